This is an optimization exercise on Yosys and OpenROAD, whose aim is small area, not a production implementation. The RTL was checked by simulation tests, not by an equivalence proof against the original design. Runs are listed by start time; runs that overlapped did not see each other's results, and the first one shown may already differ from the original design. The series may have gaps, and a smaller design here may also do less where the tests do not look.

<file path="flow/config.mk">
export PLATFORM = sky130hd
export DESIGN_NAME = hb_interp
export DESIGN_NICKNAME = hb_interp
export VERILOG_FILES = /design/flow/design.v
export SDC_FILE = /design/flow/constraint.sdc
export NUM_CORES = 4
export LEC_CHECK = 0
export CAP_MARGIN = 20
export CORE_MARGIN = 2
export CORE_UTILIZATION = 40
export SLEW_MARGIN = 20
</file>
<file path="flow/constraint.sdc">
create_clock -name core_clock -period 14.0 [get_ports {clk}]
set_input_delay 2.8000 -clock core_clock [delete_from_list [all_inputs] [get_ports {clk}]]
set_output_delay 2.8000 -clock core_clock [all_outputs]
set_load 0.01 [all_outputs]
</file>
<file path="flow/design.v">
module hb_interp #(
    parameter int WIDTH = 16
) (
    input  logic             clk,
    input  logic             rst,
    input  logic             bypass,
    input  logic             run,
    input  logic [8:0]       cpo,
    input  logic             stb_in,
    input  logic [WIDTH-1:0] data_in,
    output logic             stb_out,
    output logic [WIDTH-1:0] data_out,
    output logic             ovf
);
    localparam int PIPE = 6;
    localparam logic signed [WIDTH-1:0] MAX_W = {1'b0, {(WIDTH-1){1'b1}}};
    localparam logic signed [WIDTH-1:0] MIN_W = {1'b1, {(WIDTH-1){1'b0}}};
    localparam logic signed [37:0] SAT_MAX = (38'sd1 <<< (WIDTH-1)) - 38'sd1;
    localparam logic signed [37:0] SAT_MIN = -(38'sd1 <<< (WIDTH-1));
    typedef enum logic [2:0] {
        PH_IDLE = 3'd0,
        PH_1    = 3'd1,
        PH_2    = 3'd2,
        PH_3    = 3'd3,
        PH_4    = 3'd4
    } phase_e;
    function automatic logic signed [17:0] coef(input logic [2:0] idx);
        case (idx)
            3'd0:    coef = -18'sd107;
            3'd1:    coef = 18'sd445;
            3'd2:    coef = -18'sd1271;
            3'd3:    coef = 18'sd2959;
            3'd4:    coef = -18'sd6107;
            3'd5:    coef = 18'sd11953;
            3'd6:    coef = -18'sd24706;
            default: coef = 18'sd82359;
        endcase
    endfunction
    function automatic logic signed [17:0] sx(input logic signed [WIDTH-1:0] v);
        sx = {{(18-WIDTH){v[WIDTH-1]}}, v};
    endfunction
    logic signed [WIDTH-1:0] dly_q [16];
    phase_e                  phase_q;
    logic signed [37:0]      acc_q;
    logic signed [WIDTH-1:0] ctr_hold_q;
    logic [PIPE-1:0]         pv_q;
    logic signed [WIDTH-1:0] pf_q [PIPE];
    logic signed [WIDTH-1:0] pc_q [PIPE];
    logic                    c_pend_q;
    logic [8:0]              c_cnt_q;
    logic signed [WIDTH-1:0] c_val_q;
    logic                    stb_out_q;
    logic [WIDTH-1:0]        data_out_q;
    logic                    ovf_q;
    logic [1:0]              k_d;
    logic [3:0]              ia_d, ib_d, ic_d, id_d;
    logic signed [17:0]      pre_a_d, pre_b_d;
    logic signed [35:0]      prod_a_d, prod_b_d;
    logic signed [37:0]      acc_base_d, acc_sum_d, rnd_d, shifted_d;
    logic signed [WIDTH-1:0] f_sat_d;
    logic                    slot_free_d, accept_d, drop_d;
    logic                    f_emit_d, c_emit_d, overrun_d;
    always_comb begin
        k_d = 2'd0;
        case (phase_q)
            PH_2:    k_d = 2'd1;
            PH_3:    k_d = 2'd2;
            PH_4:    k_d = 2'd3;
            default: k_d = 2'd0;
        endcase
        ia_d = {2'b00, k_d};
        ib_d = 4'd15 - ia_d;
        ic_d = ia_d + 4'd4;
        id_d = 4'd11 - ia_d;
        pre_a_d  = sx(dly_q[ia_d]) + sx(dly_q[ib_d]);
        pre_b_d  = sx(dly_q[ic_d]) + sx(dly_q[id_d]);
        prod_a_d = pre_a_d * coef({1'b0, k_d});
        prod_b_d = pre_b_d * coef({1'b1, k_d});
        acc_base_d = (phase_q == PH_1) ? 38'sd0 : acc_q;
        acc_sum_d  = acc_base_d + $signed({{2{prod_a_d[35]}}, prod_a_d})
                                + $signed({{2{prod_b_d[35]}}, prod_b_d});
        rnd_d      = acc_sum_d + 38'sd65536;
        shifted_d  = rnd_d >>> 17;
        if (shifted_d > SAT_MAX) begin
            f_sat_d = MAX_W;
        end else if (shifted_d < SAT_MIN) begin
            f_sat_d = MIN_W;
        end else begin
            f_sat_d = shifted_d[WIDTH-1:0];
        end
    end
    always_comb begin
        slot_free_d = (phase_q == PH_IDLE) || (phase_q == PH_4);
        accept_d    = !bypass && run && stb_in && slot_free_d;
        drop_d      = !bypass && run && stb_in && !slot_free_d;
        f_emit_d    = run && pv_q[PIPE-1];
        c_emit_d    = run && c_pend_q && (c_cnt_q == 9'd1);
        overrun_d   = f_emit_d && c_pend_q;
    end
    always_ff @(posedge clk) begin
        if (rst) begin
            for (int i = 0; i < 16; i++) dly_q[i] <= '0;
            phase_q    <= PH_IDLE;
            acc_q      <= '0;
            ctr_hold_q <= '0;
            pv_q       <= '0;
            for (int i = 0; i < PIPE; i++) begin
                pf_q[i] <= '0;
                pc_q[i] <= '0;
            end
            c_pend_q   <= 1'b0;
            c_cnt_q    <= '0;
            c_val_q    <= '0;
            stb_out_q  <= 1'b0;
            data_out_q <= '0;
            ovf_q      <= 1'b0;
        end else begin
            if (accept_d) begin
                for (int i = 15; i > 0; i--) dly_q[i] <= dly_q[i-1];
                dly_q[0]   <= $signed(data_in);
                ctr_hold_q <= dly_q[6];
            end
            if (!run) begin
                phase_q <= PH_IDLE;
            end else if (accept_d) begin
                phase_q <= PH_1;
            end else begin
                case (phase_q)
                    PH_1:    phase_q <= PH_2;
                    PH_2:    phase_q <= PH_3;
                    PH_3:    phase_q <= PH_4;
                    default: phase_q <= PH_IDLE;
                endcase
            end
            if (phase_q == PH_1 || phase_q == PH_2 || phase_q == PH_3) begin
                acc_q <= acc_sum_d;
            end
            if (!run) begin
                pv_q <= '0;
            end else begin
                pv_q <= {pv_q[PIPE-2:0], (phase_q == PH_4)};
            end
            for (int i = PIPE-1; i > 0; i--) begin
                pf_q[i] <= pf_q[i-1];
                pc_q[i] <= pc_q[i-1];
            end
            pf_q[0] <= f_sat_d;
            pc_q[0] <= ctr_hold_q;
            if (!run) begin
                c_pend_q <= 1'b0;
                c_cnt_q  <= '0;
            end else if (f_emit_d) begin
                c_pend_q <= 1'b1;
                c_cnt_q  <= cpo;
                c_val_q  <= pc_q[PIPE-1];
            end else if (c_pend_q) begin
                if (c_cnt_q == 9'd1) begin
                    c_pend_q <= 1'b0;
                end
                c_cnt_q <= c_cnt_q - 9'd1;
            end
            if (drop_d || overrun_d) begin
                ovf_q <= 1'b1;
            end
            if (bypass) begin
                stb_out_q <= stb_in;
                if (stb_in) begin
                    data_out_q <= data_in;
                end
            end else begin
                stb_out_q <= f_emit_d || c_emit_d;
                if (f_emit_d) begin
                    data_out_q <= pf_q[PIPE-1];
                end else if (c_emit_d) begin
                    data_out_q <= c_val_q;
                end
            end
        end
    end
    assign stb_out  = stb_out_q;
    assign data_out = data_out_q;
    assign ovf      = ovf_q;
endmodule
</file>
<file path="flow/run.sh">
#!/bin/bash
# synth_recipe.tcl (not shown) runs the flow's synth.tcl, then flattens the netlist and writes it again
# the make line also repeats each setting of config.mk as NAME=value (left out here)
make -C /OpenROAD-flow-scripts/flow DESIGN_CONFIG=/design/flow/config.mk WORK_HOME=/design/flow/orfs CLKGATE_MAP_FILE= SYNTH_SCRIPT=/design/flow/synth_recipe.tcl finish
</file>
==> out/qor.yml, run 1 <==
status: "finished clean"
slew_headroom: 0.212
drive_above_1_share: 0.0419
dp_hpwl_um: 91200
tightest_slew_ps: 1170
cts.root.buffer_cell: "clkbuf_16"
layout_min_cycle_time_ps: 13280
rows: 122
htreeDepth: 2
cp-end-kind: "register"
synth_area_um2: 44500
rsz0062_at_grt: "no"
crit_buf_inv: 8
vias_per_cell: 5.04
die-area_um2: 114000
path_max_fanout: 25
ys_warn_count: 4
crit_family: "adder cells"
wirelength_um: 117000
startpoint_type: "register"
synth.most_common_cell: "inv_1"
seq_area_frac_synth: 0.243
wl_per_cell_um: 18.3
fill_cells: 10900
seq_area_um2: 10800
hp-class: "reg2reg"
synth_top_area_cell: "fa_1"
grt_max_degree: 215
cpMaxStageDelayCell: "o31ai_1"
critical-path-max-stage-delay_ps: 890
antenna_found_initial: 7
tritoncts: "built"
grt_overflow_total: 0
yosysUniqueCellTypes: 78
first_pass_iters: 6
num_vias: 32300
synth_edf_count: 0
hold_viol_final: 0
grt_pass1_vias: 32600
final_antenna_net_count: 0
ys_async_sr_fraction: 0
setup_violations: 0
slew_violations: 0
skew_ps: 65.1
drc_errors: 0
die_h_um: 337
tns_ps: 0
numCtsBuffers: 59
path_clk_slew_ps: 60
ctsHoldBuffers: 0
area_growth_pct: 9.33
fmax_mhz: 75.3
synthTopCellsByArea: "fa_1, dfxtp_1, inv_1, ha_1, nand2_1"
synth-xor-area-share: 0.0173
place_congestion: 0.931
multi_input_area_um2: 29600
initial_core_util: 0.402
crit_type: "reg2reg"
ioPinCount: 48
syn_area_per_cell_um2: 9.00
cp.required_ps: 14520
synthFlopType: "dfxtp_1"
core_area_um2: 111000
first_iter_violations: 2353
finalCritPeriodShare: 0.949
synthCells: 4942
grt_use_total: 0.210
r2r_slack_ps: 720
synth_comb_area_leader: "adder cells"
syn_nets: 5926
critical_path_arrival_ps: 13800
ys_top_cells_by_count: "inv_1, nand2_1, fa_1"
maxCapViolCount: 0
synth-compound-area-share: 0.0976
fin_nets: 5859
clockBufferDepth: 3
grt_pass1_wl_um: 185000
synthMuxAreaShare: 0.00473
yosysTopAreaCellShare: 0.313
cts.sinks: 539
insertion_delay_ps: 680
yosys.area_share.simple: 0.156
die_x_um: 337
numPortBuffers: 47
synth_seq_cells: 539
synthAdderAreaFrac: 0.386
crit_top_cell: "fa_1"
[layout by cell type, fill, tap and decap left out, types with 8 or more instances in the layout]
cell type	count
and3_1	13
a21oi_1	409
and2_1	70
ha_1	253
or2_2	10
nand4_1	8
or3_1	12
bufinv_16	9
nor2b_1	243
a22oi_1	96
o32ai_1	14
o21bai_1	12
xor2_1	22
dfxtp_1	539
nor2_1	173
nor3_1	24
clkdlybuf4s50_1	46
fa_1	696
o211ai_1	12
nand2b_1	58
a21o_1	17
clkbuf_1	8
a211oi_1	24
xnor2_1	64
nand2_1	837
mux2i_1	20
o21ai_0	29
clkbuf_16	59
a222oi_1	16
inv_1	883
buf_4	54
nand3_1	27
clkbuf_8	9
[cell type report]
cell class | instances | area share
multi-input cells | 3280 | 0.609
flip-flops and latches | 539 | 0.222
inverters | 892 | 0.0689
well taps | 1488 | 0.0383
clock buffers | 76 | 0.0335
repair buffers | 103 | 0.0189
clock inverters | 29 | 0.00958
diodes | 1 | 0.0000515
[flip-flops by register name (all words and copies together), names as in the netlist]
| name | count |
|---|---|
| stb_out_q | 1 |
| pv_q | 6 |
| phase_q | 3 |
| pf_q | 96 |
| pc_q | 96 |
| c_val_q | 16 |
| ovf_q | 1 |
| c_cnt_q | 9 |
| dly_q | 256 |
| data_out_q | 16 |
| c_pend_q | 1 |
| acc_q | 38 |
[repair_timing]
action / in CTS / in global routing
endpoints found under the hold margin: 0 / 0
gates resized for setup: 0 / 16
endpoints found under the setup margin: 0 / 16
setup buffers: 0 / 2
[cells by family (layout without fill, tap and decap cells)]
| group | Yosys count | count (layout) |
|---|---|---|
| flip-flops | 539 | 539 |
| AND/OR/NAND/NOR | 1516 | 1516 |
| XOR/XNOR | 87 | 87 |
| adder cells (fa/ha/maj) | 954 | 954 |
| multiplexers | 21 | 21 |
| other | 0 | 1 |
| buffers and inverters | 1123 | 1100 |
| AO/OA/AOI/OAI | 702 | 702 |
[stage by stage]
step / instance area [um2] / cells / hold slack [ps] / setup slack [ps] / util
2_1_floorplan: 44500 / 4942 / 406 / 1050 / -
3_3_place_gp: 46400 / 6300 / 409 / 553 / 0.420
3_5_place_dp: 46400 / 6300 / 415 / 434 / 0.420
4_1_cts: 48500 / 6405 / 415 / 387 / 0.439
5_1_grt: 48600 / 6407 / 427 / 3.03 / 0.440
6_report: 48600 / 6408 / 414 / 719 / 0.440
[routing by layer]
layer  wire (um)  part of all wire  vias up  track usage
met3        6230             0.053      172       0.0288
met2       57600              0.49      830        0.355
met1       49500              0.42    16200        0.278
li1            -                 -    15100            -
met5           0                 0        -            0
met4        3700             0.032        0       0.0646
[final timing paths]
path                               from                    end  cells past startpoint
setup / recovery  phase_q[1]$_SDFF_PP0_  pf_q[0][1]$_SDFF_PP0_                     44
hold / removal    pc_q[1][6]$_SDFF_PP0_  pc_q[2][6]$_SDFF_PP0_                      1
setup reg to reg  phase_q[1]$_SDFF_PP0_  pf_q[0][1]$_SDFF_PP0_                     44
hold reg to reg   pc_q[1][6]$_SDFF_PP0_  pc_q[2][6]$_SDFF_PP0_                      1
[worst register-to-register path: cells and delay by family (launching register included)]
| kind | cells | cell delay (ps) |
|---|---|---|
| AO/OA/AOI/OAI | 13 | 3220 |
| flip-flops | 1 | 460 |
| adder cells (fa/ha/maj) | 11 | 5070 |
| AND/OR/NAND/NOR | 10 | 2350 |
| XOR/XNOR | 2 | 860 |
| buffers and inverters | 8 | 1160 |
Power of run 1 is not shown: the default activity estimate is doubtful for this run.
==> run 2: changes to the inputs <==
==> flow/design.v (replaced) <==
module hb_interp #(
    parameter int WIDTH = 16
) (
    input  logic             clk,
    input  logic             rst,
    input  logic             bypass,
    input  logic             run,
    input  logic [8:0]       cpo,
    input  logic             stb_in,
    input  logic [WIDTH-1:0] data_in,
    output logic             stb_out,
    output logic [WIDTH-1:0] data_out,
    output logic             ovf
);
    logic [9:0]              s_q;
    logic [WIDTH-1:0]        dly_q [16];
    logic [4:0]              vcnt_q;
    logic signed [33:0]      acc_q;
    logic [WIDTH-1:0]        fbuf_q;
    logic                    c_pend_q;
    logic [8:0]              c_cnt_q;
    logic [1:0]              c_off_q;
    logic                    stb_out_q;
    logic [WIDTH-1:0]        data_out_q;
    logic                    ovf_q;
    logic ph_a, ph_b, ph_c, ph_d, o_c, o_d;
    logic slot_free_d, accept_d, drop_d, f_emit_d, c_emit_d;
    logic [15:0] vld;
    logic [WIDTH-1:0] l1, h1, l2, h2, cval;
    logic signed [16:0] p1, p2;
    logic signed [17:0] k1, k2;
    logic signed [33:0] base, sum;
    logic [WIDTH-1:0] f_sat;
    logic [1:0] off_e;
    function automatic logic [WIDTH-1:0] pick4(input logic [WIDTH-1:0] a, b, c, d,
                                               input logic sa, sb, sc, sd);
        pick4 = ({WIDTH{sa}} & a) | ({WIDTH{sb}} & b) | ({WIDTH{sc}} & c) | ({WIDTH{sd}} & d);
    endfunction
    always_comb begin
        ph_a = s_q[2];
        ph_b = s_q[3];
        ph_c = s_q[4];
        ph_d = s_q[5];
        o_c  = s_q[0];
        o_d  = s_q[0] | s_q[1];
        for (int i = 0; i < 16; i++) vld[i] = (vcnt_q > 5'(i));
        l1 = pick4(dly_q[0], dly_q[1], dly_q[2], dly_q[3],
                   ph_a & vld[0], ph_c & !o_c & vld[1], ((ph_c & o_c) | (ph_d & !o_d)) & vld[2],
                   (ph_b | (ph_d & o_d)) & vld[3]);
        h1 = pick4(dly_q[12], dly_q[13], dly_q[14], dly_q[15],
                   ph_b & vld[12], ph_d & !o_d & vld[13], ((ph_d & o_d) | (ph_c & !o_c)) & vld[14],
                   (ph_a | (ph_c & o_c)) & vld[15]);
        l2 = pick4(dly_q[4], dly_q[5], dly_q[6], dly_q[7],
                   ph_a & vld[4], ph_c & !o_c & vld[5], ((ph_c & o_c) | (ph_d & !o_d)) & vld[6],
                   (ph_b | (ph_d & o_d)) & vld[7]);
        h2 = pick4(dly_q[8], dly_q[9], dly_q[10], dly_q[11],
                   ph_b & vld[8], ph_d & !o_d & vld[9], ((ph_d & o_d) | (ph_c & !o_c)) & vld[10],
                   (ph_a | (ph_c & o_c)) & vld[11]);
        p1 = $signed({l1[15], l1}) + $signed({h1[15], h1});
        p2 = $signed({l2[15], l2}) + $signed({h2[15], h2});
        k1 = ph_a ? -18'sd107  : ph_b ? 18'sd2959  : ph_c ? 18'sd445   : -18'sd1271;
        k2 = ph_a ? -18'sd6107 : ph_b ? 18'sd82359 : ph_c ? 18'sd11953 : -18'sd24706;
        base = ph_a ? 34'sd65536 : acc_q;
        sum  = base + p1 * k1 + p2 * k2;
        if (sum[33] != sum[32]) f_sat = sum[33] ? 16'h8000 : 16'h7fff;
        else                    f_sat = sum[32:17];
        slot_free_d = !(s_q[0] | s_q[1] | s_q[2]);
        accept_d    = !bypass && run && stb_in && slot_free_d;
        drop_d      = !bypass && run && stb_in && !slot_free_d;
        f_emit_d    = run && s_q[9];
        c_emit_d    = run && c_pend_q && (c_cnt_q == 9'd1);
        off_e = 2'(s_q[0]) + 2'(s_q[1]) + 2'(s_q[2]) + 2'(s_q[3]) + 2'(s_q[4]) + 2'(s_q[5]) + 2'(accept_d);
        cval = pick4(dly_q[7], dly_q[8], dly_q[9], dly_q[10],
                     c_off_q == 2'd0 && vld[7], c_off_q == 2'd1 && vld[8],
                     c_off_q == 2'd2 && vld[9], c_off_q == 2'd3 && vld[10]);
    end
    always_ff @(posedge clk) begin
        if (accept_d) begin
            for (int i = 15; i > 0; i--) dly_q[i] <= dly_q[i-1];
            dly_q[0] <= data_in;
        end
        if (ph_a | ph_b | ph_c) acc_q <= sum;
        if (ph_d) fbuf_q <= f_sat;
        if (f_emit_d) begin
            c_cnt_q <= cpo;
            c_off_q <= off_e;
        end else begin
            c_cnt_q <= c_cnt_q - 9'd1;
            c_off_q <= c_off_q + 2'(accept_d);
        end
        if (rst) begin
            s_q        <= '0;
            vcnt_q     <= '0;
            c_pend_q   <= 1'b0;
            stb_out_q  <= 1'b0;
            data_out_q <= '0;
            ovf_q      <= 1'b0;
        end else begin
            s_q <= {s_q[8:0] & {9{run}}, accept_d};
            if (accept_d && !vcnt_q[4]) vcnt_q <= vcnt_q + 5'd1;
            if (!run)            c_pend_q <= 1'b0;
            else if (f_emit_d)   c_pend_q <= 1'b1;
            else if (c_emit_d)   c_pend_q <= 1'b0;
            if (drop_d || (f_emit_d && c_pend_q)) ovf_q <= 1'b1;
            if (bypass) begin
                stb_out_q <= stb_in;
                if (stb_in) data_out_q <= data_in;
            end else begin
                stb_out_q <= f_emit_d || c_emit_d;
                if (f_emit_d)      data_out_q <= fbuf_q;
                else if (c_emit_d) data_out_q <= cval;
            end
        end
    end
    assign stb_out  = stb_out_q;
    assign data_out = data_out_q;
    assign ovf      = ovf_q;
endmodule
==> out/qor.yml, run 2 <==
die-area_um2: 92300  # was 114,000 um2
first_pass_iters: 7  # was 6
ys_async_sr_fraction: 0  # unchanged
final_core_util: 0.443  # was 0.440
crit_buf_inv: 6  # was 8
fmax_mhz: 74.8  # was 75.3 MHz
ys_warn_count: 2  # was 4
slew_headroom: 0.265  # was 0.212
area_growth_pct: 9.28  # was 9.33%
ys_top_cells_by_count: "inv_1, fa_1, nand2_1"  # was inv_1, nand2_1, fa_1
syn_area_per_cell_um2: 10.9  # was 9.00 um2
grt_use_total: 0.224  # was 0.210
rsz0062_at_grt: "no"  # unchanged
synth_comb_area_leader: "adder cells"  # unchanged
place_congestion: 0.953  # was 0.931
largest_reg_flops: 256  # unchanged
crit_top_cell: "fa_1"  # unchanged
r2r_slack_ps: 640  # was 720 ps
tns_ps: 0  # unchanged
synthFlopType: "edfxtp_1"  # was dfxtp_1
syn_nets: 4218  # was 5,926
numCtsBuffers: 37  # was 59
startpoint_type: "register"  # unchanged
synthMuxAreaShare: 0.000313  # was 0.00473
num_vias: 23600  # was 32,300
regMostFlops: "dly_q"  # unchanged
synth-xor-area-share: 0.0227  # was 0.0173
tightest_slew_ps: 1100  # was 1170 ps
first_iter_violations: 2329  # was 2,353
critical_path_arrival_ps: 13780  # was 13,800 ps
drive_above_1_share: 0.0452  # was 0.0419
ioPinCount: 48  # unchanged
synth_seq_cells: 351  # was 539
antenna_found_initial: 0  # was 7
synth_area_um2: 36000  # was 44,500 um2
fin_hold_ws_ps: 425  # was 414 ps
numPortBuffers: 47  # unchanged
initial_core_util: 0.405  # was 0.402
yosysUniqueCellTypes: 62  # was 78
largest_registers: "dly_q: 256 flops, acc_q: 34 flops"  # was dly_q: 256 flops, pc_q: 96 flops, pf_q: 96 flops
ctsHoldBuffers: 0  # unchanged
placed_cell_area_um2: 38100  # was 46,400 um2
hold_viol_final: 0  # unchanged
crit_type: "reg2reg"  # unchanged
seq_area_frac_synth: 0.281  # was 0.243
grt_pass1_wl_um: 155000  # was 185,000 um
grt_overflow_total: 0  # unchanged
layout_min_cycle_time_ps: 13360  # was 13,280 ps
final_area_um2: 39300  # was 48,600 um2
synthCells: 3289  # was 4,942
wl_per_cell_um: 22.0  # was 18.3 um
rows: 109  # was 122
cts.root.buffer_cell: "clkbuf_16"  # unchanged
synth_edf_count: 306  # was 0
grt_pass1_vias: 25100  # was 32,600
synth_top_area_cell: "fa_1"  # unchanged
cpMaxStageDelayCell: "clkinv_1"  # was o31ai_1
n_antenna_cell: 0  # was 1
fin_nets: 4286  # was 5,859
grt_max_degree: 93  # was 215
maxCapViolCount: 0  # unchanged
yosysTopAreaCellShare: 0.361  # was 0.313
clockBufferDepth: 3  # unchanged
slew_violations: 0  # unchanged
cp-end-kind: "register"  # unchanged
yosys.area_share.simple: 0.0844  # was 0.156
wirelength_um: 100000  # was 117,000 um
hp-class: "reg2reg"  # unchanged
drc_errors: 0  # unchanged
final_antenna_net_count: 0  # unchanged
cts_resized: 0  # unchanged
synthTopCellsByArea: "fa_1, edfxtp_1, ha_1, inv_1, nand2_1"  # was fa_1, dfxtp_1, inv_1, ha_1, nand2_1
critical-path-max-stage-delay_ps: 600  # was 890 ps
die_h_um: 304  # was 337 um
path_max_fanout: 20  # was 25
synthAdderAreaFrac: 0.448  # was 0.386
finalCritPeriodShare: 0.954  # was 0.949
core_area_um2: 88800  # was 111,000 um2
synth-compound-area-share: 0.0707  # was 0.0976
status: "finished clean"  # unchanged
die_x_um: 304  # was 337 um
path_clk_slew_ps: 60  # about the same
cp.required_ps: 14410  # was 14,520 ps
layout_common_cells: "inv_1, fa_1, nand2_1, edfxtp_1, ha_1"  # was inv_1, nand2_1, fa_1, dfxtp_1, a21oi_1
htreeDepth: 2  # unchanged
crit_family: "adder cells"  # unchanged
tritoncts: "built"  # unchanged
setup_violations: 0  # unchanged
cts.sinks: 351  # was 539
cts_setup_buffers: 0  # unchanged
skew_ps: 17.9  # was 65.1 ps
dp_hpwl_um: 81400  # was 91,200 um
vias_per_cell: 5.19  # was 5.04
synth.most_common_cell: "inv_1"  # unchanged
insertion_delay_ps: 550  # was 680 ps
final_common_cell: "inv_1"  # unchanged
[run 2: cell count changes in the layout (fill, tap and decap cells not counted), moves of 43 or more]
cell,change
edfxtp_1,+306
nor2b_1,-195
and2_1,-43
a21oi_1,-331
dfxtp_1,-495
a22oi_1,-63
nand2_1,-519
inv_1,-89
nor2_1,+49
fa_1,-47
[run 2: path summary, 6_finish.rpt]
check	startpoint	endpoint	cells past startpoint
min	s_q[8]$_SDFF_PP0_	s_q[9]$_SDFF_PP0_	1
max	s_q[5]$_SDFF_PP0_	fbuf_q[3]$_DFFE_PP_	41
max reg2reg	s_q[5]$_SDFF_PP0_	fbuf_q[3]$_DFFE_PP_	41
min reg2reg	s_q[8]$_SDFF_PP0_	s_q[9]$_SDFF_PP0_	1
[run 2: per-stage QoR]
step           cells  worst slack, ps
2_1_floorplan   3289             2170
3_3_place_gp    4483             1020
3_5_place_dp    4483              786
4_1_cts         4551              732
5_1_grt         4551             53.1
6_report        4551              640
[run 2: worst reg2reg max path, delay by kind of cell, from the launching register on]
kind | cells | cell delay (ps)
adder cells (fa/ha/maj) | 12 | 5540
XOR/XNOR | 1 | 520
AND/OR/NAND/NOR | 7 | 1440
buffers and inverters | 6 | 1220
flip-flops | 1 | 570
AO/OA/AOI/OAI | 15 | 3960
[run 2: layout make-up]
type                    count  area [um2]
repair buffers            113         966
clock inverters            16         183
fillers                  8349       49500
multi-input cells        2052       22600
well taps                1165        1460
inverters                 802        3020
flip-flops and latches    351       10100
clock buffers              52        1020
[run 2: kinds of logic after synthesis]
logic type,Yosys count
AND/OR/NAND/NOR,707
flip-flops,351
adder cells (fa/ha/maj),899
multiplexers,1
buffers and inverters,886
XOR/XNOR,93
AO/OA/AOI/OAI,352
[run 2: metal layers]
metal,track usage,vias up,routed length (um)
met5,0,-,0
met4,0.0719,0,3760
met3,0.0467,153,8210
met2,0.349,932,45600
met1,0.313,12000,42500
li1,-,10500,-
Power of run 2 is not shown: the default activity estimate is doubtful for this run.
==> run 3: changes to the inputs <==
==> flow/design.v (replaced) <==
module hb_interp #(
    parameter int WIDTH = 16
) (
    input  logic             clk,
    input  logic             rst,
    input  logic             bypass,
    input  logic             run,
    input  logic [8:0]       cpo,
    input  logic             stb_in,
    input  logic [WIDTH-1:0] data_in,
    output logic             stb_out,
    output logic [WIDTH-1:0] data_out,
    output logic             ovf
);
    logic [9:0]              s_q;
    logic [WIDTH-1:0]        dly_q [16];
    logic [4:0]              vcnt_q;
    logic [22:0]             acc_q;
    logic [1-1:0]           cr_q;
    logic [WIDTH-1:0]        fb0_q, fb1_q;
    logic                    c_pend_q;
    logic [8:0]              c_cnt_q;
    logic [1:0]              c_off_q;
    logic                    stb_out_q;
    logic [WIDTH-1:0]        data_out_q;
    logic                    ovf_q;
    logic [3:0] ph;
    logic slot_free_d, accept_d, drop_d, f_emit_d, c_emit_d;
    logic [15:0] vld;
    logic [3:0] lane [16];
    logic [4:0] r0, r1, r2, r3, r4, r5, r6, r7;
    logic [WIDTH-1:0] cval;
    logic [22:0] acc_d, res_v, res;
    logic [17:0] fv;
    logic [1-1:0] cr_d;
    logic [WIDTH-1:0] f_sat;
    logic [1:0] off_e;
    function automatic logic [WIDTH-1:0] pick4(input logic [WIDTH-1:0] a, b, c, d,
                                               input logic sa, sb, sc, sd);
        pick4 = ({WIDTH{sa}} & a) | ({WIDTH{sb}} & b) | ({WIDTH{sc}} & c) | ({WIDTH{sd}} & d);
    endfunction
    function automatic logic [4:0] add4(input logic [3:0] a, b);
        logic c;
        c = 1'b0;
        for (int i = 0; i < 4; i++) begin
            add4[i] = a[i] ^ b[i] ^ c;
            c = (a[i] & b[i]) | (a[i] & c) | (b[i] & c);
        end
        add4[4] = c;
    endfunction
    function automatic logic [22:0] add23(input logic [22:0] a, b);
        logic c;
        c = 1'b0;
        for (int i = 0; i < 23; i++) begin
            add23[i] = a[i] ^ b[i] ^ c;
            c = (a[i] & b[i]) | (a[i] & c) | (b[i] & c);
        end
    endfunction
    function automatic logic [15:0] thermo(input logic [3:0] n);
        case (n)
            4'd0: thermo = 16'h0000;
            4'd1: thermo = 16'h0001;
            4'd2: thermo = 16'h0003;
            4'd3: thermo = 16'h0007;
            4'd4: thermo = 16'h000f;
            4'd5: thermo = 16'h001f;
            4'd6: thermo = 16'h003f;
            4'd7: thermo = 16'h007f;
            4'd8: thermo = 16'h00ff;
            4'd9: thermo = 16'h01ff;
            4'd10: thermo = 16'h03ff;
            4'd11: thermo = 16'h07ff;
            4'd12: thermo = 16'h0fff;
            4'd13: thermo = 16'h1fff;
            4'd14: thermo = 16'h3fff;
            4'd15: thermo = 16'h7fff;
            default: thermo = 16'h0000;
        endcase
    endfunction
    function automatic logic [8:0] dec9(input logic [8:0] a);
        logic b;
        b = 1'b1;
        for (int i = 0; i < 9; i++) begin
            dec9[i] = a[i] ^ b;
            b = b & !a[i];
        end
    endfunction
    function automatic logic [4:0] inc5(input logic [4:0] a);
        logic c;
        c = 1'b1;
        for (int i = 0; i < 5; i++) begin
            inc5[i] = a[i] ^ c;
            c = c & a[i];
        end
    endfunction
    always_comb begin
        ph = s_q[3:0];
        vld = vcnt_q[4] ? 16'hffff : thermo(vcnt_q[3:0]);
        for (int i = 0; i < 16; i++) begin
            for (int b = 0; b < 3; b++) begin
                lane[i][b] = vld[i] & ((ph[0] & dly_q[i][b]) | (ph[1] & dly_q[i][4+b]) |
                                       (ph[2] & dly_q[i][8+b]) | (ph[3] & dly_q[i][12+b]));
            end
            lane[i][3] = (vld[i] & ((ph[0] & dly_q[i][3]) | (ph[1] & dly_q[i][7]) | (ph[2] & dly_q[i][11]))) |
                         (ph[3] & !(vld[i] & dly_q[i][15]));
        end
        r0 = add4(lane[0], lane[15]);
        r1 = add4(lane[1], lane[14]);
        r2 = add4(lane[2], lane[13]);
        r3 = add4(lane[3], lane[12]);
        r4 = add4(lane[4], lane[11]);
        r5 = add4(lane[5], lane[10]);
        r6 = add4(lane[6], lane[9]);
        r7 = add4(lane[7], lane[8]);
        res = add23(acc_q, res_v);
        fv  = {~res[22], res[21:5]};
        if (fv[17] != fv[16] || fv[16] != fv[15]) f_sat = fv[17] ? 16'h8000 : 16'h7fff;
        else                                      f_sat = fv[15:0];
        slot_free_d = !(s_q[0] | s_q[1] | s_q[2]);
        accept_d    = !bypass && run && stb_in && slot_free_d;
        drop_d      = !bypass && run && stb_in && !slot_free_d;
        f_emit_d    = run && s_q[9];
        c_emit_d    = run && c_pend_q && (c_cnt_q == 9'd1);
        off_e[0] = ^{s_q[5:0], accept_d};
        off_e[1] = (|{s_q[5:0], accept_d}) & !off_e[0];
        cval = pick4(dly_q[7], dly_q[8], dly_q[9], dly_q[10],
                     c_off_q == 2'd0 && vld[7], c_off_q == 2'd1 && vld[8],
                     c_off_q == 2'd2 && vld[9], c_off_q == 2'd3 && vld[10]);
    end
    logic bs0, bs1, bs2, bs3, bs4, bs5, bs6, bs7, bs8, bs9, bs10, bs11, bs12, bs13, bs14, bs15, bs16, bs17, bs18, bs19, bs20, bs21, bs22, kc5, kc6, kc8, kc12, kc13, kc16, kc18, kc20, kc21, s1, c1, s2, c2, s3, c3, s4, c4, s5, c5, s6, c6, s7, c7, s8, c8, s9, c9, s10, c10, s11, c11, s12, c12, s13, c13, s14, c14, s15, c15, s16, c16, s17, c17, s18, c18, s19, c19, s20, c20, s21, c21, s22, c22, s23, c23, s24, c24, s25, c25, s26, c26, s27, c27, s28, c28, s29, c29, s30, c30, s31, c31, s32, c32, s33, c33, s34, c34, s35, c35, s36, c36, s37, c37, s38, c38, s39, c39, s40, c40, s41, c41, s42, c42, s43, c43, s44, c44, s45, c45, s46, c46, s47, c47, s48, c48, s49, c49, s50, c50, s51, c51, s52, c52, s53, c53, s54, c54, s55, c55, s56, c56, s57, c57, s58, c58, s59, c59, s60, c60, s61, c61, s62, c62, s63, c63, s64, c64, s65, c65, s66, c66, s67, c67, s68, c68, s69, c69, s70, c70, s71, c71, s72, c72, s73, c73, s74, c74, s75, c75, s76, c76, s77, c77, s78, c78, s79, c79, s80, c80, s81, c81, s82, c82, s83, c83, s84, c84, s85, c85, s86, c86, s87, c87, s88, c88, s89, c89, s90, c90, s91, c91, s92, c92, s93, c93, s94, c94, s95, c95, s96, c96, s97, c97, s98, c98, s99, c99, s100, c100, s101, c101, s102, c102, s103, c103, s104, c104, s105, c105, s106, c106, s107, c107, s108, c108, s109, c109, s110, c110, s111, c111, s112, c112, s113, c113, s114, c114, s115, c115, s116, c116, s117, c117, s118, c118, s119, c119, s120, c120, s121, c121, s122, c122, s123, c123, s124, c124, s125, c125, s126, c126, s127, c127, s128, c128, s129, c129, s130, c130, s131, c131, s132, c132, s133, c133, s134, c134, s135, c135, s136, c136, s137, c137, s138, c138, s139, c139, s140, c140, s141, c141, s142, c142, s143, c143, s144, c144, s145, c145, s146, c146, s147, c147, s148, c148, s149, c149, s150, c150, s151, c151, s152, c152, s153, c153, s154, c154, s155, c155, s156, c156, s157, c157, s158, c158, s159, c159, s160, c160, s161, c161, s162, c162, s163, c163, s164, c164, s165, c165, s166, c166, s167, c167, s168, c168, s169, c169, s170, c170, s171, c171, s172, c172, s173, c173, s174, c174, s175, c175, s176, c176, s177, c177, s178, c178, s179, c179, s180, c180, s181, c181, s182, c182, s183, c183, s184, c184, s185, c185, s186, c186, s187, c187, s188, c188, s189, c189, s190, c190, s191, c191, s192, c192, s193, c193, s194, c194, s195, c195, s196, c196, s197, c197, s198, c198, s199, c199, s200, c200, s201, c201, s202, c202, s203, c203, s204, c204, s205, c205, s206, c206, s207, c207, s208, c208, s209, c209, s210, c210, s211, c211, s212, c212, s213, c213, s214, c214, s215, c215;
    assign bs0 = ph[0] ? 1'b0 : acc_q[4];
    assign bs1 = ph[0] ? 1'b0 : acc_q[5];
    assign bs2 = ph[0] ? 1'b0 : acc_q[6];
    assign bs3 = ph[0] ? 1'b0 : acc_q[7];
    assign bs4 = ph[0] ? 1'b0 : acc_q[8];
    assign bs5 = ph[0] ? 1'b1 : acc_q[9];
    assign kc5 = !ph[0];
    assign bs6 = ph[0] ? 1'b1 : acc_q[10];
    assign kc6 = !ph[0] & !ph[3];
    assign bs7 = ph[0] ? 1'b0 : acc_q[11];
    assign bs8 = ph[0] ? 1'b0 : acc_q[12];
    assign kc8 = ph[3];
    assign bs9 = ph[0] ? 1'b0 : acc_q[13];
    assign bs10 = ph[0] ? 1'b0 : acc_q[14];
    assign bs11 = ph[0] ? 1'b0 : acc_q[15];
    assign bs12 = ph[0] ? 1'b1 : acc_q[16];
    assign kc12 = !ph[0];
    assign bs13 = ph[0] ? 1'b1 : acc_q[17];
    assign kc13 = !ph[0];
    assign bs14 = ph[0] ? 1'b0 : acc_q[18];
    assign bs15 = ph[0] ? 1'b0 : acc_q[19];
    assign bs16 = ph[0] ? 1'b1 : acc_q[20];
    assign kc16 = !ph[0];
    assign bs17 = ph[0] ? 1'b0 : acc_q[21];
    assign bs18 = ph[0] ? 1'b0 : acc_q[22];
    assign kc18 = !ph[0];
    assign bs19 = ph[0] & 1'b1;
    assign bs20 = ph[0] & 1'b0;
    assign kc20 = ph[3];
    assign bs21 = ph[0] & 1'b1;
    assign kc21 = !ph[0] & !ph[3];
    assign bs22 = ph[0] & 1'b0;
    assign s1 = r0[3] ^ r0[1];
    assign c1 = r0[3] & r0[1];
    assign s2 = r0[4] ^ r0[2] ^ r0[0];
    assign c2 = (r0[4] & r0[2]) | (r0[4] & r0[0]) | (r0[2] & r0[0]);
    assign s3 = r1[4] ^ ~r1[2] ^ r2[4];
    assign c3 = (r1[4] & ~r1[2]) | (r1[4] & r2[4]) | (~r1[2] & r2[4]);
    assign s4 = r2[1] ^ ~r3[4];
    assign c4 = r2[1] & ~r3[4];
    assign s5 = r0[3] ^ r0[1] ^ ~r1[3];
    assign c5 = (r0[3] & r0[1]) | (r0[3] & ~r1[3]) | (r0[1] & ~r1[3]);
    assign s6 = r0[4] ^ r0[2] ^ ~r1[4];
    assign c6 = (r0[4] & r0[2]) | (r0[4] & ~r1[4]) | (r0[2] & ~r1[4]);
    assign s7 = r0[3] ^ ~r0[0];
    assign c7 = r0[3] & ~r0[0];
    assign s8 = r0[4] ^ ~r0[1] ^ ~r1[2];
    assign c8 = (r0[4] & ~r0[1]) | (r0[4] & ~r1[2]) | (~r0[1] & ~r1[2]);
    assign s9 = r0[2] ^ r0[0] ^ r1[2];
    assign c9 = (r0[2] & r0[0]) | (r0[2] & r1[2]) | (r0[0] & r1[2]);
    assign s10 = ~r1[0] ^ r2[2];
    assign c10 = ~r1[0] & r2[2];
    assign s11 = s1 ^ r1[3] ^ ~r1[1];
    assign c11 = (s1 & r1[3]) | (s1 & ~r1[1]) | (r1[3] & ~r1[1]);
    assign s12 = r2[3] ^ r2[0] ^ ~r3[3];
    assign c12 = (r2[3] & r2[0]) | (r2[3] & ~r3[3]) | (r2[0] & ~r3[3]);
    assign s13 = r4[3] ^ r4[1] ^ r5[3];
    assign c13 = (r4[3] & r4[1]) | (r4[3] & r5[3]) | (r4[1] & r5[3]);
    assign s14 = c1 ^ s2 ^ s3;
    assign c14 = (c1 & s2) | (c1 & s3) | (s2 & s3);
    assign s15 = s4 ^ r3[0] ^ r4[4];
    assign c15 = (s4 & r3[0]) | (s4 & r4[4]) | (r3[0] & r4[4]);
    assign s16 = r4[2] ^ r5[4] ^ ~r5[0];
    assign c16 = (r4[2] & r5[4]) | (r4[2] & ~r5[0]) | (r5[4] & ~r5[0]);
    assign s17 = ~r6[3] ^ ~r7[4];
    assign c17 = ~r6[3] & ~r7[4];
    assign s18 = c2 ^ c3 ^ c4;
    assign c18 = (c2 & c3) | (c2 & c4) | (c3 & c4);
    assign s19 = s5 ^ r2[2] ^ r3[1];
    assign c19 = (s5 & r2[2]) | (s5 & r3[1]) | (r2[2] & r3[1]);
    assign s20 = r4[3] ^ r4[0] ^ ~r5[1];
    assign c20 = (r4[3] & r4[0]) | (r4[3] & ~r5[1]) | (r4[0] & ~r5[1]);
    assign s21 = ~r6[4] ^ ~r7[2] ^ bs5;
    assign c21 = (~r6[4] & ~r7[2]) | (~r6[4] & bs5) | (~r7[2] & bs5);
    assign s22 = c5 ^ s6 ^ ~r1[0];
    assign c22 = (c5 & s6) | (c5 & ~r1[0]) | (s6 & ~r1[0]);
    assign s23 = r2[3] ^ r3[2] ^ r4[4];
    assign c23 = (r2[3] & r3[2]) | (r2[3] & r4[4]) | (r3[2] & r4[4]);
    assign s24 = r4[1] ^ ~r5[2] ^ ~r5[0];
    assign c24 = (r4[1] & ~r5[2]) | (r4[1] & ~r5[0]) | (~r5[2] & ~r5[0]);
    assign s25 = ~r7[3] ^ ~r7[0] ^ bs6;
    assign c25 = (~r7[3] & ~r7[0]) | (~r7[3] & bs6) | (~r7[0] & bs6);
    assign s26 = c6 ^ s7 ^ ~r1[1];
    assign c26 = (c6 & s7) | (c6 & ~r1[1]) | (s7 & ~r1[1]);
    assign s27 = r2[4] ^ r3[3] ^ ~r3[0];
    assign c27 = (r2[4] & r3[3]) | (r2[4] & ~r3[0]) | (r3[3] & ~r3[0]);
    assign s28 = r4[2] ^ ~r5[3] ^ ~r5[1];
    assign c28 = (r4[2] & ~r5[3]) | (r4[2] & ~r5[1]) | (~r5[3] & ~r5[1]);
    assign s29 = ~r6[0] ^ ~r7[4] ^ ~r7[1];
    assign c29 = (~r6[0] & ~r7[4]) | (~r6[0] & ~r7[1]) | (~r7[4] & ~r7[1]);
    assign s30 = c7 ^ s8 ^ ~r2[0];
    assign c30 = (c7 & s8) | (c7 & ~r2[0]) | (s8 & ~r2[0]);
    assign s31 = r3[4] ^ ~r3[1] ^ r4[3];
    assign c31 = (r3[4] & ~r3[1]) | (r3[4] & r4[3]) | (~r3[1] & r4[3]);
    assign s32 = ~r5[4] ^ ~r5[2] ^ ~r5[0];
    assign c32 = (~r5[4] & ~r5[2]) | (~r5[4] & ~r5[0]) | (~r5[2] & ~r5[0]);
    assign s33 = ~r6[1] ^ ~r7[2] ^ bs8;
    assign c33 = (~r6[1] & ~r7[2]) | (~r6[1] & bs8) | (~r7[2] & bs8);
    assign s34 = c8 ^ ~r0[2] ^ ~r1[3];
    assign c34 = (c8 & ~r0[2]) | (c8 & ~r1[3]) | (~r0[2] & ~r1[3]);
    assign s35 = r1[0] ^ ~r2[1] ^ ~r3[2];
    assign c35 = (r1[0] & ~r2[1]) | (r1[0] & ~r3[2]) | (~r2[1] & ~r3[2]);
    assign s36 = r4[4] ^ ~r5[3] ^ ~r5[1];
    assign c36 = (r4[4] & ~r5[3]) | (r4[4] & ~r5[1]) | (~r5[3] & ~r5[1]);
    assign s37 = ~r6[2] ^ ~r7[3] ^ r7[0];
    assign c37 = (~r6[2] & ~r7[3]) | (~r6[2] & r7[0]) | (~r7[3] & r7[0]);
    assign s38 = ~r0[3] ^ ~r1[4] ^ r1[1];
    assign c38 = (~r0[3] & ~r1[4]) | (~r0[3] & r1[1]) | (~r1[4] & r1[1]);
    assign s39 = ~r2[2] ^ ~r2[0] ^ ~r3[3];
    assign c39 = (~r2[2] & ~r2[0]) | (~r2[2] & ~r3[3]) | (~r2[0] & ~r3[3]);
    assign s40 = ~r3[0] ^ ~r5[4] ^ ~r5[2];
    assign c40 = (~r3[0] & ~r5[4]) | (~r3[0] & ~r5[2]) | (~r5[4] & ~r5[2]);
    assign s41 = ~r6[3] ^ ~r7[4] ^ r7[1];
    assign c41 = (~r6[3] & ~r7[4]) | (~r6[3] & r7[1]) | (~r7[4] & r7[1]);
    assign s42 = ~r0[4] ^ r1[2] ^ ~r2[3];
    assign c42 = (~r0[4] & r1[2]) | (~r0[4] & ~r2[3]) | (r1[2] & ~r2[3]);
    assign s43 = ~r2[1] ^ ~r3[4] ^ ~r3[1];
    assign c43 = (~r2[1] & ~r3[4]) | (~r2[1] & ~r3[1]) | (~r3[4] & ~r3[1]);
    assign s44 = r4[0] ^ ~r5[3] ^ ~r6[4];
    assign c44 = (r4[0] & ~r5[3]) | (r4[0] & ~r6[4]) | (~r5[3] & ~r6[4]);
    assign s45 = r1[3] ^ ~r2[4] ^ ~r2[2];
    assign c45 = (r1[3] & ~r2[4]) | (r1[3] & ~r2[2]) | (~r2[4] & ~r2[2]);
    assign s46 = ~r3[2] ^ r3[0] ^ r4[1];
    assign c46 = (~r3[2] & r3[0]) | (~r3[2] & r4[1]) | (r3[0] & r4[1]);
    assign s47 = ~r5[4] ^ ~r5[0];
    assign c47 = ~r5[4] & ~r5[0];
    assign s48 = r1[4] ^ ~r2[3] ^ ~r3[3];
    assign c48 = (r1[4] & ~r2[3]) | (r1[4] & ~r3[3]) | (~r2[3] & ~r3[3]);
    assign s49 = r3[1] ^ r4[2] ^ ~r4[0];
    assign c49 = (r3[1] & r4[2]) | (r3[1] & ~r4[0]) | (r4[2] & ~r4[0]);
    assign s50 = ~r5[1] ^ r6[0];
    assign c50 = ~r5[1] & r6[0];
    assign s51 = ~r2[4] ^ ~r3[4] ^ r3[2];
    assign c51 = (~r2[4] & ~r3[4]) | (~r2[4] & r3[2]) | (~r3[4] & r3[2]);
    assign s52 = r4[3] ^ ~r4[1] ^ ~r5[2];
    assign c52 = (r4[3] & ~r4[1]) | (r4[3] & ~r5[2]) | (~r4[1] & ~r5[2]);
    assign s53 = r3[3] ^ r4[4] ^ ~r4[2];
    assign c53 = (r3[3] & r4[4]) | (r3[3] & ~r4[2]) | (r4[4] & ~r4[2]);
    assign s54 = r3[4] ^ ~r4[3] ^ ~r5[4];
    assign c54 = (r3[4] & ~r4[3]) | (r3[4] & ~r5[4]) | (~r4[3] & ~r5[4]);
    assign s55 = r0[0] ^ r1[0] ^ r2[0];
    assign c55 = (r0[0] & r1[0]) | (r0[0] & r2[0]) | (r1[0] & r2[0]);
    assign s56 = r0[1] ^ r1[1] ^ r2[1];
    assign c56 = (r0[1] & r1[1]) | (r0[1] & r2[1]) | (r1[1] & r2[1]);
    assign s57 = ~r3[1] ^ r4[1] ^ r5[1];
    assign c57 = (~r3[1] & r4[1]) | (~r3[1] & r5[1]) | (r4[1] & r5[1]);
    assign s58 = s9 ^ s10 ^ ~r3[2];
    assign c58 = (s9 & s10) | (s9 & ~r3[2]) | (s10 & ~r3[2]);
    assign s59 = r4[2] ^ r4[0] ^ r5[2];
    assign c59 = (r4[2] & r4[0]) | (r4[2] & r5[2]) | (r4[0] & r5[2]);
    assign s60 = ~r6[1] ^ ~r7[2];
    assign c60 = ~r6[1] & ~r7[2];
    assign s61 = c9 ^ c10 ^ s11;
    assign c61 = (c9 & c10) | (c9 & s11) | (c10 & s11);
    assign s62 = s12 ^ s13 ^ ~r6[2];
    assign c62 = (s12 & s13) | (s12 & ~r6[2]) | (s13 & ~r6[2]);
    assign s63 = ~r7[3] ^ ~r7[0] ^ bs3;
    assign c63 = (~r7[3] & ~r7[0]) | (~r7[3] & bs3) | (~r7[0] & bs3);
    assign s64 = c11 ^ c12 ^ c13;
    assign c64 = (c11 & c12) | (c11 & c13) | (c12 & c13);
    assign s65 = s14 ^ s15 ^ s16;
    assign c65 = (s14 & s15) | (s14 & s16) | (s15 & s16);
    assign s66 = s17 ^ ~r7[1] ^ bs4;
    assign c66 = (s17 & ~r7[1]) | (s17 & bs4) | (~r7[1] & bs4);
    assign s67 = c14 ^ c15 ^ c16;
    assign c67 = (c14 & c15) | (c14 & c16) | (c15 & c16);
    assign s68 = c17 ^ s18 ^ s19;
    assign c68 = (c17 & s18) | (c17 & s19) | (s18 & s19);
    assign s69 = s20 ^ s21 ^ kc5;
    assign c69 = (s20 & s21) | (s20 & kc5) | (s21 & kc5);
    assign s70 = c18 ^ c19 ^ c20;
    assign c70 = (c18 & c19) | (c18 & c20) | (c19 & c20);
    assign s71 = c21 ^ s22 ^ s23;
    assign c71 = (c21 & s22) | (c21 & s23) | (s22 & s23);
    assign s72 = s24 ^ s25 ^ kc6;
    assign c72 = (s24 & s25) | (s24 & kc6) | (s25 & kc6);
    assign s73 = c22 ^ c23 ^ c24;
    assign c73 = (c22 & c23) | (c22 & c24) | (c23 & c24);
    assign s74 = c25 ^ s26 ^ s27;
    assign c74 = (c25 & s26) | (c25 & s27) | (s26 & s27);
    assign s75 = s28 ^ s29 ^ bs7;
    assign c75 = (s28 & s29) | (s28 & bs7) | (s29 & bs7);
    assign s76 = c26 ^ c27 ^ c28;
    assign c76 = (c26 & c27) | (c26 & c28) | (c27 & c28);
    assign s77 = c29 ^ s30 ^ s31;
    assign c77 = (c29 & s30) | (c29 & s31) | (s30 & s31);
    assign s78 = s32 ^ s33 ^ kc8;
    assign c78 = (s32 & s33) | (s32 & kc8) | (s33 & kc8);
    assign s79 = c30 ^ c31 ^ c32;
    assign c79 = (c30 & c31) | (c30 & c32) | (c31 & c32);
    assign s80 = c33 ^ s34 ^ s35;
    assign c80 = (c33 & s34) | (c33 & s35) | (s34 & s35);
    assign s81 = s36 ^ s37 ^ bs9;
    assign c81 = (s36 & s37) | (s36 & bs9) | (s37 & bs9);
    assign s82 = c34 ^ c35 ^ c36;
    assign c82 = (c34 & c35) | (c34 & c36) | (c35 & c36);
    assign s83 = c37 ^ s38 ^ s39;
    assign c83 = (c37 & s38) | (c37 & s39) | (s38 & s39);
    assign s84 = s40 ^ s41 ^ bs10;
    assign c84 = (s40 & s41) | (s40 & bs10) | (s41 & bs10);
    assign s85 = c38 ^ c39 ^ c40;
    assign c85 = (c38 & c39) | (c38 & c40) | (c39 & c40);
    assign s86 = c41 ^ s42 ^ s43;
    assign c86 = (c41 & s42) | (c41 & s43) | (s42 & s43);
    assign s87 = s44 ^ r7[2] ^ bs11;
    assign c87 = (s44 & r7[2]) | (s44 & bs11) | (r7[2] & bs11);
    assign s88 = c42 ^ c43 ^ c44;
    assign c88 = (c42 & c43) | (c42 & c44) | (c43 & c44);
    assign s89 = s45 ^ s46 ^ s47;
    assign c89 = (s45 & s46) | (s45 & s47) | (s46 & s47);
    assign s90 = r7[3] ^ bs12 ^ kc12;
    assign c90 = (r7[3] & bs12) | (r7[3] & kc12) | (bs12 & kc12);
    assign s91 = c45 ^ c46 ^ c47;
    assign c91 = (c45 & c46) | (c45 & c47) | (c46 & c47);
    assign s92 = s48 ^ s49 ^ s50;
    assign c92 = (s48 & s49) | (s48 & s50) | (s49 & s50);
    assign s93 = r7[4] ^ bs13 ^ kc13;
    assign c93 = (r7[4] & bs13) | (r7[4] & kc13) | (bs13 & kc13);
    assign s94 = c48 ^ c49 ^ c50;
    assign c94 = (c48 & c49) | (c48 & c50) | (c49 & c50);
    assign s95 = s51 ^ s52 ^ r5[0];
    assign c95 = (s51 & s52) | (s51 & r5[0]) | (s52 & r5[0]);
    assign s96 = r6[1] ^ r7[0] ^ bs14;
    assign c96 = (r6[1] & r7[0]) | (r6[1] & bs14) | (r7[0] & bs14);
    assign s97 = c51 ^ c52 ^ s53;
    assign c97 = (c51 & c52) | (c51 & s53) | (c52 & s53);
    assign s98 = ~r5[3] ^ r5[1] ^ r6[2];
    assign c98 = (~r5[3] & r5[1]) | (~r5[3] & r6[2]) | (r5[1] & r6[2]);
    assign s99 = ~r6[0] ^ r7[1] ^ bs15;
    assign c99 = (~r6[0] & r7[1]) | (~r6[0] & bs15) | (r7[1] & bs15);
    assign s100 = c53 ^ s54 ^ r5[2];
    assign c100 = (c53 & s54) | (c53 & r5[2]) | (s54 & r5[2]);
    assign s101 = r6[3] ^ ~r6[1] ^ r7[2];
    assign c101 = (r6[3] & ~r6[1]) | (r6[3] & r7[2]) | (~r6[1] & r7[2]);
    assign s102 = r7[0] ^ bs16 ^ kc16;
    assign c102 = (r7[0] & bs16) | (r7[0] & kc16) | (bs16 & kc16);
    assign s103 = c54 ^ ~r4[4] ^ r5[3];
    assign c103 = (c54 & ~r4[4]) | (c54 & r5[3]) | (~r4[4] & r5[3]);
    assign s104 = r6[4] ^ ~r6[2] ^ r7[3];
    assign c104 = (r6[4] & ~r6[2]) | (r6[4] & r7[3]) | (~r6[2] & r7[3]);
    assign s105 = r7[1] ^ bs17;
    assign c105 = r7[1] & bs17;
    assign s106 = r5[4] ^ ~r6[3] ^ r7[4];
    assign c106 = (r5[4] & ~r6[3]) | (r5[4] & r7[4]) | (~r6[3] & r7[4]);
    assign s107 = r7[2] ^ bs18;
    assign c107 = r7[2] & bs18;
    assign s108 = s55 ^ ~r3[0] ^ r4[0];
    assign c108 = (s55 & ~r3[0]) | (s55 & r4[0]) | (~r3[0] & r4[0]);
    assign s109 = c55 ^ s56 ^ s57;
    assign c109 = (c55 & s56) | (c55 & s57) | (s56 & s57);
    assign s110 = ~r6[0] ^ ~r7[1];
    assign c110 = ~r6[0] & ~r7[1];
    assign s111 = c56 ^ c57 ^ s58;
    assign c111 = (c56 & c57) | (c56 & s58) | (c57 & s58);
    assign s112 = s59 ^ s60 ^ bs2;
    assign c112 = (s59 & s60) | (s59 & bs2) | (s60 & bs2);
    assign s113 = c58 ^ c59 ^ c60;
    assign c113 = (c58 & c59) | (c58 & c60) | (c59 & c60);
    assign s114 = s61 ^ s62 ^ s63;
    assign c114 = (s61 & s62) | (s61 & s63) | (s62 & s63);
    assign s115 = c61 ^ c62 ^ c63;
    assign c115 = (c61 & c62) | (c61 & c63) | (c62 & c63);
    assign s116 = s64 ^ s65 ^ s66;
    assign c116 = (s64 & s65) | (s64 & s66) | (s65 & s66);
    assign s117 = c64 ^ c65 ^ c66;
    assign c117 = (c64 & c65) | (c64 & c66) | (c65 & c66);
    assign s118 = s67 ^ s68 ^ s69;
    assign c118 = (s67 & s68) | (s67 & s69) | (s68 & s69);
    assign s119 = c67 ^ c68 ^ c69;
    assign c119 = (c67 & c68) | (c67 & c69) | (c68 & c69);
    assign s120 = s70 ^ s71 ^ s72;
    assign c120 = (s70 & s71) | (s70 & s72) | (s71 & s72);
    assign s121 = c70 ^ c71 ^ c72;
    assign c121 = (c70 & c71) | (c70 & c72) | (c71 & c72);
    assign s122 = s73 ^ s74 ^ s75;
    assign c122 = (s73 & s74) | (s73 & s75) | (s74 & s75);
    assign s123 = c73 ^ c74 ^ c75;
    assign c123 = (c73 & c74) | (c73 & c75) | (c74 & c75);
    assign s124 = s76 ^ s77 ^ s78;
    assign c124 = (s76 & s77) | (s76 & s78) | (s77 & s78);
    assign s125 = c76 ^ c77 ^ c78;
    assign c125 = (c76 & c77) | (c76 & c78) | (c77 & c78);
    assign s126 = s79 ^ s80 ^ s81;
    assign c126 = (s79 & s80) | (s79 & s81) | (s80 & s81);
    assign s127 = c79 ^ c80 ^ c81;
    assign c127 = (c79 & c80) | (c79 & c81) | (c80 & c81);
    assign s128 = s82 ^ s83 ^ s84;
    assign c128 = (s82 & s83) | (s82 & s84) | (s83 & s84);
    assign s129 = c82 ^ c83 ^ c84;
    assign c129 = (c82 & c83) | (c82 & c84) | (c83 & c84);
    assign s130 = s85 ^ s86 ^ s87;
    assign c130 = (s85 & s86) | (s85 & s87) | (s86 & s87);
    assign s131 = c85 ^ c86 ^ c87;
    assign c131 = (c85 & c86) | (c85 & c87) | (c86 & c87);
    assign s132 = s88 ^ s89 ^ s90;
    assign c132 = (s88 & s89) | (s88 & s90) | (s89 & s90);
    assign s133 = c88 ^ c89 ^ c90;
    assign c133 = (c88 & c89) | (c88 & c90) | (c89 & c90);
    assign s134 = s91 ^ s92 ^ s93;
    assign c134 = (s91 & s92) | (s91 & s93) | (s92 & s93);
    assign s135 = c91 ^ c92 ^ c93;
    assign c135 = (c91 & c92) | (c91 & c93) | (c92 & c93);
    assign s136 = s94 ^ s95 ^ s96;
    assign c136 = (s94 & s95) | (s94 & s96) | (s95 & s96);
    assign s137 = c94 ^ c95 ^ c96;
    assign c137 = (c94 & c95) | (c94 & c96) | (c95 & c96);
    assign s138 = s97 ^ s98 ^ s99;
    assign c138 = (s97 & s98) | (s97 & s99) | (s98 & s99);
    assign s139 = c97 ^ c98 ^ c99;
    assign c139 = (c97 & c98) | (c97 & c99) | (c98 & c99);
    assign s140 = s100 ^ s101 ^ s102;
    assign c140 = (s100 & s101) | (s100 & s102) | (s101 & s102);
    assign s141 = c100 ^ c101 ^ c102;
    assign c141 = (c100 & c101) | (c100 & c102) | (c101 & c102);
    assign s142 = s103 ^ s104 ^ s105;
    assign c142 = (s103 & s104) | (s103 & s105) | (s104 & s105);
    assign s143 = c103 ^ c104 ^ c105;
    assign c143 = (c103 & c104) | (c103 & c105) | (c104 & c105);
    assign s144 = s106 ^ s107 ^ kc18;
    assign c144 = (s106 & s107) | (s106 & kc18) | (s107 & kc18);
    assign s145 = c106 ^ c107 ^ ~r6[4];
    assign c145 = (c106 & c107) | (c106 & ~r6[4]) | (c107 & ~r6[4]);
    assign s146 = r7[3] ^ bs19;
    assign c146 = r7[3] & bs19;
    assign s147 = r7[4] ^ bs20;
    assign c147 = r7[4] & bs20;
    assign s148 = s108 ^ r5[0];
    assign c148 = s108 & r5[0];
    assign s149 = c108 ^ s109 ^ s110;
    assign c149 = (c108 & s109) | (c108 & s110) | (s109 & s110);
    assign s150 = c109 ^ c110 ^ s111;
    assign c150 = (c109 & c110) | (c109 & s111) | (c110 & s111);
    assign s151 = c111 ^ c112 ^ s113;
    assign c151 = (c111 & c112) | (c111 & s113) | (c112 & s113);
    assign s152 = c113 ^ c114 ^ s115;
    assign c152 = (c113 & c114) | (c113 & s115) | (c114 & s115);
    assign s153 = c115 ^ c116 ^ s117;
    assign c153 = (c115 & c116) | (c115 & s117) | (c116 & s117);
    assign s154 = c117 ^ c118 ^ s119;
    assign c154 = (c117 & c118) | (c117 & s119) | (c118 & s119);
    assign s155 = c119 ^ c120 ^ s121;
    assign c155 = (c119 & c120) | (c119 & s121) | (c120 & s121);
    assign s156 = c121 ^ c122 ^ s123;
    assign c156 = (c121 & c122) | (c121 & s123) | (c122 & s123);
    assign s157 = c123 ^ c124 ^ s125;
    assign c157 = (c123 & c124) | (c123 & s125) | (c124 & s125);
    assign s158 = c125 ^ c126 ^ s127;
    assign c158 = (c125 & c126) | (c125 & s127) | (c126 & s127);
    assign s159 = c127 ^ c128 ^ s129;
    assign c159 = (c127 & c128) | (c127 & s129) | (c128 & s129);
    assign s160 = c129 ^ c130 ^ s131;
    assign c160 = (c129 & c130) | (c129 & s131) | (c130 & s131);
    assign s161 = c131 ^ c132 ^ s133;
    assign c161 = (c131 & c132) | (c131 & s133) | (c132 & s133);
    assign s162 = c133 ^ c134 ^ s135;
    assign c162 = (c133 & c134) | (c133 & s135) | (c134 & s135);
    assign s163 = c135 ^ c136 ^ s137;
    assign c163 = (c135 & c136) | (c135 & s137) | (c136 & s137);
    assign s164 = c137 ^ c138 ^ s139;
    assign c164 = (c137 & c138) | (c137 & s139) | (c138 & s139);
    assign s165 = c139 ^ c140 ^ s141;
    assign c165 = (c139 & c140) | (c139 & s141) | (c140 & s141);
    assign s166 = c141 ^ c142 ^ s143;
    assign c166 = (c141 & c142) | (c141 & s143) | (c142 & s143);
    assign s167 = c143 ^ c144 ^ s145;
    assign c167 = (c143 & c144) | (c143 & s145) | (c144 & s145);
    assign s168 = c145 ^ c146 ^ s147;
    assign c168 = (c145 & c146) | (c145 & s147) | (c146 & s147);
    assign s169 = c147 ^ bs21;
    assign c169 = c147 & bs21;
    assign s170 = s148 ^ ~r7[0];
    assign c170 = s148 & ~r7[0];
    assign s171 = c148 ^ s149 ^ bs1;
    assign c171 = (c148 & s149) | (c148 & bs1) | (s149 & bs1);
    assign s172 = c149 ^ s150 ^ s112;
    assign c172 = (c149 & s150) | (c149 & s112) | (s150 & s112);
    assign s173 = c150 ^ s151 ^ s114;
    assign c173 = (c150 & s151) | (c150 & s114) | (s151 & s114);
    assign s174 = c151 ^ s152 ^ s116;
    assign c174 = (c151 & s152) | (c151 & s116) | (s152 & s116);
    assign s175 = c152 ^ s153 ^ s118;
    assign c175 = (c152 & s153) | (c152 & s118) | (s153 & s118);
    assign s176 = c153 ^ s154 ^ s120;
    assign c176 = (c153 & s154) | (c153 & s120) | (s154 & s120);
    assign s177 = c154 ^ s155 ^ s122;
    assign c177 = (c154 & s155) | (c154 & s122) | (s155 & s122);
    assign s178 = c155 ^ s156 ^ s124;
    assign c178 = (c155 & s156) | (c155 & s124) | (s156 & s124);
    assign s179 = c156 ^ s157 ^ s126;
    assign c179 = (c156 & s157) | (c156 & s126) | (s157 & s126);
    assign s180 = c157 ^ s158 ^ s128;
    assign c180 = (c157 & s158) | (c157 & s128) | (s158 & s128);
    assign s181 = c158 ^ s159 ^ s130;
    assign c181 = (c158 & s159) | (c158 & s130) | (s159 & s130);
    assign s182 = c159 ^ s160 ^ s132;
    assign c182 = (c159 & s160) | (c159 & s132) | (s160 & s132);
    assign s183 = c160 ^ s161 ^ s134;
    assign c183 = (c160 & s161) | (c160 & s134) | (s161 & s134);
    assign s184 = c161 ^ s162 ^ s136;
    assign c184 = (c161 & s162) | (c161 & s136) | (s162 & s136);
    assign s185 = c162 ^ s163 ^ s138;
    assign c185 = (c162 & s163) | (c162 & s138) | (s163 & s138);
    assign s186 = c163 ^ s164 ^ s140;
    assign c186 = (c163 & s164) | (c163 & s140) | (s164 & s140);
    assign s187 = c164 ^ s165 ^ s142;
    assign c187 = (c164 & s165) | (c164 & s142) | (s165 & s142);
    assign s188 = c165 ^ s166 ^ s144;
    assign c188 = (c165 & s166) | (c165 & s144) | (s166 & s144);
    assign s189 = c166 ^ s167 ^ s146;
    assign c189 = (c166 & s167) | (c166 & s146) | (s167 & s146);
    assign s190 = c167 ^ s168 ^ kc20;
    assign c190 = (c167 & s168) | (c167 & kc20) | (s168 & kc20);
    assign s191 = c168 ^ s169 ^ kc21;
    assign c191 = (c168 & s169) | (c168 & kc21) | (s169 & kc21);
    assign s192 = c169 ^ bs22;
    assign c192 = c169 & bs22;
    assign s193 = s170 ^ bs0;
    assign c193 = s170 & bs0;
    assign s194 = c170 ^ s171 ^ c193;
    assign c194 = (c170 & s171) | (c170 & c193) | (s171 & c193);
    assign s195 = c171 ^ s172 ^ c194;
    assign c195 = (c171 & s172) | (c171 & c194) | (s172 & c194);
    assign s196 = c172 ^ s173 ^ c195;
    assign c196 = (c172 & s173) | (c172 & c195) | (s173 & c195);
    assign s197 = c173 ^ s174 ^ c196;
    assign c197 = (c173 & s174) | (c173 & c196) | (s174 & c196);
    assign s198 = c174 ^ s175 ^ c197;
    assign c198 = (c174 & s175) | (c174 & c197) | (s175 & c197);
    assign s199 = c175 ^ s176 ^ c198;
    assign c199 = (c175 & s176) | (c175 & c198) | (s176 & c198);
    assign s200 = c176 ^ s177 ^ c199;
    assign c200 = (c176 & s177) | (c176 & c199) | (s177 & c199);
    assign s201 = c177 ^ s178 ^ c200;
    assign c201 = (c177 & s178) | (c177 & c200) | (s178 & c200);
    assign s202 = c178 ^ s179 ^ c201;
    assign c202 = (c178 & s179) | (c178 & c201) | (s179 & c201);
    assign s203 = c179 ^ s180 ^ c202;
    assign c203 = (c179 & s180) | (c179 & c202) | (s180 & c202);
    assign s204 = c180 ^ s181 ^ c203;
    assign c204 = (c180 & s181) | (c180 & c203) | (s181 & c203);
    assign s205 = c181 ^ s182 ^ c204;
    assign c205 = (c181 & s182) | (c181 & c204) | (s182 & c204);
    assign s206 = c182 ^ s183 ^ c205;
    assign c206 = (c182 & s183) | (c182 & c205) | (s183 & c205);
    assign s207 = c183 ^ s184 ^ c206;
    assign c207 = (c183 & s184) | (c183 & c206) | (s184 & c206);
    assign s208 = c184 ^ s185 ^ c207;
    assign c208 = (c184 & s185) | (c184 & c207) | (s185 & c207);
    assign s209 = c185 ^ s186 ^ c208;
    assign c209 = (c185 & s186) | (c185 & c208) | (s186 & c208);
    assign s210 = c186 ^ s187 ^ c209;
    assign c210 = (c186 & s187) | (c186 & c209) | (s187 & c209);
    assign s211 = c187 ^ s188 ^ c210;
    assign c211 = (c187 & s188) | (c187 & c210) | (s188 & c210);
    assign s212 = c188 ^ s189 ^ c211;
    assign c212 = (c188 & s189) | (c188 & c211) | (s189 & c211);
    assign s213 = c189 ^ s190 ^ c212;
    assign c213 = (c189 & s190) | (c189 & c212) | (s190 & c212);
    assign s214 = c190 ^ s191 ^ c213;
    assign c214 = (c190 & s191) | (c190 & c213) | (s191 & c213);
    assign s215 = c191 ^ s192 ^ c214;
    assign c215 = (c191 & s192) | (c191 & c214) | (s192 & c214);
    assign acc_d = {s215, s214, s213, s212, s211, s210, s209, s208, s207, s206, s205, s204, s203, s202, s201, s200, s199, s198, s197, s196, s195, s194, s193};
    assign cr_d = 1'b0;
    assign res_v = {1'b0, 1'b0, 1'b0, 1'b0, 1'b0, 1'b0, 1'b0, 1'b0, 1'b0, 1'b0, 1'b0, 1'b0, 1'b0, 1'b0, 1'b0, 1'b0, 1'b0, 1'b0, 1'b0, 1'b0, 1'b0, 1'b0, 1'b0};
    always_ff @(posedge clk) begin
        if (accept_d) begin
            for (int i = 15; i > 0; i--) dly_q[i] <= dly_q[i-1];
            dly_q[0] <= data_in;
        end
        acc_q <= acc_d;
        cr_q  <= cr_d;
        if (s_q[4]) begin
            fb1_q <= fb0_q;
            fb0_q <= f_sat;
        end
        if (f_emit_d) begin
            c_cnt_q <= cpo;
            c_off_q <= off_e;
        end else begin
            c_cnt_q <= dec9(c_cnt_q);
            c_off_q <= {c_off_q[1] ^ (c_off_q[0] & accept_d), c_off_q[0] ^ accept_d};
        end
        if (rst) begin
            s_q        <= '0;
            vcnt_q     <= '0;
            c_pend_q   <= 1'b0;
            stb_out_q  <= 1'b0;
            data_out_q <= '0;
            ovf_q      <= 1'b0;
        end else begin
            s_q <= {s_q[8:0] & {9{run}}, accept_d};
            if (accept_d && !vcnt_q[4]) vcnt_q <= inc5(vcnt_q);
            if (!run)            c_pend_q <= 1'b0;
            else if (f_emit_d)   c_pend_q <= 1'b1;
            else if (c_emit_d)   c_pend_q <= 1'b0;
            if (drop_d || (f_emit_d && c_pend_q)) ovf_q <= 1'b1;
            if (bypass) begin
                stb_out_q <= stb_in;
                if (stb_in) data_out_q <= data_in;
            end else begin
                stb_out_q <= f_emit_d || c_emit_d;
                if (f_emit_d)      data_out_q <= s_q[5] ? fb1_q : fb0_q;
                else if (c_emit_d) data_out_q <= cval;
            end
        end
    end
    assign stb_out  = stb_out_q;
    assign data_out = data_out_q;
    assign ovf      = ovf_q;
endmodule
==> out/qor.yml, run 3 <==
status: "finished clean"  # unchanged
grt_overflow_total: 0  # unchanged
route.met2.wl_um: 25000  # was 45,600 um
tritoncts: "built"  # unchanged
startpoint_type: "register"  # unchanged
slew_headroom: 0.324  # was 0.265
setup_violations: 0  # unchanged
ys_top_cells_by_count: "inv_1, edfxtp_1, fa_1"  # was inv_1, fa_1, nand2_1
cts.sinks: 367  # was 351
cts_resized: 0  # unchanged
rsz0062_at_grt: "no"  # unchanged
fmax_mhz: 77.0  # was 74.8 MHz
hold_viol_final: 0  # unchanged
fin_nets: 1875  # was 4,286
synth_top_area_cell: "edfxtp_1"  # was fa_1
core_area_um2: 50000  # was 88,800 um2
drive_above_1_share: 0.0653  # was 0.0452
tightest_slew_ps: 1010  # was 1100 ps
hp-class: "reg2reg"  # unchanged
crit_family: "adder cells"  # unchanged
layout_common_cells: "inv_1, edfxtp_1, fa_1, a22oi_1, dfxtp_1"  # was inv_1, fa_1, nand2_1, edfxtp_1, ha_1
final_core_util: 0.456  # was 0.443
grt_max_degree: 210  # was 93
wl_per_cell_um: 23.9  # was 22.0 um
crit_buf_inv: 6  # unchanged
r2r_start: "vcnt_q[4]$_SDFFE_PP0P_"  # was s_q[5]$_SDFF_PP0_
path_max_fanout: 27  # was 20
syn_nets: 1838  # was 4,218
ioPinCount: 48  # unchanged
die_h_um: 229  # was 304 um
regMostFlops: "dly_q"  # unchanged
final_common_cell: "inv_1"  # unchanged
final_antenna_net_count: 0  # unchanged
antenna_found_initial: 1  # was 0
htreeDepth: 2  # unchanged
crit_type: "reg2reg"  # unchanged
num_vias: 12400  # was 23,600
cp.required_ps: 14440  # was 14,410 ps
cpMaxStageDelayCell: "dfxtp_1"  # was clkinv_1
ys_warn_count: 3  # was 2
vias_per_cell: 5.42  # was 5.19
finalCritPeriodShare: 0.928  # was 0.954
wl_met1_um: 23000  # was 42,500 um
cts.root.buffer_cell: "clkbuf_16"  # unchanged
drc_errors: 0  # unchanged
wirelength_um: 54900  # was 100,000 um
largest_registers: "dly_q: 256 flops, acc_q: 19 flops"  # was dly_q: 256 flops, acc_q: 34 flops
cp-end-kind: "register"  # unchanged
dr_wl_met3_um: 4110  # was 8210 um
clockBufferDepth: 3  # unchanged
ctsHoldBuffers: 0  # unchanged
synth_area_um2: 20200  # was 36,000 um2
area_growth_pct: 13.0  # was 9.28%
grt_pass1_wl_um: 82900  # was 155,000 um
synth_seq_cells: 367  # was 351
yosysUniqueCellTypes: 60  # was 62
yosysTopAreaCellShare: 0.428  # was 0.361
n_antenna_cell: 0  # unchanged
synthTopCellsByArea: "edfxtp_1, fa_1, dfxtp_1, inv_1, a22oi_1"  # was fa_1, edfxtp_1, ha_1, inv_1, nand2_1
ys_async_sr_fraction: 0  # unchanged
numCtsBuffers: 41  # was 37
largest_reg_flops: 256  # unchanged
die-area_um2: 52300  # was 92,300 um2
first_iter_violations: 1406  # was 2,329
cp-startpoint: "vcnt_q[4]$_SDFFE_PP0P_"  # was s_q[5]$_SDFF_PP0_
synthFlopType: "edfxtp_1"  # unchanged
crit_top_cell: "fa_1"  # unchanged
rows: 82  # was 109
numPortBuffers: 47  # unchanged
dp_hpwl_um: 41300  # was 81,400 um
highest_layer: "met4"  # unchanged
syn_area_per_cell_um2: 13.0  # was 10.9 um2
tns_ps: 0  # unchanged
maxCapViolCount: 0  # unchanged
layout_min_cycle_time_ps: 12990  # was 13,360 ps
hp-start: "s_q[8]$_SDFF_PP0_"  # unchanged
slew_violations: 0  # unchanged
insertion_delay_ps: 560  # was 550 ps
critical_path_arrival_ps: 13430  # was 13,780 ps
synth_edf_count: 288  # was 306
synthCells: 1554  # was 3,289
critical-path-max-stage-delay_ps: 900  # was 600 ps
first_pass_iters: 8  # was 7
path_clk_slew_ps: 60  # about the same
die_x_um: 229  # was 304 um
grt_pass1_vias: 12900  # was 25,100
cts_setup_buffers: 0  # unchanged
grt_use_total: 0.215  # was 0.224
fin_hold_ws_ps: 424  # was 425 ps
synth.most_common_cell: "inv_1"  # unchanged
place_congestion: 0.941  # was 0.953
seq_area_frac_synth: 0.507  # was 0.281
skew_ps: 22.2  # was 17.9 ps
initial_core_util: 0.404  # was 0.405
-- run 3: cell types whose count changed after synthesis, sizes merged, moves of 29 or more --
| cell | delta |
|---|---|
| nor2 | -190 |
| a21oi | -45 |
| o211ai | +29 |
| inv | -501 |
| xnor2 | -62 |
| nand2 | -264 |
| fa | -435 |
| nor2b | -37 |
| dfxtp | +34 |
| a22oi | +59 |
| a222oi | -32 |
| ha | -210 |
| nor3b | +30 |
-- run 3: cell type report --
type | count | area, um2
fill | 4459 | 27200
sequential | 367 | 10200
multi-input combinational | 815 | 8560
inverter | 296 | 1110
clock buffer | 51 | 1090
tap | 672 | 841
timing repair buffer | 70 | 676
clock inverter | 24 | 288
-- run 3: cell families after synthesis --
group / share of synthesized area
buf+inv: 0.0705
flops: 0.507
xor+xnor: 0.00533
compound gates: 0.116
fa+ha+maj: 0.237
simple gates: 0.0563
mux: 0.00843
-- run 3: path summary, 6_finish.rpt --
check,to,slack [ps],cells past startpoint
setup / recovery,acc_q[22]$_DFF_P_,1010,37
hold / removal,s_q[9]$_SDFF_PP0_,420,1
setup reg to reg,acc_q[22]$_DFF_P_,1010,37
hold reg to reg,s_q[9]$_SDFF_PP0_,420,1
-- run 3: through the flow --
stage | instance area [um2] | instances | setup WS [ps]
after floorplan | 20200 | 1554 | 1490
after global placement | 21400 | 2219 | 1070
after detailed placement | 21400 | 2219 | 963
after CTS | 22800 | 2294 | 925
after global routing | 22800 | 2295 | 384
final | 22800 | 2295 | 1010
-- run 3: layer usage --
metal	vias up	GRT usage
met5	-	0
met4	0	0.0995
met3	102	0.0444
met2	501	0.325
met1	6383	0.298
li1	5455	-
Power of run 3 is not shown: the default activity estimate is doubtful for this run.
==> run 4: changes to the inputs <==
--- a/flow/config.mk
+++ b/flow/config.mk
@@ -7,5 +7,6 @@
 export LEC_CHECK = 0
 export CAP_MARGIN = 20
 export CORE_MARGIN = 2
-export CORE_UTILIZATION = 40
+export CORE_UTILIZATION = 65
+export CTS_BUF_LIST = sky130_fd_sc_hd__clkbuf_4
 export SLEW_MARGIN = 20
==> out/qor.yml, run 4 <==
status: "finished clean"  # unchanged
die-area_um2: 32500  # was 52,300 um2
startpoint_type: "register"  # unchanged
synthTopCellsByArea: "edfxtp_1, fa_1, dfxtp_1, inv_1, a22oi_1"  # unchanged
numPortBuffers: 47  # unchanged
fmax_mhz: 76.9  # was 77.0 MHz
ys_warn_count: 3  # unchanged
tightest_slew_ps: 1200  # was 1010 ps
cpMaxStageDelayCell: "dfxtp_1"  # unchanged
final_common_cell: "inv_1"  # unchanged
hp-class: "reg2reg"  # unchanged
path_clk_slew_ps: 60  # about the same
grt_pass1_vias: 13500  # was 12,900
rsz0062_at_grt: "no"  # unchanged
rr_worst_depth: 37  # unchanged
setup_violations: 0  # unchanged
r2r-end: "acc_q[22]$_DFF_P_"  # unchanged
core_area_um2: 30600  # was 50,000 um2
synth_seq_cells: 367  # unchanged
cts_resized: 0  # unchanged
placed_cell_area_um2: 21000  # was 21,400 um2
r2r_start: "vcnt_q[4]$_SDFFE_PP0P_"  # unchanged
drc_errors: 0  # unchanged
drive_above_1_share: 0.113  # was 0.0653
die_x_um: 180  # was 229 um
insertion_delay_ps: 840  # was 560 ps
cts.root.buffer_cell: "clkbuf_4"  # was clkbuf_16
finalNonFillerCells: 2118  # was 2,295
seq_area_frac_synth: 0.507  # unchanged
hp-start: "dly_q[2][13]$_DFFE_PP_"  # was s_q[8]$_SDFF_PP0_
synthCells: 1554  # unchanged
yosysUniqueCellTypes: 60  # unchanged
grt_pass1_wl_um: 81900  # was 82,900 um
crit_top_cell: "fa_1"  # unchanged
hold_path_depth: 0  # was 1
synth-xor-area-share: 0.00533  # unchanged
layout_common_cells: "inv_1, edfxtp_1, fa_1, clkbuf_4, a22oi_1"  # was inv_1, edfxtp_1, fa_1, a22oi_1, dfxtp_1
synth_edf_count: 288  # unchanged
grt_overflow_total: 0  # unchanged
rows: 64  # was 82
holdPathEnd: "dly_q[3][13]$_DFFE_PP_"  # was s_q[9]$_SDFF_PP0_
place_congestion: 0.946  # was 0.941
crit_type: "reg2reg"  # unchanged
cp.required_ps: 14710  # was 14,440 ps
synth_comb_area_leader: "adder cells"  # unchanged
area_growth_pct: 10.6  # was 13.0%
fin_hold_ws_ps: 423  # was 424 ps
fin_nets: 1925  # was 1,875
ys_top_cells_by_count: "inv_1, edfxtp_1, fa_1"  # unchanged
first_pass_iters: 6  # was 8
die_h_um: 180  # was 229 um
slew_violations: 0  # unchanged
final_antenna_net_count: 0  # unchanged
synth-compound-area-share: 0.116  # unchanged
path_max_fanout: 20  # was 27
hold_viol_final: 0  # unchanged
synth.most_common_cell: "inv_1"  # unchanged
synthMuxAreaShare: 0.00843  # unchanged
ys_async_sr_fraction: 0  # unchanged
syn_nets: 1838  # unchanged
largest_reg_flops: 256  # unchanged
grt_max_degree: 189  # was 210
cts_setup_buffers: 0  # unchanged
skew_ps: 52.9  # was 22.2 ps
largest_registers: "dly_q: 256 flops, acc_q: 19 flops"  # unchanged
first_iter_violations: 1595  # was 1,406
vias_per_cell: 6.11  # was 5.42
initial_core_util: 0.660  # was 0.404
maxCapViolCount: 0  # unchanged
r2r_slack_ps: 1000  # was 1010 ps
critical_path_arrival_ps: 13700  # was 13,430 ps
slew_headroom: 0.200  # was 0.324
layout_min_cycle_time_ps: 13000  # was 12,990 ps
yosysTopAreaCellShare: 0.428  # unchanged
htreeDepth: 3  # was 2
synth_area_um2: 20200  # unchanged
antenna_found_initial: 2  # was 1
num_vias: 13000  # was 12,400
wl_per_cell_um: 25.2  # was 23.9 um
synthFlopType: "edfxtp_1"  # unchanged
critical-path-max-stage-delay_ps: 790  # was 900 ps
synthAdderAreaFrac: 0.237  # unchanged
regMostFlops: "dly_q"  # unchanged
finalCritPeriodShare: 0.928  # about the same
tritoncts: "built"  # unchanged
cts.sinks: 367  # unchanged
synth_top_area_cell: "edfxtp_1"  # unchanged
syn_area_per_cell_um2: 13.0  # unchanged
cp-end-kind: "register"  # unchanged
place_inst: 1942  # was 2,219
grt_use_total: 0.345  # was 0.215
clockBufferDepth: 3  # unchanged
final_area_um2: 22300  # was 22,800 um2
fill_cells: 2140  # was 4,459
numCtsBuffers: 93  # was 41
ioPinCount: 48  # unchanged
tns_ps: 0  # unchanged
dp_hpwl_um: 39800  # was 41,300 um
ctsHoldBuffers: 0  # unchanged
yosys.area_share.simple: 0.0563  # unchanged
wirelength_um: 53400  # was 54,900 um
[run 4: cell counts after synthesis]
Identical to the previous run, type by type.
[run 4: layout make-up]
type | instances | area [um2] | share of cell area
sequential | 367 | 10200 | 0.459
multi-input combinational | 815 | 8550 | 0.383
inverter | 296 | 1110 | 0.0498
clock buffer | 142 | 1070 | 0.0478
timing repair buffer | 68 | 653 | 0.0293
tap | 396 | 495 | 0.0222
clock inverter | 30 | 196 | 0.00880
antenna | 4 | 10.0 | 0.000448
[run 4: routing by layer]
metal  vias up  track usage  share of wire
met5         -            0              0
met2       718        0.529           0.48
li1       5623            -              -
met4         0        0.161          0.047
met1      6490        0.458           0.38
met3       120        0.105           0.10
[run 4: worst max-delay path: cells and delay by family (launching register included)]
kind                     cells  cell delay (ps)
AO/OA/AOI/OAI                1              230
XOR/XNOR                     1              140
adder cells (fa/ha/maj)     27            10810
buffers and inverters        7              740
flip-flops                   1              790
AND/OR/NAND/NOR              1              130
[run 4: cells by family after synthesis]
family / count (synthesis)
xor+xnor: 9
flops: 367
mux: 17
compound gates: 327
fa+ha+maj: 254
simple gates: 208
buf+inv: 372
[run 4: per-stage QoR]
| stage | setup slack, ps | util |
|---|---|---|
| after floorplan | 1490 | - |
| after global placement | 1140 | 0.688 |
| after detailed placement | 1050 | 0.688 |
| after CTS | 1020 | 0.729 |
| after global routing | 483 | 0.730 |
| final | 1000 | 0.730 |
[run 4: how the worst max path moves through the flow]
stage	from	slack [ps]	end
2_1_floorplan	s_q[0]$_SDFF_PP0_	1490	acc_q[22]$_DFF_P_
3_3_place_gp	vcnt_q[4]$_SDFFE_PP0P_	1140	acc_q[22]$_DFF_P_
3_5_place_dp	vcnt_q[4]$_SDFFE_PP0P_	1050	acc_q[22]$_DFF_P_
4_1_cts	vcnt_q[4]$_SDFFE_PP0P_	1020	acc_q[22]$_DFF_P_
5_1_grt	vcnt_q[4]$_SDFFE_PP0P_	480	acc_q[22]$_DFF_P_
6_report	vcnt_q[4]$_SDFFE_PP0P_	1000	acc_q[22]$_DFF_P_
Power of run 4 is not shown: the default activity estimate is doubtful for this run.
==> run 5: changes to the inputs <==
--- a/flow/config.mk
+++ b/flow/config.mk
@@ -7,6 +7,6 @@
 export LEC_CHECK = 0
 export CAP_MARGIN = 20
 export CORE_MARGIN = 2
-export CORE_UTILIZATION = 65
-export CTS_BUF_LIST = sky130_fd_sc_hd__clkbuf_4
+export CORE_UTILIZATION = 60
+export CTS_BUF_LIST = sky130_fd_sc_hd__clkbuf_8
 export SLEW_MARGIN = 20
==> out/qor.yml, run 5 <==
numPortBuffers: 47  # unchanged
grt_overflow_total: 0  # unchanged
ioPinCount: 48  # unchanged
startpoint_type: "register"  # unchanged
cts.sinks: 367  # unchanged
synthCells: 1554  # unchanged
synthFlopType: "edfxtp_1"  # unchanged
cts_resized: 0  # unchanged
grt_use_total: 0.325  # was 0.345
tritoncts: "built"  # unchanged
yosysUniqueCellTypes: 60  # unchanged
path_max_fanout: 20  # unchanged
finalCritPeriodShare: 0.931  # was 0.928
hp-class: "reg2reg"  # unchanged
fill_cells: 2574  # was 2,140
status: "finished clean"  # unchanged
ys_top_cells_by_count: "inv_1, edfxtp_1, fa_1"  # unchanged
core_area_um2: 33400  # was 30,600 um2
seq_area_um2: 10200  # unchanged
initial_core_util: 0.605  # was 0.660
antenna_found_initial: 0  # was 2
r2r_start: "vcnt_q[4]$_SDFFE_PP0P_"  # unchanged
tns_ps: 0  # unchanged
htreeDepth: 2  # was 3
slew_violations: 0  # unchanged
fin_nets: 1893  # was 1,925
drc_errors: 0  # unchanged
numCtsBuffers: 60  # was 93
die-area_um2: 35100  # was 32,500 um2
maxCapViolCount: 0  # unchanged
ys_async_sr_fraction: 0  # unchanged
r2r_slack_ps: 960  # was 1000 ps
critical-path-max-stage-delay_ps: 800  # was 790 ps
setup_violations: 0  # unchanged
largest_registers: "dly_q: 256 flops, acc_q: 19 flops"  # unchanged
cpMaxStageDelayCell: "dfxtp_1"  # unchanged
crit_type: "reg2reg"  # unchanged
synth_area_um2: 20200  # unchanged
cts.root.buffer_cell: "clkbuf_8"  # was clkbuf_4
final_antenna_net_count: 0  # unchanged
layout_common_cells: "inv_1, edfxtp_1, fa_1, a22oi_1, dfxtp_1"  # was inv_1, edfxtp_1, fa_1, clkbuf_4, a22oi_1
n_antenna_cell: 0  # was 4
cp-startpoint: "vcnt_q[4]$_SDFFE_PP0P_"  # unchanged
cp.required_ps: 14550  # was 14,710 ps
cts_setup_buffers: 0  # unchanged
skew_ps: 29.3  # was 52.9 ps
place_congestion: 0.910  # was 0.946
final_common_cell: "inv_1"  # unchanged
synth_seq_cells: 367  # unchanged
clockBufferDepth: 3  # unchanged
rows: 67  # was 64
die_h_um: 187  # was 180 um
hold_viol_final: 0  # unchanged
area_growth_pct: 10.2  # was 10.6%
first_pass_iters: 8  # was 6
first_iter_violations: 1521  # was 1,595
yosysTopAreaCellShare: 0.428  # unchanged
grt_max_degree: 188  # was 189
largest_reg_flops: 256  # unchanged
grt_pass1_wl_um: 82600  # was 81,900 um
crit_top_cell: "fa_1"  # unchanged
drive_above_1_share: 0.0730  # was 0.113
fmax_mhz: 76.7  # was 76.9 MHz
rsz0062_at_grt: "no"  # unchanged
vias_per_cell: 6.04  # was 6.11
grt_pass1_vias: 12900  # was 13,500
syn_area_per_cell_um2: 13.0  # unchanged
hp-start: "s_q[7]$_SDFF_PP0_"  # was dly_q[2][13]$_DFFE_PP_
slew_headroom: 0.244  # was 0.200
seq_area_frac_synth: 0.507  # unchanged
ctsHoldBuffers: 0  # unchanged
tightest_slew_ps: 1130  # was 1200 ps
path_clk_slew_ps: 60  # about the same
wirelength_um: 54400  # was 53,400 um
synth.most_common_cell: "inv_1"  # unchanged
num_vias: 12700  # was 13,000
layout_min_cycle_time_ps: 13040  # was 13,000 ps
dp_hpwl_um: 40600  # was 39,800 um
synth_top_area_cell: "edfxtp_1"  # unchanged
die_x_um: 187  # was 180 um
cp-end-kind: "register"  # unchanged
critical_path_arrival_ps: 13600  # was 13,700 ps
syn_nets: 1838  # unchanged
multi_input_area_um2: 8560  # was 8550 um2
insertion_delay_ps: 690  # was 840 ps
wl_per_cell_um: 25.9  # was 25.2 um
synthTopCellsByArea: "edfxtp_1, fa_1, dfxtp_1, inv_1, a22oi_1"  # unchanged
ys_warn_count: 3  # unchanged
synth_edf_count: 288  # unchanged
regMostFlops: "dly_q"  # unchanged
## run 5: cell counts after synthesis
No cell type changed its count.
## run 5: worst paths after layout
path                        to  cells after the start
min reg2reg  s_q[8]$_SDFF_PP0_                      1
max          acc_q[22]$_DFF_P_                     37
max reg2reg  acc_q[22]$_DFF_P_                     37
min          s_q[8]$_SDFF_PP0_                      1
## run 5: kinds of logic after synthesis
family	Yosys count	share of synthesized area
buffers and inverters	372	0.0705
DFF	367	0.507
AOI/OAI and AO/OA	327	0.116
adders and majority gates	254	0.237
and+or+nand+nor	208	0.0563
muxes	17	0.00843
xor gates and xnor gates	9	0.00533
## run 5: area by class of cell
cell class | instances | area share
flip-flops and latches | 367 | 0.460
clock inverters | 48 | 0.0120
inverters | 296 | 0.0500
repair buffers | 69 | 0.0291
well taps | 448 | 0.0252
clock buffers | 62 | 0.0384
multi-input cells | 815 | 0.385
## run 5: critical path, delay by kind of cell (launching register included)
kind                       cells  cell delay [ps]
DFF                            1              800
adders and majority gates     26            10630
and+or+nand+nor                1              130
buffers and inverters          6              770
xor gates and xnor gates       1              130
AOI/OAI and AO/OA              3              480
## run 5: metal layers
layer,track usage,up-vias,share of wire
li1,-,5497,-
met1,0.463,6441,0.41
met2,0.504,666,0.47
met3,0.0582,106,0.085
met4,0.127,0,0.041
met5,0,-,0
## run 5: per-stage QoR
stage	utilization	instances	area, um2	hold slack, ps	worst slack, ps
4_1_cts	0.666	2105	22200	435	933
3_5_place_dp	0.632	1995	21100	417	989
2_1_floorplan	-	1554	20200	406	1490
5_1_grt	0.667	2105	22200	451	401
3_3_place_gp	0.632	1995	21100	407	1150
6_report	0.667	2105	22200	428	960
Power of run 5 is not shown: the default activity estimate is doubtful for this run.
==> run 6: changes to the inputs <==
==> flow/flow/run.sh (new file) <==
#!/bin/bash
# Standard synthesis, then inverters pushed through full adders (fixinv.py), then the standard
# layout with clock-tree dummy loads off and single-drive port buffers.
set -euo pipefail
R=orfs/results/${FLOW_PLATFORM}/hb_interp/base
export CTS_ARGS="-sink_clustering_enable -repair_clock_nets -dont_use_dummy_load ${EXTRA_CTS:-}"
export BUFFER_PORTS_ARGS="-buffer_cell sky130_fd_sc_hd__buf_1"
bash standard.sh synth > synth.log 2>&1
openroad -python -no_init -exit flow/fixinv.py "$R/1_synth.odb" "$R/1_synth.odb" > fixinv.log 2>&1
bash standard.sh finish > finish.log 2>&1
==> flow/flow/fixinv.py (new file) <==
# Push inverters through full-adder cells: FA(~a,~b,~c) = ~FA(a,b,c).
# Chooses, for each full adder, whether to implement it on complemented signals so that as few
# inverters as possible remain, then rewires the netlist with at most one inverter per signal.
import odb, sys, random
src, dst = sys.argv[1], sys.argv[2]
db = odb.dbDatabase.create()
odb.read_db(db, src)
block = db.getChip().getBlock()
INVM = db.findMaster("sky130_fd_sc_hd__inv_1")

def is_inv(inst):
    n = inst.getMaster().getName()
    return n.startswith("sky130_fd_sc_hd__inv_") or n.startswith("sky130_fd_sc_hd__clkinv_")
def is_fa(inst):
    return inst.getMaster().getName().startswith("sky130_fd_sc_hd__fa_")
def sig_iterms(inst):
    return [it for it in inst.getITerms() if it.getNet() is not None and it.getNet().getSigType() == "SIGNAL"]
def driver(net):
    for it in net.getITerms():
        if it.isOutputSignal(): return it
    return None

# inverters we may remove: no port on either side
free_inv = []
for inst in block.getInsts():
    if not is_inv(inst): continue
    a = inst.findITerm("A").getNet(); y = inst.findITerm("Y").getNet()
    if a is None or y is None: continue
    if len(a.getBTerms()) or len(y.getBTerms()): continue
    free_inv.append(inst)
free_set = set(i.getName() for i in free_inv)

root_cache = {}
def root(net):
    k = net.getName()
    if k in root_cache: return root_cache[k]
    d = driver(net)
    if d is not None and d.getInst().getName() in free_set:
        r, p = root(d.getInst().findITerm("A").getNet())
        res = (r, p ^ 1)
    else:
        res = (net, 0)
    root_cache[k] = res
    return res

# consumers per root: list of (iterm or bterm, pol, fa_inst_name or None)
cons = {}
roots = {}
for net in block.getNets():
    if net.getSigType() != "SIGNAL": continue
    r, p = root(net)
    rk = r.getName(); roots[rk] = r
    lst = cons.setdefault(rk, [])
    for it in net.getITerms():
        if it.isOutputSignal(): continue
        inst = it.getInst()
        if inst.getName() in free_set: continue
        lst.append((it, p, inst.getName() if is_fa(inst) else None))
    for bt in net.getBTerms():
        if bt.getIoType() == "OUTPUT":
            lst.append((bt, p, None))

fas = [i for i in block.getInsts() if is_fa(i)]
fa_out_roots = {}   # fa name -> root names driven
drv_fa = {}         # root name -> fa name
for f in fas:
    for pin in ("SUM", "COUT"):
        n = f.findITerm(pin).getNet()
        if n is None: continue
        drv_fa[n.getName()] = f.getName()
fa_in_roots = {f.getName(): set() for f in fas}
for rk, lst in cons.items():
    for (it, p, fn) in lst:
        if fn is not None: fa_in_roots[fn].add(rk)
fa_touch = {}
for f in fas:
    fn = f.getName()
    s = set(fa_in_roots[fn])
    for pin in ("SUM", "COUT"):
        n = f.findITerm(pin).getNet()
        if n is not None: s.add(n.getName())
    fa_touch[fn] = s

flip = {f.getName(): 0 for f in fas}
def cost(rk):
    dp = flip[drv_fa[rk]] if rk in drv_fa else 0
    need = set()
    for (it, p, fn) in cons.get(rk, []):
        need.add(p ^ (flip[fn] if fn else 0))
    return 1 if any(q != dp for q in need) else 0

total = sum(cost(rk) for rk in cons)
print("inverters before:", len(free_inv), "signals needing one (no flips):", total)
import math
random.seed(1)
order = [f.getName() for f in fas]
best = (total, dict(flip)); cur = total
N = 60000
for step in range(N):
    T = 1.5 * (1 - step / N) + 0.02
    fn = random.choice(order)
    before = sum(cost(rk) for rk in fa_touch[fn])
    flip[fn] ^= 1
    after = sum(cost(rk) for rk in fa_touch[fn])
    d = after - before
    if d <= 0 or random.random() < math.exp(-d / T):
        cur += d
        if cur < best[0]: best = (cur, dict(flip))
    else:
        flip[fn] ^= 1
flip = best[1]
total = sum(cost(rk) for rk in cons)
print("signals needing an inverter after flips:", total, "flipped:", sum(flip.values()))

# rebuild
cnt = [0]
inv_net = {}
def get_inv(rk):
    if rk in inv_net: return inv_net[rk]
    cnt[0] += 1
    n = odb.dbNet_create(block, f"pinv_n{cnt[0]}")
    i = odb.dbInst_create(block, INVM, f"pinv_{cnt[0]}")
    i.findITerm("A").connect(roots[rk])
    i.findITerm("Y").connect(n)
    inv_net[rk] = n
    return n
moves = []
for rk, lst in cons.items():
    dp = flip[drv_fa[rk]] if rk in drv_fa else 0
    for (it, p, fn) in lst:
        q = p ^ (flip[fn] if fn else 0)
        moves.append((it, rk, q != dp))
for (it, rk, inv) in moves:
    target = get_inv(rk) if inv else roots[rk]
    if isinstance(it, odb.dbITerm):
        if it.getNet() is None or it.getNet().getName() != target.getName():
            it.disconnect(); it.connect(target)
    else:
        if it.getNet().getName() != target.getName():
            raise SystemExit("output port would need rewiring: " + it.getName())
for inst in free_inv:
    odb.dbInst_destroy(inst)
for net in list(block.getNets()):
    if net.getSigType() == "SIGNAL" and len(net.getITerms()) == 0 and len(net.getBTerms()) == 0:
        odb.dbNet_destroy(net)
print("inverters after:", cnt[0])
odb.write_db(db, dst)
==> flow/standard.sh (new file) <==
#!/bin/bash
# synth_recipe.tcl (not shown) runs the flow's synth.tcl, then flattens the netlist and writes it again
# the make line also repeats each setting of config.mk as NAME=value (left out here)
make -C /OpenROAD-flow-scripts/flow DESIGN_CONFIG=/design/flow/config.mk WORK_HOME=/design/flow/orfs CLKGATE_MAP_FILE= SYNTH_SCRIPT=/design/flow/synth_recipe.tcl "${@:-finish}"
--- a/flow/config.mk
+++ b/flow/config.mk
@@ -8,5 +8,4 @@
 export CAP_MARGIN = 20
 export CORE_MARGIN = 2
 export CORE_UTILIZATION = 60
-export CTS_BUF_LIST = sky130_fd_sc_hd__clkbuf_8
 export SLEW_MARGIN = 20
removed: flow/run.sh
==> out/qor.yml, run 6 <==
drive_above_1_share: 0.0618  # was 0.0730
htreeDepth: 2  # unchanged
placed_cell_area_um2: 20200  # was 21,100 um2
syn_area_per_cell_um2: 14.1  # was 13.0 um2
final_common_cell: "edfxtp_1"  # was inv_1
syn_nets: 1667  # was 1,838
wirelength_um: 52400  # was 54,400 um
fmax_mhz: 75.5  # was 76.7 MHz
initial_core_util: 0.605  # about the same
clockBufferDepth: 3  # unchanged
crit_top_cell: "fa_1"  # unchanged
place_inst: 1825  # was 1,995
startpoint_type: "register"  # unchanged
hp-class: "reg2reg"  # unchanged
ctsHoldBuffers: 0  # unchanged
area_growth_pct: 8.68  # was 10.2%
cts.root.buffer_cell: "clkbuf_16"  # was clkbuf_8
core_area_um2: 32300  # was 33,400 um2
antenna_found_initial: 1  # was 0
critical-path-max-stage-delay_ps: 730  # was 800 ps
largest_reg_flops: 256  # unchanged
insertion_delay_ps: 560  # was 690 ps
ioPinCount: 48  # unchanged
cts.sinks: 367  # unchanged
die_x_um: 184  # was 187 um
die-area_um2: 34000  # was 35,100 um2
tns_ps: 0  # unchanged
numCtsBuffers: 40  # was 60
finalCritPeriodShare: 0.946  # was 0.931
tritoncts: "built"  # unchanged
slew_violations: 0  # unchanged
globalRouteMet2Util: 0.511  # was 0.504
busiest_layer: "met2"  # unchanged
path_clk_slew_ps: 60  # about the same
rows: 66  # was 67
maxCapViolCount: 0  # unchanged
numPortBuffers: 47  # unchanged
ys_warn_count: 3  # unchanged
slew_headroom: 0.201  # was 0.244
final_area_um2: 21200  # was 22,200 um2
regMostFlops: "dly_q"  # unchanged
finalNonFillerCells: 1866  # was 2,105
grt_use_total: 0.323  # was 0.325
grt_pass1_vias: 12100  # was 12,900
critical_path_arrival_ps: 13670  # was 13,600 ps
cp-end-kind: "register"  # unchanged
grt_pass1_wl_um: 78100  # was 82,600 um
cp.required_ps: 14430  # was 14,550 ps
cts_setup_buffers: 0  # unchanged
dp_hpwl_um: 39700  # was 40,600 um
skew_ps: 61.1  # was 29.3 ps
synthCells: 1383  # was 1,554
fill_cells: 2399  # was 2,574
grt.met3_usage: 0.0530  # was 0.0582
drc_errors: 0  # unchanged
tightest_slew_ps: 1200  # was 1130 ps
die_h_um: 184  # was 187 um
setup_violations: 0  # unchanged
wl_per_cell_um: 28.1  # was 25.9 um
path_max_fanout: 25  # was 20
first_pass_iters: 6  # was 8
hold_viol_final: 0  # unchanged
layout_common_cells: "edfxtp_1, fa_1, inv_1, a22oi_1, dfxtp_1"  # was inv_1, edfxtp_1, fa_1, a22oi_1, dfxtp_1
first_iter_violations: 1392  # was 1,521
cts_resized: 0  # unchanged
num_vias: 11900  # was 12,700
fin_nets: 1709  # was 1,893
crit_type: "reg2reg"  # unchanged
rsz0062_at_grt: "no"  # unchanged
grt_util_met1: 0.464  # was 0.463
final_antenna_net_count: 0  # unchanged
place_congestion: 0.960  # was 0.910
layout_min_cycle_time_ps: 13240  # was 13,040 ps
synth_area_um2: 19500  # was 20,200 um2
largest_registers: "dly_q: 256 flops, acc_q: 19 flops"  # unchanged
vias_per_cell: 6.36  # was 6.04
grt_max_degree: 195  # was 188
grt_overflow_total: 0  # unchanged
status: "finished clean"  # unchanged
cpMaxStageDelayCell: "dfxtp_2"  # was dfxtp_1
-- run 6: area by class of cell --
class	count	area [um2]	share of cell area
sequential	367	10200	0.482
multi-input combinational	815	8560	0.403
clock buffer	40	1000	0.0471
tap	442	553	0.0260
inverter	125	469	0.0221
timing repair buffer	76	419	0.0197
antenna	1	2.50	0.000118
-- run 6: worst paths after layout --
kind / end / from / cells past startpoint / slack [ps]
hold reg to reg: dly_q[3][6]$_DFFE_PP_ / dly_q[2][6]$_DFFE_PP_ / 0 / 400
hold / removal: dly_q[3][6]$_DFFE_PP_ / dly_q[2][6]$_DFFE_PP_ / 0 / 400
setup reg to reg: acc_q[22]$_DFF_P_ / s_q[1]$_SDFF_PP0_ / 33 / 760
setup / recovery: acc_q[22]$_DFF_P_ / s_q[1]$_SDFF_PP0_ / 33 / 760
-- run 6: critical path, delay by kind of cell, from the launching register on --
kind                     cells  cell delay, ps
flip-flops                   1             730
buffers and inverters        2             140
XOR/XNOR                     1             130
adder cells (fa/ha/maj)     28           11510
AO/OA/AOI/OAI                2             570
-- run 6: per-stage QoR --
| stage | hold slack [ps] | utilization | setup WS [ps] |
|---|---|---|---|
| 6_report | 402 | 0.658 | 758 |
| 5_1_grt | 423 | 0.658 | 258 |
| 4_1_cts | 407 | 0.657 | 751 |
| 3_5_place_dp | 416 | 0.626 | 760 |
| 3_3_place_gp | 409 | 0.626 | 829 |
| 2_1_floorplan | 406 | - | 1240 |
-- run 6: per-layer routing --
metal | share of wire | vias up
li1 | - | 5086
met1 | 0.41 | 6120
met2 | 0.48 | 554
met3 | 0.075 | 106
met4 | 0.033 | 0
met5 | 0 | -
Power of run 6 is not shown: the default activity estimate is doubtful for this run.
==> run 7: changes to the inputs <==
==> flow/flow/run.sh (replaced) <==
#!/bin/bash
# Standard synthesis, then inverters pushed through full adders (fixinv.py), then the standard
# layout with clock-tree dummy loads off and single-drive port buffers.
set -euo pipefail
R=orfs/results/${FLOW_PLATFORM}/hb_interp/base
export CTS_ARGS="-sink_clustering_enable -repair_clock_nets -dont_use_dummy_load -buf_list sky130_fd_sc_hd__clkbuf_16 -sink_clustering_size 30 -sink_clustering_max_diameter 150"
export BUFFER_PORTS_ARGS="-buffer_cell sky130_fd_sc_hd__buf_1"
bash standard.sh synth > synth.log 2>&1
openroad -python -no_init -exit flow/fixinv.py "$R/1_synth.odb" "$R/1_synth.odb" > fixinv.log 2>&1
bash standard.sh finish > finish.log 2>&1
--- a/flow/config.mk
+++ b/flow/config.mk
@@ -7,5 +7,5 @@
 export LEC_CHECK = 0
 export CAP_MARGIN = 20
 export CORE_MARGIN = 2
-export CORE_UTILIZATION = 60
+export CORE_UTILIZATION = 70
 export SLEW_MARGIN = 20
==> out/qor.yml, run 7 <==
hold_viol_final: 0  # unchanged
grt_pass1_vias: 12100  # about the same
cp.required_ps: 14420  # was 14,430 ps
skew_ps: 45.9  # was 61.1 ps
grt.met3_usage: 0.0514  # was 0.0530
grt_use_total: 0.365  # was 0.323
rows: 61  # was 66
fin_nets: 1683  # was 1,709
htreeDepth: 1  # was 2
grt_pass1_wl_um: 76300  # was 78,100 um
die-area_um2: 29300  # was 34,000 um2
first_pass_iters: 7  # was 6
clockBufferDepth: 3  # unchanged
syn_area_per_cell_um2: 14.1  # unchanged
fill_cells: 1804  # was 2,399
path_max_fanout: 25  # unchanged
drc_errors: 0  # unchanged
place_congestion: 0.975  # was 0.960
largest_registers: "dly_q: 256 flops, acc_q: 19 flops"  # unchanged
dp_hpwl_um: 39200  # was 39,700 um
critical-path-max-stage-delay_ps: 710  # was 730 ps
die_h_um: 171  # was 184 um
tns_ps: 0  # unchanged
synthCells: 1383  # unchanged
synth_area_um2: 19500  # unchanged
setup_violations: 0  # unchanged
hp-class: "reg2reg"  # unchanged
core_area_um2: 27600  # was 32,300 um2
initial_core_util: 0.707  # was 0.605
ys_warn_count: 3  # unchanged
largest_reg_flops: 256  # unchanged
wirelength_um: 50800  # was 52,400 um
drive_above_1_share: 0.0444  # was 0.0618
die_x_um: 171  # was 184 um
globalRouteMet2Util: 0.580  # was 0.511
layout_common_cells: "edfxtp_1, fa_1, inv_1, a22oi_1, dfxtp_1"  # unchanged
place_inst: 1759  # was 1,825
crit_type: "reg2reg"  # unchanged
slew_violations: 0  # unchanged
final_common_cell: "edfxtp_1"  # unchanged
grt_util_met1: 0.520  # was 0.464
numPortBuffers: 47  # unchanged
maxCapViolCount: 0  # unchanged
tritoncts: "built"  # unchanged
finalCritPeriodShare: 0.943  # was 0.946
layout_min_cycle_time_ps: 13200  # was 13,240 ps
antenna_found_initial: 0  # was 1
final_antenna_net_count: 0  # unchanged
area_growth_pct: 5.00  # was 8.68%
tightest_slew_ps: 1110  # was 1200 ps
n_antenna_cell: 0  # was 1
startpoint_type: "register"  # unchanged
insertion_delay_ps: 530  # was 560 ps
grt_overflow_total: 0  # unchanged
num_vias: 12000  # was 11,900
cp-end-kind: "register"  # unchanged
ioPinCount: 48  # unchanged
fmax_mhz: 75.7  # was 75.5 MHz
cts.root.buffer_cell: "clkbuf_16"  # unchanged
critical_path_arrival_ps: 13620  # was 13,670 ps
regMostFlops: "dly_q"  # unchanged
rsz0062_at_grt: "no"  # unchanged
cpMaxStageDelayCell: "dfxtp_2"  # unchanged
syn_nets: 1667  # unchanged
slew_headroom: 0.249  # was 0.201
crit_top_cell: "fa_1"  # unchanged
busiest_layer: "met2"  # unchanged
cts_setup_buffers: 0  # unchanged
finalNonFillerCells: 1775  # was 1,866
placed_cell_area_um2: 20100  # was 20,200 um2
numCtsBuffers: 16  # was 40
wl_per_cell_um: 28.6  # was 28.1 um
cts_resized: 0  # unchanged
grt_max_degree: 97  # was 195
cts.sinks: 367  # unchanged
final_area_um2: 20500  # was 21,200 um2
ctsHoldBuffers: 0  # unchanged
path_clk_slew_ps: 120  # was 60 ps
vias_per_cell: 6.76  # was 6.36
status: "finished clean"  # unchanged
first_iter_violations: 1896  # was 1,392
## run 7: worst paths after layout
path | start | cells past startpoint | slack (ps) | end
worst max-delay path | s_q[3]$_SDFF_PP0_ | 33 | 800 | acc_q[22]$_DFF_P_
worst min-delay path | dly_q[11][15]$_DFFE_PP_ | 0 | 410 | dly_q[12][15]$_DFFE_PP_
worst min register to register | dly_q[11][15]$_DFFE_PP_ | 0 | 410 | dly_q[12][15]$_DFFE_PP_
worst max register to register | s_q[3]$_SDFF_PP0_ | 33 | 800 | acc_q[22]$_DFF_P_
## run 7: routing by layer
layer / vias up / wire length [um]
li1: 5030 / -
met2: 701 / 24500
met1: 6142 / 19300
met3: 127 / 4450
met5: - / 0
met4: 0 / 2510
## run 7: area by class of cell
class	count	area [um2]	area share
inverters	125	469	0.0229
repair buffers	74	383	0.0187
multi-input cells	815	8560	0.417
well taps	378	473	0.0230
flip-flops and latches	367	10200	0.499
clock buffers	16	400	0.0195
## run 7: per-stage QoR
step | worst slack, ps | util | hold WS, ps
2_1_floorplan | 1240 | - | 406
3_3_place_gp | 1000 | 0.728 | 408
3_5_place_dp | 803 | 0.728 | 411
4_1_cts | 820 | 0.742 | 426
5_1_grt | 373 | 0.743 | 434
6_report | 798 | 0.743 | 411
## run 7: critical path: cells and delay by family (launching register included)
kind            cells  cell delay (ps)
compound gates      2              450
fa+ha+maj          28            11630
xor+xnor            1              140
buf+inv             2              150
flops               1              710
Power of run 7 is not shown: the default activity estimate is doubtful for this run.
==> run 8: changes to the inputs <==
==> flow/design.v (replaced) <==
module hb_interp #(
    parameter int WIDTH = 16
) (
    input  logic             clk,
    input  logic             rst,
    input  logic             bypass,
    input  logic             run,
    input  logic [8:0]       cpo,
    input  logic             stb_in,
    input  logic [WIDTH-1:0] data_in,
    output logic             stb_out,
    output logic [WIDTH-1:0] data_out,
    output logic             ovf
);
    logic [9:0]              s_q;
    logic [WIDTH-1:0]        dly_q [16];
    logic [4:0]              vcnt_q;
    logic [21:0]             acc_q;
    logic [1-1:0]           cr_q;
    logic [WIDTH-1:0]        fb0_q, fb1_q;
    logic                    c_pend_q;
    logic [8:0]              c_cnt_q;
    logic [1:0]              c_off_q;
    logic                    stb_out_q;
    logic [WIDTH-1:0]        data_out_q;
    logic                    ovf_q;
    logic [3:0] ph;
    logic slot_free_d, accept_d, drop_d, f_emit_d, c_emit_d;
    logic [15:0] vld;
    logic [3:0] lane [16];
    logic [4:0] r0, r1, r2, r3, r4, r5, r6, r7;
    logic [WIDTH-1:0] cval;
    logic [21:0] acc_d, res_v, res;
    logic [16:0] fv;
    logic [1-1:0] cr_d;
    logic [WIDTH-1:0] f_sat;
    logic [1:0] off_e;
    function automatic logic [WIDTH-1:0] pick4(input logic [WIDTH-1:0] a, b, c, d,
                                               input logic sa, sb, sc, sd);
        pick4 = ({WIDTH{sa}} & a) | ({WIDTH{sb}} & b) | ({WIDTH{sc}} & c) | ({WIDTH{sd}} & d);
    endfunction
    function automatic logic [4:0] add4(input logic [3:0] a, b);
        logic c;
        c = 1'b0;
        for (int i = 0; i < 4; i++) begin
            add4[i] = a[i] ^ b[i] ^ c;
            c = (a[i] & b[i]) | (a[i] & c) | (b[i] & c);
        end
        add4[4] = c;
    endfunction
    function automatic logic [21:0] add22(input logic [21:0] a, b);
        logic c;
        c = 1'b0;
        for (int i = 0; i < 22; i++) begin
            add22[i] = a[i] ^ b[i] ^ c;
            c = (a[i] & b[i]) | (a[i] & c) | (b[i] & c);
        end
    endfunction
    function automatic logic [15:0] thermo(input logic [3:0] n);
        case (n)
            4'd0: thermo = 16'h0000;
            4'd1: thermo = 16'h0001;
            4'd2: thermo = 16'h0003;
            4'd3: thermo = 16'h0007;
            4'd4: thermo = 16'h000f;
            4'd5: thermo = 16'h001f;
            4'd6: thermo = 16'h003f;
            4'd7: thermo = 16'h007f;
            4'd8: thermo = 16'h00ff;
            4'd9: thermo = 16'h01ff;
            4'd10: thermo = 16'h03ff;
            4'd11: thermo = 16'h07ff;
            4'd12: thermo = 16'h0fff;
            4'd13: thermo = 16'h1fff;
            4'd14: thermo = 16'h3fff;
            4'd15: thermo = 16'h7fff;
            default: thermo = 16'h0000;
        endcase
    endfunction
    function automatic logic [8:0] dec9(input logic [8:0] a);
        logic b;
        b = 1'b1;
        for (int i = 0; i < 9; i++) begin
            dec9[i] = a[i] ^ b;
            b = b & !a[i];
        end
    endfunction
    function automatic logic [4:0] inc5(input logic [4:0] a);
        logic c;
        c = 1'b1;
        for (int i = 0; i < 5; i++) begin
            inc5[i] = a[i] ^ c;
            c = c & a[i];
        end
    endfunction
    always_comb begin
        ph = s_q[3:0];
        vld = vcnt_q[4] ? 16'hffff : thermo(vcnt_q[3:0]);
        for (int i = 0; i < 16; i++) begin
            for (int b = 0; b < 3; b++) begin
                lane[i][b] = vld[i] & ((ph[0] & dly_q[i][b]) | (ph[1] & dly_q[i][4+b]) |
                                       (ph[2] & dly_q[i][8+b]) | (ph[3] & dly_q[i][12+b]));
            end
            lane[i][3] = (vld[i] & ((ph[0] & dly_q[i][3]) | (ph[1] & dly_q[i][7]) | (ph[2] & dly_q[i][11]))) |
                         (ph[3] & !(vld[i] & dly_q[i][15]));
        end
        r0 = add4(lane[0], lane[15]);
        r1 = add4(lane[1], lane[14]);
        r2 = add4(lane[2], lane[13]);
        r3 = add4(lane[3], lane[12]);
        r4 = add4(lane[4], lane[11]);
        r5 = add4(lane[5], lane[10]);
        r6 = add4(lane[6], lane[9]);
        r7 = add4(lane[7], lane[8]);
        res = add22(acc_q, res_v);
        fv  = {~res[21], res[20:5]};
        if (fv[16] != fv[15]) f_sat = fv[16] ? 16'h8000 : 16'h7fff;
        else                  f_sat = fv[15:0];
        slot_free_d = !(s_q[0] | s_q[1] | s_q[2]);
        accept_d    = !bypass && run && stb_in && slot_free_d;
        drop_d      = !bypass && run && stb_in && !slot_free_d;
        f_emit_d    = run && s_q[9];
        c_emit_d    = run && c_pend_q && (c_cnt_q == 9'd1);
        off_e[0] = ^{s_q[5:0], accept_d};
        off_e[1] = (|{s_q[5:0], accept_d}) & !off_e[0];
        cval = pick4(dly_q[7], dly_q[8], dly_q[9], dly_q[10],
                     c_off_q == 2'd0 && vld[7], c_off_q == 2'd1 && vld[8],
                     c_off_q == 2'd2 && vld[9], c_off_q == 2'd3 && vld[10]);
    end
    logic bs0, bs1, bs2, bs3, bs4, bs5, bs6, bs7, bs8, bs9, bs10, bs11, bs12, bs13, bs14, bs15, bs16, bs17, bs19, bs20, bs21, kc5, kc6, kc8, kc12, kc13, s1, c1, s2, c2, s3, c3, s4, c4, s5, c5, s6, c6, s7, c7, s8, c8, s9, c9, s10, c10, s11, c11, s12, c12, s13, c13, s14, c14, s15, c15, s16, c16, s17, c17, s18, c18, s19, c19, s20, c20, s21, c21, s22, c22, s23, c23, s24, c24, s25, c25, s26, c26, s27, c27, s28, c28, s29, c29, s30, c30, s31, c31, s32, c32, s33, c33, s34, c34, s35, c35, s36, c36, s37, c37, s38, c38, s39, c39, s40, c40, s41, c41, s42, c42, s43, c43, s44, c44, s45, c45, s46, c46, s47, c47, s48, c48, s49, c49, s50, c50, s51, c51, s52, c52, s53, c53, s54, c54, s55, c55, s56, c56, s57, c57, s58, c58, s59, c59, s60, c60, s61, c61, s62, c62, s63, c63, s64, c64, s65, c65, s66, c66, s67, c67, s68, c68, s69, c69, s70, c70, s71, c71, s72, c72, s73, c73, s74, c74, s75, c75, s76, c76, s77, c77, s78, c78, s79, c79, s80, c80, s81, c81, s82, c82, s83, c83, s84, c84, s85, c85, s86, c86, s87, c87, s88, c88, s89, c89, s90, c90, s91, c91, s92, c92, s93, c93, s94, c94, s95, c95, s96, c96, s97, c97, s98, c98, s99, c99, s100, c100, s101, c101, s102, c102, s103, c103, s104, c104, s105, c105, s106, c106, s107, c107, s108, c108, s109, c109, s110, c110, s111, c111, s112, c112, s113, c113, s114, c114, s115, c115, s116, c116, s117, c117, s118, c118, s119, c119, s120, c120, s121, c121, s122, c122, s123, c123, s124, c124, s125, c125, s126, c126, s127, c127, s128, c128, s129, c129, s130, c130, s131, c131, s132, c132, s133, c133, s134, c134, s135, c135, s136, c136, s137, c137, s138, c138, s139, c139, s140, c140, s141, c141, s142, c142, s143, c143, s144, c144, s145, c145, s146, c146, s147, c147, s148, c148, s149, c149, s150, c150, s151, c151, s152, c152, s153, c153, s154, c154, s155, c155, s156, c156, s157, c157, s158, c158, s159, c159, s160, c160, s161, c161, s162, c162, s163, c163, s164, c164, s165, c165, s166, c166, s167, c167, s168, c168, s169, c169, s170, c170, s171, c171, s172, c172, s173, c173, s174, c174, s175, c175, s176, c176, s177, c177, s178, c178, s179, c179, s180, c180, s181, c181, s182, c182, s183, c183, s184, c184, s185, c185, s186, c186, s187, c187, s188, c188, s189, c189, s190, c190, s191, c191, s192, c192, s193, c193, s194, c194, s195, c195, s196, c196, s197, c197, s198, c198, s199, c199, s200, c200, s201, c201, s202, c202, s203, c203, s204, c204, s205, c205, s206, c206, s207, c207, s208, c208, s209, c209;
    assign bs0 = ph[0] ? 1'b0 : acc_q[4];
    assign bs1 = ph[0] ? 1'b0 : acc_q[5];
    assign bs2 = ph[0] ? 1'b0 : acc_q[6];
    assign bs3 = ph[0] ? 1'b0 : acc_q[7];
    assign bs4 = ph[0] ? 1'b0 : acc_q[8];
    assign bs5 = ph[0] ? 1'b1 : acc_q[9];
    assign kc5 = !ph[0];
    assign bs6 = ph[0] ? 1'b1 : acc_q[10];
    assign kc6 = !ph[0] & !ph[3];
    assign bs7 = ph[0] ? 1'b0 : acc_q[11];
    assign bs8 = ph[0] ? 1'b0 : acc_q[12];
    assign kc8 = ph[3];
    assign bs9 = ph[0] ? 1'b0 : acc_q[13];
    assign bs10 = ph[0] ? 1'b0 : acc_q[14];
    assign bs11 = ph[0] ? 1'b0 : acc_q[15];
    assign bs12 = ph[0] ? 1'b1 : acc_q[16];
    assign kc12 = !ph[0];
    assign bs13 = ph[0] ? 1'b1 : acc_q[17];
    assign kc13 = !ph[0];
    assign bs14 = ph[0] ? 1'b0 : acc_q[18];
    assign bs15 = ph[0] ? 1'b0 : acc_q[19];
    assign bs16 = ph[0] ? 1'b1 : acc_q[20];
    assign bs17 = ph[0] ? 1'b0 : acc_q[21];
    assign bs19 = ph[0] | (!ph[0] & !ph[3]) | ph[3];
    assign bs20 = ph[0] | (!ph[0] & !ph[3]) | ph[3];
    assign bs21 = ph[0] | (!ph[0] & !ph[3]) | ph[3];
    assign s1 = r1[1] ^ r3[3];
    assign c1 = r1[1] | r3[3];
    assign s2 = r1[2] ^ r3[4] ^ r5[0];
    assign c2 = (r1[2] & r3[4]) | (r1[2] & r5[0]) | (r3[4] & r5[0]);
    assign s3 = r6[3] ^ r7[4] ^ r7[1];
    assign c3 = (r6[3] & r7[4]) | (r6[3] & r7[1]) | (r7[4] & r7[1]);
    assign s4 = r0[4] ^ r0[2];
    assign c4 = r0[4] & r0[2];
    assign s5 = r1[3] ^ r5[1] ^ r6[4];
    assign c5 = (r1[3] & r5[1]) | (r1[3] & r6[4]) | (r5[1] & r6[4]);
    assign s6 = r1[4] ^ r1[0] ^ r5[2];
    assign c6 = (r1[4] & r1[0]) | (r1[4] & r5[2]) | (r1[0] & r5[2]);
    assign s7 = r0[0] ^ r1[1];
    assign c7 = r0[0] | r1[1];
    assign s8 = r0[1] ^ r1[2] ^ r2[0];
    assign c8 = (r0[1] & r1[2]) | (r0[1] & r2[0]) | (r1[2] & r2[0]);
    assign s9 = r1[0] ^ r3[2] ^ r6[1];
    assign c9 = (r1[0] & r3[2]) | (r1[0] & r6[1]) | (r3[2] & r6[1]);
    assign s10 = r0[2] ^ r7[2];
    assign c10 = r0[2] & ~r7[2];
    assign s11 = r6[2] ^ r7[3] ^ r7[0];
    assign c11 = (r6[2] & r7[3]) | (r6[2] & r7[0]) | (r7[3] & r7[0]);
    assign s12 = s1 ^ r0[3] ^ r0[1];
    assign c12 = (s1 & r0[3]) | (s1 & r0[1]) | (r0[3] & r0[1]);
    assign s13 = r1[3] ^ r2[3] ^ r2[0];
    assign c13 = (r1[3] & r2[3]) | (r1[3] & r2[0]) | (r2[3] & r2[0]);
    assign s14 = c1 ^ s2 ^ s3;
    assign c14 = (c1 & s2) | (c1 & s3) | (s2 & s3);
    assign s15 = s4 ^ r0[0] ^ r1[4];
    assign c15 = (s4 & r0[0]) | (s4 & r1[4]) | (r0[0] & r1[4]);
    assign s16 = r2[4] ^ r2[1] ^ r3[0];
    assign c16 = (r2[4] & r2[1]) | (r2[4] & r3[0]) | (r2[1] & r3[0]);
    assign s17 = r4[4] ^ r4[2];
    assign c17 = r4[4] & r4[2];
    assign s18 = c2 ^ c3 ^ s5;
    assign c18 = (c2 & c3) | (c2 & s5) | (c3 & s5);
    assign s19 = ~r7[2] ^ c4 ^ r0[3];
    assign c19 = (~r7[2] & c4) | (~r7[2] & r0[3]) | (c4 & r0[3]);
    assign s20 = r0[1] ^ r2[2] ^ r3[1];
    assign c20 = (r0[1] & r2[2]) | (r0[1] & r3[1]) | (r2[2] & r3[1]);
    assign s21 = r4[3] ^ r4[0] ^ bs5;
    assign c21 = (r4[3] & r4[0]) | (r4[3] & bs5) | (r4[0] & bs5);
    assign s22 = c5 ^ s6 ^ r5[0];
    assign c22 = (c5 & s6) | (c5 & r5[0]) | (s6 & r5[0]);
    assign s23 = r7[3] ^ r7[0] ^ ~r0[4];
    assign c23 = (r7[3] & r7[0]) | (r7[3] & ~r0[4]) | (r7[0] & ~r0[4]);
    assign s24 = r0[2] ^ r2[3] ^ r3[2];
    assign c24 = (r0[2] & r2[3]) | (r0[2] & r3[2]) | (r2[3] & r3[2]);
    assign s25 = r4[4] ^ r4[1] ^ bs6;
    assign c25 = (r4[4] & r4[1]) | (r4[4] & bs6) | (r4[1] & bs6);
    assign s26 = c6 ^ r3[0] ^ r5[3];
    assign c26 = (c6 & r3[0]) | (c6 & r5[3]) | (r3[0] & r5[3]);
    assign s27 = r5[1] ^ r6[0] ^ r7[4];
    assign c27 = (r5[1] & r6[0]) | (r5[1] & r7[4]) | (r6[0] & r7[4]);
    assign s28 = ~r7[1] ^ s7 ^ r0[3];
    assign c28 = (~r7[1] & s7) | (~r7[1] & r0[3]) | (s7 & r0[3]);
    assign s29 = r2[4] ^ r3[3] ^ r4[2];
    assign c29 = (r2[4] & r3[3]) | (r2[4] & r4[2]) | (r3[3] & r4[2]);
    assign s30 = c7 ^ s8 ^ r3[1];
    assign c30 = (c7 & s8) | (c7 & r3[1]) | (s8 & r3[1]);
    assign s31 = r5[4] ^ r5[2] ^ r5[0];
    assign c31 = (r5[4] & r5[2]) | (r5[4] & r5[0]) | (r5[2] & r5[0]);
    assign s32 = r6[1] ^ r7[2] ^ ~r0[4];
    assign c32 = (r6[1] & r7[2]) | (r6[1] & ~r0[4]) | (r7[2] & ~r0[4]);
    assign s33 = r3[4] ^ r4[3] ^ bs8;
    assign c33 = (r3[4] & r4[3]) | (r3[4] & bs8) | (r4[3] & bs8);
    assign s34 = c8 ^ r0[2] ^ r1[3];
    assign c34 = (c8 & r0[2]) | (c8 & r1[3]) | (r0[2] & r1[3]);
    assign s35 = r2[1] ^ r3[2] ^ r5[3];
    assign c35 = (r2[1] & r3[2]) | (r2[1] & r5[3]) | (r3[2] & r5[3]);
    assign s36 = r5[1] ^ r6[2] ^ r7[3];
    assign c36 = (r5[1] & r6[2]) | (r5[1] & r7[3]) | (r6[2] & r7[3]);
    assign s37 = r1[0] ^ r4[4] ^ r7[0];
    assign c37 = (r1[0] & r4[4]) | (r1[0] & r7[0]) | (r4[4] & r7[0]);
    assign s38 = r0[3] ^ r1[4] ^ r2[2];
    assign c38 = (r0[3] & r1[4]) | (r0[3] & r2[2]) | (r1[4] & r2[2]);
    assign s39 = r2[0] ^ r3[3] ^ r3[0];
    assign c39 = (r2[0] & r3[3]) | (r2[0] & r3[0]) | (r3[3] & r3[0]);
    assign s40 = r5[4] ^ r5[2] ^ r6[3];
    assign c40 = (r5[4] & r5[2]) | (r5[4] & r6[3]) | (r5[2] & r6[3]);
    assign s41 = ~r7[4] ^ r1[1] ^ r7[1];
    assign c41 = (~r7[4] & r1[1]) | (~r7[4] & r7[1]) | (r1[1] & r7[1]);
    assign s42 = r0[4] ^ r2[3] ^ r2[1];
    assign c42 = (r0[4] & r2[3]) | (r0[4] & r2[1]) | (r2[3] & r2[1]);
    assign s43 = r3[4] ^ r3[1] ^ r5[3];
    assign c43 = (r3[4] & r3[1]) | (r3[4] & r5[3]) | (r3[1] & r5[3]);
    assign s44 = ~r6[4] ^ r1[2] ^ r4[0];
    assign c44 = (~r6[4] & r1[2]) | (~r6[4] & r4[0]) | (r1[2] & r4[0]);
    assign s45 = r2[4] ^ r2[2] ^ r3[2];
    assign c45 = (r2[4] & r2[2]) | (r2[4] & r3[2]) | (r2[2] & r3[2]);
    assign s46 = r5[4] ^ r5[0] ^ ~r1[3];
    assign c46 = (r5[4] & r5[0]) | (r5[4] & ~r1[3]) | (r5[0] & ~r1[3]);
    assign s47 = r3[0] ^ r4[1];
    assign c47 = r3[0] & r4[1];
    assign s48 = r2[3] ^ r3[3] ^ r4[0];
    assign c48 = (r2[3] & r3[3]) | (r2[3] & r4[0]) | (r3[3] & r4[0]);
    assign s49 = ~r5[1] ^ r1[4] ^ r3[1];
    assign c49 = (~r5[1] & r1[4]) | (~r5[1] & r3[1]) | (r1[4] & r3[1]);
    assign s50 = r4[2] ^ r6[0];
    assign c50 = r4[2] & r6[0];
    assign s51 = r2[4] ^ r3[4] ^ r4[1];
    assign c51 = (r2[4] & r3[4]) | (r2[4] & r4[1]) | (r3[4] & r4[1]);
    assign s52 = ~r5[2] ^ r3[2] ^ r4[3];
    assign c52 = (~r5[2] & r3[2]) | (~r5[2] & r4[3]) | (r3[2] & r4[3]);
    assign s53 = r4[2] ^ r5[3] ^ r6[0];
    assign c53 = (r4[2] & r5[3]) | (r4[2] & r6[0]) | (r5[3] & r6[0]);
    assign s54 = r4[3] ^ r5[4];
    assign c54 = r4[3] | r5[4];
    assign s55 = r3[0] ^ r7[0] ^ ~r0[0];
    assign c55 = (r3[0] & r7[0]) | (r3[0] & ~r0[0]) | (r7[0] & ~r0[0]);
    assign s56 = r3[1] ^ r6[0] ^ r7[1];
    assign c56 = (r3[1] & r6[0]) | (r3[1] & r7[1]) | (r6[0] & r7[1]);
    assign s57 = r0[1] ^ r1[1] ^ r2[1];
    assign c57 = (r0[1] & r1[1]) | (r0[1] & r2[1]) | (r1[1] & r2[1]);
    assign s58 = s9 ^ s10 ^ ~r0[0];
    assign c58 = (s9 & s10) | (s9 & ~r0[0]) | (s10 & ~r0[0]);
    assign s59 = r1[2] ^ r2[2] ^ r4[2];
    assign c59 = (r1[2] & r2[2]) | (r1[2] & r4[2]) | (r2[2] & r4[2]);
    assign s60 = r4[0] ^ r5[2];
    assign c60 = r4[0] & r5[2];
    assign s61 = c9 ^ s11 ^ ~c10;
    assign c61 = (c9 & s11) | (c9 & ~c10) | (s11 & ~c10);
    assign s62 = s12 ^ s13 ^ r4[3];
    assign c62 = (s12 & s13) | (s12 & r4[3]) | (s13 & r4[3]);
    assign s63 = r4[1] ^ r5[3] ^ bs3;
    assign c63 = (r4[1] & r5[3]) | (r4[1] & bs3) | (r5[3] & bs3);
    assign s64 = c11 ^ s14 ^ ~c12;
    assign c64 = (c11 & s14) | (c11 & ~c12) | (s14 & ~c12);
    assign s65 = c13 ^ s15 ^ s16;
    assign c65 = (c13 & s15) | (c13 & s16) | (s15 & s16);
    assign s66 = s17 ^ r5[4] ^ bs4;
    assign c66 = (s17 & r5[4]) | (s17 & bs4) | (r5[4] & bs4);
    assign s67 = c14 ^ s18 ^ ~c15;
    assign c67 = (c14 & s18) | (c14 & ~c15) | (s18 & ~c15);
    assign s68 = c16 ^ c17 ^ s19;
    assign c68 = (c16 & c17) | (c16 & s19) | (c17 & s19);
    assign s69 = s20 ^ s21 ^ kc5;
    assign c69 = (s20 & s21) | (s20 & kc5) | (s21 & kc5);
    assign s70 = c18 ^ s22 ^ s23;
    assign c70 = (c18 & s22) | (c18 & s23) | (s22 & s23);
    assign s71 = c19 ^ c20 ^ c21;
    assign c71 = (c19 & c20) | (c19 & c21) | (c20 & c21);
    assign s72 = s24 ^ s25 ^ kc6;
    assign c72 = (s24 & s25) | (s24 & kc6) | (s25 & kc6);
    assign s73 = c22 ^ c23 ^ s26;
    assign c73 = (c22 & c23) | (c22 & s26) | (c23 & s26);
    assign s74 = ~s27 ^ c24 ^ c25;
    assign c74 = (~s27 & c24) | (~s27 & c25) | (c24 & c25);
    assign s75 = s28 ^ s29 ^ bs7;
    assign c75 = (s28 & s29) | (s28 & bs7) | (s29 & bs7);
    assign s76 = c26 ^ c27 ^ s30;
    assign c76 = (c26 & c27) | (c26 & s30) | (c27 & s30);
    assign s77 = s31 ^ s32 ^ ~c28;
    assign c77 = (s31 & s32) | (s31 & ~c28) | (s32 & ~c28);
    assign s78 = c29 ^ s33 ^ kc8;
    assign c78 = (c29 & s33) | (c29 & kc8) | (s33 & kc8);
    assign s79 = c30 ^ c31 ^ c32;
    assign c79 = (c30 & c31) | (c30 & c32) | (c31 & c32);
    assign s80 = s34 ^ s35 ^ s36;
    assign c80 = (s34 & s35) | (s34 & s36) | (s35 & s36);
    assign s81 = c33 ^ s37 ^ bs9;
    assign c81 = (c33 & s37) | (c33 & bs9) | (s37 & bs9);
    assign s82 = c34 ^ c35 ^ c36;
    assign c82 = (c34 & c35) | (c34 & c36) | (c35 & c36);
    assign s83 = s38 ^ s39 ^ s40;
    assign c83 = (s38 & s39) | (s38 & s40) | (s39 & s40);
    assign s84 = c37 ^ s41 ^ bs10;
    assign c84 = (c37 & s41) | (c37 & bs10) | (s41 & bs10);
    assign s85 = c38 ^ c39 ^ c40;
    assign c85 = (c38 & c39) | (c38 & c40) | (c39 & c40);
    assign s86 = s42 ^ s43 ^ ~c41;
    assign c86 = (s42 & s43) | (s42 & ~c41) | (s43 & ~c41);
    assign s87 = s44 ^ r7[2] ^ bs11;
    assign c87 = (s44 & r7[2]) | (s44 & bs11) | (r7[2] & bs11);
    assign s88 = c42 ^ c43 ^ s45;
    assign c88 = (c42 & c43) | (c42 & s45) | (c43 & s45);
    assign s89 = ~s46 ^ c44 ^ s47;
    assign c89 = (~s46 & c44) | (~s46 & s47) | (c44 & s47);
    assign s90 = r7[3] ^ bs12 ^ kc12;
    assign c90 = (r7[3] & bs12) | (r7[3] & kc12) | (bs12 & kc12);
    assign s91 = c45 ^ c46 ^ s48;
    assign c91 = (c45 & c46) | (c45 & s48) | (c46 & s48);
    assign s92 = c47 ^ s49 ^ s50;
    assign c92 = (c47 & s49) | (c47 & s50) | (s49 & s50);
    assign s93 = r7[4] ^ bs13 ^ kc13;
    assign c93 = (r7[4] & bs13) | (r7[4] & kc13) | (bs13 & kc13);
    assign s94 = c48 ^ s51 ^ ~c49;
    assign c94 = (c48 & s51) | (c48 & ~c49) | (s51 & ~c49);
    assign s95 = c50 ^ s52 ^ r5[0];
    assign c95 = (c50 & s52) | (c50 & r5[0]) | (s52 & r5[0]);
    assign s96 = r6[1] ^ r7[0] ^ bs14;
    assign c96 = (r6[1] & r7[0]) | (r6[1] & bs14) | (r7[0] & bs14);
    assign s97 = c51 ^ s53 ^ ~c52;
    assign c97 = (c51 & s53) | (c51 & ~c52) | (s53 & ~c52);
    assign s98 = r3[3] ^ r4[4] ^ r5[1];
    assign c98 = (r3[3] & r4[4]) | (r3[3] & r5[1]) | (r4[4] & r5[1]);
    assign s99 = r6[2] ^ r7[1] ^ bs15;
    assign c99 = (r6[2] & r7[1]) | (r6[2] & bs15) | (r7[1] & bs15);
    assign s100 = c53 ^ r6[1] ^ ~s54;
    assign c100 = (c53 & r6[1]) | (c53 & ~s54) | (r6[1] & ~s54);
    assign s101 = r3[4] ^ r5[2] ^ r6[3];
    assign c101 = (r3[4] & r5[2]) | (r3[4] & r6[3]) | (r5[2] & r6[3]);
    assign s102 = r7[2] ^ r7[0] ^ bs16;
    assign c102 = (r7[2] & r7[0]) | (r7[2] & bs16) | (r7[0] & bs16);
    assign s103 = c54 ^ r4[4] ^ r6[2];
    assign c103 = (c54 & r4[4]) | (c54 & r6[2]) | (r4[4] & r6[2]);
    assign s104 = r5[3] ^ r6[4] ^ r7[3];
    assign c104 = (r5[3] & r6[4]) | (r5[3] & r7[3]) | (r6[4] & r7[3]);
    assign s105 = r7[1] ^ bs17;
    assign c105 = r7[1] & bs17;
    assign s106 = r5[4] ^ r6[3];
    assign c106 = r5[4] & ~r6[3];
    assign s107 = ~s55 ^ r1[0] ^ r2[0];
    assign c107 = (~s55 & r1[0]) | (~s55 & r2[0]) | (r1[0] & r2[0]);
    assign s108 = c55 ^ s56 ^ ~s57;
    assign c108 = (c55 & s56) | (c55 & ~s57) | (s56 & ~s57);
    assign s109 = r4[1] ^ r5[1];
    assign c109 = r4[1] & r5[1];
    assign s110 = c56 ^ s58 ^ ~c57;
    assign c110 = (c56 & s58) | (c56 & ~c57) | (s58 & ~c57);
    assign s111 = s59 ^ s60 ^ bs2;
    assign c111 = (s59 & s60) | (s59 & bs2) | (s60 & bs2);
    assign s112 = c58 ^ s61 ^ ~c59;
    assign c112 = (c58 & s61) | (c58 & ~c59) | (s61 & ~c59);
    assign s113 = c60 ^ s62 ^ s63;
    assign c113 = (c60 & s62) | (c60 & s63) | (s62 & s63);
    assign s114 = c61 ^ s64 ^ ~c62;
    assign c114 = (c61 & s64) | (c61 & ~c62) | (s64 & ~c62);
    assign s115 = c63 ^ s65 ^ s66;
    assign c115 = (c63 & s65) | (c63 & s66) | (s65 & s66);
    assign s116 = c64 ^ s67 ^ ~c65;
    assign c116 = (c64 & s67) | (c64 & ~c65) | (s67 & ~c65);
    assign s117 = c66 ^ s68 ^ s69;
    assign c117 = (c66 & s68) | (c66 & s69) | (s68 & s69);
    assign s118 = c67 ^ s70 ^ ~c68;
    assign c118 = (c67 & s70) | (c67 & ~c68) | (s70 & ~c68);
    assign s119 = c69 ^ s71 ^ s72;
    assign c119 = (c69 & s71) | (c69 & s72) | (s71 & s72);
    assign s120 = c70 ^ s73 ^ ~c71;
    assign c120 = (c70 & s73) | (c70 & ~c71) | (s73 & ~c71);
    assign s121 = c72 ^ s74 ^ s75;
    assign c121 = (c72 & s74) | (c72 & s75) | (s74 & s75);
    assign s122 = c73 ^ s76 ^ s77;
    assign c122 = (c73 & s76) | (c73 & s77) | (s76 & s77);
    assign s123 = c74 ^ c75 ^ s78;
    assign c123 = (c74 & c75) | (c74 & s78) | (c75 & s78);
    assign s124 = c76 ^ c77 ^ s79;
    assign c124 = (c76 & c77) | (c76 & s79) | (c77 & s79);
    assign s125 = ~s80 ^ c78 ^ s81;
    assign c125 = (~s80 & c78) | (~s80 & s81) | (c78 & s81);
    assign s126 = c79 ^ c80 ^ s82;
    assign c126 = (c79 & c80) | (c79 & s82) | (c80 & s82);
    assign s127 = ~s83 ^ c81 ^ s84;
    assign c127 = (~s83 & c81) | (~s83 & s84) | (c81 & s84);
    assign s128 = c82 ^ c83 ^ s85;
    assign c128 = (c82 & c83) | (c82 & s85) | (c83 & s85);
    assign s129 = ~s86 ^ c84 ^ s87;
    assign c129 = (~s86 & c84) | (~s86 & s87) | (c84 & s87);
    assign s130 = c85 ^ c86 ^ s88;
    assign c130 = (c85 & c86) | (c85 & s88) | (c86 & s88);
    assign s131 = c87 ^ s89 ^ s90;
    assign c131 = (c87 & s89) | (c87 & s90) | (s89 & s90);
    assign s132 = c88 ^ s91 ^ ~c89;
    assign c132 = (c88 & s91) | (c88 & ~c89) | (s91 & ~c89);
    assign s133 = c90 ^ s92 ^ s93;
    assign c133 = (c90 & s92) | (c90 & s93) | (s92 & s93);
    assign s134 = c91 ^ s94 ^ ~c92;
    assign c134 = (c91 & s94) | (c91 & ~c92) | (s94 & ~c92);
    assign s135 = c93 ^ s95 ^ s96;
    assign c135 = (c93 & s95) | (c93 & s96) | (s95 & s96);
    assign s136 = c94 ^ s97 ^ ~c95;
    assign c136 = (c94 & s97) | (c94 & ~c95) | (s97 & ~c95);
    assign s137 = c96 ^ s98 ^ s99;
    assign c137 = (c96 & s98) | (c96 & s99) | (s98 & s99);
    assign s138 = c97 ^ s100 ^ ~c98;
    assign c138 = (c97 & s100) | (c97 & ~c98) | (s100 & ~c98);
    assign s139 = c99 ^ s101 ^ s102;
    assign c139 = (c99 & s101) | (c99 & s102) | (s101 & s102);
    assign s140 = c100 ^ s103 ^ ~c101;
    assign c140 = (c100 & s103) | (c100 & ~c101) | (s103 & ~c101);
    assign s141 = c102 ^ s104 ^ s105;
    assign c141 = (c102 & s104) | (c102 & s105) | (s104 & s105);
    assign s142 = c103 ^ s106 ^ ~c104;
    assign c142 = (c103 & s106) | (c103 & ~c104) | (s106 & ~c104);
    assign s143 = c105 ^ r7[4] ^ r7[2];
    assign c143 = (c105 & r7[4]) | (c105 & r7[2]) | (r7[4] & r7[2]);
    assign s144 = ~r6[4] ^ c106 ^ r7[3];
    assign c144 = (~r6[4] & c106) | (~r6[4] & r7[3]) | (c106 & r7[3]);
    assign s145 = s107 ^ r4[0];
    assign c145 = s107 & r4[0];
    assign s146 = ~s108 ^ c107 ^ s109;
    assign c146 = (~s108 & c107) | (~s108 & s109) | (c107 & s109);
    assign s147 = c108 ^ s110 ^ ~c109;
    assign c147 = (c108 & s110) | (c108 & ~c109) | (s110 & ~c109);
    assign s148 = c110 ^ s112 ^ ~c111;
    assign c148 = (c110 & s112) | (c110 & ~c111) | (s112 & ~c111);
    assign s149 = c112 ^ s114 ^ ~c113;
    assign c149 = (c112 & s114) | (c112 & ~c113) | (s114 & ~c113);
    assign s150 = c114 ^ s116 ^ ~c115;
    assign c150 = (c114 & s116) | (c114 & ~c115) | (s116 & ~c115);
    assign s151 = c116 ^ s118 ^ ~c117;
    assign c151 = (c116 & s118) | (c116 & ~c117) | (s118 & ~c117);
    assign s152 = c118 ^ s120 ^ ~c119;
    assign c152 = (c118 & s120) | (c118 & ~c119) | (s120 & ~c119);
    assign s153 = c120 ^ s122 ^ ~c121;
    assign c153 = (c120 & s122) | (c120 & ~c121) | (s122 & ~c121);
    assign s154 = c122 ^ s124 ^ ~c123;
    assign c154 = (c122 & s124) | (c122 & ~c123) | (s124 & ~c123);
    assign s155 = c124 ^ s126 ^ ~c125;
    assign c155 = (c124 & s126) | (c124 & ~c125) | (s126 & ~c125);
    assign s156 = c126 ^ s128 ^ ~c127;
    assign c156 = (c126 & s128) | (c126 & ~c127) | (s128 & ~c127);
    assign s157 = c128 ^ s130 ^ ~c129;
    assign c157 = (c128 & s130) | (c128 & ~c129) | (s130 & ~c129);
    assign s158 = c130 ^ s132 ^ ~c131;
    assign c158 = (c130 & s132) | (c130 & ~c131) | (s132 & ~c131);
    assign s159 = c132 ^ s134 ^ ~c133;
    assign c159 = (c132 & s134) | (c132 & ~c133) | (s134 & ~c133);
    assign s160 = c134 ^ s136 ^ ~c135;
    assign c160 = (c134 & s136) | (c134 & ~c135) | (s136 & ~c135);
    assign s161 = c136 ^ s138 ^ ~c137;
    assign c161 = (c136 & s138) | (c136 & ~c137) | (s138 & ~c137);
    assign s162 = c138 ^ s140 ^ ~c139;
    assign c162 = (c138 & s140) | (c138 & ~c139) | (s140 & ~c139);
    assign s163 = c140 ^ s142 ^ ~c141;
    assign c163 = (c140 & s142) | (c140 & ~c141) | (s142 & ~c141);
    assign s164 = ~c142 ^ c143 ^ s144;
    assign c164 = (~c142 & c143) | (~c142 & s144) | (c143 & s144);
    assign s165 = c144 ^ r7[4];
    assign c165 = c144 & r7[4];
    assign s166 = s145 ^ r5[0];
    assign c166 = s145 & r5[0];
    assign s167 = c145 ^ s146 ^ bs1;
    assign c167 = (c145 & s146) | (c145 & bs1) | (s146 & bs1);
    assign s168 = ~s147 ^ c146 ^ s111;
    assign c168 = (~s147 & c146) | (~s147 & s111) | (c146 & s111);
    assign s169 = c147 ^ s148 ^ ~s113;
    assign c169 = (c147 & s148) | (c147 & ~s113) | (s148 & ~s113);
    assign s170 = c148 ^ s149 ^ ~s115;
    assign c170 = (c148 & s149) | (c148 & ~s115) | (s149 & ~s115);
    assign s171 = c149 ^ s150 ^ ~s117;
    assign c171 = (c149 & s150) | (c149 & ~s117) | (s150 & ~s117);
    assign s172 = c150 ^ s151 ^ ~s119;
    assign c172 = (c150 & s151) | (c150 & ~s119) | (s151 & ~s119);
    assign s173 = c151 ^ s152 ^ ~s121;
    assign c173 = (c151 & s152) | (c151 & ~s121) | (s152 & ~s121);
    assign s174 = c152 ^ s153 ^ ~s123;
    assign c174 = (c152 & s153) | (c152 & ~s123) | (s153 & ~s123);
    assign s175 = c153 ^ s154 ^ ~s125;
    assign c175 = (c153 & s154) | (c153 & ~s125) | (s154 & ~s125);
    assign s176 = c154 ^ s155 ^ ~s127;
    assign c176 = (c154 & s155) | (c154 & ~s127) | (s155 & ~s127);
    assign s177 = c155 ^ s156 ^ ~s129;
    assign c177 = (c155 & s156) | (c155 & ~s129) | (s156 & ~s129);
    assign s178 = c156 ^ s157 ^ ~s131;
    assign c178 = (c156 & s157) | (c156 & ~s131) | (s157 & ~s131);
    assign s179 = c157 ^ s158 ^ ~s133;
    assign c179 = (c157 & s158) | (c157 & ~s133) | (s158 & ~s133);
    assign s180 = c158 ^ s159 ^ ~s135;
    assign c180 = (c158 & s159) | (c158 & ~s135) | (s159 & ~s135);
    assign s181 = c159 ^ s160 ^ ~s137;
    assign c181 = (c159 & s160) | (c159 & ~s137) | (s160 & ~s137);
    assign s182 = c160 ^ s161 ^ ~s139;
    assign c182 = (c160 & s161) | (c160 & ~s139) | (s161 & ~s139);
    assign s183 = c161 ^ s162 ^ ~s141;
    assign c183 = (c161 & s162) | (c161 & ~s141) | (s162 & ~s141);
    assign s184 = c162 ^ s163 ^ ~s143;
    assign c184 = (c162 & s163) | (c162 & ~s143) | (s163 & ~s143);
    assign s185 = ~c163 ^ s164 ^ bs19;
    assign c185 = (~c163 & s164) | (~c163 & bs19) | (s164 & bs19);
    assign s186 = c164 ^ s165 ^ bs20;
    assign c186 = (c164 & s165) | (c164 & bs20) | (s165 & bs20);
    assign s187 = c165 ^ bs21;
    assign c187 = c165 & bs21;
    assign s188 = s166 ^ bs0;
    assign c188 = s166 & bs0;
    assign s189 = c166 ^ s167 ^ c188;
    assign c189 = (c166 & s167) | (c166 & c188) | (s167 & c188);
    assign s190 = c167 ^ s168 ^ c189;
    assign c190 = (c167 & s168) | (c167 & c189) | (s168 & c189);
    assign s191 = c168 ^ ~s169 ^ c190;
    assign c191 = (c168 & ~s169) | (c168 & c190) | (~s169 & c190);
    assign s192 = c169 ^ s170 ^ ~c191;
    assign c192 = (c169 & s170) | (c169 & ~c191) | (s170 & ~c191);
    assign s193 = c170 ^ s171 ^ c192;
    assign c193 = (c170 & s171) | (c170 & c192) | (s171 & c192);
    assign s194 = c171 ^ s172 ^ c193;
    assign c194 = (c171 & s172) | (c171 & c193) | (s172 & c193);
    assign s195 = c172 ^ s173 ^ c194;
    assign c195 = (c172 & s173) | (c172 & c194) | (s173 & c194);
    assign s196 = c173 ^ s174 ^ c195;
    assign c196 = (c173 & s174) | (c173 & c195) | (s174 & c195);
    assign s197 = c174 ^ s175 ^ c196;
    assign c197 = (c174 & s175) | (c174 & c196) | (s175 & c196);
    assign s198 = c175 ^ s176 ^ c197;
    assign c198 = (c175 & s176) | (c175 & c197) | (s176 & c197);
    assign s199 = c176 ^ s177 ^ c198;
    assign c199 = (c176 & s177) | (c176 & c198) | (s177 & c198);
    assign s200 = c177 ^ s178 ^ c199;
    assign c200 = (c177 & s178) | (c177 & c199) | (s178 & c199);
    assign s201 = c178 ^ s179 ^ c200;
    assign c201 = (c178 & s179) | (c178 & c200) | (s179 & c200);
    assign s202 = c179 ^ s180 ^ c201;
    assign c202 = (c179 & s180) | (c179 & c201) | (s180 & c201);
    assign s203 = c180 ^ s181 ^ c202;
    assign c203 = (c180 & s181) | (c180 & c202) | (s181 & c202);
    assign s204 = c181 ^ s182 ^ c203;
    assign c204 = (c181 & s182) | (c181 & c203) | (s182 & c203);
    assign s205 = c182 ^ s183 ^ c204;
    assign c205 = (c182 & s183) | (c182 & c204) | (s183 & c204);
    assign s206 = c183 ^ s184 ^ c205;
    assign c206 = (c183 & s184) | (c183 & c205) | (s184 & c205);
    assign s207 = c184 ^ ~s185 ^ c206;
    assign c207 = (c184 & ~s185) | (c184 & c206) | (~s185 & c206);
    assign s208 = c185 ^ s186 ^ ~c207;
    assign c208 = (c185 & s186) | (c185 & ~c207) | (s186 & ~c207);
    assign s209 = c186 ^ s187 ^ c208;
    assign c209 = (c186 & s187) | (c186 & c208) | (s187 & c208);
    assign acc_d = {s209, s208, ~s207, ~s206, ~s205, ~s204, ~s203, ~s202, ~s201, ~s200, ~s199, ~s198, ~s197, ~s196, ~s195, ~s194, ~s193, ~s192, s191, s190, s189, s188};
    assign cr_d = 1'b0;
    assign res_v = {1'b0, 1'b0, 1'b0, 1'b0, 1'b0, 1'b0, 1'b0, 1'b0, 1'b0, 1'b0, 1'b0, 1'b0, 1'b0, 1'b0, 1'b0, 1'b0, 1'b0, 1'b0, 1'b0, 1'b0, 1'b0, 1'b0};
    always_ff @(posedge clk) begin
        if (accept_d) begin
            for (int i = 15; i > 0; i--) dly_q[i] <= dly_q[i-1];
            dly_q[0] <= data_in;
        end
        acc_q <= acc_d;
        cr_q  <= cr_d;
        if (s_q[4]) begin
            fb1_q <= fb0_q;
            fb0_q <= f_sat;
        end
        if (f_emit_d) begin
            c_cnt_q <= cpo;
            c_off_q <= off_e;
        end else begin
            c_cnt_q <= dec9(c_cnt_q);
            c_off_q <= {c_off_q[1] ^ (c_off_q[0] & accept_d), c_off_q[0] ^ accept_d};
        end
        if (rst) begin
            s_q        <= '0;
            vcnt_q     <= '0;
            c_pend_q   <= 1'b0;
            stb_out_q  <= 1'b0;
            data_out_q <= '0;
            ovf_q      <= 1'b0;
        end else begin
            s_q <= {s_q[8:0] & {9{run}}, accept_d};
            if (accept_d && !vcnt_q[4]) vcnt_q <= inc5(vcnt_q);
            if (!run)            c_pend_q <= 1'b0;
            else if (f_emit_d)   c_pend_q <= 1'b1;
            else if (c_emit_d)   c_pend_q <= 1'b0;
            if (drop_d || (f_emit_d && c_pend_q)) ovf_q <= 1'b1;
            if (bypass) begin
                stb_out_q <= stb_in;
                if (stb_in) data_out_q <= data_in;
            end else begin
                stb_out_q <= f_emit_d || c_emit_d;
                if (f_emit_d)      data_out_q <= s_q[5] ? fb1_q : fb0_q;
                else if (c_emit_d) data_out_q <= cval;
            end
        end
    end
    assign stb_out  = stb_out_q;
    assign data_out = data_out_q;
    assign ovf      = ovf_q;
endmodule
==> flow/flow/run.sh (replaced) <==
#!/bin/bash
# Standard synthesis, then inverters pushed through full adders (fixinv.py), then the standard
# layout with clock-tree dummy loads off and single-drive port buffers.
set -euo pipefail
R=orfs/results/${FLOW_PLATFORM}/hb_interp/base
export CTS_ARGS="-sink_clustering_enable -repair_clock_nets -dont_use_dummy_load -buf_list sky130_fd_sc_hd__clkbuf_16 -sink_clustering_size 24 -sink_clustering_max_diameter 100"
export BUFFER_PORTS_ARGS="-buffer_cell sky130_fd_sc_hd__buf_1"
bash standard.sh synth > synth.log 2>&1
openroad -python -no_init -exit flow/fixinv.py "$R/1_synth.odb" "$R/1_synth.odb" > fixinv.log 2>&1
bash standard.sh finish > finish.log 2>&1
==> out/qor.yml, run 8 <==
status: "finished clean"  # unchanged
tightest_slew_ps: 1100  # was 1110 ps
cp-startpoint: "s_q[1]$_SDFF_PP0_"  # was s_q[3]$_SDFF_PP0_
largest_reg_flops: 256  # unchanged
initial_core_util: 0.706  # was 0.707
crit_top_cell: "fa_1"  # unchanged
critical_path_arrival_ps: 13770  # was 13,620 ps
num_vias: 11300  # was 12,000
grt_pass1_vias: 11500  # was 12,100
path_max_fanout: 25  # unchanged
ioPinCount: 48  # unchanged
core_area_um2: 26700  # was 27,600 um2
numCtsBuffers: 20  # was 16
wl_per_cell_um: 29.3  # was 28.6 um
vias_per_cell: 6.74  # was 6.76
cts.root.buffer_cell: "clkbuf_16"  # unchanged
clockBufferDepth: 3  # unchanged
hp-start: "s_q[7]$_SDFF_PP0_"  # was dly_q[11][15]$_DFFE_PP_
slew_violations: 0  # unchanged
path_clk_slew_ps: 90  # was 120 ps
antenna_found_initial: 1  # was 0
ctsHoldBuffers: 0  # unchanged
cp.required_ps: 14420  # about the same
hold_viol_final: 0  # unchanged
drive_above_1_share: 0.0448  # was 0.0444
place_congestion: 0.973  # was 0.975
ys_warn_count: 3  # unchanged
syn_nets: 1591  # was 1,667
regMostFlops: "dly_q"  # unchanged
largest_registers: "dly_q: 256 flops, acc_q: 18 flops"  # was dly_q: 256 flops, acc_q: 19 flops
cts_resized: 0  # unchanged
numPortBuffers: 47  # unchanged
tns_ps: 0  # unchanged
maxCapViolCount: 0  # unchanged
synth_area_um2: 18900  # was 19,500 um2
die_h_um: 168  # was 171 um
globalRouteMet2Util: 0.560  # was 0.580
grt_use_total: 0.362  # was 0.365
die_x_um: 168  # was 171 um
drc_errors: 0  # unchanged
tritoncts: "built"  # unchanged
r2r_start: "s_q[1]$_SDFF_PP0_"  # was s_q[3]$_SDFF_PP0_
first_iter_violations: 1660  # was 1,896
grt_max_degree: 90  # was 97
rows: 60  # was 61
layout_min_cycle_time_ps: 13350  # was 13,200 ps
grt.met3_usage: 0.118  # was 0.0514
setup_violations: 0  # unchanged
grt_pass1_wl_um: 73400  # was 76,300 um
cpMaxStageDelayCell: "dfxtp_2"  # unchanged
cp-end-kind: "register"  # unchanged
skew_ps: 66.7  # was 45.9 ps
area_growth_pct: 5.77  # was 5.00%
rsz0062_at_grt: "no"  # unchanged
synthCells: 1311  # was 1,383
dp_hpwl_um: 37800  # was 39,200 um
insertion_delay_ps: 550  # was 530 ps
final_common_cell: "edfxtp_1"  # unchanged
wirelength_um: 49200  # was 50,800 um
final_antenna_net_count: 0  # unchanged
crit_type: "reg2reg"  # unchanged
fin_nets: 1621  # was 1,683
cts_setup_buffers: 0  # unchanged
grt_util_met1: 0.508  # was 0.520
htreeDepth: 1  # unchanged
cts.sinks: 366  # was 367
startpoint_type: "register"  # unchanged
layout_common_cells: "edfxtp_1, fa_1, a22oi_1, inv_1, nand2_1"  # was edfxtp_1, fa_1, inv_1, a22oi_1, dfxtp_1
busiest_layer: "met2"  # unchanged
die-area_um2: 28300  # was 29,300 um2
syn_area_per_cell_um2: 14.4  # was 14.1 um2
hp-class: "reg2reg"  # unchanged
critical-path-max-stage-delay_ps: 710  # about the same
fmax_mhz: 74.9  # was 75.7 MHz
first_pass_iters: 6  # was 7
grt_overflow_total: 0  # unchanged
finalCritPeriodShare: 0.953  # was 0.943
slew_headroom: 0.269  # was 0.249
run 8: area by class of cell:
type                       instances  area [um2]
antenna                            1        2.50
multi-input combinational        768        8010
fill                            1660        6760
timing repair buffer              69         374
sequential                       366       10200
clock buffer                      20         500
inverter                         116         435
tap                              341         427
run 8: path summary, 6_finish.rpt:
path                                     endpoint  slack [ps]  cells after the start
worst max-delay path            acc_q[21]$_DFF_P_         650                     34
worst min-delay path            s_q[8]$_SDFF_PP0_         430                      1
worst max register to register  acc_q[21]$_DFF_P_         650                     34
worst min register to register  s_q[8]$_SDFF_PP0_         430                      1
run 8: critical path, delay by kind of cell, from the launching register on:
kind | cells | cell delay (ps)
AOI/OAI and AO/OA | 2 | 340
xor gates and xnor gates | 2 | 330
adders and majority gates | 26 | 10870
buffers and inverters | 4 | 950
DFF | 1 | 710
run 8: layer usage:
metal,vias up,part of all wire
met5,-,0
li1,4763,-
met1,5763,0.38
met3,86,0.13
met4,0,0.027
met2,719,0.47
run 8: stage by stage:
step | hold slack [ps] | setup slack, ps | instance area (um2) | std cells | utilization
after floorplan | 406 | 1210 | 18900 | 1311 | -
after global placement | 412 | 912 | 19400 | 1659 | 0.727
after detailed placement | 411 | 698 | 19400 | 1659 | 0.727
after CTS | 434 | 615 | 19900 | 1679 | 0.746
after global routing | 452 | 187 | 20000 | 1680 | 0.747
final | 431 | 652 | 20000 | 1681 | 0.747
Power of run 8 is not shown: the default activity estimate is doubtful for this run.
==> run 9: changes to the inputs <==
==> flow/flow/run.sh (replaced) <==
#!/bin/bash
# Standard synthesis, then inverters pushed through full adders (fixinv.py), then the standard
# layout with clock-tree dummy loads off and single-drive port buffers.
set -euo pipefail
R=orfs/results/${FLOW_PLATFORM}/hb_interp/base
export CTS_ARGS="-sink_clustering_enable -repair_clock_nets -dont_use_dummy_load -buf_list sky130_fd_sc_hd__clkbuf_16 -sink_clustering_size 20 -sink_clustering_max_diameter 80"
export BUFFER_PORTS_ARGS="-buffer_cell sky130_fd_sc_hd__buf_1"
bash standard.sh synth > synth.log 2>&1
openroad -python -no_init -exit flow/fixinv.py "$R/1_synth.odb" "$R/1_synth.odb" > fixinv.log 2>&1
bash standard.sh finish > finish.log 2>&1
--- a/flow/config.mk
+++ b/flow/config.mk
@@ -7,5 +7,5 @@
 export LEC_CHECK = 0
 export CAP_MARGIN = 20
 export CORE_MARGIN = 2
-export CORE_UTILIZATION = 70
+export CORE_UTILIZATION = 75
 export SLEW_MARGIN = 20
==> out/qor.yml, run 9 <==
status: "finished clean"  # unchanged
setup_slack_ps: 415  # was 652 ps
antenna_found_initial: 2  # was 1
die_h_um: 163  # was 168 um
numCtsBuffers: 23  # was 20
htreeDepth: 1  # unchanged
fill_cells: 1386  # was 1,660
synth_area_um2: 18900  # unchanged
cts.root.buffer_cell: "clkbuf_16"  # unchanged
hold_viol_final: 0  # unchanged
startpoint_type: "register"  # unchanged
cts.sinks: 366  # unchanged
tritoncts: "built"  # unchanged
path_max_fanout: 35  # was 25
area_growth_pct: 5.86  # was 5.77%
insertion_delay_ps: 560  # was 550 ps
tns_ps: 0  # unchanged
dp_worst_setup_slack_ps: 655  # was 698 ps
first_iter_violations: 2230  # was 1,660
grt_use_total: 0.398  # was 0.362
crit_type: "reg2reg"  # unchanged
numPortBuffers: 47  # unchanged
core_area_um2: 25000  # was 26,700 um2
die_x_um: 163  # was 168 um
num_vias: 11600  # was 11,300
slew_headroom: 0.197  # was 0.269
hp-class: "reg2reg"  # unchanged
drive_above_1_share: 0.0433  # was 0.0448
skew_ps: 77.7  # was 66.7 ps
critical-path-max-stage-delay_ps: 680  # was 710 ps
drc_errors: 0  # unchanged
ioPinCount: 48  # unchanged
setup_violations: 0  # unchanged
largest_reg_flops: 256  # unchanged
first_pass_iters: 6  # unchanged
fmax_mhz: 73.6  # was 74.9 MHz
cpMaxStageDelayCell: "dfxtp_2"  # unchanged
final_common_cell: "edfxtp_1"  # unchanged
cts_resized: 0  # unchanged
syn_area_per_cell_um2: 14.4  # unchanged
synthCells: 1311  # unchanged
ctsHoldBuffers: 0  # unchanged
wirelength_um: 49800  # was 49,200 um
slew_violations: 0  # unchanged
layout_min_cycle_time_ps: 13580  # was 13,350 ps
fin_nets: 1620  # was 1,621
layout_common_cells: "edfxtp_1, fa_1, a22oi_1, inv_1, nand2_1"  # unchanged
syn_nets: 1591  # unchanged
dp_hpwl_um: 37100  # was 37,800 um
rows: 58  # was 60
grt_max_degree: 212  # was 90
wl_per_cell_um: 29.9  # was 29.3 um
die-area_um2: 26500  # was 28,300 um2
vias_per_cell: 6.98  # was 6.74
grt_pass1_wl_um: 74500  # was 73,400 um
maxCapViolCount: 0  # unchanged
ys_warn_count: 3  # unchanged
cts_setup_buffers: 0  # unchanged
place_congestion: 0.967  # was 0.973
cp.required_ps: 14430  # was 14,420 ps
regMostFlops: "dly_q"  # unchanged
rsz0062_at_grt: "no"  # unchanged
critical_path_arrival_ps: 14010  # was 13,770 ps
crit_top_cell: "fa_1"  # unchanged
grt_overflow_total: 0  # unchanged
finalCritPeriodShare: 0.970  # was 0.953
initial_core_util: 0.756  # was 0.706
largest_registers: "dly_q: 256 flops, acc_q: 18 flops"  # unchanged
tightest_slew_ps: 1200  # was 1100 ps
n_antenna_cell: 0  # was 1
cp-end-kind: "register"  # unchanged
clockBufferDepth: 3  # unchanged
grt_pass1_vias: 11600  # was 11,500
final_antenna_net_count: 0  # unchanged
path_clk_slew_ps: 90  # about the same
-- run 9: through the flow --
step                area, um2  instances  hold WS (ps)  utilization
floorplan               18900       1311           406            -
global placement        19400       1644           408        0.776
detailed placement      19400       1645           419        0.777
CTS                     20000       1668           424        0.800
global route            20000       1668           430        0.801
finish                  20000       1668           428        0.801
-- run 9: path summary, 6_finish.rpt --
check	slack, ps	cells after the start	end	startpoint
hold reg to reg	430	0	dly_q[13][9]$_DFFE_PP_	dly_q[12][9]$_DFFE_PP_
setup / recovery	420	36	acc_q[21]$_DFF_P_	s_q[0]$_SDFF_PP0_
hold / removal	430	0	dly_q[13][9]$_DFFE_PP_	dly_q[12][9]$_DFFE_PP_
setup reg to reg	420	36	acc_q[21]$_DFF_P_	s_q[0]$_SDFF_PP0_
-- run 9: area by class of cell --
cell class,count,area (um2),area share
flip-flops and latches,366,10200,0.511
clock buffers,23,576,0.0288
well taps,330,413,0.0207
inverters,116,435,0.0218
repair buffers,65,328,0.0164
multi-input cells,768,8020,0.401
-- run 9: layer usage --
| metal | wire length, um | track usage | part of all wire |
|---|---|---|---|
| met1 | 17800 | 0.573 | 0.36 |
| met3 | 6810 | 0.105 | 0.14 |
| met2 | 22700 | 0.594 | 0.46 |
| met5 | 13 | 0 | 0.00026 |
| met4 | 2480 | 0.161 | 0.050 |
-- run 9: worst max-delay path, delay by kind of cell (launching register included) --
family | cells | cell delay, ps
fa+ha+maj | 25 | 10630
compound gates | 4 | 920
buf+inv | 4 | 810
flops | 1 | 680
xor+xnor | 2 | 330
simple gates | 1 | 90
Power of run 9 is not shown: the default activity estimate is doubtful for this run.
==> run 10: changes to the inputs <==
==> flow/flow/run.sh (replaced) <==
#!/bin/bash
# Standard synthesis, then inverters pushed through full adders (fixinv.py), then the standard
# layout with clock-tree dummy loads off and single-drive port buffers.
set -euo pipefail
R=orfs/results/${FLOW_PLATFORM}/hb_interp/base
export CTS_ARGS="-sink_clustering_enable -repair_clock_nets -dont_use_dummy_load -buf_list sky130_fd_sc_hd__clkbuf_8 -sink_clustering_size 14 -sink_clustering_max_diameter 60"
export BUFFER_PORTS_ARGS="-buffer_cell sky130_fd_sc_hd__buf_1"
bash standard.sh synth > synth.log 2>&1
openroad -python -no_init -exit flow/fixinv.py "$R/1_synth.odb" "$R/1_synth.odb" > fixinv.log 2>&1
bash standard.sh finish > finish.log 2>&1
--- a/flow/config.mk
+++ b/flow/config.mk
@@ -7,5 +7,5 @@
 export LEC_CHECK = 0
 export CAP_MARGIN = 20
 export CORE_MARGIN = 2
-export CORE_UTILIZATION = 75
+export CORE_UTILIZATION = 70
 export SLEW_MARGIN = 20
==> out/qor.yml, run 10 <==
wirelength_um: 49400  # was 49,800 um
syn_nets: 1591  # unchanged
num_vias: 11400  # was 11,600
grt_pass1_vias: 11600  # about the same
ioPinCount: 48  # unchanged
fin_hold_ws_ps: 386  # was 428 ps
final_antenna_net_count: 0  # unchanged
slew_headroom: 0.286  # was 0.197
cp-end-kind: "register"  # unchanged
insertion_delay_ps: 570  # was 560 ps
synthCells: 1311  # unchanged
vias_per_cell: 6.73  # was 6.98
initial_core_util: 0.706  # was 0.756
crit_top_cell: "fa_1"  # unchanged
htreeDepth: 2  # was 1
hp-class: "reg2reg"  # unchanged
finalNonFillerCells: 1695  # was 1,668
tightest_slew_ps: 1070  # was 1200 ps
core_area_um2: 26700  # was 25,000 um2
slew_violations: 0  # unchanged
numPortBuffers: 47  # unchanged
critical-path-max-stage-delay_ps: 720  # was 680 ps
cts_resized: 0  # unchanged
die_h_um: 168  # was 163 um
first_iter_violations: 1737  # was 2,230
cpMaxStageDelayCell: "dfxtp_2"  # unchanged
cts_setup_buffers: 0  # unchanged
final_common_cell: "edfxtp_1"  # unchanged
area_growth_pct: 5.65  # was 5.86%
regMostFlops: "dly_q"  # unchanged
crit_type: "reg2reg"  # unchanged
layout_min_cycle_time_ps: 13290  # was 13,580 ps
fin_nets: 1636  # was 1,620
maxCapViolCount: 0  # unchanged
synth_area_um2: 18900  # unchanged
dp_hpwl_um: 37800  # was 37,100 um
die-area_um2: 28300  # was 26,500 um2
clockBufferDepth: 3  # unchanged
largest_registers: "dly_q: 256 flops, acc_q: 18 flops"  # unchanged
tns_ps: 0  # unchanged
path_clk_slew_ps: 100  # was 90 ps
grt_pass1_wl_um: 73700  # was 74,500 um
placed_cell_area_um2: 19400  # about the same
grt_max_degree: 90  # was 212
critical_path_arrival_ps: 13740  # was 14,010 ps
grt_overflow_total: 0  # unchanged
cts.root.buffer_cell: "clkbuf_8"  # was clkbuf_16
path_max_fanout: 25  # was 35
ctsHoldBuffers: 0  # unchanged
final_area_um2: 19900  # was 20,000 um2
rows: 60  # was 58
drc_errors: 0  # unchanged
die_x_um: 168  # was 163 um
wl_per_cell_um: 29.1  # was 29.9 um
rsz0062_at_grt: "no"  # unchanged
antenna_found_initial: 1  # was 2
status: "finished clean"  # unchanged
first_pass_iters: 6  # unchanged
syn_area_per_cell_um2: 14.4  # unchanged
cts.sinks: 366  # unchanged
finalCritPeriodShare: 0.949  # was 0.970
startpoint_type: "register"  # unchanged
grt_use_total: 0.363  # was 0.398
skew_ps: 62.5  # was 77.7 ps
numCtsBuffers: 35  # was 23
largest_reg_flops: 256  # unchanged
fmax_mhz: 75.2  # was 73.6 MHz
cp.required_ps: 14450  # was 14,430 ps
place_congestion: 0.973  # was 0.967
ys_warn_count: 3  # unchanged
hold_viol_final: 0  # unchanged
layout_common_cells: "edfxtp_1, fa_1, a22oi_1, inv_1, nand2_1"  # unchanged
tritoncts: "built"  # unchanged
drive_above_1_share: 0.0554  # was 0.0433
place_inst: 1659  # was 1,645
n_antenna_cell: 0  # unchanged
setup_violations: 0  # unchanged
==> run 10: area by class of cell <==
type	instances	area, um2
tap	341	427
clock buffer	35	482
timing repair buffer	69	374
multi-input combinational	768	8010
sequential	366	10200
inverter	116	435
fill	1676	6780
==> run 10: per-layer routing <==
layer	GRT usage	part of all wire
met2	0.546	0.46
met3	0.118	0.13
met1	0.512	0.38
met4	0.123	0.037
met5	0	0.00026
==> run 10: worst paths after layout <==
check | start | endpoint | slack [ps] | cells after the start
setup / recovery | s_q[1]$_SDFF_PP0_ | acc_q[21]$_DFF_P_ | 710 | 33
hold reg to reg | dly_q[0][14]$_DFFE_PP_ | dly_q[1][14]$_DFFE_PP_ | 390 | 0
hold / removal | dly_q[0][14]$_DFFE_PP_ | dly_q[1][14]$_DFFE_PP_ | 390 | 0
setup reg to reg | s_q[1]$_SDFF_PP0_ | acc_q[21]$_DFF_P_ | 710 | 33
==> run 10: worst max-delay path: cells and delay by family, from the launching register on <==
family,cells,cell delay (ps)
xor gates and xnor gates,2,330
AOI/OAI and AO/OA,2,370
DFF,1,720
adders and majority gates,26,11060
buffers and inverters,3,680
==> run 10: metrics by stage <==
| stage | setup slack, ps | utilization |
|---|---|---|
| global placement | 912 | 0.727 |
| detailed placement | 698 | 0.727 |
| CTS | 653 | 0.745 |
| floorplan | 1210 | - |
| finish | 711 | 0.746 |
| global route | 209 | 0.746 |
Power of run 10 is not shown: the default activity estimate is doubtful for this run.
==> run 11: changes to the inputs <==
==> flow/flow/run.sh (replaced) <==
#!/bin/bash
# Standard synthesis, then inverters pushed through full adders (fixinv.py), then the standard
# layout with clock-tree dummy loads off and single-drive port buffers.
set -euo pipefail
R=orfs/results/${FLOW_PLATFORM}/hb_interp/base
export CTS_ARGS="-sink_clustering_enable -repair_clock_nets -dont_use_dummy_load -buf_list sky130_fd_sc_hd__clkbuf_4 -sink_clustering_size 9 -sink_clustering_max_diameter 40"
export BUFFER_PORTS_ARGS="-buffer_cell sky130_fd_sc_hd__buf_1"
bash standard.sh synth > synth.log 2>&1
openroad -python -no_init -exit flow/fixinv.py "$R/1_synth.odb" "$R/1_synth.odb" > fixinv.log 2>&1
bash standard.sh finish > finish.log 2>&1
==> out/qor.yml, run 11 <==
r2r-end: "acc_q[21]$_DFF_P_"  # unchanged
grt_overflow_total: 0  # unchanged
syn_nets: 1591  # unchanged
cts.sinks: 366  # unchanged
ioPinCount: 48  # unchanged
first_iter_violations: 1832  # was 1,737
antenna_found_initial: 2  # was 1
clockBufferDepth: 3  # unchanged
numCtsBuffers: 51  # was 35
status: "finished clean"  # unchanged
cts_resized: 0  # unchanged
htreeDepth: 2  # unchanged
grt_pass1_vias: 11700  # was 11,600
die_x_um: 168  # unchanged
slew_headroom: 0.282  # was 0.286
setup_violations: 0  # unchanged
numPortBuffers: 47  # unchanged
rsz0062_at_grt: "no"  # unchanged
layout_common_cells: "edfxtp_1, fa_1, a22oi_1, inv_1, nand2_1"  # unchanged
ys_warn_count: 3  # unchanged
first_pass_iters: 6  # unchanged
hold_path_depth: 1  # was 0
hold_viol_final: 0  # unchanged
place_congestion: 0.973  # unchanged
fin_nets: 1651  # was 1,636
final_common_cell: "edfxtp_1"  # unchanged
grt_use_total: 0.364  # was 0.363
maxCapViolCount: 0  # unchanged
r2r_start: "s_q[1]$_SDFF_PP0_"  # unchanged
cp-end-kind: "register"  # unchanged
insertion_delay_ps: 730  # was 570 ps
tns_ps: 0  # unchanged
drive_above_1_share: 0.0657  # was 0.0554
hp-start: "s_q[7]$_SDFF_PP0_"  # was dly_q[0][14]$_DFFE_PP_
core_area_um2: 26700  # unchanged
fill_cells: 1692  # was 1,676
synthCells: 1311  # unchanged
cp.required_ps: 14610  # was 14,450 ps
largest_reg_flops: 256  # unchanged
syn_area_per_cell_um2: 14.4  # unchanged
dp_hpwl_um: 37800  # unchanged
wirelength_um: 49400  # about the same
crit_type: "reg2reg"  # unchanged
cpMaxStageDelayCell: "dfxtp_2"  # unchanged
die_h_um: 168  # unchanged
critical-path-max-stage-delay_ps: 710  # was 720 ps
cts.root.buffer_cell: "clkbuf_4"  # was clkbuf_8
fmax_mhz: 75.2  # about the same
r2r_slack_ps: 710  # about the same
initial_core_util: 0.706  # unchanged
hp-class: "reg2reg"  # unchanged
grt_max_degree: 90  # unchanged
vias_per_cell: 6.74  # was 6.73
largest_registers: "dly_q: 256 flops, acc_q: 18 flops"  # unchanged
path_max_fanout: 25  # unchanged
die-area_um2: 28300  # unchanged
critical_path_arrival_ps: 13910  # was 13,740 ps
startpoint_type: "register"  # unchanged
slew_violations: 0  # unchanged
regMostFlops: "dly_q"  # unchanged
num_vias: 11500  # was 11,400
wl_per_cell_um: 28.9  # was 29.1 um
rows: 60  # unchanged
path_clk_slew_ps: 90  # was 100 ps
layout_min_cycle_time_ps: 13290  # about the same
final_antenna_net_count: 0  # unchanged
synth_area_um2: 18900  # unchanged
drc_errors: 0  # unchanged
area_growth_pct: 5.02  # was 5.65%
cts_setup_buffers: 0  # unchanged
tritoncts: "built"  # unchanged
finalCritPeriodShare: 0.950  # was 0.949
crit_top_cell: "fa_1"  # unchanged
tightest_slew_ps: 1080  # was 1070 ps
rr_worst_depth: 34  # was 33
grt_pass1_wl_um: 73800  # was 73,700 um
holdPathEnd: "s_q[8]$_SDFF_PP0_"  # was dly_q[1][14]$_DFFE_PP_
ctsHoldBuffers: 0  # unchanged
skew_ps: 63.4  # was 62.5 ps
-- run 11: changes by cell type in the layout (fill, tap and decap cells not counted) --
cell and delta:
buf_6 +1, clkbuf_4 +51, buf_4 -1, diode_2 +1
buf_16 -1, clkbuf_8 -35
-- run 11: final cells by class --
class | count | area (um2) | share of cell area
antenna | 1 | 2.50 | 0.000126
clock buffer | 51 | 383 | 0.0193
inverter | 116 | 435 | 0.0220
multi-input combinational | 768 | 8010 | 0.404
sequential | 366 | 10200 | 0.515
tap | 341 | 427 | 0.0215
timing repair buffer | 68 | 350 | 0.0177
-- run 11: per-stage QoR --
stage	std cells	setup WS, ps	instance area (um2)	utilization	hold WS [ps]
after floorplan	1311	1210	18900	-	406
after global placement	1659	912	19400	0.727	412
after detailed placement	1659	698	19400	0.727	411
after CTS	1710	624	19800	0.742	421
after global routing	1711	181	19800	0.742	431
final	1711	705	19800	0.742	430
-- run 11: worst max-delay path by stage --
stage                      startpoint                 to  slack (ps)
finish              s_q[1]$_SDFF_PP0_  acc_q[21]$_DFF_P_         710
global route        s_q[1]$_SDFF_PP0_  acc_q[21]$_DFF_P_         180
CTS                 s_q[1]$_SDFF_PP0_  acc_q[21]$_DFF_P_         620
detailed placement  s_q[1]$_SDFF_PP0_  acc_q[21]$_DFF_P_         700
global placement    s_q[1]$_SDFF_PP0_  acc_q[21]$_DFF_P_         910
floorplan           s_q[3]$_SDFF_PP0_  acc_q[21]$_DFF_P_        1210
-- run 11: per-layer routing --
layer	GRT usage	vias up	routed length [um]	part of all wire
li1	-	4834	-	-
met1	0.512	5775	18900	0.38
met2	0.551	789	22600	0.46
met3	0.120	125	6260	0.13
met4	0.114	2	1670	0.034
met5	0	-	13	0.00026
-- run 11: worst max-delay path: cells and delay by family (launching register included) --
| kind | cells | cell delay [ps] |
|---|---|---|
| AO/OA/AOI/OAI | 2 | 310 |
| buffers and inverters | 4 | 950 |
| flip-flops | 1 | 710 |
| adder cells (fa/ha/maj) | 26 | 10870 |
| XOR/XNOR | 2 | 330 |
Power of run 11 is not shown: the default activity estimate is doubtful for this run.
==> run 12: changes to the inputs <==
--- a/flow/design.v
+++ b/flow/design.v
@@ -582,10 +582,8 @@
         end
         acc_q <= acc_d;
         cr_q  <= cr_d;
-        if (s_q[4]) begin
-            fb1_q <= fb0_q;
-            fb0_q <= f_sat;
-        end
+        if (s_q[4]) fb0_q <= f_sat;
+        if (s_q[8]) fb1_q <= fb0_q;
         if (f_emit_d) begin
             c_cnt_q <= cpo;
             c_off_q <= off_e;
@@ -612,7 +610,7 @@
                 if (stb_in) data_out_q <= data_in;
             end else begin
                 stb_out_q <= f_emit_d || c_emit_d;
-                if (f_emit_d)      data_out_q <= s_q[5] ? fb1_q : fb0_q;
+                if (f_emit_d)      data_out_q <= fb1_q;
                 else if (c_emit_d) data_out_q <= cval;
             end
         end
==> out/qor.yml, run 12 <==
crit_top_cell: "fa_1"  # unchanged
die_x_um: 167  # was 168 um
tightest_slew_ps: 1060  # was 1080 ps
cp.required_ps: 14590  # was 14,610 ps
fmax_mhz: 74.8  # was 75.2 MHz
wirelength_um: 46400  # was 49,400 um
die_h_um: 167  # was 168 um
grt_pass1_wl_um: 69500  # was 73,800 um
critical_path_arrival_ps: 13960  # was 13,910 ps
cts.root.buffer_cell: "clkbuf_4"  # unchanged
numPortBuffers: 47  # unchanged
antenna_found_initial: 2  # unchanged
setup_violations: 0  # unchanged
skew_ps: 146  # was 63.4 ps
ctsHoldBuffers: 0  # unchanged
drc_errors: 0  # unchanged
critical-path-max-stage-delay_ps: 710  # about the same
rr_worst_depth: 34  # unchanged
first_pass_iters: 8  # was 6
grt_overflow_total: 0  # unchanged
synthCells: 1257  # was 1,311
place_congestion: 0.967  # was 0.973
r2r-end: "acc_q[21]$_DFF_P_"  # unchanged
initial_core_util: 0.711  # was 0.706
syn_nets: 1537  # was 1,591
num_vias: 11000  # was 11,500
slew_violations: 0  # unchanged
r2r_slack_ps: 630  # was 710 ps
clockBufferDepth: 3  # unchanged
status: "finished clean"  # unchanged
synth_area_um2: 18500  # was 18,900 um2
path_max_fanout: 26  # was 25
tritoncts: "built"  # unchanged
drive_above_1_share: 0.0672  # was 0.0657
maxCapViolCount: 0  # unchanged
largest_reg_flops: 256  # unchanged
grt_max_degree: 84  # was 90
final_common_cell: "edfxtp_1"  # unchanged
grt_pass1_vias: 11400  # was 11,700
ys_warn_count: 3  # unchanged
holdPathEnd: "dly_q[5][6]$_DFFE_PP_"  # was s_q[8]$_SDFF_PP0_
area_growth_pct: 5.24  # was 5.02%
rows: 59  # was 60
ioPinCount: 48  # unchanged
vias_per_cell: 6.64  # was 6.74
numCtsBuffers: 50  # was 51
layout_common_cells: "edfxtp_1, fa_1, a22oi_1, inv_1, a21oi_1"  # was edfxtp_1, fa_1, a22oi_1, inv_1, nand2_1
core_area_um2: 26000  # was 26,700 um2
path_clk_slew_ps: 100  # was 90 ps
finalCritPeriodShare: 0.955  # was 0.950
hold_path_depth: 0  # was 1
grt_use_total: 0.347  # was 0.364
die-area_um2: 27700  # was 28,300 um2
rsz0062_at_grt: "no"  # unchanged
cpMaxStageDelayCell: "dfxtp_2"  # unchanged
layout_min_cycle_time_ps: 13370  # was 13,290 ps
dp_hpwl_um: 35900  # was 37,800 um
crit_type: "reg2reg"  # unchanged
wl_per_cell_um: 27.9  # was 28.9 um
fin_nets: 1606  # was 1,651
cp-end-kind: "register"  # unchanged
first_iter_violations: 1722  # was 1,832
cts.sinks: 366  # unchanged
hp-class: "reg2reg"  # unchanged
cts_setup_buffers: 0  # unchanged
htreeDepth: 2  # unchanged
regMostFlops: "dly_q"  # unchanged
syn_area_per_cell_um2: 14.7  # was 14.4 um2
r2r_start: "s_q[3]$_SDFF_PP0_"  # was s_q[1]$_SDFF_PP0_
tns_ps: 0  # unchanged
largest_registers: "dly_q: 256 flops, acc_q: 18 flops"  # unchanged
hold_viol_final: 0  # unchanged
insertion_delay_ps: 750  # was 730 ps
startpoint_type: "register"  # unchanged
final_antenna_net_count: 0  # unchanged
hp-start: "dly_q[4][6]$_DFFE_PP_"  # was s_q[7]$_SDFF_PP0_
slew_headroom: 0.271  # was 0.282
[run 12: timing repair]
action,CTS,global route
resized for setup,0,1
endpoints found under the hold margin,0,0
endpoints found under the setup margin,0,1
[run 12: critical path, delay by kind of cell (launching register included)]
kind | cells | cell delay, ps
XOR/XNOR | 2 | 340
adder cells (fa/ha/maj) | 27 | 11360
flip-flops | 1 | 710
AO/OA/AOI/OAI | 2 | 460
buffers and inverters | 3 | 390
[run 12: worst max path at each step]
stage | from | slack [ps] | end | cells past startpoint
3_3_place_gp | vcnt_q[4]$_SDFFE_PP0P_ | 900 | acc_q[21]$_DFF_P_ | 34
6_report | s_q[3]$_SDFF_PP0_ | 630 | acc_q[21]$_DFF_P_ | 34
5_1_grt | s_q[3]$_SDFF_PP0_ | 80 | acc_q[21]$_DFF_P_ | 34
3_5_place_dp | vcnt_q[4]$_SDFFE_PP0P_ | 630 | acc_q[21]$_DFF_P_ | 34
4_1_cts | vcnt_q[4]$_SDFFE_PP0P_ | 510 | acc_q[21]$_DFF_P_ | 34
2_1_floorplan | s_q[3]$_SDFF_PP0_ | 1150 | acc_q[21]$_DFF_P_ | 37
[run 12: layout make-up]
type | instances | area, um2
inverter | 84 | 315
clock buffer | 50 | 375
tap | 335 | 419
antenna | 2 | 5.00
timing repair buffer | 71 | 364
multi-input combinational | 753 | 7750
fill | 1683 | 6530
sequential | 366 | 10200
[run 12: per-stage QoR]
step | instance area [um2] | hold WS [ps] | instances | util | worst slack [ps]
floorplan | 18500 | 400 | 1257 | - | 1150
global placement | 19100 | 402 | 1608 | 0.733 | 898
detailed placement | 19100 | 405 | 1608 | 0.733 | 630
CTS | 19400 | 365 | 1658 | 0.748 | 510
global route | 19400 | 400 | 1660 | 0.749 | 75.9
finish | 19500 | 359 | 1661 | 0.749 | 632
[run 12: per-layer routing]
layer | vias to the layer above | track usage | wire length [um]
li1 | 4669 | - | -
met1 | 5542 | 0.488 | 16700
met2 | 707 | 0.533 | 22100
met3 | 118 | 0.0825 | 5440
met4 | 0 | 0.146 | 2200
met5 | - | 0 | 0
Power of run 12 is not shown: the default activity estimate is doubtful for this run.
==> run 13: changes to the inputs <==
--- a/flow/design.v
+++ b/flow/design.v
@@ -57,25 +57,22 @@
         end
     endfunction
     function automatic logic [15:0] thermo(input logic [3:0] n);
-        case (n)
-            4'd0: thermo = 16'h0000;
-            4'd1: thermo = 16'h0001;
-            4'd2: thermo = 16'h0003;
-            4'd3: thermo = 16'h0007;
-            4'd4: thermo = 16'h000f;
-            4'd5: thermo = 16'h001f;
-            4'd6: thermo = 16'h003f;
-            4'd7: thermo = 16'h007f;
-            4'd8: thermo = 16'h00ff;
-            4'd9: thermo = 16'h01ff;
-            4'd10: thermo = 16'h03ff;
-            4'd11: thermo = 16'h07ff;
-            4'd12: thermo = 16'h0fff;
-            4'd13: thermo = 16'h1fff;
-            4'd14: thermo = 16'h3fff;
-            4'd15: thermo = 16'h7fff;
-            default: thermo = 16'h0000;
-        endcase
+        thermo[0] = (n[0] & !n[1] & !n[2] & !n[3]) | (n[1] & !n[2] & !n[3]) | (n[2] & !n[3]) | (n[3]);
+        thermo[1] = (n[1] & !n[2] & !n[3]) | (n[2] & !n[3]) | (n[3]);
+        thermo[2] = (n[0] & n[1] & !n[2] & !n[3]) | (n[2] & !n[3]) | (n[3]);
+        thermo[3] = (n[2] & !n[3]) | (n[3]);
+        thermo[4] = (n[0] & !n[1] & n[2] & !n[3]) | (n[1] & n[2] & !n[3]) | (n[3]);
+        thermo[5] = (n[1] & n[2] & !n[3]) | (n[3]);
+        thermo[6] = (n[0] & n[1] & n[2] & !n[3]) | (n[3]);
+        thermo[7] = (n[3]);
+        thermo[8] = (n[0] & !n[1] & !n[2] & n[3]) | (n[1] & !n[2] & n[3]) | (n[2] & n[3]);
+        thermo[9] = (n[1] & !n[2] & n[3]) | (n[2] & n[3]);
+        thermo[10] = (n[0] & n[1] & !n[2] & n[3]) | (n[2] & n[3]);
+        thermo[11] = (n[2] & n[3]);
+        thermo[12] = (n[0] & !n[1] & n[2] & n[3]) | (n[1] & n[2] & n[3]);
+        thermo[13] = (n[1] & n[2] & n[3]);
+        thermo[14] = (n[0] & n[1] & n[2] & n[3]);
+        thermo[15] = 1'b0;
     endfunction
     function automatic logic [8:0] dec9(input logic [8:0] a);
         logic b;
==> out/qor.yml, run 13 <==
tritoncts: "built"  # unchanged
slew_violations: 0  # unchanged
wirelength_um: 45400  # was 46,400 um
grt_use_total: 0.351  # was 0.347
largest_reg_flops: 256  # unchanged
num_vias: 10900  # was 11,000
hp-class: "reg2reg"  # unchanged
cp-end-kind: "register"  # unchanged
crit_type: "reg2reg"  # unchanged
synth_area_um2: 18200  # was 18,500 um2
die-area_um2: 27400  # was 27,700 um2
grt_overflow_total: 0  # unchanged
antenna_found_initial: 2  # unchanged
crit_top_cell: "fa_1"  # unchanged
setup_violations: 0  # unchanged
tightest_slew_ps: 1100  # was 1060 ps
final_common_cell: "edfxtp_1"  # unchanged
grt_pass1_vias: 11000  # was 11,400
skew_ps: 91.0  # was 146 ps
grt_pass1_wl_um: 67800  # was 69,500 um
place_congestion: 1.02  # was 0.967
cts.sinks: 351  # was 366
first_iter_violations: 1659  # was 1,722
fin_nets: 1590  # was 1,606
drive_above_1_share: 0.0652  # was 0.0672
rsz0062_at_grt: "no"  # unchanged
finalCritPeriodShare: 0.958  # was 0.955
initial_core_util: 0.706  # was 0.711
cts_setup_buffers: 0  # unchanged
drc_errors: 0  # unchanged
htreeDepth: 2  # unchanged
dp_hpwl_um: 34300  # was 35,900 um
maxCapViolCount: 0  # unchanged
r2r_slack_ps: 590  # was 630 ps
cp.required_ps: 14560  # was 14,590 ps
die_x_um: 165  # was 167 um
final_antenna_net_count: 0  # unchanged
ioPinCount: 48  # unchanged
wl_per_cell_um: 27.7  # was 27.9 um
slew_headroom: 0.269  # was 0.271
die_h_um: 165  # was 167 um
largest_registers: "dly_q: 256 flops, acc_q: 18 flops"  # unchanged
hold_viol_final: 0  # unchanged
layout_common_cells: "edfxtp_1, fa_1, a22oi_1, inv_1, nand2_1"  # was edfxtp_1, fa_1, a22oi_1, inv_1, a21oi_1
grt_max_degree: 89  # was 84
first_pass_iters: 6  # was 8
numCtsBuffers: 49  # was 50
core_area_um2: 25800  # was 26,000 um2
critical_path_arrival_ps: 13970  # was 13,960 ps
ys_warn_count: 3  # unchanged
cts.root.buffer_cell: "clkbuf_4"  # unchanged
fill_cells: 1667  # was 1,683
rows: 59  # unchanged
vias_per_cell: 6.67  # was 6.64
status: "finished clean"  # unchanged
fmax_mhz: 74.6  # was 74.8 MHz
regMostFlops: "dly_q"  # unchanged
syn_area_per_cell_um2: 14.6  # was 14.7 um2
layout_min_cycle_time_ps: 13410  # was 13,370 ps
startpoint_type: "register"  # unchanged
syn_nets: 1529  # was 1,537
critical-path-max-stage-delay_ps: 550  # was 710 ps
area_growth_pct: 5.00  # was 5.24%
numPortBuffers: 47  # unchanged
cpMaxStageDelayCell: "fa_1"  # was dfxtp_2
tns_ps: 0  # unchanged
path_clk_slew_ps: 90  # was 100 ps
path_max_fanout: 11  # was 26
clockBufferDepth: 3  # unchanged
insertion_delay_ps: 710  # was 750 ps
synthCells: 1245  # was 1,257
run 13: layout make-up:
cell class | instances | area, um2 | area share
clock buffer | 49 | 368 | 0.0192
timing repair buffer | 66 | 332 | 0.0173
inverter | 99 | 379 | 0.0198
antenna | 1 | 2.50 | 0.000131
multi-input combinational | 739 | 7730 | 0.404
tap | 335 | 419 | 0.0219
sequential | 351 | 9910 | 0.518
run 13: timing repair:
item | in CTS | in global routing
resized for setup | 0 | 1
hold buffers | 0 | 0
endpoints found under the setup margin | 0 | 1
run 13: metal layers:
metal / vias to the layer above / track usage / part of all wire / routed length [um]
li1: 4589 / - / - / -
met1: 5517 / 0.506 / 0.38 / 17400
met2: 725 / 0.549 / 0.48 / 21700
met3: 99 / 0.0689 / 0.10 / 4610
met4: 2 / 0.122 / 0.039 / 1770
met5: - / 0 / 0.00035 / 16
run 13: final timing paths:
check,startpoint,to,depth (start not counted)
worst max-delay path,vcnt_q[1]$_SDFFE_PP0P_,acc_q[21]$_DFF_P_,37
worst min-delay path,dly_q[0][10]$_DFFE_PP_,dly_q[1][10]$_DFFE_PP_,0
worst max register to register,vcnt_q[1]$_SDFFE_PP0P_,acc_q[21]$_DFF_P_,37
worst min register to register,dly_q[0][10]$_DFFE_PP_,dly_q[1][10]$_DFFE_PP_,0
run 13: per-stage QoR:
step | utilization | hold slack (ps) | instances | worst slack, ps | cell area [um2]
3_5_place_dp | 0.727 | 406 | 1590 | 455 | 18800
6_report | 0.741 | 385 | 1640 | 587 | 19100
2_1_floorplan | - | 400 | 1245 | 1330 | 18200
3_3_place_gp | 0.727 | 401 | 1590 | 795 | 18800
4_1_cts | 0.741 | 408 | 1639 | 453 | 19100
5_1_grt | 0.741 | 407 | 1640 | 100 | 19100
run 13: critical path, delay by kind of cell (launching register included):
family          cells  cell delay (ps)
fa+ha+maj          30            11920
simple gates        1              150
xor+xnor            1              130
flops               1              510
buf+inv             4              400
compound gates      1              160
Power of run 13 is not shown: the default activity estimate is doubtful for this run.
==> run 14: changes to the inputs <==
--- a/flow/config.mk
+++ b/flow/config.mk
@@ -8,4 +8,6 @@
 export CAP_MARGIN = 20
 export CORE_MARGIN = 2
 export CORE_UTILIZATION = 70
+export GPL_ROUTABILITY_DRIVEN = 0
+export GPL_TIMING_DRIVEN = 0
 export SLEW_MARGIN = 20
==> out/qor.yml, run 14 <==
status: "finished clean"  # unchanged
synthCells: 1245  # unchanged
seq_area_um2: 9910  # about the same
hold_viol_final: 0  # unchanged
final_core_util: 0.749  # was 0.741
rows: 59  # unchanged
die-area_um2: 27400  # unchanged
busiest_layer: "met2"  # unchanged
largest_reg_flops: 256  # unchanged
r2r_slack_ps: 410  # was 590 ps
grt_util_met1: 0.519  # was 0.506
finalNonFillerCells: 1678  # was 1,640
slew_headroom: 0.318  # was 0.269
clockBufferDepth: 3  # unchanged
insertion_delay_ps: 730  # was 710 ps
ys_warn_count: 3  # unchanged
core_area_um2: 25800  # unchanged
tightest_slew_ps: 1010  # was 1100 ps
finalCritPeriodShare: 0.971  # was 0.958
fin_hold_ws_ps: 414  # was 385 ps
regMostFlops: "dly_q"  # unchanged
cts.root.buffer_cell: "clkbuf_4"  # unchanged
cp-end-kind: "register"  # unchanged
num_vias: 11500  # was 10,900
hp-class: "reg2reg"  # unchanged
rsz0062_at_grt: "no"  # unchanged
area_growth_pct: 6.13  # was 5.00%
layout_common_cells: "edfxtp_1, fa_1, a22oi_1, inv_1, nand2_1"  # unchanged
slew_violations: 0  # unchanged
grt_pass1_vias: 11800  # was 11,000
maxCapViolCount: 0  # unchanged
initial_core_util: 0.706  # unchanged
placed_cell_area_um2: 18900  # was 18,800 um2
holdPathEnd: "dly_q[2][2]$_DFFE_PP_"  # was dly_q[1][10]$_DFFE_PP_
drc_errors: 0  # unchanged
grt_overflow_total: 0  # unchanged
dp_hpwl_um: 38000  # was 34,300 um
cts_setup_buffers: 0  # unchanged
skew_ps: 94.1  # was 91.0 ps
cp.required_ps: 14550  # was 14,560 ps
final_common_cell: "edfxtp_1"  # unchanged
multi_input_area_um2: 7760  # was 7730 um2
rr_worst_depth: 35  # was 37
die_h_um: 165  # unchanged
numCtsBuffers: 50  # was 49
critical-path-max-stage-delay_ps: 550  # about the same
globalRouteMet2Util: 0.588  # was 0.549
r2r-end: "acc_q[21]$_DFF_P_"  # unchanged
cts.sinks: 351  # unchanged
grt.met3_usage: 0.0942  # was 0.0689
path_max_fanout: 10  # was 11
vias_per_cell: 6.86  # was 6.67
critical_path_arrival_ps: 14140  # was 13,970 ps
wl_per_cell_um: 29.8  # was 27.7 um
htreeDepth: 2  # unchanged
largest_registers: "dly_q: 256 flops, acc_q: 18 flops"  # unchanged
path_clk_slew_ps: 110  # was 90 ps
r2r_start: "s_q[3]$_SDFF_PP0_"  # was vcnt_q[1]$_SDFFE_PP0P_
numPortBuffers: 45  # was 47
cpMaxStageDelayCell: "fa_1"  # unchanged
final_area_um2: 19400  # was 19,100 um2
final_antenna_net_count: 0  # unchanged
syn_area_per_cell_um2: 14.6  # unchanged
first_pass_iters: 7  # was 6
tritoncts: "built"  # unchanged
ioPinCount: 48  # unchanged
first_iter_violations: 1874  # was 1,659
grt_use_total: 0.387  # was 0.351
fin_nets: 1627  # was 1,590
ctsHoldBuffers: 0  # unchanged
grt_max_degree: 104  # was 89
crit_type: "reg2reg"  # unchanged
layout_min_cycle_time_ps: 13590  # was 13,410 ps
grt_pass1_wl_um: 73400  # was 67,800 um
drive_above_1_share: 0.0671  # was 0.0652
crit_top_cell: "fa_1"  # unchanged
setup_violations: 0  # unchanged
die_x_um: 165  # unchanged
fill_cells: 1692  # was 1,667
hold_path_depth: 0  # unchanged
fmax_mhz: 73.6  # was 74.6 MHz
synth_area_um2: 18200  # unchanged
antenna_found_initial: 1  # was 2
place_inst: 1628  # was 1,590
hp-start: "dly_q[1][2]$_DFFE_PP_"  # was dly_q[0][10]$_DFFE_PP_
startpoint_type: "register"  # unchanged
wirelength_um: 50000  # was 45,400 um
syn_nets: 1529  # unchanged
[run 14: what timing repair did]
action                     CTS  global route
resized for setup            9            31
setup endpoints to repair    3             2
pin swaps                    0             0
[run 14: layout make-up]
cell class	instances	share of cell area
buffer	54	0.0134
sequential	351	0.512
multi-input combinational	739	0.401
antenna	2	0.000259
clock buffer	50	0.0194
tap	335	0.0217
timing repair buffer	48	0.0130
inverter	99	0.0196
[run 14: worst max-delay path, delay by kind of cell (launching register included)]
kind	cells	cell delay [ps]
xor+xnor	1	130
compound gates	2	360
fa+ha+maj	27	11420
buf+inv	5	950
flops	1	540
[run 14: worst max-delay path by stage]
stage                              to  depth (start not counted)              startpoint
floorplan           acc_q[21]$_DFF_P_                         36       s_q[1]$_SDFF_PP0_
global placement    acc_q[21]$_DFF_P_                         35       s_q[3]$_SDFF_PP0_
detailed placement  acc_q[21]$_DFF_P_                         35       s_q[3]$_SDFF_PP0_
CTS                 acc_q[21]$_DFF_P_                         35       s_q[3]$_SDFF_PP0_
global route        acc_q[21]$_DFF_P_                         39  vcnt_q[1]$_SDFFE_PP0P_
finish              acc_q[21]$_DFF_P_                         35       s_q[3]$_SDFF_PP0_
[run 14: stage by stage]
step,TNS (ps),setup WS [ps]
5_1_grt,0,32.7
3_3_place_gp,-708,-391
2_1_floorplan,0,1330
4_1_cts,0,27.1
6_report,0,408
3_5_place_dp,-790,-432
[run 14: routing by layer]
metal | up-vias | wire length (um)
li1 | 4685 | -
met1 | 5776 | 17400
met2 | 866 | 22900
met3 | 177 | 6160
met4 | 0 | 3560
met5 | - | 0
Power of run 14 is not shown: the default activity estimate is doubtful for this run.
==> run 15: changes to the inputs <==
--- a/flow/design.v
+++ b/flow/design.v
@@ -29,7 +29,9 @@
     logic [15:0] vld;
     logic [3:0] lane [16];
     logic [4:0] r0, r1, r2, r3, r4, r5, r6, r7;
-    logic [WIDTH-1:0] cval;
+    logic [WIDTH-1:0] dout_d;
+    logic sel_in, sel_hold, sel_f, sel_c;
+    logic [3:0] sel_ck;
     logic [21:0] acc_d, res_v, res;
     logic [16:0] fv;
     logic [1-1:0] cr_d;
@@ -118,11 +120,16 @@
         drop_d      = !bypass && run && stb_in && !slot_free_d;
         f_emit_d    = run && s_q[9];
         c_emit_d    = run && c_pend_q && (c_cnt_q == 9'd1);
-        off_e[0] = ^{s_q[5:0], accept_d};
-        off_e[1] = (|{s_q[5:0], accept_d}) & !off_e[0];
-        cval = pick4(dly_q[7], dly_q[8], dly_q[9], dly_q[10],
-                     c_off_q == 2'd0 && vld[7], c_off_q == 2'd1 && vld[8],
-                     c_off_q == 2'd2 && vld[9], c_off_q == 2'd3 && vld[10]);
+        off_e[1] = (accept_d & (s_q[3] | s_q[4] | s_q[5])) | (s_q[0] & (s_q[4] | s_q[5])) | (s_q[1] & s_q[5]);
+        off_e[0] = (|{s_q[5:0], accept_d}) & !off_e[1];
+        sel_in   = !rst && bypass && stb_in;
+        sel_hold = !rst && (bypass ? !stb_in : !(f_emit_d || c_emit_d));
+        sel_f    = !rst && !bypass && f_emit_d;
+        sel_c    = !rst && !bypass && !f_emit_d && c_emit_d;
+        for (int k = 0; k < 4; k++) sel_ck[k] = sel_c && (c_off_q == 2'(k)) && vld[7+k];
+        dout_d = ({WIDTH{sel_in}} & data_in) | ({WIDTH{sel_hold}} & data_out_q) | ({WIDTH{sel_f}} & fb1_q) |
+                 ({WIDTH{sel_ck[0]}} & dly_q[7]) | ({WIDTH{sel_ck[1]}} & dly_q[8]) |
+                 ({WIDTH{sel_ck[2]}} & dly_q[9]) | ({WIDTH{sel_ck[3]}} & dly_q[10]);
     end
     logic bs0, bs1, bs2, bs3, bs4, bs5, bs6, bs7, bs8, bs9, bs10, bs11, bs12, bs13, bs14, bs15, bs16, bs17, bs19, bs20, bs21, kc5, kc6, kc8, kc12, kc13, s1, c1, s2, c2, s3, c3, s4, c4, s5, c5, s6, c6, s7, c7, s8, c8, s9, c9, s10, c10, s11, c11, s12, c12, s13, c13, s14, c14, s15, c15, s16, c16, s17, c17, s18, c18, s19, c19, s20, c20, s21, c21, s22, c22, s23, c23, s24, c24, s25, c25, s26, c26, s27, c27, s28, c28, s29, c29, s30, c30, s31, c31, s32, c32, s33, c33, s34, c34, s35, c35, s36, c36, s37, c37, s38, c38, s39, c39, s40, c40, s41, c41, s42, c42, s43, c43, s44, c44, s45, c45, s46, c46, s47, c47, s48, c48, s49, c49, s50, c50, s51, c51, s52, c52, s53, c53, s54, c54, s55, c55, s56, c56, s57, c57, s58, c58, s59, c59, s60, c60, s61, c61, s62, c62, s63, c63, s64, c64, s65, c65, s66, c66, s67, c67, s68, c68, s69, c69, s70, c70, s71, c71, s72, c72, s73, c73, s74, c74, s75, c75, s76, c76, s77, c77, s78, c78, s79, c79, s80, c80, s81, c81, s82, c82, s83, c83, s84, c84, s85, c85, s86, c86, s87, c87, s88, c88, s89, c89, s90, c90, s91, c91, s92, c92, s93, c93, s94, c94, s95, c95, s96, c96, s97, c97, s98, c98, s99, c99, s100, c100, s101, c101, s102, c102, s103, c103, s104, c104, s105, c105, s106, c106, s107, c107, s108, c108, s109, c109, s110, c110, s111, c111, s112, c112, s113, c113, s114, c114, s115, c115, s116, c116, s117, c117, s118, c118, s119, c119, s120, c120, s121, c121, s122, c122, s123, c123, s124, c124, s125, c125, s126, c126, s127, c127, s128, c128, s129, c129, s130, c130, s131, c131, s132, c132, s133, c133, s134, c134, s135, c135, s136, c136, s137, c137, s138, c138, s139, c139, s140, c140, s141, c141, s142, c142, s143, c143, s144, c144, s145, c145, s146, c146, s147, c147, s148, c148, s149, c149, s150, c150, s151, c151, s152, c152, s153, c153, s154, c154, s155, c155, s156, c156, s157, c157, s158, c158, s159, c159, s160, c160, s161, c161, s162, c162, s163, c163, s164, c164, s165, c165, s166, c166, s167, c167, s168, c168, s169, c169, s170, c170, s171, c171, s172, c172, s173, c173, s174, c174, s175, c175, s176, c176, s177, c177, s178, c178, s179, c179, s180, c180, s181, c181, s182, c182, s183, c183, s184, c184, s185, c185, s186, c186, s187, c187, s188, c188, s189, c189, s190, c190, s191, c191, s192, c192, s193, c193, s194, c194, s195, c195, s196, c196, s197, c197, s198, c198, s199, c199, s200, c200, s201, c201, s202, c202, s203, c203, s204, c204, s205, c205, s206, c206, s207, c207, s208, c208, s209, c209;
     assign bs0 = ph[0] ? 1'b0 : acc_q[4];
@@ -593,7 +600,6 @@
             vcnt_q     <= '0;
             c_pend_q   <= 1'b0;
             stb_out_q  <= 1'b0;
-            data_out_q <= '0;
             ovf_q      <= 1'b0;
         end else begin
             s_q <= {s_q[8:0] & {9{run}}, accept_d};
@@ -602,15 +608,9 @@
             else if (f_emit_d)   c_pend_q <= 1'b1;
             else if (c_emit_d)   c_pend_q <= 1'b0;
             if (drop_d || (f_emit_d && c_pend_q)) ovf_q <= 1'b1;
-            if (bypass) begin
-                stb_out_q <= stb_in;
-                if (stb_in) data_out_q <= data_in;
-            end else begin
-                stb_out_q <= f_emit_d || c_emit_d;
-                if (f_emit_d)      data_out_q <= fb1_q;
-                else if (c_emit_d) data_out_q <= cval;
-            end
+            stb_out_q <= bypass ? stb_in : (f_emit_d || c_emit_d);
         end
+        data_out_q <= dout_d;
     end
     assign stb_out  = stb_out_q;
     assign data_out = data_out_q;
--- a/flow/config.mk
+++ b/flow/config.mk
@@ -8,6 +8,4 @@
 export CAP_MARGIN = 20
 export CORE_MARGIN = 2
 export CORE_UTILIZATION = 70
-export GPL_ROUTABILITY_DRIVEN = 0
-export GPL_TIMING_DRIVEN = 0
 export SLEW_MARGIN = 20
==> out/qor.yml, run 15 <==
grt_max_degree: 133  # was 104
wirelength_um: 46900  # was 50,000 um
rr_worst_depth: 32  # was 35
rows: 58  # was 59
place_congestion: 0.998
grt_pass1_wl_um: 70200  # was 73,400 um
cp-startpoint: "vcnt_q[4]$_SDFFE_PP0P_"  # was s_q[3]$_SDFF_PP0_
cts.sinks: 351  # unchanged
status: "finished clean"  # unchanged
final_common_cell: "edfxtp_1"  # unchanged
hp-class: "reg2reg"  # unchanged
setup.worst_path.end: "acc_q[21]$_DFF_P_"  # unchanged
crit_top_cell: "fa_1"  # unchanged
ioPinCount: 48  # unchanged
first_pass_iters: 10  # was 7
slew_headroom: 0.220  # was 0.318
grt_overflow_total: 0  # unchanged
die_x_um: 165  # about the same
final_antenna_net_count: 0  # unchanged
drive_above_1_share: 0.0713  # was 0.0671
numCtsBuffers: 50  # unchanged
drc_errors: 0  # unchanged
synth_area_um2: 18200  # about the same
r2r-end: "acc_q[21]$_DFF_P_"  # unchanged
crit_type: "reg2reg"  # unchanged
first_iter_violations: 1840  # was 1,874
maxCapViolCount: 0  # unchanged
synthCells: 1198  # was 1,245
largest_reg_flops: 256  # unchanged
insertion_delay_ps: 700  # was 730 ps
largest_registers: "dly_q: 256 flops, acc_q: 18 flops"  # unchanged
syn_area_per_cell_um2: 15.2  # was 14.6 um2
cts.root.buffer_cell: "clkbuf_4"  # unchanged
slew_violations: 0  # unchanged
r2r_start: "vcnt_q[4]$_SDFFE_PP0P_"  # was s_q[3]$_SDFF_PP0_
critical-path-max-stage-delay_ps: 670  # was 550 ps
core_area_um2: 25300  # was 25,800 um2
cts_setup_buffers: 0  # unchanged
place_inst: 1542  # was 1,628
initial_core_util: 0.717  # was 0.706
grt_use_total: 0.370  # was 0.387
ctsHoldBuffers: 0  # unchanged
regMostFlops: "dly_q"  # unchanged
finalCritPeriodShare: 0.960  # was 0.971
numPortBuffers: 47  # was 45
ys_warn_count: 3  # unchanged
die_h_um: 165  # about the same
setup_violations: 0  # unchanged
cts_resized: 0  # was 9
layout_min_cycle_time_ps: 13440  # was 13,590 ps
rsz0062_at_grt: "no"  # unchanged
syn_nets: 1482  # was 1,529
fin_nets: 1548  # was 1,627
layout_common_cells: "edfxtp_1, fa_1, a22oi_1, inv_1, nand2_1"  # unchanged
htreeDepth: 2  # unchanged
tritoncts: "built"  # unchanged
cpMaxStageDelayCell: "dfxtp_1"  # was fa_1
area_growth_pct: 4.79  # was 6.13%
critical_path_arrival_ps: 13980  # was 14,140 ps
finalNonFillerCells: 1594  # was 1,678
num_vias: 10700  # was 11,500
hold_viol_final: 0  # unchanged
tns_ps: 0  # unchanged
startpoint_type: "register"  # unchanged
grt_pass1_vias: 11200  # was 11,800
die-area_um2: 27200  # was 27,400 um2
path_max_fanout: 13  # was 10
clockBufferDepth: 3  # unchanged
wl_per_cell_um: 29.4  # was 29.8 um
dp_hpwl_um: 35900  # was 38,000 um
vias_per_cell: 6.74  # was 6.86
antenna_found_initial: 2  # was 1
tightest_slew_ps: 1160  # was 1010 ps
skew_ps: 107  # was 94.1 ps
cp-end-kind: "register"  # unchanged
r2r_slack_ps: 560  # was 410 ps
path_clk_slew_ps: 100  # was 110 ps
fmax_mhz: 74.4  # was 73.6 MHz
cp.required_ps: 14540  # was 14,550 ps
run 15: changes by cell type in the layout (fill, tap and decap cells not counted), moves of 7 or more:
cell      previous run  this run
nand3_1              3        18
clkbuf_4            57        50
a21oi_1             61        41
a222oi_1            16        32
buf_4                1        18
clkbuf_2             7         0
o22a_1              15         0
o21ai_0             43        25
a22oi_1            103       123
clkbuf_1            33         0
nor2_1              59        36
a221oi_1            15         0
run 15: routing by layer:
layer	routed length (um)	part of all wire	vias up	global-route usage
met2	21400	0.46	765	0.548
li1	-	-	4475	-
met3	6420	0.14	94	0.115
met1	17500	0.37	5413	0.530
met5	0	0	-	0
met4	1630	0.035	0	0.132
run 15: final cells by class:
type                       instances  area (um2)
antenna                            2        5.00
clock buffer                      50         375
fill                            1521        6300
inverter                          97         372
multi-input combinational        699        7640
sequential                       351        9920
tap                              330         413
timing repair buffer              65         312
run 15: per-stage QoR:
stage	cell area [um2]	util	hold WS, ps	worst slack (ps)
finish	19000	0.751	397	559
global route	19000	0.751	400	71.7
CTS	19000	0.751	393	541
detailed placement	18600	0.736	406	587
global placement	18600	0.736	403	776
floorplan	18200	-	400	1370
run 15: critical path, delay by kind of cell, from the launching register on:
kind | cells | cell delay [ps]
XOR/XNOR | 1 | 130
AO/OA/AOI/OAI | 1 | 550
AND/OR/NAND/NOR | 2 | 410
flip-flops | 1 | 670
buffers and inverters | 2 | 320
adder cells (fa/ha/maj) | 26 | 11280
run 15: worst min path at each step:
stage / start / end / slack (ps) / depth (start not counted)
final: dly_q[0][4]$_DFFE_PP_ / dly_q[1][4]$_DFFE_PP_ / 400 / 0
after global routing: dly_q[0][8]$_DFFE_PP_ / dly_q[1][8]$_DFFE_PP_ / 400 / 0
after CTS: dly_q[11][0]$_DFFE_PP_ / dly_q[12][0]$_DFFE_PP_ / 390 / 0
after detailed placement: fb0_q[13]$_DFFE_PP_ / fb1_q[13]$_DFFE_PP_ / 410 / 0
after global placement: fb0_q[0]$_DFFE_PP_ / fb1_q[0]$_DFFE_PP_ / 400 / 0
after floorplan: fb0_q[0]$_DFFE_PP_ / fb1_q[0]$_DFFE_PP_ / 400 / 0
Power of run 15 is not shown: the default activity estimate is doubtful for this run.
==> run 16: changes to the inputs <==
==> flow/flow/run.sh (replaced) <==
#!/bin/bash
# Standard synthesis; its plain logic re-mapped for area (remap.ys, area.abc); inverters pushed
# through full adders (fixinv.py); then the standard layout with clock-tree dummy loads off and
# single-drive port buffers.
set -euo pipefail
R=orfs/results/${FLOW_PLATFORM}/hb_interp/base
LIB=${FLOW_HOME}/platforms/${FLOW_PLATFORM}/lib/sky130_fd_sc_hd__tt_025C_1v80.lib
export CTS_ARGS="-sink_clustering_enable -repair_clock_nets -dont_use_dummy_load -buf_list sky130_fd_sc_hd__clkbuf_4 -sink_clustering_size 9 -sink_clustering_max_diameter 40"
export BUFFER_PORTS_ARGS="-buffer_cell sky130_fd_sc_hd__buf_1"
bash standard.sh synth > synth.log 2>&1
cp "$R/1_2_yosys.v" 1_2_yosys_standard.v
DU=$(grep -o 'sky130_fd_sc_hd__[a-z0-9_]*' ${FLOW_HOME}/platforms/${FLOW_PLATFORM}/config.mk | sort -u | grep -E 'probe|lpflow' | sed 's/^/-dont_use /' | tr '\n' ' ')
sed -e "s#LIBFILE#$LIB#g" -e "s#NETLIST#$R/1_2_yosys.v#g" -e "s#DONTUSE#$DU#" -e "s#ABCSCRIPT#$PWD/flow/area.abc#" flow/remap.ys > remap_run.ys
YOSYS=$(command -v yosys || echo ${FLOW_HOME}/../tools/install/yosys/bin/yosys)
"$YOSYS" -s remap_run.ys > remap.log 2>&1
bash standard.sh synth > synth_odb.log 2>&1
openroad -python -no_init -exit flow/fixinv.py "$R/1_synth.odb" "$R/1_synth.odb" > fixinv.log 2>&1
bash standard.sh finish > finish.log 2>&1
==> flow/flow/area.abc (new file) <==
strash
dch
map -a
mfs2
strash
dch
map -a
topo
dnsize -c
==> flow/flow/remap.ys (new file) <==
# Re-map the standard synthesis's plain logic for area (full adders, half adders and flip-flops stay
# as they are), then give every generated name a plain one.
read_liberty -ignore_miss_func LIBFILE
read_verilog NETLIST
hierarchy -top hb_interp
setattr -mod -set keep_hierarchy 1 sky130_fd_sc_hd__fa_* sky130_fd_sc_hd__ha_* sky130_fd_sc_hd__*df* sky130_fd_sc_hd__conb_*
flatten
opt -purge
abc -liberty LIBFILE DONTUSE -script ABCSCRIPT
opt_clean -purge
rename -enumerate -pattern rmp_%_
blackbox sky130_fd_sc_hd__*
stat -liberty LIBFILE
write_verilog -noattr NETLIST
==> out/qor.yml, run 16 <==
status: "finished clean"  # unchanged
die-area_um2: 26900  # was 27,200 um2
wirelength_um: 47000  # was 46,900 um
grt_pass1_vias: 11600  # was 11,200
initial_core_util: 0.711  # was 0.717
largest_registers: "dly_q: 256 flops, acc_q: 18 flops"  # unchanged
cts.root.buffer_cell: "clkbuf_4"  # unchanged
clockBufferDepth: 3  # unchanged
startpoint_type: "register"  # unchanged
cpMaxStageDelayCell: "fa_1"  # was dfxtp_1
synthCells: 1240  # was 1,198
synth_area_um2: 17900  # was 18,200 um2
grt_overflow_total: 0  # unchanged
htreeDepth: 2  # unchanged
die_h_um: 164  # was 165 um
die_x_um: 164  # was 165 um
core_area_um2: 25200  # was 25,300 um2
ioPinCount: 48  # unchanged
final_antenna_net_count: 0  # unchanged
first_iter_violations: 1776  # was 1,840
grt_pass1_wl_um: 71200  # was 70,200 um
regMostFlops: "dly_q"  # unchanged
num_vias: 11100  # was 10,700
grt_util_met1: 0.529  # was 0.530
place_inst: 1637  # was 1,542
drc_errors: 0  # unchanged
syn_nets: 1524  # was 1,482
path_max_fanout: 7  # was 13
fin_hold_ws_ps: 406  # was 397 ps
critical_path_arrival_ps: 14270  # was 13,980 ps
skew_ps: 88.0  # was 107 ps
globalRouteMet2Util: 0.557  # was 0.548
rows: 58  # unchanged
hp-class: "reg2reg"  # unchanged
area_growth_pct: 6.39  # was 4.79%
antenna_found_initial: 2  # unchanged
wl_per_cell_um: 27.9  # was 29.4 um
grt.met3_usage: 0.0970  # was 0.115
fin_nets: 1641  # was 1,548
final_common_cell: "edfxtp_1"  # unchanged
busiest_layer: "met2"  # unchanged
rsz0062_at_grt: "no"  # unchanged
tns_ps: 0  # unchanged
critical-path-max-stage-delay_ps: 560  # was 670 ps
grt_use_total: 0.375  # was 0.370
fill_cells: 1574  # was 1,521
cp-end-kind: "register"  # unchanged
finalNonFillerCells: 1686  # was 1,594
maxCapViolCount: 0  # unchanged
place_congestion: 0.993  # was 0.998
tightest_slew_ps: 1050  # was 1160 ps
largest_reg_flops: 256  # unchanged
hold_viol_final: 0  # unchanged
numPortBuffers: 47  # unchanged
crit_type: "reg2reg"  # unchanged
grt_max_degree: 93  # was 133
cp.required_ps: 14630  # was 14,540 ps
setup_violations: 0  # unchanged
insertion_delay_ps: 720  # was 700 ps
numCtsBuffers: 48  # was 50
tritoncts: "built"  # unchanged
cts_setup_buffers: 0  # unchanged
layout_min_cycle_time_ps: 13640  # was 13,440 ps
fmax_mhz: 73.3  # was 74.4 MHz
ys_warn_count: 3  # unchanged
cts.sinks: 351  # unchanged
vias_per_cell: 6.60  # was 6.74
slew_violations: 0  # unchanged
first_pass_iters: 6  # was 10
path_clk_slew_ps: 100  # about the same
final_core_util: 0.757  # was 0.751
dp_hpwl_um: 35800  # was 35,900 um
crit_top_cell: "fa_1"  # unchanged
finalCritPeriodShare: 0.974  # was 0.960
layout_common_cells: "edfxtp_1, fa_1, nand2_1, a22oi_1, inv_1"  # was edfxtp_1, fa_1, a22oi_1, inv_1, nand2_1
drive_above_1_share: 0.0664  # was 0.0713
slew_headroom: 0.300  # was 0.220
syn_area_per_cell_um2: 14.4  # was 15.2 um2
-- run 16: cell types whose count changed in the layout (fill, tap and decap cells not counted), sizes merged, moves of 9 or more --
cell    change
nand2      +71
inv        +40
a222oi     -32
a21oi      +21
a22oi      +17
a21o       -16
nand2b     -10
nand4      +10
and2        -9
-- run 16: stage by stage --
step,setup WS [ps],area (um2)
4_1_cts,262,19000
2_1_floorplan,510,17900
6_report,363,19100
3_5_place_dp,251,18700
5_1_grt,7.51,19100
3_3_place_gp,582,18700
-- run 16: routing by layer --
metal  vias to the layer above  wire (um)
met5                         -         11
met1                      5480      17100
met2                       845      21300
met4                         2       2810
met3                       155       5800
li1                       4646          -
-- run 16: cell type report --
class / instances / area (um2) / share of cell area
antenna: 1 / 2.50 / 0.000131
inverter: 141 / 537 / 0.0282
multi-input combinational: 748 / 7500 / 0.393
clock buffer: 48 / 360 / 0.0189
tap: 330 / 413 / 0.0217
sequential: 351 / 9910 / 0.520
timing repair buffer: 67 / 330 / 0.0173
-- run 16: final timing paths --
check,from,end,slack [ps],cells after the start
worst max-delay path,vcnt_q[3]$_SDFFE_PP0P_,acc_q[21]$_DFF_P_,360,35
worst min-delay path,s_q[7]$_SDFF_PP0_,s_q[8]$_SDFF_PP0_,410,2
worst max register to register,vcnt_q[3]$_SDFFE_PP0P_,acc_q[21]$_DFF_P_,360,35
worst min register to register,s_q[7]$_SDFF_PP0_,s_q[8]$_SDFF_PP0_,410,2
-- run 16: timing repair --
item / CTS / global route
hold buffers: 0 / 0
gates resized for setup: 0 / 4
setup endpoints to repair: 0 / 2
-- run 16: worst max-delay path, delay by kind of cell (launching register included) --
family,cells,cell delay (ps)
and+or+nand+nor,3,1150
adders and majority gates,26,11050
DFF,1,350
buffers and inverters,3,590
AOI/OAI and AO/OA,1,100
xor gates and xnor gates,2,320
Power of run 16 is not shown: the default activity estimate is doubtful for this run.
==> run 17: changes to the inputs <==
==> flow/flow/run.sh (replaced) <==
#!/bin/bash
# Standard synthesis, then inverters pushed through full adders (fixinv.py), then the standard
# layout with clock-tree dummy loads off and single-drive port buffers.
set -euo pipefail
R=orfs/results/${FLOW_PLATFORM}/hb_interp/base
export CTS_ARGS="-sink_clustering_enable -repair_clock_nets -dont_use_dummy_load -buf_list sky130_fd_sc_hd__clkbuf_4 -sink_clustering_size 9 -sink_clustering_max_diameter 40"
export BUFFER_PORTS_ARGS="-buffer_cell sky130_fd_sc_hd__buf_1"
bash standard.sh synth > synth.log 2>&1
openroad -python -no_init -exit flow/fixinv.py "$R/1_synth.odb" "$R/1_synth.odb" > fixinv.log 2>&1
bash standard.sh finish > finish.log 2>&1
--- a/flow/config.mk
+++ b/flow/config.mk
@@ -8,4 +8,5 @@
 export CAP_MARGIN = 20
 export CORE_MARGIN = 2
 export CORE_UTILIZATION = 70
+export PLACE_DENSITY = 0.78
 export SLEW_MARGIN = 20
removed: flow/flow/area.abc
removed: flow/flow/remap.ys
==> out/qor.yml, run 17 <==
ctsHoldBuffers: 0  # unchanged
drc_errors: 0  # unchanged
place_congestion: 0.967  # was 0.993
htreeDepth: 2  # unchanged
grt_pass1_vias: 10900  # was 11,600
first_pass_iters: 7  # was 6
crit_buf_inv: 4  # was 3
syn_area_per_cell_um2: 15.2  # was 14.4 um2
cp.required_ps: 14550  # was 14,630 ps
critical_path_arrival_ps: 13890  # was 14,270 ps
grt_pass1_wl_um: 68500  # was 71,200 um
largest_reg_flops: 256  # unchanged
antenna_found_initial: 3  # was 2
num_vias: 10700  # was 11,100
maxCapViolCount: 0  # unchanged
cts.root.buffer_cell: "clkbuf_4"  # unchanged
hold_viol_final: 0  # unchanged
initial_core_util: 0.717  # was 0.711
clockBufferDepth: 3  # unchanged
die_x_um: 165  # was 164 um
dp_worst_setup_slack_ps: 569  # was 251 ps
layout_common_cells: "edfxtp_1, fa_1, a22oi_1, inv_1, nand2_1"  # was edfxtp_1, fa_1, nand2_1, a22oi_1, inv_1
finalCritPeriodShare: 0.952  # was 0.974
finalNonFillerCells: 1591  # was 1,686
tightest_slew_ps: 1050  # about the same
regMostFlops: "dly_q"  # unchanged
rsz0062_at_grt: "no"  # unchanged
drive_above_1_share: 0.0691  # was 0.0664
startpoint_type: "register"  # unchanged
crit_family: "adder cells"  # unchanged
crit_top_cell: "fa_1"  # unchanged
area_growth_pct: 4.76  # was 6.39%
die-area_um2: 27200  # was 26,900 um2
skew_ps: 99.6  # was 88.0 ps
syn_nets: 1482  # was 1,524
die_h_um: 165  # was 164 um
core_area_um2: 25300  # was 25,200 um2
hp-class: "reg2reg"  # unchanged
numPortBuffers: 47  # unchanged
tritoncts: "built"  # unchanged
first_iter_violations: 1606  # was 1,776
crit_type: "reg2reg"  # unchanged
largest_registers: "dly_q: 256 flops, acc_q: 18 flops"  # unchanged
layout_min_cycle_time_ps: 13330  # was 13,640 ps
cp-end-kind: "register"  # unchanged
ys_warn_count: 3  # unchanged
tns_ps: 0  # unchanged
numCtsBuffers: 49  # was 48
path_clk_slew_ps: 100  # about the same
synth_area_um2: 18200  # was 17,900 um2
final_antenna_net_count: 0  # unchanged
fill_cells: 1546  # was 1,574
wl_per_cell_um: 28.8  # was 27.9 um
final_core_util: 0.751  # was 0.757
wirelength_um: 45800  # was 47,000 um
slew_violations: 0  # unchanged
cts_resized: 0  # unchanged
cts_setup_buffers: 0  # unchanged
cpMaxStageDelayCell: "fa_1"  # unchanged
ioPinCount: 48  # unchanged
critical-path-max-stage-delay_ps: 540  # was 560 ps
dp_hpwl_um: 34900  # was 35,800 um
grt_max_degree: 173  # was 93
grt_overflow_total: 0  # unchanged
insertion_delay_ps: 710  # was 720 ps
grt_use_total: 0.360  # was 0.375
vias_per_cell: 6.74  # was 6.60
cts.sinks: 351  # unchanged
fin_nets: 1545  # was 1,641
fmax_mhz: 75.0  # was 73.3 MHz
final_common_cell: "edfxtp_1"  # unchanged
slew_headroom: 0.298  # was 0.300
setup_slack_ps: 666  # was 363 ps
synthCells: 1198  # was 1,240
place_inst: 1540  # was 1,637
setup_violations: 0  # unchanged
status: "finished clean"  # unchanged
rows: 58  # unchanged
path_max_fanout: 10  # was 7
==> run 17: cell count changes in the layout (fill, tap and decap cells not counted), moves of 10 or more <==
| cell | change |
|---|---|
| nand4_1 | -11 |
| a21o_1 | +15 |
| nand2b_1 | +10 |
| inv_1 | -39 |
| nand2_1 | -71 |
| a21oi_1 | -20 |
| a22oi_1 | -18 |
| a222oi_1 | +32 |
==> run 17: worst register-to-register path, delay by kind of cell, from the launching register on <==
| family | cells | cell delay [ps] |
|---|---|---|
| fa+ha+maj | 30 | 11940 |
| flops | 1 | 490 |
| buf+inv | 4 | 380 |
| compound gates | 1 | 160 |
| simple gates | 1 | 140 |
| xor+xnor | 1 | 130 |
==> run 17: routing by layer <==
layer,share of wire,GRT usage,vias up
met3,0.13,0.0902,101
met4,0.029,0.0953,4
met5,0.00052,0,-
li1,-,-,4478
met2,0.46,0.548,755
met1,0.38,0.532,5385
==> run 17: area by class of cell <==
cell class / count / area (um2) / share of cell area
flip-flops and latches: 351 / 9920 / 0.521
clock buffers: 49 / 368 / 0.0193
inverters: 97 / 377 / 0.0198
well taps: 330 / 413 / 0.0217
diodes: 2 / 5.00 / 0.000263
multi-input cells: 699 / 7640 / 0.401
repair buffers: 63 / 309 / 0.0162
==> run 17: path summary, 6_finish.rpt <==
kind                                             start                endpoint  slack [ps]  cells past startpoint
worst max-delay path            vcnt_q[1]$_SDFFE_PP0P_       acc_q[21]$_DFF_P_         670                     37
worst min-delay path            dly_q[14][2]$_DFFE_PP_  dly_q[15][2]$_DFFE_PP_         410                      0
worst max register to register  vcnt_q[1]$_SDFFE_PP0P_       acc_q[21]$_DFF_P_         670                     37
worst min register to register  dly_q[14][2]$_DFFE_PP_  dly_q[15][2]$_DFFE_PP_         410                      0
==> run 17: metrics by stage <==
stage | area, um2 | hold WS, ps
after global routing | 19000 | 403
final | 19000 | 411
after global placement | 18600 | 406
after CTS | 19000 | 412
after floorplan | 18200 | 400
after detailed placement | 18600 | 405
Power of run 17 is not shown: the default activity estimate is doubtful for this run.
==> run 18: changes to the inputs <==
==> flow/flow/run.sh (replaced) <==
#!/bin/bash
# Standard synthesis, then inverters pushed through full adders (fixinv.py), then the standard
# layout with clock-tree dummy loads off and single-drive port buffers.
set -euo pipefail
R=orfs/results/${FLOW_PLATFORM}/hb_interp/base
export CTS_ARGS="-sink_clustering_enable -repair_clock_nets -dont_use_dummy_load -buf_list sky130_fd_sc_hd__clkbuf_4 -sink_clustering_size 11 -sink_clustering_max_diameter 40"
export BUFFER_PORTS_ARGS="-buffer_cell sky130_fd_sc_hd__buf_1"
bash standard.sh synth > synth.log 2>&1
openroad -python -no_init -exit flow/fixinv.py "$R/1_synth.odb" "$R/1_synth.odb" > fixinv.log 2>&1
bash standard.sh finish > finish.log 2>&1
--- a/flow/config.mk
+++ b/flow/config.mk
@@ -8,5 +8,4 @@
 export CAP_MARGIN = 20
 export CORE_MARGIN = 2
 export CORE_UTILIZATION = 70
-export PLACE_DENSITY = 0.78
 export SLEW_MARGIN = 20
==> out/qor.yml, run 18 <==
status: "finished clean"  # unchanged
tritoncts: "built"  # unchanged
tightest_slew_ps: 1130  # was 1050 ps
cts_resized: 0  # unchanged
syn_area_per_cell_um2: 15.2  # unchanged
skew_ps: 141  # was 99.6 ps
die-area_um2: 27200  # unchanged
cts.sinks: 351  # unchanged
setup.worst_path.end: "acc_q[21]$_DFF_P_"  # unchanged
htreeDepth: 2  # unchanged
layout_common_cells: "edfxtp_1, fa_1, a22oi_1, inv_1, nand2_1"  # unchanged
syn_nets: 1482  # unchanged
rows: 58  # unchanged
cp-end-kind: "register"  # unchanged
grt_pass1_wl_um: 70100  # was 68,500 um
grt_pass1_vias: 11100  # was 10,900
r2r_start: "vcnt_q[4]$_SDFFE_PP0P_"  # was vcnt_q[1]$_SDFFE_PP0P_
rr_worst_depth: 32  # was 37
clockBufferDepth: 3  # unchanged
finalCritPeriodShare: 0.961  # was 0.952
dp_worst_setup_slack_ps: 587  # was 569 ps
rsz0062_at_grt: "no"  # unchanged
core_area_um2: 25300  # unchanged
die_x_um: 165  # unchanged
grt_overflow_total: 0  # unchanged
critical_path_arrival_ps: 13990  # was 13,890 ps
final_core_util: 0.750  # was 0.751
insertion_delay_ps: 730  # was 710 ps
regMostFlops: "dly_q"  # unchanged
layout_min_cycle_time_ps: 13450  # was 13,330 ps
drc_errors: 0  # unchanged
tns_ps: 0  # unchanged
ys_warn_count: 3  # unchanged
dp_hpwl_um: 35900  # was 34,900 um
final_antenna_net_count: 0  # unchanged
drive_above_1_share: 0.0676  # was 0.0691
cp-startpoint: "vcnt_q[4]$_SDFFE_PP0P_"  # was vcnt_q[1]$_SDFFE_PP0P_
fmax_mhz: 74.3  # was 75.0 MHz
hp-class: "reg2reg"  # unchanged
place_congestion: 0.998  # was 0.967
crit_type: "reg2reg"  # unchanged
path_clk_slew_ps: 120  # was 100 ps
largest_reg_flops: 256  # unchanged
slew_headroom: 0.243  # was 0.298
initial_core_util: 0.717  # unchanged
setup_violations: 0  # unchanged
die_h_um: 165  # unchanged
hold_viol_final: 0  # unchanged
cts.root.buffer_cell: "clkbuf_4"  # unchanged
setup_slack_ps: 545  # was 666 ps
antenna_found_initial: 1  # was 3
maxCapViolCount: 0  # unchanged
r2r-end: "acc_q[21]$_DFF_P_"  # unchanged
synthCells: 1198  # unchanged
cpMaxStageDelayCell: "dfxtp_1"  # was fa_1
critical-path-max-stage-delay_ps: 700  # was 540 ps
fin_hold_ws_ps: 394  # was 411 ps
wirelength_um: 46800  # was 45,800 um
largest_registers: "dly_q: 256 flops, acc_q: 18 flops"  # unchanged
final_common_cell: "edfxtp_1"  # unchanged
ctsHoldBuffers: 0  # unchanged
grt_max_degree: 133  # was 173
numCtsBuffers: 45  # was 49
cts_setup_buffers: 0  # unchanged
num_vias: 10700  # about the same
wl_per_cell_um: 29.5  # was 28.8 um
ioPinCount: 48  # unchanged
cp.required_ps: 14540  # was 14,550 ps
first_pass_iters: 8  # was 7
area_growth_pct: 4.57  # was 4.76%
synth_area_um2: 18200  # unchanged
fill_cells: 1522  # was 1,546
r2r_slack_ps: 550  # was 670 ps
crit_top_cell: "fa_1"  # unchanged
vias_per_cell: 6.77  # was 6.74
fin_nets: 1543  # was 1,545
grt_use_total: 0.369  # was 0.360
slew_violations: 0  # unchanged
numPortBuffers: 47  # unchanged
path_max_fanout: 13  # was 10
startpoint_type: "register"  # unchanged
first_iter_violations: 1791  # was 1,606
==> run 18: cell types whose count changed in the layout (fill, tap and decap cells not counted) <==
cell / change
inv_8: +1
clkbuf_4: -4
buf_4: +3
buf_12: -1
clkinv_8: -1
diode_2: -1
==> run 18: area by class of cell <==
| cell class | instances | area [um2] | area share |
|---|---|---|---|
| timing repair buffer | 65 | 312 | 0.0164 |
| multi-input combinational | 699 | 7640 | 0.402 |
| inverter | 97 | 372 | 0.0196 |
| sequential | 351 | 9920 | 0.522 |
| antenna | 1 | 2.50 | 0.000132 |
| tap | 330 | 413 | 0.0217 |
| clock buffer | 45 | 338 | 0.0178 |
==> run 18: critical path: cells and delay by family, from the launching register on <==
| kind | cells | cell delay, ps |
|---|---|---|
| AO/OA/AOI/OAI | 1 | 540 |
| XOR/XNOR | 1 | 130 |
| adder cells (fa/ha/maj) | 26 | 11260 |
| buffers and inverters | 2 | 310 |
| flip-flops | 1 | 700 |
| AND/OR/NAND/NOR | 2 | 390 |
==> run 18: per-layer routing <==
metal	wire (um)	vias up	GRT usage
met5	0	-	0
met1	17600	5386	0.535
li1	-	4472	-
met3	6110	91	0.107
met4	1850	0	0.134
met2	21300	798	0.545
==> run 18: per-stage QoR <==
step,instance area (um2),instances
after global routing,19000,1588
after floorplan,18200,1198
after global placement,18600,1542
after detailed placement,18600,1542
after CTS,19000,1587
final,19000,1588
==> run 18: how the worst min path moves through the flow <==
stage,startpoint,depth (start not counted),to,slack [ps]
2_1_floorplan,fb0_q[0]$_DFFE_PP_,0,fb1_q[0]$_DFFE_PP_,400
3_3_place_gp,fb0_q[0]$_DFFE_PP_,0,fb1_q[0]$_DFFE_PP_,400
3_5_place_dp,fb0_q[13]$_DFFE_PP_,0,fb1_q[13]$_DFFE_PP_,410
4_1_cts,dly_q[0][8]$_DFFE_PP_,0,dly_q[1][8]$_DFFE_PP_,390
5_1_grt,dly_q[0][8]$_DFFE_PP_,0,dly_q[1][8]$_DFFE_PP_,390
6_report,dly_q[0][8]$_DFFE_PP_,0,dly_q[1][8]$_DFFE_PP_,390
Power of run 18 is not shown: the default activity estimate is doubtful for this run.
==> run 19: changes to the inputs <==
==> flow/flow/run.sh (replaced) <==
#!/bin/bash
# Standard synthesis, then inverters pushed through full adders (fixinv.py), then the standard
# layout with clock-tree dummy loads off and single-drive port buffers.
set -euo pipefail
R=orfs/results/${FLOW_PLATFORM}/hb_interp/base
export CTS_ARGS="-sink_clustering_enable -repair_clock_nets -dont_use_dummy_load -buf_list sky130_fd_sc_hd__clkbuf_4 -sink_clustering_size 10 -sink_clustering_max_diameter 35"
export BUFFER_PORTS_ARGS="-buffer_cell sky130_fd_sc_hd__buf_1"
bash standard.sh synth > synth.log 2>&1
openroad -python -no_init -exit flow/fixinv.py "$R/1_synth.odb" "$R/1_synth.odb" > fixinv.log 2>&1
bash standard.sh finish > finish.log 2>&1
==> out/qor.yml, run 19 <==
largest_registers: "dly_q: 256 flops, acc_q: 18 flops"  # unchanged
drive_above_1_share: 0.0713  # was 0.0676
num_vias: 10800  # was 10,700
first_iter_violations: 1802  # was 1,791
hold_viol_final: 0  # unchanged
tns_ps: 0  # unchanged
skew_ps: 116  # was 141 ps
fin_hold_ws_ps: 408  # was 394 ps
wl_met1_um: 17700  # was 17,600 um
numPortBuffers: 47  # unchanged
dr_wl_met3_um: 6280  # was 6110 um
grt_max_degree: 133  # unchanged
grt_pass1_vias: 11200  # was 11,100
grt_pass1_wl_um: 70300  # was 70,100 um
die_h_um: 165  # unchanged
finalCritPeriodShare: 0.961  # about the same
setup_violations: 0  # unchanged
holdPathEnd: "fb1_q[13]$_DFFE_PP_"  # was dly_q[1][8]$_DFFE_PP_
cts_resized: 0  # unchanged
syn_area_per_cell_um2: 15.2  # unchanged
rr_worst_depth: 32  # unchanged
area_growth_pct: 4.77  # was 4.57%
fin_nets: 1548  # was 1,543
die-area_um2: 27200  # unchanged
status: "finished clean"  # unchanged
grt_use_total: 0.370  # was 0.369
cp-startpoint: "vcnt_q[4]$_SDFFE_PP0P_"  # unchanged
layout_common_cells: "edfxtp_1, fa_1, a22oi_1, inv_1, nand2_1"  # unchanged
critical-path-max-stage-delay_ps: 680  # was 700 ps
critical_path_arrival_ps: 13980  # was 13,990 ps
cts_setup_buffers: 0  # unchanged
setup_slack_ps: 546  # was 545 ps
core_area_um2: 25300  # unchanged
wirelength_um: 46900  # was 46,800 um
r2r_slack_ps: 550  # about the same
placed_cell_area_um2: 18600  # unchanged
fmax_mhz: 74.3  # about the same
cts.root.buffer_cell: "clkbuf_4"  # unchanged
synth_area_um2: 18200  # unchanged
die_x_um: 165  # unchanged
hp-start: "fb0_q[13]$_DFFE_PP_"  # was dly_q[0][8]$_DFFE_PP_
slew_headroom: 0.230  # was 0.243
ctsHoldBuffers: 0  # unchanged
clockBufferDepth: 3  # unchanged
cp-end-kind: "register"  # unchanged
cp.required_ps: 14530  # was 14,540 ps
r2r-end: "acc_q[21]$_DFF_P_"  # unchanged
htreeDepth: 2  # unchanged
path_max_fanout: 13  # unchanged
place_congestion: 0.998  # unchanged
path_clk_slew_ps: 90  # was 120 ps
hp-class: "reg2reg"  # unchanged
regMostFlops: "dly_q"  # unchanged
insertion_delay_ps: 720  # was 730 ps
vias_per_cell: 6.77  # about the same
cpMaxStageDelayCell: "dfxtp_1"  # unchanged
dp_worst_setup_slack_ps: 587  # unchanged
dp_hpwl_um: 35900  # unchanged
syn_nets: 1482  # unchanged
cts.sinks: 351  # unchanged
maxCapViolCount: 0  # unchanged
crit_top_cell: "fa_1"  # unchanged
layout_min_cycle_time_ps: 13450  # about the same
drc_errors: 0  # unchanged
final_antenna_net_count: 0  # unchanged
wl_per_cell_um: 29.5  # about the same
rows: 58  # unchanged
rsz0062_at_grt: "no"  # unchanged
r2r_start: "vcnt_q[4]$_SDFFE_PP0P_"  # unchanged
final_area_um2: 19000  # about the same
ys_warn_count: 3  # unchanged
crit_type: "reg2reg"  # unchanged
first_pass_iters: 7  # was 8
slew_violations: 0  # unchanged
tritoncts: "built"  # unchanged
antenna_found_initial: 1  # unchanged
largest_reg_flops: 256  # unchanged
tightest_slew_ps: 1150  # was 1130 ps
grt_overflow_total: 0  # unchanged
highest_layer: "met4"  # unchanged
ioPinCount: 48  # unchanged
initial_core_util: 0.717  # unchanged
startpoint_type: "register"  # unchanged
hold_path_depth: 0  # unchanged
synthCells: 1198  # unchanged
numCtsBuffers: 50  # was 45
final_common_cell: "edfxtp_1"  # unchanged
route.met2.wl_um: 21200  # was 21,300 um
[run 19: how the worst max path moves through the flow]
stage                         to  slack [ps]  depth (start not counted)
2_1_floorplan  acc_q[21]$_DFF_P_        1370                         36
3_3_place_gp   acc_q[21]$_DFF_P_         780                         37
3_5_place_dp   acc_q[21]$_DFF_P_         590                         37
4_1_cts        acc_q[21]$_DFF_P_         540                         37
5_1_grt        acc_q[21]$_DFF_P_          60                         37
6_report       acc_q[21]$_DFF_P_         550                         32
[run 19: per-layer routing]
metal,track usage,vias to the layer above
met4,0.131,0
met5,0,-
met1,0.535,5415
met2,0.548,785
li1,-,4474
met3,0.111,103
[run 19: metrics by stage]
stage	std cells	utilization
2_1_floorplan	1198	-
3_3_place_gp	1542	0.736
3_5_place_dp	1542	0.736
4_1_cts	1592	0.751
5_1_grt	1593	0.751
6_report	1593	0.751
[run 19: final cells by class]
| class | instances | area (um2) |
|---|---|---|
| diodes | 1 | 2.50 |
| flip-flops and latches | 351 | 9920 |
| well taps | 330 | 413 |
| fillers | 1507 | 6300 |
| repair buffers | 65 | 312 |
| clock buffers | 50 | 375 |
| inverters | 97 | 372 |
| multi-input cells | 699 | 7640 |
[run 19: critical path: cells and delay by family, from the launching register on]
family / cells / cell delay (ps)
AOI/OAI and AO/OA: 1 / 570
xor gates and xnor gates: 1 / 130
buffers and inverters: 2 / 300
adders and majority gates: 26 / 11260
and+or+nand+nor: 2 / 410
DFF: 1 / 680
Power of run 19 is not shown: the default activity estimate is doubtful for this run.
==> run 20: changes to the inputs <==
==> flow/flow/run.sh (replaced) <==
#!/bin/bash
# Standard synthesis, then inverters pushed through full adders (fixinv.py), then the standard
# layout with clock-tree dummy loads off and single-drive port buffers.
set -euo pipefail
R=orfs/results/${FLOW_PLATFORM}/hb_interp/base
export CTS_ARGS="-sink_clustering_enable -repair_clock_nets -dont_use_dummy_load -buf_list sky130_fd_sc_hd__clkbuf_2 -sink_clustering_size 6 -sink_clustering_max_diameter 30"
export BUFFER_PORTS_ARGS="-buffer_cell sky130_fd_sc_hd__buf_1"
bash standard.sh synth > synth.log 2>&1
openroad -python -no_init -exit flow/fixinv.py "$R/1_synth.odb" "$R/1_synth.odb" > fixinv.log 2>&1
bash standard.sh finish > finish.log 2>&1
==> out/qor.yml, run 20 <==
cts.root.buffer_cell: "clkbuf_2"  # was clkbuf_4
grt_use_total: 0.375  # was 0.370
num_vias: 11000  # was 10,800
fmax_mhz: 74.9  # was 74.3 MHz
layout_common_cells: "edfxtp_1, fa_1, a22oi_1, inv_1, clkbuf_2"  # was edfxtp_1, fa_1, a22oi_1, inv_1, nand2_1
htreeDepth: 3  # was 2
largest_registers: "dly_q: 256 flops, acc_q: 18 flops"  # unchanged
first_pass_iters: 14  # was 7
synthCells: 1198  # unchanged
wirelength_um: 47500  # was 46,900 um
wl_per_cell_um: 29.3  # was 29.5 um
skew_ps: 212  # was 116 ps
layout_min_cycle_time_ps: 13360  # was 13,450 ps
slew_violations: 0  # unchanged
multi_input_area_um2: 7640  # unchanged
crit_buf_inv: 2  # unchanged
syn_area_per_cell_um2: 15.2  # unchanged
final_common_cell: "edfxtp_1"  # unchanged
fill_cells: 1527  # was 1,507
clockBufferDepth: 3  # unchanged
hp-class: "reg2reg"  # unchanged
cts_resized: 0  # unchanged
numCtsBuffers: 79  # was 50
cp-startpoint: "vcnt_q[4]$_SDFFE_PP0P_"  # unchanged
grt_pass1_vias: 11400  # was 11,200
final_antenna_net_count: 0  # unchanged
largest_reg_flops: 256  # unchanged
ctsHoldBuffers: 0  # unchanged
tightest_slew_ps: 1160  # was 1150 ps
ys_warn_count: 3  # unchanged
crit_top_cell: "fa_1"  # unchanged
r2r_start: "vcnt_q[4]$_SDFFE_PP0P_"  # unchanged
tns_ps: 0  # unchanged
vias_per_cell: 6.77  # about the same
crit_family: "adder cells"  # unchanged
regMostFlops: "dly_q"  # unchanged
initial_core_util: 0.717  # unchanged
rsz0062_at_grt: "no"  # unchanged
grt_pass1_wl_um: 70900  # was 70,300 um
ioPinCount: 48  # unchanged
numPortBuffers: 47  # unchanged
cts_setup_buffers: 0  # unchanged
critical-path-max-stage-delay_ps: 680  # about the same
rows: 58  # unchanged
grt_overflow_total: 0  # unchanged
maxCapViolCount: 0  # unchanged
setup_violations: 0  # unchanged
critical_path_arrival_ps: 14110  # was 13,980 ps
antenna_found_initial: 1  # unchanged
cp.required_ps: 14750  # was 14,530 ps
slew_headroom: 0.222  # was 0.230
first_iter_violations: 1914  # was 1,802
path_max_fanout: 13  # unchanged
die_x_um: 165  # unchanged
insertion_delay_ps: 950  # was 720 ps
place_congestion: 0.998  # unchanged
die_h_um: 165  # unchanged
path_clk_slew_ps: 110  # was 90 ps
drive_above_1_share: 0.0922  # was 0.0713
grt_max_degree: 133  # unchanged
fin_nets: 1577  # was 1,548
seq_area_um2: 9920  # unchanged
core_area_um2: 25300  # unchanged
dp_hpwl_um: 35900  # unchanged
die-area_um2: 27200  # unchanged
hp-start: "dly_q[5][15]$_DFFE_PP_"  # was fb0_q[13]$_DFFE_PP_
crit_type: "reg2reg"  # unchanged
synth_area_um2: 18200  # unchanged
startpoint_type: "register"  # unchanged
cpMaxStageDelayCell: "dfxtp_1"  # unchanged
cts.sinks: 351  # unchanged
syn_nets: 1482  # unchanged
tritoncts: "built"  # unchanged
finalCritPeriodShare: 0.954  # was 0.961
drc_errors: 0  # unchanged
status: "finished clean"  # unchanged
cp-end-kind: "register"  # unchanged
area_growth_pct: 4.90  # was 4.77%
hold_viol_final: 0  # unchanged
-- run 20: cell count changes in the layout (fill, tap and decap cells not counted), sizes merged --
cell    change
clkbuf     +29
diode       +1
-- run 20: worst paths after layout --
check	to	slack [ps]	cells after the start
worst max-delay path	acc_q[21]$_DFF_P_	640	32
worst min-delay path	dly_q[6][15]$_DFFE_PP_	320	0
worst max register to register	acc_q[21]$_DFF_P_	640	32
worst min register to register	dly_q[6][15]$_DFFE_PP_	320	0
-- run 20: area by class of cell --
cell class / instances / share of cell area
Tap cell: 330 / 0.0217
Inverter: 97 / 0.0195
Sequential cell: 351 / 0.521
Clock buffer: 79 / 0.0208
Timing Repair Buffer: 65 / 0.0164
Multi-Input combinational cell: 699 / 0.401
Antenna cell: 2 / 0.000263
-- run 20: stage by stage --
step | instances | utilization | setup slack, ps | instance area (um2) | hold WS, ps
2_1_floorplan | 1198 | - | 1370 | 18200 | 400
3_3_place_gp | 1542 | 0.736 | 776 | 18600 | 403
3_5_place_dp | 1542 | 0.736 | 587 | 18600 | 406
4_1_cts | 1621 | 0.752 | 654 | 19000 | 319
5_1_grt | 1622 | 0.752 | 194 | 19000 | 319
6_report | 1623 | 0.752 | 643 | 19000 | 319
-- run 20: worst reg2reg max path, delay by kind of cell (launching register included) --
kind,cells,cell delay (ps)
AO/OA/AOI/OAI,1,560
XOR/XNOR,1,130
adder cells (fa/ha/maj),26,11250
buffers and inverters,2,310
flip-flops,1,680
AND/OR/NAND/NOR,2,410
-- run 20: metal layers --
| metal | part of all wire | up-vias | wire length (um) | GRT usage |
|---|---|---|---|---|
| li1 | - | 4542 | - | - |
| met1 | 0.37 | 5447 | 17600 | 0.533 |
| met2 | 0.45 | 884 | 21400 | 0.551 |
| met3 | 0.14 | 110 | 6620 | 0.120 |
| met4 | 0.040 | 0 | 1910 | 0.144 |
| met5 | 0 | - | 0 | 0 |
Power of run 20 is not shown: the default activity estimate is doubtful for this run.
==> run 21: changes to the inputs <==
==> flow/flow/run.sh (replaced) <==
#!/bin/bash
# Standard synthesis, then inverters pushed through full adders (fixinv.py), then the standard
# layout with clock-tree dummy loads off and single-drive port buffers.
set -euo pipefail
R=orfs/results/${FLOW_PLATFORM}/hb_interp/base
export CTS_ARGS="-sink_clustering_enable -repair_clock_nets -dont_use_dummy_load -buf_list sky130_fd_sc_hd__clkbuf_4 -sink_clustering_size 9 -sink_clustering_max_diameter 40"
export BUFFER_PORTS_ARGS="-buffer_cell sky130_fd_sc_hd__buf_1"
bash standard.sh synth > synth.log 2>&1
openroad -python -no_init -exit flow/fixinv.py "$R/1_synth.odb" "$R/1_synth.odb" > fixinv.log 2>&1
bash standard.sh finish > finish.log 2>&1
--- a/flow/config.mk
+++ b/flow/config.mk
@@ -8,4 +8,5 @@
 export CAP_MARGIN = 20
 export CORE_MARGIN = 2
 export CORE_UTILIZATION = 70
+export GPL_TIMING_DRIVEN = 0
 export SLEW_MARGIN = 20
==> out/qor.yml, run 21 <==
area_growth_pct: 6.16  # was 4.90%
slew_headroom: 0.342  # was 0.222
syn_area_per_cell_um2: 15.2  # unchanged
fill_cells: 1556  # was 1,527
htreeDepth: 2  # was 3
critical-path-max-stage-delay_ps: 570  # was 680 ps
cp-end-kind: "register"  # unchanged
multi_input_area_um2: 7670  # was 7640 um2
synth_area_um2: 18200  # unchanged
rows: 58  # unchanged
cpMaxStageDelayCell: "fa_1"  # was dfxtp_1
initial_core_util: 0.717  # unchanged
drive_above_1_share: 0.0848  # was 0.0922
grt_pass1_vias: 11600  # was 11,400
finalCritPeriodShare: 0.972  # was 0.954
hp-class: "reg2reg"  # unchanged
fin_hold_ws_ps: 407  # was 319 ps
wl_per_cell_um: 31.2  # was 29.3 um
antenna_found_initial: 1  # unchanged
cp.required_ps: 14600  # was 14,750 ps
startpoint_type: "register"  # unchanged
final_common_cell: "edfxtp_1"  # unchanged
drc_errors: 0  # unchanged
dp_hpwl_um: 38600  # was 35,900 um
first_pass_iters: 9  # was 14
tightest_slew_ps: 985  # was 1160 ps
path_clk_slew_ps: 100  # was 110 ps
die-area_um2: 27200  # unchanged
grt_use_total: 0.395  # was 0.375
cts.sinks: 351  # unchanged
insertion_delay_ps: 730  # was 950 ps
fmax_mhz: 73.5  # was 74.9 MHz
first_iter_violations: 2109  # was 1,914
core_area_um2: 25300  # unchanged
crit_type: "reg2reg"  # unchanged
cts.root.buffer_cell: "clkbuf_4"  # was clkbuf_2
ys_warn_count: 3  # unchanged
synthCells: 1198  # unchanged
crit_buf_inv: 5  # was 2
fin_nets: 1583  # was 1,577
critical_path_arrival_ps: 14210  # was 14,110 ps
die_x_um: 165  # unchanged
grt_overflow_total: 0  # unchanged
hold_viol_final: 0  # unchanged
rsz0062_at_grt: "no"  # unchanged
clockBufferDepth: 3  # unchanged
skew_ps: 121  # was 212 ps
layout_min_cycle_time_ps: 13610  # was 13,360 ps
place_congestion: 1.02  # was 0.998
crit_family: "adder cells"  # unchanged
regMostFlops: "dly_q"  # unchanged
tritoncts: "built"  # unchanged
grt_max_degree: 120  # was 133
tns_ps: 0  # unchanged
numCtsBuffers: 49  # was 79
vias_per_cell: 6.98  # was 6.77
slew_violations: 0  # unchanged
grt_pass1_wl_um: 74200  # was 70,900 um
largest_reg_flops: 256  # unchanged
maxCapViolCount: 0  # unchanged
status: "finished clean"  # unchanged
wirelength_um: 50800  # was 47,500 um
path_max_fanout: 10  # was 13
setup_violations: 0  # unchanged
syn_nets: 1482  # unchanged
seq_area_um2: 9910  # was 9920 um2
largest_registers: "dly_q: 256 flops, acc_q: 18 flops"  # unchanged
die_h_um: 165  # unchanged
crit_top_cell: "fa_1"  # unchanged
final_antenna_net_count: 0  # unchanged
layout_common_cells: "edfxtp_1, fa_1, a22oi_1, inv_1, nand2_1"  # was edfxtp_1, fa_1, a22oi_1, inv_1, clkbuf_2
numPortBuffers: 47  # unchanged
num_vias: 11400  # was 11,000
ioPinCount: 48  # unchanged
-- run 21: path summary, 6_finish.rpt --
check                           cells past startpoint             endpoint           startpoint  slack (ps)
worst max-delay path                               35    acc_q[21]$_DFF_P_    s_q[1]$_SDFF_PP0_         390
worst min-delay path                                0  fb1_q[10]$_DFFE_PP_  fb0_q[10]$_DFFE_PP_         410
worst max register to register                     35    acc_q[21]$_DFF_P_    s_q[1]$_SDFF_PP0_         390
worst min register to register                      0  fb1_q[10]$_DFFE_PP_  fb0_q[10]$_DFFE_PP_         410
-- run 21: stage by stage --
step / setup slack [ps] / cell area (um2) / std cells / util
floorplan: 1370 / 18200 / 1198 / -
global placement: -441 / 18700 / 1575 / 0.740
detailed placement: -638 / 18800 / 1577 / 0.743
CTS: 56.2 / 19200 / 1625 / 0.758
global route: 5.77 / 19300 / 1628 / 0.761
finish: 388 / 19300 / 1629 / 0.761
-- run 21: area by class of cell --
type / instances / area share
diodes: 2 / 0.000260
plain buffers: 50 / 0.0151
clock buffers: 49 / 0.0191
inverters: 97 / 0.0193
multi-input cells: 699 / 0.398
flip-flops and latches: 351 / 0.514
well taps: 330 / 0.0214
repair buffers: 51 / 0.0128
-- run 21: per-layer routing --
layer  track usage  share of wire  up-vias
met5             0              0        -
met4         0.160          0.048        0
met3         0.112           0.13      178
met2         0.619           0.47      912
met1         0.533           0.35     5727
li1              -              -     4559
-- run 21: repair_timing --
| action | 4_1_cts | 5_1_grt |
|---|---|---|
| hold buffers | 0 | 0 |
| setup buffers | 0 | 2 |
| setup endpoints to repair | 3 | 2 |
| resized for setup | 15 | 35 |
Power of run 21 is not shown: the default activity estimate is doubtful for this run.
==> run 22: changes to the inputs <==
--- a/flow/flow/fixinv.py
+++ b/flow/flow/fixinv.py
@@ -143,5 +143,39 @@
 for net in list(block.getNets()):
     if net.getSigType() == "SIGNAL" and len(net.getITerms()) == 0 and len(net.getBTerms()) == 0:
         odb.dbNet_destroy(net)
-print("inverters after:", cnt[0])
+# A half adder fed by two inverters: xor2 and nor2 of the inverters' inputs instead (same area),
+# which frees the inverters when nothing else uses them.
+XOR = db.findMaster("sky130_fd_sc_hd__xor2_1"); NOR = db.findMaster("sky130_fd_sc_hd__nor2_1")
+def drv_inst(net):
+    for it in net.getITerms():
+        if it.isOutputSignal(): return it.getInst()
+    return None
+nha = 0
+for inst in list(block.getInsts()):
+    if not inst.getMaster().getName().startswith("sky130_fd_sc_hd__ha_"): continue
+    na = inst.findITerm("A").getNet(); nb = inst.findITerm("B").getNet()
+    ns = inst.findITerm("SUM").getNet(); nc = inst.findITerm("COUT").getNet()
+    if None in (na, nb, ns, nc): continue
+    da = drv_inst(na); dbi = drv_inst(nb)
+    if da is None or dbi is None or not is_inv(da) or not is_inv(dbi): continue
+    if len(na.getBTerms()) or len(nb.getBTerms()): continue
+    ra = da.findITerm("A").getNet(); rb = dbi.findITerm("A").getNet()
+    nm = inst.getName()
+    for it in inst.getITerms():
+        if it.getNet() is not None: it.disconnect()
+    odb.dbInst_destroy(inst)
+    x = odb.dbInst_create(block, XOR, f"phax_{nha}"); y = odb.dbInst_create(block, NOR, f"phan_{nha}")
+    x.findITerm("A").connect(ra); x.findITerm("B").connect(rb); x.findITerm("X").connect(ns)
+    y.findITerm("A").connect(ra); y.findITerm("B").connect(rb); y.findITerm("Y").connect(nc)
+    nha += 1
+    for d in (da, dbi):
+        out = d.findITerm("Y").getNet()
+        if out is not None and not any(not it.isOutputSignal() for it in out.getITerms()) and len(out.getBTerms()) == 0:
+            for it in d.getITerms():
+                if it.getNet() is not None: it.disconnect()
+            odb.dbInst_destroy(d)
+            if len(out.getITerms()) == 0: odb.dbNet_destroy(out)
+print("half adders rebuilt:", nha)
+n_inv = sum(1 for i in block.getInsts() if is_inv(i))
+print("inverters after:", n_inv)
 odb.write_db(db, dst)
--- a/flow/config.mk
+++ b/flow/config.mk
@@ -8,5 +8,4 @@
 export CAP_MARGIN = 20
 export CORE_MARGIN = 2
 export CORE_UTILIZATION = 70
-export GPL_TIMING_DRIVEN = 0
 export SLEW_MARGIN = 20
==> out/qor.yml, run 22 <==
finalCritPeriodShare: 0.962  # was 0.972
ys_warn_count: 3  # unchanged
status: "finished clean"  # unchanged
syn_nets: 1475  # was 1,482
final_area_um2: 19000  # was 19,300 um2
cts.root.buffer_cell: "clkbuf_4"  # unchanged
critical_path_arrival_ps: 14000  # was 14,210 ps
fmax_mhz: 74.2  # was 73.5 MHz
final_antenna_net_count: 0  # unchanged
final_core_util: 0.750  # was 0.761
antenna_found_initial: 2  # was 1
startpoint_type: "register"  # unchanged
num_vias: 10900  # was 11,400
die_h_um: 165  # about the same
die-area_um2: 27200  # about the same
maxCapViolCount: 0  # unchanged
hold_viol_final: 0  # unchanged
cts.sinks: 351  # unchanged
fill_cells: 1583  # was 1,556
first_iter_violations: 1895  # was 2,109
clockBufferDepth: 3  # unchanged
place_congestion: 0.971  # was 1.02
crit_top_cell: "fa_1"  # unchanged
setup_violations: 0  # unchanged
dp_worst_setup_slack_ps: 539  # was -638 ps
hp-class: "reg2reg"  # unchanged
crit_type: "reg2reg"  # unchanged
grt_overflow_total: 0  # unchanged
largest_registers: "dly_q: 256 flops, acc_q: 18 flops"  # unchanged
skew_ps: 80.3  # was 121 ps
slew_headroom: 0.200  # was 0.342
cts_resized: 0  # was 15
drc_errors: 0  # unchanged
initial_core_util: 0.716  # was 0.717
cp-end-kind: "register"  # unchanged
crit_family: "adder cells"  # unchanged
vias_per_cell: 6.82  # was 6.98
htreeDepth: 2  # unchanged
cpMaxStageDelayCell: "fa_1"  # unchanged
insertion_delay_ps: 710  # was 730 ps
final_common_cell: "edfxtp_1"  # unchanged
drive_above_1_share: 0.0706  # was 0.0848
tns_ps: 0  # unchanged
first_pass_iters: 7  # was 9
layout_min_cycle_time_ps: 13470  # was 13,610 ps
area_growth_pct: 4.72  # was 6.16%
wl_per_cell_um: 29.6  # was 31.2 um
crit_buf_inv: 4  # was 5
syn_area_per_cell_um2: 15.1  # was 15.2 um2
grt_max_degree: 110  # was 120
critical-path-max-stage-delay_ps: 580  # was 570 ps
cp.required_ps: 14530  # was 14,600 ps
regMostFlops: "dly_q"  # unchanged
synth_area_um2: 18100  # was 18,200 um2
rsz0062_at_grt: "no"  # unchanged
numPortBuffers: 47  # unchanged
slew_violations: 0  # unchanged
wirelength_um: 47200  # was 50,800 um
rows: 58  # unchanged
core_area_um2: 25300  # unchanged
grt_pass1_vias: 11100  # was 11,600
largest_reg_flops: 256  # unchanged
fin_nets: 1539  # was 1,583
layout_common_cells: "edfxtp_1, fa_1, a22oi_1, inv_1, nand2_1"  # unchanged
grt_pass1_wl_um: 70300  # was 74,200 um
cts_setup_buffers: 0  # unchanged
ioPinCount: 48  # unchanged
path_max_fanout: 10  # unchanged
tightest_slew_ps: 1190  # was 985 ps
placed_cell_area_um2: 18600  # was 18,800 um2
dp_hpwl_um: 35900  # was 38,600 um
tritoncts: "built"  # unchanged
numCtsBuffers: 49  # unchanged
synthCells: 1198  # unchanged
path_clk_slew_ps: 90  # was 100 ps
die_x_um: 165  # about the same
setup_slack_ps: 530  # was 388 ps
grt_use_total: 0.371  # was 0.395
ctsHoldBuffers: 0  # unchanged
run 22: area by class of cell:
| type | count | area [um2] | share of cell area |
|---|---|---|---|
| inverter | 90 | 345 | 0.0182 |
| sequential | 351 | 9920 | 0.522 |
| timing repair buffer | 64 | 304 | 0.0160 |
| antenna | 2 | 5.00 | 0.000264 |
| clock buffer | 49 | 368 | 0.0194 |
| multi-input combinational | 706 | 7640 | 0.402 |
| tap | 330 | 413 | 0.0217 |
run 22: layer usage:
layer	vias to the layer above	GRT usage	wire length, um
met2	848	0.546	20700
met3	142	0.125	6630
met1	5407	0.520	17500
met4	4	0.143	2280
li1	4457	-	-
met5	-	0.0189	77
run 22: final timing paths:
check | startpoint | end | slack [ps] | depth (start not counted)
min reg2reg | fb0_q[11]$_DFFE_PP_ | fb1_q[11]$_DFFE_PP_ | 400 | 0
max | vcnt_q[1]$_SDFFE_PP0P_ | acc_q[21]$_DFF_P_ | 530 | 36
max reg2reg | vcnt_q[1]$_SDFFE_PP0P_ | acc_q[21]$_DFF_P_ | 530 | 36
min | fb0_q[11]$_DFFE_PP_ | fb1_q[11]$_DFFE_PP_ | 400 | 0
run 22: metrics by stage:
step | hold slack, ps | instances
4_1_cts | 415 | 1590
2_1_floorplan | 400 | 1198
6_report | 399 | 1592
5_1_grt | 384 | 1591
3_5_place_dp | 405 | 1541
3_3_place_gp | 401 | 1541
Power of run 22 is not shown: the default activity estimate is doubtful for this run.
==> run 23: changes to the inputs <==
--- a/flow/design.v
+++ b/flow/design.v
@@ -95,6 +95,7 @@
     always_comb begin
         ph = s_q[3:0];
         vld = vcnt_q[4] ? 16'hffff : thermo(vcnt_q[3:0]);
+        vld[0] = 1'b1;
         for (int i = 0; i < 16; i++) begin
             for (int b = 0; b < 3; b++) begin
                 lane[i][b] = vld[i] & ((ph[0] & dly_q[i][b]) | (ph[1] & dly_q[i][4+b]) |
==> out/qor.yml, run 23 <==
status: "finished clean"  # unchanged
largest_reg_flops: 256  # unchanged
grt_max_degree: 125  # was 110
cts.sinks: 351  # unchanged
antenna_found_initial: 1  # was 2
ctsHoldBuffers: 0  # unchanged
drive_above_1_share: 0.0700  # was 0.0706
layout_min_cycle_time_ps: 13270  # was 13,470 ps
wirelength_um: 46600  # was 47,200 um
core_area_um2: 25300  # about the same
numCtsBuffers: 49  # unchanged
ioPinCount: 48  # unchanged
cts.root.buffer_cell: "clkbuf_4"  # unchanged
cpMaxStageDelayCell: "fa_1"  # unchanged
tightest_slew_ps: 1160  # was 1190 ps
clockBufferDepth: 3  # unchanged
place_congestion: 1.00  # was 0.971
globalRouteMet2Util: 0.573  # was 0.546
slew_violations: 0  # unchanged
hold_viol_final: 0  # unchanged
startpoint_type: "register"  # unchanged
finalCritPeriodShare: 0.948  # was 0.962
grt_util_met1: 0.524  # was 0.520
critical_path_arrival_ps: 13890  # was 14,000 ps
maxCapViolCount: 0  # unchanged
insertion_delay_ps: 720  # was 710 ps
crit_top_cell: "fa_1"  # unchanged
largest_registers: "dly_q: 256 flops, acc_q: 18 flops"  # unchanged
slew_headroom: 0.223  # was 0.200
busiest_layer: "met2"  # unchanged
synthCells: 1179  # was 1,198
first_iter_violations: 1821  # was 1,895
ys_warn_count: 3  # unchanged
num_vias: 10800  # was 10,900
final_antenna_net_count: 0  # unchanged
crit_family: "adder cells"  # unchanged
numPortBuffers: 47  # unchanged
drc_errors: 0  # unchanged
crit_type: "reg2reg"  # unchanged
tns_ps: 0  # unchanged
grt.met3_usage: 0.0663  # was 0.125
syn_nets: 1456  # was 1,475
fmax_mhz: 75.3  # was 74.2 MHz
die_x_um: 165  # about the same
fin_nets: 1521  # was 1,539
crit_buf_inv: 2  # was 4
area_growth_pct: 4.93  # was 4.72%
die_h_um: 165  # about the same
cts_resized: 0  # unchanged
wl_per_cell_um: 29.6  # about the same
layout_common_cells: "edfxtp_1, fa_1, a22oi_1, inv_1, nand2_1"  # unchanged
regMostFlops: "dly_q"  # unchanged
dp_hpwl_um: 35100  # was 35,900 um
grt_use_total: 0.368  # was 0.371
htreeDepth: 2  # unchanged
rsz0062_at_grt: "no"  # unchanged
skew_ps: 118  # was 80.3 ps
first_pass_iters: 9  # was 7
grt_pass1_vias: 11200  # was 11,100
tritoncts: "built"  # unchanged
initial_core_util: 0.715  # was 0.716
critical-path-max-stage-delay_ps: 770  # was 580 ps
rows: 58  # unchanged
cp.required_ps: 14610  # was 14,530 ps
cp-end-kind: "register"  # unchanged
grt_overflow_total: 0  # unchanged
final_common_cell: "edfxtp_1"  # unchanged
cts_setup_buffers: 0  # unchanged
hp-class: "reg2reg"  # unchanged
path_max_fanout: 15  # was 10
syn_area_per_cell_um2: 15.3  # was 15.1 um2
setup_violations: 0  # unchanged
grt_pass1_wl_um: 70200  # was 70,300 um
path_clk_slew_ps: 100  # was 90 ps
synth_area_um2: 18100  # about the same
die-area_um2: 27100  # was 27,200 um2
vias_per_cell: 6.89  # was 6.82
run 23: cell count changes in the layout (fill, tap and decap cells not counted), sizes merged, moves of 2 or more:
cell,change
nand2,-10
nor2b,+9
o22ai,+8
a21o,+2
inv,-5
nor2,-2
o21ai,-17
run 23: final timing paths:
kind,from,to,slack [ps],cells after the start
setup / recovery,vcnt_q[4]$_SDFFE_PP0P_,acc_q[21]$_DFF_P_,730,33
hold reg to reg,dly_q[5][15]$_DFFE_PP_,dly_q[6][15]$_DFFE_PP_,390,0
setup reg to reg,vcnt_q[4]$_SDFFE_PP0P_,acc_q[21]$_DFF_P_,730,33
hold / removal,dly_q[5][15]$_DFFE_PP_,dly_q[6][15]$_DFFE_PP_,390,0
run 23: cell type report:
type	instances	area (um2)
fill	1575	6300
inverter	85	327
sequential	351	9920
tap	330	413
clock buffer	49	368
antenna	1	2.50
multi-input combinational	693	7610
timing repair buffer	64	317
run 23: per-layer routing:
metal,up-vias,routed length [um],part of all wire
li1,4420,-,-
met1,5466,17100,0.37
met2,822,22500,0.48
met3,136,4930,0.11
met4,0,2120,0.045
met5,-,0,0
run 23: worst reg2reg max path: cells and delay by family, from the launching register on:
kind,cells,cell delay [ps]
flops,1,690
compound gates,1,180
buf+inv,2,250
fa+ha+maj,26,11220
simple gates,3,740
xor+xnor,1,130
run 23: through the flow:
step	instance area [um2]	worst slack, ps	instances	util	hold slack (ps)
floorplan	18100	1300	1179	-	400
global placement	18600	896	1523	0.736	403
detailed placement	18600	776	1523	0.736	405
CTS	19000	795	1572	0.750	395
global route	19000	317	1573	0.751	403
finish	19000	726	1573	0.751	392
Power of run 23 is not shown: the default activity estimate is doubtful for this run.

[re-timing with driven ports]
The flow's constraints put no driver on any port. The routed layouts listed below were extracted and timed again, unchanged, in two steps. Step 1, drivers: a clkbuf_16 drives clk and a buf_2 each remaining input, both assumed. Step 2 times the ports against the registers' clock, not the clock port: input delays grow and output delays shrink by t, the midpoint of the rising clock arrivals with the driver on. Slacks: ideal / step 1 / step 2; pairs: ideal / step 1.
run	t (ns)	setup WS [ns]	worst setup path at the end	slew at the worst register clock pin (ns)
run 1	0.717	0.719 / 0.719 / 0.719	register to register	0.07 / 0.07
run 2	0.597	0.640 / 0.640 / 0.640	register to register	0.07 / 0.07
run 3	0.603	1.010 / 1.010 / 1.010	register to register	0.06 / 0.06
run 4	0.855	1.003 / 1.003 / 1.003	register to register	0.07 / 0.07
run 5	0.724	0.960 / 0.960 / 0.960	register to register	0.07 / 0.07
run 6	0.584	0.758 / 0.758 / 0.758	register to register	0.06 / 0.06
run 7	0.557	0.798 / 0.798 / 0.798	register to register	0.12 / 0.12
run 8	0.571	0.652 / 0.652 / 0.652	register to register	0.10 / 0.10
run 9	0.573	0.415 / 0.415 / 0.415	register to register	0.09 / 0.09
run 10	0.587	0.711 / 0.711 / 0.711	register to register	0.10 / 0.10
run 11	0.739	0.705 / 0.705 / 0.705	register to register	0.11 / 0.11
run 12	0.720	0.632 / 0.632 / 0.632	register to register	0.11 / 0.11
run 13	0.707	0.587 / 0.587 / 0.587	register to register	0.11 / 0.11
run 14	0.731	0.408 / 0.408 / 0.408	register to register	0.11 / 0.11
run 15	0.694	0.559 / 0.559 / 0.559	register to register	0.10 / 0.10
run 16	0.721	0.363 / 0.363 / 0.363	register to register	0.10 / 0.10
run 17	0.703	0.666 / 0.666 / 0.666	register to register	0.11 / 0.11
run 18	0.702	0.545 / 0.545 / 0.545	register to register	0.12 / 0.12
run 19	0.704	0.546 / 0.546 / 0.546	register to register	0.11 / 0.11
run 20	0.893	0.643 / 0.643 / 0.643	register to register	0.12 / 0.12
run 21	0.720	0.388 / 0.388 / 0.388	register to register	0.11 / 0.11
run 22	0.712	0.530 / 0.530 / 0.530	register to register	0.11 / 0.11
run 23	0.704	0.726 / 0.726 / 0.726	register to register	0.11 / 0.11
After both steps setup and hold are still met in every run listed.
